What follows belongs to an exercise in optimizing a design on an open flow for small area, a short achievable clock period and few clock cycles per item; a production flow would make more cautious choices. Function was checked by simulation only, so behaviour that the tests miss may differ from the original. The runs stand in the order in which they began. Some may have run side by side, so a run need not build on the results above it, and the first need not be the original design. Not every run is shown, and edits may drop behaviour that the tests do not exercise. Power is estimated from default activity; no workload was simulated.

===== flow/run.sh =====
#!/bin/bash
# synth_recipe.tcl (not shown) runs the flow's synth.tcl, then flattens the netlist and writes it again
# the make line also repeats each setting of config.mk as NAME=value (left out here)
make -C /OpenROAD-flow-scripts/flow DESIGN_CONFIG=/design/flow/config.mk WORK_HOME=/design/flow/orfs CLKGATE_MAP_FILE= SYNTH_SCRIPT=/design/flow/synth_recipe.tcl finish

===== flow/constraint.sdc =====
create_clock -name core_clock -period 8.0 [get_ports {clk}]
set_input_delay 1.6000 -clock core_clock [delete_from_list [all_inputs] [get_ports {clk}]]
set_output_delay 1.6000 -clock core_clock [all_outputs]
set_load 0.01 [all_outputs]

===== flow/config.mk =====
export PLATFORM = sky130hd
export DESIGN_NAME = bds_top
export DESIGN_NICKNAME = bds_top
export VERILOG_FILES = /design/flow/design.v
export SDC_FILE = /design/flow/constraint.sdc
export NUM_CORES = 4
export LEC_CHECK = 0
export CAP_MARGIN = 20
export CORE_MARGIN = 2
export CORE_UTILIZATION = 40
export SLEW_MARGIN = 20

===== flow/design.v =====
`timescale 1ns / 1ps
package bds_pkg;
  localparam int SBR_WIDTH   = 13;
  localparam int MAX_RATIO   = 32;
  localparam int FIRST_RATIO = 4;
  localparam int CLK_W       = 28;
  localparam int BAUD_W      = 23;
  localparam int OSR_W       = 5;
  localparam int RATIO_W     = 6;
  localparam int DIV_W       = 16;
  localparam int QUO_W       = 28;
  localparam int CNT_W       = 5;
  localparam logic [DIV_W-1:0] DIV_SAT = {DIV_W{1'b1}};
  localparam logic [OSR_W-1:0] EDGE_LOW  = OSR_W'(3);
  localparam logic [OSR_W-1:0] EDGE_HIGH = OSR_W'(6);
  typedef struct packed {
    logic [CLK_W-1:0]  clock_hz;
    logic [BAUD_W-1:0] baud_wanted;
  } query_t;
  typedef struct packed {
    logic [OSR_W-1:0]     osr_field;
    logic [SBR_WIDTH-1:0] sbr_divisor;
    logic                 both_edge;
    logic [CLK_W-1:0]     rate_error;
    logic                 divisor_overflow;
  } result_t;
  typedef struct packed {
    logic             start;
    logic [QUO_W-1:0] dividend;
    logic [QUO_W-1:0] divisor;
  } div_req_t;
  typedef struct packed {
    logic             done;
    logic [QUO_W-1:0] quotient;
  } div_rsp_t;
endpackage
`timescale 1ns / 1ps
module bds_divider
(
  input  logic     clk,
  input  logic     rst,
  input  bds_pkg::div_req_t req,
  output bds_pkg::div_rsp_t rsp
);
  logic [bds_pkg::QUO_W-1:0] rem;
  logic [bds_pkg::QUO_W-1:0] quo;
  logic [bds_pkg::QUO_W-1:0] dvs;
  logic [bds_pkg::CNT_W-1:0] cnt;
  logic             busy;
  logic             done;
  logic [bds_pkg::QUO_W:0]   trial;
  logic             fits;
  assign trial = {rem, quo[bds_pkg::QUO_W-1]};
  assign fits  = trial >= {1'b0, dvs};
  always_ff @(posedge clk) begin
    if (rst) begin
      busy <= 1'b0;
      done <= 1'b0;
      cnt  <= '0;
    end else begin
      done <= 1'b0;
      if (req.start) begin
        busy <= 1'b1;
        cnt  <= bds_pkg::CNT_W'(bds_pkg::QUO_W - 1);
      end else if (busy) begin
        if (cnt == '0) begin
          busy <= 1'b0;
          done <= 1'b1;
        end
        cnt <= cnt - 1'b1;
      end
    end
  end
  always_ff @(posedge clk) begin
    if (req.start) begin
      rem <= '0;
      quo <= req.dividend;
      dvs <= req.divisor;
    end else if (busy) begin
      if (fits) begin
        rem <= bds_pkg::QUO_W'(trial - {1'b0, dvs});
      end else begin
        rem <= trial[bds_pkg::QUO_W-1:0];
      end
      quo <= {quo[bds_pkg::QUO_W-2:0], fits};
    end
  end
  assign rsp.done     = done;
  assign rsp.quotient = quo;
endmodule
`timescale 1ns / 1ps
module baud_divisor_search
(
  input  logic    clk,
  input  logic    rst,
  input  logic    query_valid,
  output logic    query_stall,
  input  bds_pkg::query_t  query,
  output logic    result_valid,
  input  logic    result_stall,
  output bds_pkg::result_t result
);
  localparam logic [3:0] S_IDLE   = 4'd0;
  localparam logic [3:0] S_START1 = 4'd1;
  localparam logic [3:0] S_WAIT1  = 4'd2;
  localparam logic [3:0] S_START2 = 4'd3;
  localparam logic [3:0] S_WAIT2  = 4'd4;
  localparam logic [3:0] S_NEXT   = 4'd5;
  localparam logic [3:0] S_FINISH = 4'd6;
  logic [3:0]         state;
  logic [bds_pkg::CLK_W-1:0]   clk_hz;
  logic [bds_pkg::BAUD_W-1:0]  baud;
  logic [bds_pkg::RATIO_W-1:0] ratio;
  logic               may_bump;
  logic               is_bump;
  logic               have_best;
  logic [bds_pkg::OSR_W-1:0]   best_osr;
  logic [bds_pkg::DIV_W-1:0]   best_div;
  logic [bds_pkg::CLK_W-1:0]   best_err;
  logic [bds_pkg::DIV_W-1:0]   trial_d;
  bds_pkg::div_req_t           dreq;
  bds_pkg::div_rsp_t           drsp;
  logic [bds_pkg::CLK_W-1:0]   err;
  logic [bds_pkg::DIV_W-1:0]   q_sat;
  logic [bds_pkg::DIV_W-1:0]   bump_d;
  logic               accept;
  logic               out_free;
  bds_divider u_div (
    .clk (clk),
    .rst (rst),
    .req (dreq),
    .rsp (drsp)
  );
  assign accept   = query_valid && !query_stall;
  assign out_free = !result_valid || !result_stall;
  assign query_stall = (state != S_IDLE);
  always_comb begin
    if (drsp.quotient >= bds_pkg::CLK_W'(baud)) begin
      err = drsp.quotient - bds_pkg::CLK_W'(baud);
    end else begin
      err = bds_pkg::CLK_W'(baud) - drsp.quotient;
    end
    if (|drsp.quotient[bds_pkg::QUO_W-1:bds_pkg::DIV_W]) begin
      q_sat = bds_pkg::DIV_SAT;
    end else begin
      q_sat = drsp.quotient[bds_pkg::DIV_W-1:0];
    end
    bump_d = (trial_d == bds_pkg::DIV_SAT) ? bds_pkg::DIV_SAT : trial_d + 1'b1;
  end
  always_ff @(posedge clk) begin
    if (rst) begin
      state        <= S_IDLE;
      dreq.start   <= 1'b0;
      result_valid <= 1'b0;
    end else begin
      dreq.start <= (state == S_START1) || (state == S_START2);
      if (state == S_FINISH && out_free) begin
        result_valid <= 1'b1;
      end else if (!result_stall) begin
        result_valid <= 1'b0;
      end
      case (state)
        S_IDLE: begin
          if (accept) begin
            state <= S_START1;
          end
        end
        S_START1: begin
          state <= S_WAIT1;
        end
        S_WAIT1: begin
          if (drsp.done) begin
            state <= S_START2;
          end
        end
        S_START2: begin
          state <= S_WAIT2;
        end
        S_WAIT2: begin
          if (drsp.done) begin
            if (!is_bump && err == '0) begin
              state <= S_FINISH;
            end else if (!is_bump && (!have_best || err < best_err) && may_bump) begin
              state <= S_START2;
            end else begin
              state <= S_NEXT;
            end
          end
        end
        S_NEXT: begin
          state <= (ratio == bds_pkg::RATIO_W'(bds_pkg::MAX_RATIO)) ? S_FINISH : S_START1;
        end
        S_FINISH: begin
          if (out_free) begin
            state <= S_IDLE;
          end
        end
        default: begin
          state <= S_IDLE;
        end
      endcase
    end
  end
  always_ff @(posedge clk) begin
    case (state)
      S_IDLE: begin
        if (accept) begin
          clk_hz    <= query.clock_hz;
          baud      <= query.baud_wanted;
          ratio     <= bds_pkg::RATIO_W'(bds_pkg::FIRST_RATIO);
          may_bump  <= 1'b0;
          is_bump   <= 1'b0;
          have_best <= 1'b0;
        end
      end
      S_START1: begin
        dreq.dividend <= clk_hz;
        dreq.divisor  <= bds_pkg::QUO_W'(baud) * bds_pkg::QUO_W'(ratio);
      end
      S_WAIT1: begin
        if (drsp.done) begin
          if (drsp.quotient == '0) begin
            trial_d  <= bds_pkg::DIV_W'(1);
            may_bump <= 1'b0;
          end else begin
            trial_d <= q_sat;
          end
        end
      end
      S_START2: begin
        dreq.dividend <= clk_hz;
        dreq.divisor  <= bds_pkg::QUO_W'(trial_d) * bds_pkg::QUO_W'(ratio);
      end
      S_WAIT2: begin
        if (drsp.done) begin
          if (is_bump) begin
            if (err < best_err) begin
              best_div <= trial_d;
              best_err <= err;
            end
          end else if (err == '0 || !have_best || err < best_err) begin
            best_osr  <= bds_pkg::OSR_W'(ratio - 1'b1);
            best_div  <= trial_d;
            best_err  <= err;
            have_best <= 1'b1;
            if (err != '0 && may_bump) begin
              trial_d <= bump_d;
              is_bump <= 1'b1;
            end
          end
        end
      end
      S_NEXT: begin
        may_bump <= 1'b1;
        is_bump  <= 1'b0;
        ratio    <= ratio + 1'b1;
      end
      S_FINISH: begin
        if (out_free) begin
          result.osr_field        <= best_osr;
          result.sbr_divisor      <= best_div[bds_pkg::SBR_WIDTH-1:0];
          result.both_edge        <= (best_osr >= bds_pkg::EDGE_LOW) && (best_osr <= bds_pkg::EDGE_HIGH);
          result.rate_error       <= best_err;
          result.divisor_overflow <= |best_div[bds_pkg::DIV_W-1:bds_pkg::SBR_WIDTH];
        end
      end
      default: begin
      end
    endcase
  end
endmodule
`timescale 1ns / 1ps
module bds_top
(
  input  logic        clk,
  input  logic        rst,
  input  logic        query_valid,
  output logic        query_stall,
  input  logic [27:0] query_clock_hz,
  input  logic [22:0] query_baud_wanted,
  output logic        result_valid,
  input  logic        result_stall,
  output logic [4:0]  result_osr_field,
  output logic [12:0] result_sbr_divisor,
  output logic        result_both_edge,
  output logic [27:0] result_rate_error,
  output logic        result_divisor_overflow
);
  bds_pkg::query_t  query;
  bds_pkg::result_t result;
  assign query.clock_hz    = query_clock_hz;
  assign query.baud_wanted = query_baud_wanted;
  baud_divisor_search u_search (
    .clk          (clk),
    .rst          (rst),
    .query_valid  (query_valid),
    .query_stall  (query_stall),
    .query        (query),
    .result_valid (result_valid),
    .result_stall (result_stall),
    .result       (result)
  );
  assign result_osr_field        = result.osr_field;
  assign result_sbr_divisor      = result.sbr_divisor;
  assign result_both_edge        = result.both_edge;
  assign result_rate_error       = result.rate_error;
  assign result_divisor_overflow = result.divisor_overflow;
endmodule

==> impl_metrics.csv, run 1 <==
group,metric,value,unit
synthesis,yosys.area_share.xor_xnor,4.57,%
detailed_routing,dr.pass1.iters,5,
worst_setup_path,worst-path-stages,21,
worst_setup_path,end_kind,"flop",
synthesis,synth_seq_cells,325,
outcome,outcome,"complete, no violations",
pwr,total_power,10.8,mW
synthesis,synth_comb_area_leader,"adder cells",
clock_network,cts_setup_buffers,0,
detailed_routing,via_per_inst,5.37,
hold_path,hp-class,"reg -> reg",
worst_setup_path,crit_family,"compound AO/OA/AOI/OAI gates",
detailed_routing,drc,0,
placed_design,gp_routability_congestion,0.886,
clock_network,cts_buffer_depth,3,
floorplan,die_width,246,um
synthesis,syn_inst,2342,
grt,antenna_found_initial,2,
hold_path,min_from,"u_search.dreq[20]",
synthesis,synth_cell_type_count,79,
cells_and_area,diodes,0,
pwr,ir_drop,0.300,mV
synthesis,synth_area_leaders,"edfxtp_1 37%, fa_1 12%, ha_1 9.3%",
cells_and_area,drive_above_1_share,4.80,%
worst_setup_path,start_kind,"flop",
synthesis,netlist.area_leader.share,36.6,%
synthesis,synthAdderAreaFrac,21.6,%
clock_network,ctsResizeCount,0,
clock_network,root_buffer,"clkbuf_16",
hold_path,hold_depth,0,
clock_network,cts.reportedPaths.clkPinSlew,0.06,ns
synthesis,yosysTopAreaCell,"edfxtp_1",
synthesis,synthMuxAreaShare,1.27,%
pwr,pwr_density_cell,410,nW/um^2
worst_setup_path,critical_path.cell_chain,"ha_1, nand4_1, or3_4, o41a_1, nand2_2, a211o_1, mux2i_1, xnor2_1, ha_1, a21o_1, a21o_1, a21oi_1, nor2b_1, o21ai_0, nand2b_1, a2111o_1, a31oi_1, o21bai_1, and2_1, nor3_1, a21o_1",
floorplan,die_area,60400,um^2
cells_and_area,fillerInstances,5449,
synthesis,ys_warn_count,2,
floorplan,initial_core_util,40.5,%
clock_network,clk_latency,0.57,ns
clock_network,htreeDepth,2,
grt,grt_max_degree,52,
floorplan,core_area,57700,um^2
sta,rsz0062_at_grt,"no",
cells_and_area,final_util,45.7,%
floorplan,row_count,88,
cells_and_area,syn_to_final_growth,12.8,%
clock_network,cts.sinks,325,
run,cap_violations,0,
sta,setup_viol,0,
grt,grtUsageTotal,21.1,%
worst_setup_path,reg2reg_from,"u_search.baud[16]",
synthesis,synth_compound_area_share,12.3,%
worst_setup_path,arrival,7.41,ns
cells_and_area,multi_input_area,12500,um^2
detailed_routing,num_vias,17200,
worst_setup_path,cpPeakStageDelay,0.86,ns
worst_setup_path,path_common_cell,"a21o_1",
sta,worst_pin_slew,1.12,ns
synthesis,syn_area,23400,um^2
clock_network,cts_tree,"done",
cells_and_area,fin_nets,2781,
worst_setup_path,rr_worst_depth,21,
grt,grt_pass1_vias,17200,
clock_network,hold_buffers,0,
sta,fin_skew,0.0290,ns
detailed_routing,wl,62400,um
synthesis,synth_top_flop_cell,"edfxtp_1",
sta,fin_ws,0.773,ns
sta,fin_setup_tns,0,ns
placed_design,pre_cts_slack,0.897,ns
synthesis,seq_area_frac_synth,40.1,%
worst_setup_path,startpoint,"u_search.baud[16]",
sta,fin_crit_sh,90.3,%
detailed_routing,drtIter0Drc,1231,
sta,max_freq,138,MHz
sta,holdWs,0.410,ns
worst_setup_path,critical_path_class,"reg -> reg",
floorplan,die_h,246,um
detailed_routing,ant_nets,0,
sta,relSlewSlack,25.3,%
grt,grt-ovfl-total,0,
worst_setup_path,slowest_stage,"a211o_1",
synthesis,avgSynthCellArea,9.98,um^2
sta,slew_viol_final,0,
sta,fin_crit,7.23,ns
worst_setup_path,worstPathMaxFanout,25,
pwr,p_leak,11.4,nW
clock_network,numCtsBuffers,38,
cells_and_area,regArea,9360,um^2
grt,grt_first_pass_wirelength,98400,um
cells_and_area,final_cell_mix,"336 x nand2_1, 290 x inv_1, 285 x edfxtp_1, 173 x ha_1, 144 x fa_1",
worst_setup_path,cp_data_required_time,8.18,ns
placed_design,place_hpwl,48400,um
sta,hold_viol_final,0,
placed_design,port_buffers,104,
synthesis,synth_edf_count,285,
floorplan,boundaryPins,105,
synthesis,yosys.area_share.simple,13.6,%
synthesis,async_reset_ff_share,0,%
worst_setup_path,crit_buf_inv,0,
detailed_routing,routedWlPerCell,19.5,um
cells_and_area,mostFrequentLayoutCell,"nand2_1",
==> worst register-to-register path, delay by kind of cell (launching register included) <==
| family | cells | cell delay [ns] |
|---|---|---|
| and+or+nand+nor | 7 | 1.40 |
| AOI/OAI and AO/OA | 10 | 3.34 |
| muxes | 1 | 0.22 |
| DFF | 1 | 0.51 |
| xor gates and xnor gates | 1 | 0.43 |
| adders and majority gates | 2 | 0.94 |
==> area by class of cell <==
cell class                      instances  area share, %
Multi-Input combinational cell       1626           47.5
Sequential cell                       325           35.5
Timing Repair Buffer                  127           4.65
Inverter                              291           4.15
Clock buffer                           48           3.91
Tap cell                              765           3.63
Clock inverter                         21          0.670
==> final timing paths <==
path | end | slack [ns]
setup / recovery | u_search.trial_d[11] | 0.77
hold / removal | u_search.u_div.dvs[20] | 0.41
setup reg to reg | u_search.trial_d[11] | 0.77
hold reg to reg | u_search.u_div.dvs[20] | 0.41
==> Yosys cell counts, drive strengths merged, types with 5 or more instances <==
library cell    n
a211oi         30
a21boi          8
a21o           47
a21oi         136
a22o            9
a31oi          18
and2           37
and3           15
buf            27
clkbuf         73
dfxtp          40
edfxtp        285
fa            144
ha            173
inv           291
mux2            6
mux2i          23
nand2         337
nand2b         21
nand3          30
nand3b          5
nand4          20
nor2          135
nor2b          16
nor3           36
nor4           14
o211ai          9
o21a           17
o21ai         122
o21bai         15
o31ai           7
or2            10
or3             9
xnor2          66
xor2           56
==> through the flow <==
stage,area (um^2),instances
after floorplan,23400,2342
after global placement,25100,3134
after detailed placement,25100,3134
after CTS,26400,3203
after global routing,26400,3203
final,26400,3203
==> cell families after synthesis <==
kind of cell	after synthesis
buffers and inverters	391
AND/OR/NAND/NOR	700
AO/OA/AOI/OAI	458
multiplexers	29
XOR/XNOR	122
adder cells (fa/ha/maj)	317
flip-flops	325
==> where the power goes <==
group | internal (mW) | switching [mW]
sequential | 2.40 | 0.242
combinational | 2.56 | 3.91
clock | 0.981 | 0.725
total | 5.94 | 4.88
==> metal layers <==
metal	up-vias	wire (um)	GRT usage [%]
met3	83	4350	3.56
met1	8457	28300	29.3
met5	-	0	0
met4	0	1300	5.42
met2	543	28400	34.0
li1	8116	-	-
==> sequential cells by signal, summed over array words and instances (netlist names), 3 cells and up <==
register and count:
u_search.dreq 57, u_search.u_div.dvs 28, u_search.result 48, u_search.best_osr 5
u_search.u_div.cnt 5, u_search.trial_d 16, u_search.best_err 28, u_search.u_div.rem 28
u_search.u_div.quo 28, u_search.baud 23, u_search.ratio 6, u_search.clk_hz 28
u_search.state 3, u_search.best_div 16
Testbench counts, summed over its fixed seeds: cycles 304,857, queries 256.
==> run 2: changes to the inputs <==
==> flow/design.v (replaced) <==
`timescale 1ns / 1ps
package bds_pkg;
  localparam int SBR_WIDTH   = 13;
  localparam int MAX_RATIO   = 32;
  localparam int FIRST_RATIO = 4;
  localparam int CLK_W       = 28;
  localparam int BAUD_W      = 23;
  localparam int OSR_W       = 5;
  localparam int RATIO_W     = 6;
  localparam int DIV_W       = 16;
  localparam int QUO_W       = 28;
  localparam int CNT_W       = 5;
  localparam logic [DIV_W-1:0] DIV_SAT = {DIV_W{1'b1}};
  localparam logic [OSR_W-1:0] EDGE_LOW  = OSR_W'(3);
  localparam logic [OSR_W-1:0] EDGE_HIGH = OSR_W'(6);
  typedef struct packed {
    logic [CLK_W-1:0]  clock_hz;
    logic [BAUD_W-1:0] baud_wanted;
  } query_t;
  typedef struct packed {
    logic [OSR_W-1:0]     osr_field;
    logic [SBR_WIDTH-1:0] sbr_divisor;
    logic                 both_edge;
    logic [CLK_W-1:0]     rate_error;
    logic                 divisor_overflow;
  } result_t;
  typedef struct packed {
    logic             start;
    logic [QUO_W-1:0] dividend;
    logic [QUO_W-1:0] divisor;
  } div_req_t;
  typedef struct packed {
    logic             done;
    logic [QUO_W-1:0] quotient;
  } div_rsp_t;
endpackage
`timescale 1ns / 1ps
module bds_divider
(
  input  logic [4:0] osr,      
  input  logic [4:0] rem_in,   
  input  logic [3:0] bits,     
  output logic [4:0] rem_out,
  output logic [3:0] quo
);
  logic [5:0] t [4];
  logic [4:0] m [5];
  always_comb begin
    m[0] = rem_in;
    for (int j = 0; j < 4; j++) begin
      t[j] = {m[j], bits[3 - j]};
      quo[3 - j] = t[j] > {1'b0, osr};
      m[j + 1] = quo[3 - j] ? 5'(t[j] - {1'b0, osr} - 6'd1) : t[j][4:0];
    end
    rem_out = m[4];
  end
endmodule
`timescale 1ns / 1ps
module baud_divisor_search
(
  input  logic    clk,
  input  logic    rst,
  input  logic    query_valid,
  output logic    query_stall,
  input  bds_pkg::query_t  query,
  output logic    result_valid,
  input  logic    result_stall,
  output bds_pkg::result_t result
);
  localparam logic [3:0] S_IDLE  = 4'd0;
  localparam logic [3:0] S_QDIV  = 4'd1;
  localparam logic [3:0] S_RATIO = 4'd2;
  localparam logic [3:0] S_SCAN  = 4'd3;
  localparam logic [3:0] S_CAND  = 4'd4;
  localparam logic [3:0] S_DIV   = 4'd5;
  localparam logic [3:0] S_LOADB = 4'd6;
  localparam logic [3:0] S_ESUB  = 4'd7;
  localparam logic [3:0] S_CMP   = 4'd8;
  localparam logic [3:0] S_FIN   = 4'd9;
  localparam logic [3:0] S_FIN2  = 4'd10;
  localparam logic [3:0] S_FSCAN = 4'd11;
  localparam logic [3:0] S_ACC   = 4'd12;
  localparam logic [3:0] S_OUT   = 4'd13;
  localparam logic [1:0] K_NORM = 2'd0;   
  localparam logic [1:0] K_BUMP = 2'd1;   
  localparam logic [1:0] K_SAT  = 2'd2;   
  localparam logic [1:0] K_ZERO = 2'd3;   
  logic [3:0]  state;
  logic        qs;
  logic [22:0] rem;
  logic [27:0] quo;
  logic [22:0] dvs;
  logic [4:0]  cnt;
  logic [20:0] qv;         
  logic        qbig;       
  logic [4:0]  osr;        
  logic [4:0]  mrem;       
  logic [5:0]  mmin;       
  logic [2:0]  grp;        
  logic        dffff;      
  logic [1:0]  kind;
  logic [27:0] best_err;
  logic [4:0]  best_osr;
  logic [1:0]  best_kind;
  logic [27:0] qc;
  logic [22:0] qb;
  assign qc = query.clock_hz;
  assign qb = query.baud_wanted;
  logic [23:0] trial;
  logic [24:0] diff;
  logic        fits;
  logic        skip;
  logic        last;
  logic [22:0] rem_step;
  logic [27:0] quo_step;
  logic [4:0]  cnt_step;
  assign trial = {rem, quo[27]};
  assign diff  = {1'b0, trial} - {2'b0, dvs};
  assign fits  = !diff[24];
  assign skip  = (cnt >= 5'd4) && (rem[22:19] == 4'd0) && ({rem[18:0], quo[27:24]} < dvs);
  always_comb begin
    if (skip) begin
      rem_step = {rem[18:0], quo[27:24]};
      quo_step = {quo[23:0], 4'b0};
      cnt_step = cnt - 5'd4;
      last     = (cnt == 5'd4);
    end else begin
      rem_step = fits ? diff[22:0] : trial[22:0];
      quo_step = {quo[26:0], fits};
      cnt_step = cnt - 5'd1;
      last     = (cnt == 5'd1);
    end
  end
  logic [2:0]  top;        
  logic [23:0] qpad;
  logic [3:0]  gbits;
  logic [4:0]  m_next;
  logic [3:0]  q4;
  logic [4:0]  ratio_m1;
  assign qpad = {3'b0, qv};
  always_comb begin
    if (|qpad[23:20])      top = 3'd5;
    else if (|qpad[19:16]) top = 3'd4;
    else if (|qpad[15:12]) top = 3'd3;
    else if (|qpad[11:8])  top = 3'd2;
    else if (|qpad[7:4])   top = 3'd1;
    else                   top = 3'd0;
    case (grp)
      3'd0:    gbits = qpad[3:0];
      3'd1:    gbits = qpad[7:4];
      3'd2:    gbits = qpad[11:8];
      3'd3:    gbits = qpad[15:12];
      3'd4:    gbits = qpad[19:16];
      default: gbits = qpad[23:20];
    endcase
  end
  bds_divider u_div (
    .osr     (osr),
    .rem_in  (mrem),
    .bits    (gbits),
    .rem_out (m_next),
    .quo     (q4)
  );
  logic        add_r;
  logic [6:0]  xadd;
  logic [21:0] qsum;
  logic [5:0]  ratio;
  assign ratio = {1'b0, osr} + 6'd1;
  assign xadd  = (add_r ? {1'b0, ratio} : 7'd0) - {2'b0, mrem};
  assign qsum  = {1'b0, qv} + {{15{xadd[6]}}, xadd};
  logic        inv;
  logic [27:0] esum;
  logic        lt;
  logic        ez;
  assign inv  = (kind == K_BUMP) || (kind == K_ZERO);
  assign esum = quo + {5'h1F, ~dvs} + {27'b0, !inv};
  assign lt   = quo < best_err;
  assign ez   = (quo == 28'd0);
  logic        go_bump;
  assign go_bump = (kind == K_NORM) && lt && (osr != 5'd3) && !dffff && !ez;
  logic        is_sat;
  logic        is_zero;
  assign is_sat  = qbig || (qv[20:16] > osr);
  assign is_zero = (qv[20:6] == 15'd0) && (qv[5:0] <= {1'b0, osr});
  always_comb begin
    add_r = 1'b1;
    if (state == S_CAND) add_r = 1'b0;
  end
  always_ff @(posedge clk) begin
    if (rst) begin
      state        <= S_IDLE;
      qs           <= 1'b1;
      result_valid <= 1'b0;
    end else begin
      qs <= 1'b1;
      case (state)
        S_IDLE: begin
          if (query_valid) state <= S_QDIV;
        end
        S_QDIV: begin
          if (last) state <= S_RATIO;
        end
        S_RATIO: begin
          if (is_sat || is_zero) state <= S_DIV;
          else                   state <= S_SCAN;
        end
        S_SCAN: begin
          if (grp == 3'd0) begin
            if ({1'b0, m_next} < mmin) state <= S_CAND;
            else if (osr == 5'd31)     state <= S_FIN;
          end
        end
        S_CAND: state <= S_DIV;
        S_DIV: begin
          if (last) state <= S_LOADB;
        end
        S_LOADB: state <= S_ESUB;
        S_ESUB:  state <= S_CMP;
        S_CMP: begin
          if (ez && kind != K_BUMP) begin
            state <= S_FIN;
          end else if (go_bump) begin
            state <= S_DIV;
          end else if (kind == K_ZERO) begin
            state <= S_FIN;
          end else if (kind == K_SAT) begin
            state <= (osr == 5'd31) ? S_FIN : S_RATIO;
          end else if (mrem == 5'd0) begin
            state <= (qv < 21'd32) ? S_RATIO : S_FIN;
          end else begin
            state <= (osr == 5'd31) ? S_FIN : S_SCAN;
          end
        end
        S_FIN: begin
          if (best_kind == K_SAT || best_kind == K_ZERO) state <= S_ACC;
          else if (best_kind == K_BUMP)                  state <= S_FIN2;
          else                                           state <= S_FSCAN;
        end
        S_FIN2:  state <= S_FSCAN;
        S_FSCAN: begin
          if (grp == 3'd0) state <= S_ACC;
        end
        S_ACC: begin
          state        <= S_OUT;
          result_valid <= 1'b1;
        end
        S_OUT: begin
          if (!result_stall) begin
            state        <= S_IDLE;
            result_valid <= 1'b0;
          end
        end
        default: state <= S_IDLE;
      endcase
      if (state == S_FSCAN && grp == 3'd0) qs <= 1'b0;
      if (state == S_FIN && (best_kind == K_SAT || best_kind == K_ZERO)) qs <= 1'b0;
    end
  end
  always_ff @(posedge clk) begin
    case (state)
      S_IDLE: begin
        quo      <= qc;
        rem      <= '0;
        dvs      <= qb;
        cnt      <= 5'd28;
        best_err <= '1;
        osr      <= 5'd3;
        mmin     <= 6'd32;
      end
      S_QDIV: begin
        rem <= rem_step;
        quo <= quo_step;
        cnt <= cnt_step;
        if (last) begin
          qv   <= quo_step[20:0];
          qbig <= |quo_step[27:21];
        end
      end
      S_RATIO: begin
        quo  <= qc;
        rem  <= '0;
        cnt  <= 5'd28;
        mrem <= '0;
        grp  <= top;
        dffff <= (top >= 3'd3);
        if (is_sat) begin
          dvs  <= {2'b0, osr, 11'h7FF, ~osr};
          kind <= K_SAT;
        end else begin
          dvs  <= {17'b0, ratio};
          kind <= K_ZERO;
        end
      end
      S_SCAN: begin
        mrem <= m_next;
        if (grp <= 3'd3) dffff <= dffff & (&q4);
        if (grp == 3'd0) begin
          if (!({1'b0, m_next} < mmin)) begin
            osr   <= osr + 5'd1;
            mrem  <= '0;
            grp   <= top;
            dffff <= (top >= 3'd3);
          end
        end else begin
          grp <= grp - 3'd1;
        end
      end
      S_CAND: begin
        dvs  <= qsum[22-1:0];
        quo  <= qc;
        rem  <= '0;
        cnt  <= 5'd28;
        kind <= K_NORM;
        mmin <= {1'b0, mrem};
      end
      S_DIV: begin
        rem <= rem_step;
        quo <= quo_step;
        cnt <= cnt_step;
      end
      S_LOADB: begin
        dvs <= qb;
      end
      S_ESUB: begin
        quo <= inv ? ~esum : esum;
      end
      S_CMP: begin
        if (lt || (ez && kind != K_BUMP)) begin
          best_err  <= quo;
          best_kind <= kind;
          if (kind != K_BUMP) best_osr <= osr;
        end
        dvs  <= qsum[22-1:0];
        quo  <= qc;
        rem  <= '0;
        cnt  <= 5'd28;
        kind <= K_BUMP;
        if (kind == K_SAT) begin
          osr <= osr + 5'd1;
        end else if (kind != K_ZERO && !go_bump) begin
          if (mrem == 5'd0) begin
            osr <= qv[4:0];
          end else begin
            osr <= osr + 5'd1;
          end
        end
        if (!go_bump) mrem <= '0;
        grp   <= top;
        dffff <= (top >= 3'd3);
      end
      S_FIN: begin
        osr  <= best_osr;
        mrem <= '0;
        quo  <= '0;
        grp  <= (best_kind == K_BUMP && top != 3'd5) ? top + 3'd1 : top;
        if (best_kind == K_SAT)  quo <= 28'd65535;
        if (best_kind == K_ZERO) quo <= 28'd1;
      end
      S_FIN2: begin
        qv <= qsum[20:0];
      end
      S_FSCAN: begin
        mrem <= m_next;
        quo  <= {quo[23:0], q4};
        grp  <= grp - 3'd1;
      end
      default: begin
      end
    endcase
  end
  assign query_stall = qs;
  always_comb begin
    result.osr_field        = best_osr;
    result.sbr_divisor      = quo[bds_pkg::SBR_WIDTH-1:0];
    result.both_edge        = (best_osr >= bds_pkg::EDGE_LOW) && (best_osr <= bds_pkg::EDGE_HIGH);
    result.rate_error       = best_err;
    result.divisor_overflow = |quo[15:bds_pkg::SBR_WIDTH];
  end
endmodule
`timescale 1ns / 1ps
module bds_top
(
  input  logic        clk,
  input  logic        rst,
  input  logic        query_valid,
  output logic        query_stall,
  input  logic [27:0] query_clock_hz,
  input  logic [22:0] query_baud_wanted,
  output logic        result_valid,
  input  logic        result_stall,
  output logic [4:0]  result_osr_field,
  output logic [12:0] result_sbr_divisor,
  output logic        result_both_edge,
  output logic [27:0] result_rate_error,
  output logic        result_divisor_overflow
);
  bds_pkg::query_t  query;
  bds_pkg::result_t result;
  assign query.clock_hz    = query_clock_hz;
  assign query.baud_wanted = query_baud_wanted;
  baud_divisor_search u_search (
    .clk          (clk),
    .rst          (rst),
    .query_valid  (query_valid),
    .query_stall  (query_stall),
    .query        (query),
    .result_valid (result_valid),
    .result_stall (result_stall),
    .result       (result)
  );
  assign result_osr_field        = result.osr_field;
  assign result_sbr_divisor      = result.sbr_divisor;
  assign result_both_edge        = result.both_edge;
  assign result_rate_error       = result.rate_error;
  assign result_divisor_overflow = result.divisor_overflow;
endmodule
==> impl_metrics.csv, run 2 <==
group,metric,value,unit
outcome,outcome,"complete, but fails checks",
outcome,violatedChecks,"setup timing",
placed_design,port_buffers,104,
synthesis,avgSynthCellArea,8.96,um^2
synthesis,synth_area_leaders,"edfxtp_1 31%, ha_1 14%, a21oi_1 4.6%",
worst_setup_path,start_kind,"flop",
worst_setup_path,worstPathMaxFanout,7,
cells_and_area,drive_above_1_share,13.4,%
worst_setup_path,slowest_stage,"edfxtp_1",
sta,max_freq,120,MHz
sta,fin_skew,0.0148,ns
cells_and_area,mostFrequentLayoutCell,"ha_1",
synthesis,yosysTopAreaCell,"edfxtp_1",
cells_and_area,diodes,0,
cells_and_area,final_cell_mix,"159 x ha_1, 158 x edfxtp_1, 134 x a21oi_1, 128 x nand2_1, 118 x buf_4",
detailed_routing,num_vias,14300,
sta,setup_viol,18,
cells_and_area,syn_to_final_growth,21.8,%
sta,fin_ws,-0.359,ns
worst_setup_path,end_kind,"flop",
clock_network,htreeDepth,4,
clock_network,root_buffer,"clkbuf_16",
detailed_routing,ant_nets,0,
synthesis,synth_seq_cells,164,
synthesis,yosysMostFrequentCell,"ha_1",
clock_network,cts_buffer_depth,2,
synthesis,ys_warn_count,4,
clock_network,numCtsBuffers,17,
sta,rsz0062_at_grt,"yes",
floorplan,row_count,71,
hold_path,hp-class,"reg -> reg",
floorplan,die_area,40100,um^2
cells_and_area,instances_no_fill,2409,
grt,grtUsageTotal,26.0,%
sta,relSlewSlack,28.7,%
floorplan,die_h,200,um
sta,fin_crit_sh,104,%
worst_setup_path,cpPeakStageDelay,0.50,ns
synthesis,syn_inst,1719,
cells_and_area,fillerInstances,3554,
synthesis,synthTopCellsByCount,"174 x ha_1, 158 x edfxtp_1, 141 x a21oi_1",
worst_setup_path,critical_path_class,"reg -> reg",
cells_and_area,fin_nets,2122,
detailed_routing,routedWlPerCell,22.0,um
synthesis,synth_edf_count,158,
clock_network,cts.reportedPaths.clkPinSlew,0.07,ns
placed_design,place_hpwl,40800,um
clock_network,clk_latency,0.46,ns
grt,grt_first_pass_wirelength,81000,um
sta,hold_viol_final,0,
run,cap_violations,0,
clock_network,hold_buffers,0,
grt,grt-ovfl-total,0,
worst_setup_path,arrival,8.58,ns
grt,grt_pass1_vias,13900,
floorplan,initial_core_util,40.8,%
clock_network,cts.sinks,164,
floorplan,core_area,37800,um^2
sta,slew_viol_final,0,
synthesis,syn_area,15400,um^2
clock_network,cts_tree,"done",
synthesis,synth_cell_type_count,81,
placed_design,dp_cells,2350,
grt,grt_max_degree,50,
synthesis,async_reset_ff_share,0,%
sta,worst_pin_slew,1.07,ns
floorplan,boundaryPins,105,
synthesis,netlist.area_leader.share,30.8,%
grt,antenna_found_initial,0,
detailed_routing,wl,53000,um
detailed_routing,dr.pass1.iters,6,
cells_and_area,final_util,49.7,%
detailed_routing,drc,0,
placed_design,gp_routability_congestion,0.946,
detailed_routing,via_per_inst,5.94,
synthesis,synth_top_flop_cell,"edfxtp_1",
synthesis,seq_area_frac_synth,31.6,%
detailed_routing,drtIter0Drc,1182,
sta,holdWs,0.515,ns
worst_setup_path,path_common_cell,"ha_4",
sta,fin_crit,8.36,ns
worst_setup_path,cp_data_required_time,8.22,ns
floorplan,die_width,200,um
cells_and_area,largestRegisters,"u_search.best_err x28, u_search.quo x28",
==> run 2: cell count changes in the layout (fill, tap and decap cells not counted), moves of 21 or more <==
cell       before  now
nor2_1        135  114
dfxtp_1        39    6
nand2b_1       21   47
buf_4          22  118
a221o_1         0   23
clkbuf_16      39   17
xor2_1         56   31
fa_1          144    8
inv_1         290  116
nand2_1       336  128
edfxtp_1      285  158
and2_1         37   11
o21ai_0       119   78
==> run 2: repair_timing <==
action                                 CTS  global route
endpoints found under the hold margin    0             0
setup endpoints to repair               18            18
setup buffers                           18            10
pin swaps                               43            30
gates resized for setup                 26            25
==> run 2: final timing paths <==
check | depth (start not counted) | endpoint | slack (ns) | startpoint
setup / recovery | 40 | u_search.grp[1] | -0.36 | u_search.grp[0]
hold / removal | 2 | u_search.result_valid | 0.51 | u_search.result_valid
setup reg to reg | 40 | u_search.grp[1] | -0.36 | u_search.grp[0]
hold reg to reg | 2 | u_search.result_valid | 0.51 | u_search.result_valid
==> run 2: cells by family (layout without fill, tap and decap cells) <==
group / Yosys count / in the layout / share of synthesized area [%]
adder cells (fa/ha/maj): 182 / 182 / 15.2
multiplexers: 51 / 51 / 3.40
AO/OA/AOI/OAI: 510 / 510 / 22.4
AND/OR/NAND/NOR: 513 / 513 / 16.5
XOR/XNOR: 100 / 100 / 5.69
buffers and inverters: 199 / 378 / 5.26
flip-flops: 164 / 164 / 31.6
==> run 2: routing by layer <==
layer	global-route usage, %	part of all wire, %
met1	35.0	44
met2	42.2	46
met3	3.81	6.0
met4	9.57	3.4
met5	0	0
==> run 2: final cells by class <==
cell class              instances  area (um^2)  share of cell area (%)
inverters                     119          447                    2.38
repair buffers                227         1980                    10.6
clock inverters                13          150                   0.800
flip-flops and latches        164         4860                    25.9
well taps                     511          639                    3.41
multi-input cells            1356        10200                    54.6
clock buffers                  19          433                    2.31
==> run 2: stage by stage <==
step | worst slack [ns] | setup TNS (ns) | instance area (um^2)
final | -0.359 | -5.52 | 18800
after global routing | -0.622 | -10.60 | 18800
after CTS | -0.257 | -3.54 | 18600
after detailed placement | -0.505 | -7.62 | 17700
after global placement | -0.333 | -4.60 | 17700
after floorplan | -0.188 | -1.57 | 15600
==> run 2: worst max-delay path, delay by kind of cell, from the launching register on <==
family	cells	cell delay [ns]
AO/OA/AOI/OAI	13	2.17
AND/OR/NAND/NOR	9	1.65
adder cells (fa/ha/maj)	7	1.57
multiplexers	4	1.20
buffers and inverters	6	0.84
flip-flops	1	0.50
XOR/XNOR	1	0.20
Testbench counts for the RTL of run 2, summed over its fixed seeds: cycles 23,637, queries 256.
Power of run 2 is not shown: default switching activity piles up to over one toggle a cycle in this logic, so the estimate is an artifact.
==> run 3: changes to the inputs <==
--- a/flow/design.v
+++ b/flow/design.v
@@ -39,21 +39,21 @@
 (
   input  logic [4:0] osr,      
   input  logic [4:0] rem_in,   
-  input  logic [3:0] bits,     
+  input  logic [1:0] bits,     
   output logic [4:0] rem_out,
-  output logic [3:0] quo
+  output logic [1:0] quo
 );
-  logic [5:0] t [4];
-  logic [4:0] m [5];
-  always_comb begin
-    m[0] = rem_in;
-    for (int j = 0; j < 4; j++) begin
-      t[j] = {m[j], bits[3 - j]};
-      quo[3 - j] = t[j] > {1'b0, osr};
-      m[j + 1] = quo[3 - j] ? 5'(t[j] - {1'b0, osr} - 6'd1) : t[j][4:0];
-    end
-    rem_out = m[4];
-  end
+  logic [5:0] t0, t1;
+  logic [6:0] s0, s1;
+  logic [4:0] m1;
+  assign t0     = {rem_in, bits[1]};
+  assign s0     = {1'b0, t0} + {1'b0, ~{1'b0, osr}};
+  assign quo[1] = s0[6];
+  assign m1     = s0[6] ? s0[4:0] : t0[4:0];
+  assign t1     = {m1, bits[0]};
+  assign s1     = {1'b0, t1} + {1'b0, ~{1'b0, osr}};
+  assign quo[0] = s1[6];
+  assign rem_out = s1[6] ? s1[4:0] : t1[4:0];
 endmodule
 `timescale 1ns / 1ps
 module baud_divisor_search
@@ -93,19 +93,24 @@
   logic [4:0]  cnt;
   logic [20:0] qv;         
   logic        qbig;       
-  logic [4:0]  osr;        
+  logic [5:0]  osr;        
   logic [4:0]  mrem;       
-  logic [5:0]  mmin;       
-  logic [2:0]  grp;        
+  logic [3:0]  grp;        
   logic        dffff;      
+  logic        lastv;      
+  logic [4:0]  mlast;      
+  logic        dlast;      
+  logic [5:0]  mmin;       
   logic [1:0]  kind;
-  logic [27:0] best_err;
+  logic [22:0] best_err;
   logic [4:0]  best_osr;
   logic [1:0]  best_kind;
   logic [27:0] qc;
   logic [22:0] qb;
   assign qc = query.clock_hz;
   assign qb = query.baud_wanted;
+  logic        inv;
+  logic        cin;
   logic [23:0] trial;
   logic [24:0] diff;
   logic        fits;
@@ -114,10 +119,14 @@
   logic [22:0] rem_step;
   logic [27:0] quo_step;
   logic [4:0]  cnt_step;
+  logic [23:0] eval;
+  assign inv   = (kind == K_BUMP) || (kind == K_ZERO);
+  assign cin   = (state == S_ESUB) ? !inv : 1'b1;
   assign trial = {rem, quo[27]};
-  assign diff  = {1'b0, trial} - {2'b0, dvs};
+  assign diff  = {1'b0, trial} + {2'b11, ~dvs} + {24'b0, cin};
   assign fits  = !diff[24];
   assign skip  = (cnt >= 5'd4) && (rem[22:19] == 4'd0) && ({rem[18:0], quo[27:24]} < dvs);
+  assign eval  = diff[23:0] ^ {24{inv}};
   always_comb begin
     if (skip) begin
       rem_step = {rem[18:0], quo[27:24]};
@@ -131,61 +140,61 @@
       last     = (cnt == 5'd1);
     end
   end
-  logic [2:0]  top;        
-  logic [23:0] qpad;
-  logic [3:0]  gbits;
+  logic [3:0]  top;        
+  logic [21:0] qpad;
+  logic [1:0]  gbits;
   logic [4:0]  m_next;
-  logic [3:0]  q4;
-  logic [4:0]  ratio_m1;
-  assign qpad = {3'b0, qv};
+  logic [1:0]  q2;
+  logic        dffff_next;
+  assign qpad = {1'b0, qv};
   always_comb begin
-    if (|qpad[23:20])      top = 3'd5;
-    else if (|qpad[19:16]) top = 3'd4;
-    else if (|qpad[15:12]) top = 3'd3;
-    else if (|qpad[11:8])  top = 3'd2;
-    else if (|qpad[7:4])   top = 3'd1;
-    else                   top = 3'd0;
-    case (grp)
-      3'd0:    gbits = qpad[3:0];
-      3'd1:    gbits = qpad[7:4];
-      3'd2:    gbits = qpad[11:8];
-      3'd3:    gbits = qpad[15:12];
-      3'd4:    gbits = qpad[19:16];
-      default: gbits = qpad[23:20];
-    endcase
+    top = 4'd0;
+    for (int i = 1; i < 11; i++) begin
+      if (|qpad[2*i +: 2]) top = 4'(i);
+    end
+    gbits = 2'b00;
+    for (int i = 0; i < 11; i++) begin
+      if (grp == 4'(i)) gbits = qpad[2*i +: 2];
+    end
   end
   bds_divider u_div (
-    .osr     (osr),
+    .osr     (osr[4:0]),
     .rem_in  (mrem),
     .bits    (gbits),
     .rem_out (m_next),
-    .quo     (q4)
+    .quo     (q2)
   );
+  assign dffff_next = (grp <= 4'd7) ? (dffff & (&q2)) : dffff;
   logic        add_r;
+  logic [4:0]  msub;
   logic [6:0]  xadd;
   logic [21:0] qsum;
   logic [5:0]  ratio;
-  assign ratio = {1'b0, osr} + 6'd1;
-  assign xadd  = (add_r ? {1'b0, ratio} : 7'd0) - {2'b0, mrem};
+  assign ratio = osr + 6'd1;
+  assign add_r = (state != S_CAND);
+  always_comb begin
+    case (state)
+      S_CAND:  msub = mlast;
+      S_FIN2:  msub = 5'd0;
+      default: msub = mmin[4:0];
+    endcase
+  end
+  assign xadd  = (add_r ? {1'b0, ratio} : 7'd0) - {2'b0, msub};
   assign qsum  = {1'b0, qv} + {{15{xadd[6]}}, xadd};
-  logic        inv;
-  logic [27:0] esum;
+  logic        first;
   logic        lt;
   logic        ez;
-  assign inv  = (kind == K_BUMP) || (kind == K_ZERO);
-  assign esum = quo + {5'h1F, ~dvs} + {27'b0, !inv};
-  assign lt   = quo < best_err;
-  assign ez   = (quo == 28'd0);
   logic        go_bump;
-  assign go_bump = (kind == K_NORM) && lt && (osr != 5'd3) && !dffff && !ez;
+  logic        cand;
   logic        is_sat;
   logic        is_zero;
-  assign is_sat  = qbig || (qv[20:16] > osr);
-  assign is_zero = (qv[20:6] == 15'd0) && (qv[5:0] <= {1'b0, osr});
-  always_comb begin
-    add_r = 1'b1;
-    if (state == S_CAND) add_r = 1'b0;
-  end
+  assign first   = (osr == 6'd3) && (kind != K_BUMP);
+  assign lt      = diff[24] || first;
+  assign ez      = (trial == 24'd0);
+  assign go_bump = (kind == K_NORM) && lt && (osr != 6'd3) && !dlast && !ez;
+  assign cand    = lastv && ({1'b0, mlast} < mmin);
+  assign is_sat  = qbig || (qv[20:16] > osr[4:0]);
+  assign is_zero = (qv[20:6] == 15'd0) && (qv[5:0] <= osr);
   always_ff @(posedge clk) begin
     if (rst) begin
       state        <= S_IDLE;
@@ -205,10 +214,8 @@
           else                   state <= S_SCAN;
         end
         S_SCAN: begin
-          if (grp == 3'd0) begin
-            if ({1'b0, m_next} < mmin) state <= S_CAND;
-            else if (osr == 5'd31)     state <= S_FIN;
-          end
+          if (cand)                            state <= S_CAND;
+          else if (lastv && osr == 6'd32)      state <= S_FIN;
         end
         S_CAND: state <= S_DIV;
         S_DIV: begin
@@ -224,21 +231,29 @@
           end else if (kind == K_ZERO) begin
             state <= S_FIN;
           end else if (kind == K_SAT) begin
-            state <= (osr == 5'd31) ? S_FIN : S_RATIO;
-          end else if (mrem == 5'd0) begin
+            state <= (osr == 6'd31) ? S_FIN : S_RATIO;
+          end else if (mmin == 6'd0) begin
             state <= (qv < 21'd32) ? S_RATIO : S_FIN;
           end else begin
-            state <= (osr == 5'd31) ? S_FIN : S_SCAN;
+            state <= (osr == 6'd31) ? S_FIN : S_SCAN;
           end
         end
         S_FIN: begin
-          if (best_kind == K_SAT || best_kind == K_ZERO) state <= S_ACC;
-          else if (best_kind == K_BUMP)                  state <= S_FIN2;
-          else                                           state <= S_FSCAN;
+          if (best_kind == K_SAT || best_kind == K_ZERO) begin
+            state <= S_ACC;
+            qs    <= 1'b0;
+          end else if (best_kind == K_BUMP) begin
+            state <= S_FIN2;
+          end else begin
+            state <= S_FSCAN;
+          end
         end
         S_FIN2:  state <= S_FSCAN;
         S_FSCAN: begin
-          if (grp == 3'd0) state <= S_ACC;
+          if (grp == 4'd0) begin
+            state <= S_ACC;
+            qs    <= 1'b0;
+          end
         end
         S_ACC: begin
           state        <= S_OUT;
@@ -252,20 +267,17 @@
         end
         default: state <= S_IDLE;
       endcase
-      if (state == S_FSCAN && grp == 3'd0) qs <= 1'b0;
-      if (state == S_FIN && (best_kind == K_SAT || best_kind == K_ZERO)) qs <= 1'b0;
     end
   end
   always_ff @(posedge clk) begin
     case (state)
       S_IDLE: begin
-        quo      <= qc;
-        rem      <= '0;
-        dvs      <= qb;
-        cnt      <= 5'd28;
-        best_err <= '1;
-        osr      <= 5'd3;
-        mmin     <= 6'd32;
+        quo  <= qc;
+        rem  <= '0;
+        dvs  <= qb;
+        cnt  <= 5'd28;
+        osr  <= 6'd3;
+        mmin <= 6'd32;
       end
       S_QDIV: begin
         rem <= rem_step;
@@ -277,14 +289,15 @@
         end
       end
       S_RATIO: begin
-        quo  <= qc;
-        rem  <= '0;
-        cnt  <= 5'd28;
-        mrem <= '0;
-        grp  <= top;
-        dffff <= (top >= 3'd3);
+        quo   <= qc;
+        rem   <= '0;
+        cnt   <= 5'd28;
+        mrem  <= '0;
+        grp   <= top;
+        dffff <= (top >= 4'd7);
+        lastv <= 1'b0;
         if (is_sat) begin
-          dvs  <= {2'b0, osr, 11'h7FF, ~osr};
+          dvs  <= {2'b0, osr[4:0], 11'h7FF, ~osr[4:0]};
           kind <= K_SAT;
         end else begin
           dvs  <= {17'b0, ratio};
@@ -292,26 +305,29 @@
         end
       end
       S_SCAN: begin
-        mrem <= m_next;
-        if (grp <= 3'd3) dffff <= dffff & (&q4);
-        if (grp == 3'd0) begin
-          if (!({1'b0, m_next} < mmin)) begin
-            osr   <= osr + 5'd1;
-            mrem  <= '0;
-            grp   <= top;
-            dffff <= (top >= 3'd3);
-          end
+        if (grp == 4'd0) begin
+          mlast <= m_next;
+          dlast <= dffff_next;
+          lastv <= 1'b1;
+          osr   <= osr + 6'd1;
+          mrem  <= '0;
+          grp   <= top;
+          dffff <= (top >= 4'd7);
         end else begin
-          grp <= grp - 3'd1;
+          lastv <= 1'b0;
+          mrem  <= m_next;
+          grp   <= grp - 4'd1;
+          dffff <= dffff_next;
         end
       end
       S_CAND: begin
-        dvs  <= qsum[22-1:0];
+        osr  <= osr - 6'd1;
+        mmin <= {1'b0, mlast};
+        dvs  <= {1'b0, qsum};
         quo  <= qc;
         rem  <= '0;
         cnt  <= 5'd28;
         kind <= K_NORM;
-        mmin <= {1'b0, mrem};
       end
       S_DIV: begin
         rem <= rem_step;
@@ -319,40 +335,40 @@
         cnt <= cnt_step;
       end
       S_LOADB: begin
-        dvs <= qb;
+        dvs     <= qb;
+        rem     <= quo[23:1];
+        quo[27] <= quo[0];
       end
       S_ESUB: begin
-        quo <= inv ? ~esum : esum;
+        dvs     <= best_err;
+        rem     <= eval[23:1];
+        quo[27] <= eval[0];
       end
       S_CMP: begin
         if (lt || (ez && kind != K_BUMP)) begin
-          best_err  <= quo;
+          best_err  <= trial[22:0];
           best_kind <= kind;
-          if (kind != K_BUMP) best_osr <= osr;
+          if (kind != K_BUMP) best_osr <= osr[4:0];
         end
-        dvs  <= qsum[22-1:0];
-        quo  <= qc;
-        rem  <= '0;
-        cnt  <= 5'd28;
-        kind <= K_BUMP;
-        if (kind == K_SAT) begin
-          osr <= osr + 5'd1;
-        end else if (kind != K_ZERO && !go_bump) begin
-          if (mrem == 5'd0) begin
-            osr <= qv[4:0];
-          end else begin
-            osr <= osr + 5'd1;
-          end
-        end
-        if (!go_bump) mrem <= '0;
+        dvs   <= {1'b0, qsum};
+        quo   <= qc;
+        rem   <= '0;
+        cnt   <= 5'd28;
+        kind  <= K_BUMP;
+        mrem  <= '0;
         grp   <= top;
-        dffff <= (top >= 3'd3);
+        dffff <= (top >= 4'd7);
+        lastv <= 1'b0;
+        if (!go_bump) begin
+          if (kind != K_SAT && mmin == 6'd0) osr <= {1'b0, qv[4:0]};
+          else                               osr <= osr + 6'd1;
+        end
       end
       S_FIN: begin
-        osr  <= best_osr;
+        osr  <= {1'b0, best_osr};
         mrem <= '0;
         quo  <= '0;
-        grp  <= (best_kind == K_BUMP && top != 3'd5) ? top + 3'd1 : top;
+        grp  <= (best_kind == K_BUMP && top != 4'd10) ? top + 4'd1 : top;
         if (best_kind == K_SAT)  quo <= 28'd65535;
         if (best_kind == K_ZERO) quo <= 28'd1;
       end
@@ -361,8 +377,8 @@
       end
       S_FSCAN: begin
         mrem <= m_next;
-        quo  <= {quo[23:0], q4};
-        grp  <= grp - 3'd1;
+        quo  <= {quo[25:0], q2};
+        grp  <= grp - 4'd1;
       end
       default: begin
       end
@@ -373,7 +389,7 @@
     result.osr_field        = best_osr;
     result.sbr_divisor      = quo[bds_pkg::SBR_WIDTH-1:0];
     result.both_edge        = (best_osr >= bds_pkg::EDGE_LOW) && (best_osr <= bds_pkg::EDGE_HIGH);
-    result.rate_error       = best_err;
+    result.rate_error       = {5'b0, best_err};
     result.divisor_overflow = |quo[15:bds_pkg::SBR_WIDTH];
   end
 endmodule
==> impl_metrics.csv, run 3 <==
group,metric,value,unit
outcome,outcome,"complete, no violations",
detailed_routing,drtIter0Drc,1518,
worst_setup_path,worstPathMaxFanout,30,
synthesis,synth_top_flop_cell,"edfxtp_1",
synthesis,async_reset_ff_share,0,%
sta,max_freq,163,MHz
sta,rsz0062_at_grt,"no",
clock_network,hold_buffers,0,
worst_setup_path,path_common_cell,"nor2_1",
worst_setup_path,slowest_stage,"dfxtp_1",
cells_and_area,fillerInstances,3205,
worst_setup_path,cp_data_required_time,8.20,ns
detailed_routing,via_per_inst,6.13,
synthesis,synth_cell_type_count,74,
cells_and_area,largest_register,"u_search.quo",
grt,grt-ovfl-total,0,
cells_and_area,multi_input_area,7830,um^2
synthesis,synth_edf_count,162,
clock_network,htreeDepth,4,
clock_network,cts.sinks,168,
clock_network,cts_setup_buffers,0,
worst_setup_path,end_kind,"flop",
sta,fin_skew,0.0138,ns
floorplan,boundaryPins,105,
cells_and_area,mostFrequentLayoutCell,"edfxtp_1",
sta,worst_pin_slew,1.06,ns
sta,fin_setup_tns,0,ns
hold_path,hp-class,"reg -> reg",
synthesis,yosysTopAreaCell,"edfxtp_1",
sta,hold_viol_final,0,
detailed_routing,num_vias,12000,
placed_design,place_hpwl,35700,um
worst_setup_path,critical_path_class,"reg -> reg",
clock_network,cts.reportedPaths.clkPinSlew,0.08,ns
sta,slew_viol_final,0,
sta,fin_crit,6.12,ns
synthesis,avgSynthCellArea,9.36,um^2
worst_setup_path,critical_path.cell_chain,"nand2b_1, nor2_1, buf_4, nor2_1, a21o_1, ha_1, inv_1, fa_1, a21oi_1, nor2_1, nor2_1, nor2b_1, or3_4, inv_1, ha_1, o21a_1, o21ai_0, a21oi_1, o21ai_0, o21a_1, nor3_1, nor2_1, mux2_2, or3_1",
worst_setup_path,start_kind,"flop",
floorplan,die_area,35100,um^2
run,cap_violations,0,
synthesis,synthTopCellsByCount,"162 x edfxtp_1, 131 x a21oi_1, 110 x ha_1",
sta,setup_viol,0,
detailed_routing,dr.pass1.iters,6,
cells_and_area,largest_reg_flops,28,
grt,grtUsageTotal,26.7,%
sta,fin_crit_sh,76.5,%
clock_network,ctsResizeCount,0,
grt,grt_max_degree,48,
synthesis,ys_warn_count,1,
floorplan,row_count,67,
cells_and_area,fin_nets,1669,
sta,holdWs,0.487,ns
grt,grt_pass1_vias,11300,
detailed_routing,routedWlPerCell,24.0,um
detailed_routing,drc,0,
synthesis,netlist.area_leader.share,36.1,%
floorplan,die_h,187,um
floorplan,core_area,33400,um^2
placed_design,gp_routability_congestion,0.959,
synthesis,synth_area_leaders,"edfxtp_1 36%, ha_1 10%, a21oi_1 4.9%",
clock_network,numCtsBuffers,17,
floorplan,initial_core_util,40.3,%
cells_and_area,regArea,4980,um^2
synthesis,syn_area,13500,um^2
grt,grt_first_pass_wirelength,71300,um
worst_setup_path,crit_buf_inv,3,
detailed_routing,ant_nets,0,
worst_setup_path,crit_family,"simple AND/OR/NAND/NOR gates",
floorplan,die_width,187,um
worst_setup_path,arrival,6.32,ns
cells_and_area,final_cell_mix,"162 x edfxtp_1, 130 x a21oi_1, 110 x ha_1, 101 x nor2_1, 99 x clkdlybuf4s50_1",
synthesis,syn_inst,1438,
clock_network,clk_latency,0.45,ns
synthesis,seq_area_frac_synth,37.0,%
clock_network,root_buffer,"clkbuf_16",
cells_and_area,drive_above_1_share,6.15,%
grt,antenna_found_initial,0,
clock_network,cts_tree,"done",
sta,relSlewSlack,28.8,%
synthesis,yosysMostFrequentCell,"edfxtp_1",
clock_network,cts_buffer_depth,2,
cells_and_area,diodes,0,
placed_design,port_buffers,99,
cells_and_area,syn_to_final_growth,14.6,%
detailed_routing,wl,47000,um
worst_setup_path,cpPeakStageDelay,0.90,ns
synthesis,synth_seq_cells,168,
[run 3: changes by cell type in the layout (fill, tap and decap cells not counted), moves of 25 or more]
cell | before | now
inv_1 | 116 | 76
buf_4 | 118 | 19
a21o_1 | 48 | 23
a221oi_1 | 7 | 41
nand2_1 | 128 | 89
ha_1 | 159 | 110
[run 3: stage by stage]
step                util, %  area [um^2]  setup slack, ns  std cells
CTS                    46.3        15400             1.95       1959
finish                 46.3        15400             1.88       1959
global placement       44.4        14800             2.09       1926
detailed placement     44.4        14800             2.00       1927
global route           46.3        15400             1.30       1959
floorplan                 -        13500             2.79       1442
[run 3: worst min-delay path, delay by kind of cell (launching register included)]
kind           cells  cell delay (ns)
flip-flops         1             0.32
AO/OA/AOI/OAI      2             0.13
[run 3: cell families after synthesis]
kind of cell / after synthesis / synth area share [%]
compound gates: 463 / 22.4
buf+inv: 161 / 5.26
flops: 168 / 37.0
xor+xnor: 87 / 5.66
simple gates: 382 / 14.0
other cells: 1 / 0.0279
fa+ha+maj: 116 / 11.1
mux: 60 / 4.54
[run 3: worst paths after layout]
path,from,endpoint,slack [ns],cells after the start
min,u_search.result_valid,u_search.result_valid,0.49,2
max reg2reg,u_search.state[0],u_search.dvs[21],1.88,24
min reg2reg,u_search.result_valid,u_search.result_valid,0.49,2
max,u_search.state[0],u_search.dvs[21],1.88,24
[run 3: cell type report]
class	count	area share [%]
multi-input cells	1113	50.7
flip-flops and latches	168	32.3
repair buffers	119	7.44
inverters	79	1.92
clock inverters	14	1.14
well taps	448	3.63
clock buffers	18	2.85
[run 3: routing by layer]
layer | track usage [%] | share of wire, % | vias up
met4 | 7.69 | 2.5 | 0
met3 | 4.03 | 8.2 | 67
met1 | 39.1 | 45 | 5771
met2 | 40.9 | 44 | 633
li1 | - | - | 5533
met5 | 0 | 0 | -
Testbench counts for the RTL of run 3, summed over its fixed seeds: cycles 27,704, queries 256.
Power of run 3 is not shown: the default activity estimate is doubtful for this run.
==> run 4: changes to the inputs <==
==> flow/design.v (replaced) <==
`timescale 1ns / 1ps
package bds_pkg;
  localparam int SBR_WIDTH   = 13;
  localparam int MAX_RATIO   = 32;
  localparam int FIRST_RATIO = 4;
  localparam int CLK_W       = 28;
  localparam int BAUD_W      = 23;
  localparam int OSR_W       = 5;
  localparam int RATIO_W     = 6;
  localparam int DIV_W       = 16;
  localparam int QUO_W       = 28;
  localparam int CNT_W       = 5;
  localparam logic [DIV_W-1:0] DIV_SAT = {DIV_W{1'b1}};
  localparam logic [OSR_W-1:0] EDGE_LOW  = OSR_W'(3);
  localparam logic [OSR_W-1:0] EDGE_HIGH = OSR_W'(6);
  typedef struct packed {
    logic [CLK_W-1:0]  clock_hz;
    logic [BAUD_W-1:0] baud_wanted;
  } query_t;
  typedef struct packed {
    logic [OSR_W-1:0]     osr_field;
    logic [SBR_WIDTH-1:0] sbr_divisor;
    logic                 both_edge;
    logic [CLK_W-1:0]     rate_error;
    logic                 divisor_overflow;
  } result_t;
  typedef struct packed {
    logic             start;
    logic [QUO_W-1:0] dividend;
    logic [QUO_W-1:0] divisor;
  } div_req_t;
  typedef struct packed {
    logic             done;
    logic [QUO_W-1:0] quotient;
  } div_rsp_t;
endpackage
`timescale 1ns / 1ps
module bds_divider
(
  input  logic [4:0] osr,      
  input  logic [4:0] rem_in,   
  input  logic [1:0] bits,     
  output logic [4:0] rem_out,
  output logic [1:0] quo
);
  logic [5:0] r1;
  logic [6:0] r2;
  logic [7:0] r3;
  logic [6:0] t;
  logic [7:0] d1, d2, d3;
  assign r1 = {1'b0, osr} + 6'd1;
  assign r2 = {r1, 1'b0};
  assign r3 = {2'b0, r1} + {1'b0, r2};
  assign t  = {rem_in, bits};
  assign d1 = {1'b0, t} - {2'b0, r1};
  assign d2 = {1'b0, t} - {1'b0, r2};
  assign d3 = {1'b0, t} - r3;
  always_comb begin
    if (!d3[7]) begin
      quo     = 2'd3;
      rem_out = d3[4:0];
    end else if (!d2[7]) begin
      quo     = 2'd2;
      rem_out = d2[4:0];
    end else if (!d1[7]) begin
      quo     = 2'd1;
      rem_out = d1[4:0];
    end else begin
      quo     = 2'd0;
      rem_out = t[4:0];
    end
  end
endmodule
`timescale 1ns / 1ps
module baud_divisor_search
(
  input  logic    clk,
  input  logic    rst,
  input  logic    query_valid,
  output logic    query_stall,
  input  bds_pkg::query_t  query,
  output logic    result_valid,
  input  logic    result_stall,
  output bds_pkg::result_t result
);
  localparam logic [3:0] S_IDLE  = 4'd0;
  localparam logic [3:0] S_QDIV  = 4'd1;
  localparam logic [3:0] S_START = 4'd2;
  localparam logic [3:0] S_SEL   = 4'd3;
  localparam logic [3:0] S_CAND  = 4'd4;
  localparam logic [3:0] S_DIV   = 4'd5;
  localparam logic [3:0] S_ESUB  = 4'd6;
  localparam logic [3:0] S_CMP   = 4'd7;
  localparam logic [3:0] S_FIN   = 4'd8;
  localparam logic [3:0] S_FIN2  = 4'd9;
  localparam logic [3:0] S_FIN3  = 4'd10;
  localparam logic [3:0] S_FSCAN = 4'd11;
  localparam logic [3:0] S_ACC   = 4'd12;
  localparam logic [3:0] S_OUT   = 4'd13;
  localparam logic [1:0] K_NORM = 2'd0;   
  localparam logic [1:0] K_BUMP = 2'd1;   
  localparam logic [1:0] K_SAT  = 2'd2;   
  localparam logic [1:0] K_ZERO = 2'd3;   
  logic [3:0]  state;
  logic        qs;
  logic [22:0] rem;
  logic [27:0] quo;
  logic [22:0] dvs;
  logic [4:0]  cnt;
  logic [1:0]  kind;
  logic [4:0]  osr;        
  logic [4:0]  cm;         
  logic        cdf;        
  logic [20:0] qv;         
  logic        qbig;       
  logic [5:0]  sosr;       
  logic [4:0]  mrem;       
  logic [3:0]  grp;        
  logic [1:0]  gbits;      
  logic        dffff;      
  logic        lastv;      
  logic [4:0]  mlast;      
  logic        dlast;      
  logic [5:0]  mmin;       
  logic        pend;       
  logic [22:0] best_err;
  logic [4:0]  best_osr;
  logic [1:0]  best_kind;
  logic [27:0] qc;
  logic [22:0] qb;
  assign qc = query.clock_hz;
  assign qb = query.baud_wanted;
  logic        inv;
  logic        cin;        
  logic [23:0] trial;
  logic [24:0] diff;
  logic        fits;
  logic        skip;
  logic        last;
  logic [22:0] rem_step;
  logic [27:0] quo_step;
  logic [4:0]  cnt_step;
  logic [23:0] eval;
  assign inv   = (kind == K_BUMP) || (kind == K_ZERO);
  always_ff @(posedge clk) begin
    cin <= !(state == S_DIV && last && inv);
  end
  assign trial = {rem, quo[27]};
  assign diff  = {1'b0, trial} + {2'b11, ~dvs} + {24'b0, cin};
  assign fits  = !diff[24];
  assign skip  = (cnt >= 5'd4) && (rem[22:19] == 4'd0) && ({rem[18:0], quo[27:24]} < dvs);
  assign eval  = diff[23:0] ^ {24{inv}};
  always_comb begin
    if (skip) begin
      rem_step = {rem[18:0], quo[27:24]};
      quo_step = {quo[23:0], 4'b0};
      cnt_step = cnt - 5'd4;
      last     = (cnt == 5'd4);
    end else begin
      rem_step = fits ? diff[22:0] : trial[22:0];
      quo_step = {quo[26:0], fits};
      cnt_step = cnt - 5'd1;
      last     = (cnt == 5'd1);
    end
  end
  logic [3:0]  top;        
  logic [21:0] qpad;
  logic [1:0]  gtop;       
  logic [1:0]  gdec;       
  logic [4:0]  m_next;
  logic [1:0]  q2;
  logic        dffff_next;
  assign qpad = {1'b0, qv};
  always_comb begin
    top = 4'd0;
    for (int i = 1; i < 11; i++) begin
      if (|qpad[2*i +: 2]) top = 4'(i);
    end
    gtop = 2'b00;
    gdec = 2'b00;
    for (int i = 0; i < 11; i++) begin
      if (top == 4'(i)) gtop = qpad[2*i +: 2];
      if (grp == 4'(i + 1)) gdec = qpad[2*i +: 2];
    end
  end
  bds_divider u_div (
    .osr     (sosr[4:0]),
    .rem_in  (mrem),
    .bits    (gbits),
    .rem_out (m_next),
    .quo     (q2)
  );
  assign dffff_next = (grp <= 4'd7) ? (dffff & (&q2)) : dffff;
  logic        searching;   
  logic        sfin;        
  logic        srun;        
  logic        snew;        
  logic        sdone;       
  assign searching = (state == S_SEL) || (state == S_CAND) || (state == S_DIV) ||
                     (state == S_ESUB) || (state == S_CMP);
  assign sfin  = (mmin == 6'd0) || sosr[5] || ((qv[20:6] == 15'd0) && (qv[5:0] <= sosr));
  assign srun  = searching && !pend && !sfin;
  assign snew  = lastv && ({1'b0, mlast} < mmin);
  assign sdone = sfin && !lastv && !pend;
  logic [6:0]  xadd;       
  logic [21:0] qsum;
  logic [5:0]  ratio;
  assign ratio = {1'b0, osr} + 6'd1;
  always_ff @(posedge clk) begin
    if (state == S_ESUB)     xadd <= {1'b0, ratio} - {2'b0, cm};
    else if (state == S_FIN) xadd <= {2'b0, best_osr} + 7'd1;
    else                     xadd <= 7'd0 - {2'b0, mlast};
  end
  assign qsum  = {1'b0, qv} + {{15{xadd[6]}}, xadd};
  logic        first;
  logic        lt;
  logic        ez;
  logic        go_bump;
  logic        is_sat;
  logic [4:0]  zosr;       
  logic        has_zero;
  assign first    = (osr == 5'd3) && (kind != K_BUMP);
  assign lt       = diff[24] || first;
  assign ez       = (trial == 24'd0);
  assign go_bump  = (kind == K_NORM) && lt && (osr != 5'd3) && !cdf && !ez;
  assign is_sat   = qbig || (qv[20:16] > osr);
  assign has_zero = (qv[20:5] == 16'd0);
  assign zosr     = (qv[4:0] < 5'd3) ? 5'd3 : qv[4:0];
  logic [3:0]  nxt_state;
  logic [1:0]  nxt_kind;
  logic        nxt_div;     
  always_comb begin
    nxt_state = S_SEL;
    nxt_kind  = K_SAT;
    nxt_div   = 1'b0;
    if (is_sat) begin
      nxt_state = S_DIV;
      nxt_div   = 1'b1;
    end else if (pend) begin
      nxt_state = S_CAND;
    end else if (sdone) begin
      if (has_zero) begin
        nxt_state = S_DIV;
        nxt_kind  = K_ZERO;
        nxt_div   = 1'b1;
      end else begin
        nxt_state = S_FIN;
      end
    end
  end
  always_ff @(posedge clk) begin
    if (rst) begin
      state        <= S_IDLE;
      qs           <= 1'b1;
      result_valid <= 1'b0;
    end else begin
      qs      <= 1'b1;
      case (state)
        S_IDLE: begin
          if (query_valid) state <= S_QDIV;
        end
        S_QDIV: begin
          if (last) state <= S_START;
        end
        S_START: state <= S_SEL;
        S_SEL: begin
          state <= nxt_state;
        end
        S_CAND: state <= S_DIV;
        S_DIV: begin
          if (last) state <= S_ESUB;
        end
        S_ESUB: state <= S_CMP;
        S_CMP: begin
          if ((ez && kind != K_BUMP) || kind == K_ZERO) begin
            state <= S_FIN;
          end else if (go_bump) begin
            state <= S_DIV;
          end else if (kind == K_SAT && osr == 5'd31) begin
            state <= S_FIN;
          end else if (kind != K_SAT && pend) begin
            state <= S_CAND;
          end else begin
            state <= S_SEL;
          end
        end
        S_FIN: begin
          if (best_kind == K_SAT || best_kind == K_ZERO) begin
            state <= S_ACC;
            qs    <= 1'b0;
          end else if (best_kind == K_BUMP) begin
            state <= S_FIN2;
          end else begin
            state <= S_FSCAN;
          end
        end
        S_FIN2:  state <= S_FIN3;
        S_FIN3:  state <= S_FSCAN;
        S_FSCAN: begin
          if (grp == 4'd0) begin
            state <= S_ACC;
            qs    <= 1'b0;
          end
        end
        S_ACC: begin
          state        <= S_OUT;
          result_valid <= 1'b1;
        end
        S_OUT: begin
          if (!result_stall) begin
            state        <= S_IDLE;
            result_valid <= 1'b0;
          end
        end
        default: state <= S_IDLE;
      endcase
    end
  end
  always_ff @(posedge clk) begin
    case (state)
      S_IDLE: begin
        quo <= qc;
        rem <= '0;
        dvs <= qb;
        cnt <= 5'd28;
        osr <= 5'd3;
      end
      S_QDIV: begin
        rem <= rem_step;
        quo <= quo_step;
        cnt <= cnt_step;
        if (last) begin
          qv   <= quo_step[20:0];
          qbig <= |quo_step[27:21];
        end
      end
      S_SEL: begin
        quo  <= qc;
        rem  <= '0;
        cnt  <= 5'd28;
        kind <= nxt_kind;
        if (nxt_kind == K_ZERO) begin
          osr <= zosr;
          dvs <= {17'b0, {1'b0, zosr} + 6'd1};
        end else begin
          dvs <= {2'b0, osr, 11'h7FF, ~osr};
        end
      end
      S_CAND: begin
        osr  <= sosr[4:0] - 5'd1;
        cm   <= mlast;
        cdf  <= dlast;
        dvs  <= {1'b0, qsum};
        quo  <= qc;
        rem  <= '0;
        cnt  <= 5'd28;
        kind <= K_NORM;
      end
      S_DIV: begin
        cnt <= cnt_step;
        if (last) begin
          dvs     <= qb;
          rem     <= quo_step[23:1];
          quo[27] <= quo_step[0];
        end else begin
          rem <= rem_step;
          quo <= quo_step;
        end
      end
      S_ESUB: begin
        dvs     <= best_err;
        rem     <= eval[23:1];
        quo[27] <= eval[0];
      end
      S_CMP: begin
        if (lt || (ez && kind != K_BUMP)) begin
          best_err  <= trial[22:0];
          best_kind <= kind;
          if (kind != K_BUMP) best_osr <= osr;
        end
        dvs  <= {1'b0, qsum};
        quo  <= qc;
        rem  <= '0;
        cnt  <= 5'd28;
        kind <= K_BUMP;
        if (kind == K_SAT) osr <= osr + 5'd1;
      end
      S_FIN: begin
        osr <= best_osr;
        cm  <= '0;
        quo <= '0;
        if (best_kind == K_SAT)  quo <= 28'd65535;
        if (best_kind == K_ZERO) quo <= 28'd1;
      end
      S_FIN2: begin
        qv <= qsum[20:0];
      end
      S_FSCAN: begin
        quo <= {quo[25:0], q2};
      end
      default: begin
      end
    endcase
  end
  always_ff @(posedge clk) begin
    if (state == S_START) begin
      sosr  <= qbig ? 6'd32 : ((qv[20:16] < 5'd3) ? 6'd3 : {1'b0, qv[20:16]});
      mrem  <= '0;
      grp   <= top;
      gbits <= gtop;
      dffff <= (top >= 4'd7);
      lastv <= 1'b0;
      mmin  <= 6'd32;
      pend  <= 1'b0;
    end else if (state == S_FIN || state == S_FIN3) begin
      sosr  <= {1'b0, best_osr};
      mrem  <= '0;
      grp   <= top;
      gbits <= gtop;
      lastv <= 1'b0;
      pend  <= 1'b0;
    end else if (state == S_FSCAN) begin
      mrem  <= m_next;
      grp   <= grp - 4'd1;
      gbits <= gdec;
    end else if (searching) begin
      if (state == S_CAND) pend <= 1'b0;
      if (snew) begin
        pend <= 1'b1;
        mmin <= {1'b0, mlast};
      end
      lastv <= 1'b0;
      if (srun) begin
        if (grp == 4'd0) begin
          lastv <= 1'b1;
          mlast <= m_next;
          dlast <= dffff_next;
          sosr  <= sosr + 6'd1;
          mrem  <= '0;
          grp   <= top;
          gbits <= gtop;
          dffff <= (top >= 4'd7);
        end else begin
          mrem  <= m_next;
          grp   <= grp - 4'd1;
          gbits <= gdec;
          dffff <= dffff_next;
        end
      end
    end
  end
  assign query_stall = qs;
  always_comb begin
    result.osr_field        = best_osr;
    result.sbr_divisor      = quo[bds_pkg::SBR_WIDTH-1:0];
    result.both_edge        = (best_osr >= bds_pkg::EDGE_LOW) && (best_osr <= bds_pkg::EDGE_HIGH);
    result.rate_error       = {5'b0, best_err};
    result.divisor_overflow = |quo[15:bds_pkg::SBR_WIDTH];
  end
endmodule
`timescale 1ns / 1ps
module bds_top
(
  input  logic        clk,
  input  logic        rst,
  input  logic        query_valid,
  output logic        query_stall,
  input  logic [27:0] query_clock_hz,
  input  logic [22:0] query_baud_wanted,
  output logic        result_valid,
  input  logic        result_stall,
  output logic [4:0]  result_osr_field,
  output logic [12:0] result_sbr_divisor,
  output logic        result_both_edge,
  output logic [27:0] result_rate_error,
  output logic        result_divisor_overflow
);
  bds_pkg::query_t  query;
  bds_pkg::result_t result;
  assign query.clock_hz    = query_clock_hz;
  assign query.baud_wanted = query_baud_wanted;
  baud_divisor_search u_search (
    .clk          (clk),
    .rst          (rst),
    .query_valid  (query_valid),
    .query_stall  (query_stall),
    .query        (query),
    .result_valid (result_valid),
    .result_stall (result_stall),
    .result       (result)
  );
  assign result_osr_field        = result.osr_field;
  assign result_sbr_divisor      = result.sbr_divisor;
  assign result_both_edge        = result.both_edge;
  assign result_rate_error       = result.rate_error;
  assign result_divisor_overflow = result.divisor_overflow;
endmodule
==> impl_metrics.csv, run 4 <==
group,metric,value,unit
outcome,outcome,"complete, no violations",
clock_network,clk_latency,0.47,ns
cells_and_area,finalInstanceArea,17200,um^2
cells_and_area,mostFrequentLayoutCell,"edfxtp_1",
synthesis,synth_seq_cells,190,
clock_network,numCtsBuffers,17,
cells_and_area,multi_input_area,8960,um^2
sta,fin_crit,4.29,ns
detailed_routing,wl,51900,um
synthesis,ys_warn_count,2,
detailed_routing,highest_layer,"met4",
clock_network,cts_setup_buffers,0,
clock_network,ctsResizeCount,0,
detailed_routing,ant_nets,0,
cells_and_area,instances_no_fill,2216,
floorplan,core_area,37500,um^2
synthesis,avgSynthCellArea,9.22,um^2
detailed_routing,via_per_inst,6.16,
worst_setup_path,arrival,4.64,ns
placed_design,place_hpwl,39900,um
detailed_routing,dr_wl_met3,4480,um
synthesis,synth_area_leaders,"edfxtp_1 32%, ha_1 10%, a21oi_1 3.9%",
worst_setup_path,end_kind,"flop",
sta,fin_setup_tns,0,ns
sta,worst_pin_slew,0.894,ns
grt,grt_first_pass_wirelength,78100,um
pwr,pwr_density_cell,396,nW/um^2
worst_setup_path,reg2reg_from,"u_search.sosr[0]",
cells_and_area,largest_register,"u_search.quo",
placed_design,gp_routability_congestion,0.952,
clock_network,cts_tree,"done",
hold_path,hold_depth,0,
detailed_routing,met2WireLength,23100,um
sta,slew_viol_final,0,
cells_and_area,fillerInstances,3685,
synthesis,synth_edf_count,163,
worst_setup_path,cp_data_required_time,8.35,ns
detailed_routing,routedWlPerCell,23.4,um
pwr,internal_power,3.55,mW
worst_setup_path,critical_path.cell_chain,"inv_1, ha_1, inv_1, fa_1, ha_1, a21o_1, a2111oi_0, o21bai_1, xor2_1, a21oi_1, mux2i_1, a32o_1",
clock_network,cts.sinks,190,
cells_and_area,fin_nets,1884,
floorplan,die_area,39500,um^2
sta,fin_crit_sh,53.6,%
clock_network,hold_buffers,0,
synthesis,synth_top_flop_cell,"edfxtp_1",
floorplan,die_width,199,um
sta,setup_viol,0,
grt,grt_max_degree,46,
pwr,swShare,47.8,%
synthesis,yosysMostFrequentCell,"edfxtp_1",
floorplan,initial_core_util,40.5,%
hold_path,min_from,"u_search.dlast",
sta,fin_skew,0.0203,ns
grt,antenna_found_initial,2,
sta,max_freq,233,MHz
clock_network,root_buffer,"clkbuf_16",
sta,rsz0062_at_grt,"no",
worst_setup_path,worstPathMaxFanout,10,
placed_design,dp_cells,2183,
grt,grt-ovfl-total,0,
hold_path,hp-class,"reg -> reg",
grt,grtUsageTotal,26.4,%
worst_setup_path,slowest_stage,"xor2_1",
synthesis,syn_inst,1644,
clock_network,htreeDepth,4,
worst_setup_path,startpoint,"u_search.sosr[0]",
floorplan,row_count,71,
pwr,clock_power_share,13.1,%
placed_design,port_buffers,99,
cells_and_area,largest_reg_flops,28,
pwr,p_switching,3.25,mW
detailed_routing,drc,0,
cells_and_area,syn_to_final_growth,13.1,%
placed_design,post_dp_cell_area,16600,um^2
synthesis,seq_area_frac_synth,35.8,%
detailed_routing,wl_met1,23000,um
floorplan,die_h,199,um
cells_and_area,final_cell_mix,"163 x edfxtp_1, 136 x nand2_1, 126 x ha_1, 117 x a21oi_1, 112 x o21ai_0",
sta,relSlewSlack,40.0,%
pwr,total_power,6.79,mW
synthesis,yosysTopAreaCell,"edfxtp_1",
floorplan,boundaryPins,105,
worst_setup_path,start_kind,"flop",
run,cap_violations,0,
synthesis,synthTopCellsByCount,"163 x edfxtp_1, 136 x nand2_1, 126 x ha_1",
grt,grt_pass1_vias,12800,
worst_setup_path,reg2reg_setup_slack,3.71,ns
pwr,p_leak,6.74,nW
synthesis,syn_area,15200,um^2
sta,hold_viol_final,0,
pwr,ir_drop,0.264,mV
pwr,p_seq_share,28.2,%
detailed_routing,num_vias,13700,
cells_and_area,regArea,5440,um^2
synthesis,synth_cell_type_count,80,
synthesis,netlist.area_leader.share,32.3,%
worst_setup_path,cpPeakStageDelay,0.70,ns
worst_setup_path,critical_path_class,"reg -> reg",
detailed_routing,drtIter0Drc,1645,
cells_and_area,drive_above_1_share,5.22,%
worst_setup_path,rr_worst_depth,12,
pwr,combPwrFrac,58.7,%
clock_network,cts_buffer_depth,2,
hold_path,hold_end,"u_search.cdf",
worst_setup_path,reg2reg_to,"u_search.mrem[0]",
clock_network,cts.reportedPaths.clkPinSlew,0.08,ns
synthesis,async_reset_ff_share,0,%
detailed_routing,dr.pass1.iters,6,
run 4: logic make-up (layout without fill, tap and decap cells):
logic type | Yosys count | in the layout | synth area share [%]
xor+xnor | 96 | 96 | 5.73
buf+inv | 196 | 252 | 5.45
mux | 59 | 59 | 4.03
flops | 190 | 190 | 35.8
simple gates | 459 | 459 | 14.6
fa+ha+maj | 138 | 138 | 12.0
other cells | 1 | 6 | 0.0247
compound gates | 505 | 505 | 22.4
run 4: critical path, delay by kind of cell, from the launching register on:
family                     cells  cell delay (ns)
xor gates and xnor gates       1             0.70
adders and majority gates      3             1.11
AOI/OAI and AO/OA              5             1.17
DFF                            1             0.51
buffers and inverters          2             0.49
muxes                          1             0.18
run 4: final cells by class:
| cell class | instances | share of cell area, % |
|---|---|---|
| multi-input cells | 1262 | 52.3 |
| flip-flops and latches | 190 | 31.7 |
| repair buffers | 117 | 6.56 |
| well taps | 511 | 3.73 |
| clock buffers | 17 | 2.48 |
| inverters | 103 | 2.25 |
| clock inverters | 15 | 1.02 |
| diodes | 1 | 0.0146 |
run 4: metal layers:
| layer | vias up | GRT usage [%] |
|---|---|---|
| li1 | 6253 | - |
| met1 | 6649 | 37.4 |
| met2 | 672 | 40.6 |
| met3 | 83 | 5.21 |
| met4 | 0 | 7.99 |
| met5 | - | 0 |
run 4: through the flow:
stage	hold slack, ns	worst slack, ns	util [%]
after floorplan	0.400	3.46	-
after global placement	0.403	3.84	44.1
after detailed placement	0.419	3.77	44.1
after CTS	0.418	3.72	45.8
after global routing	0.422	3.45	45.8
final	0.415	3.71	45.8
run 4: how the worst max path moves through the flow:
stage	depth (start not counted)	endpoint	slack, ns
finish	12	u_search.mrem[0]	3.71
global route	11	u_search.mrem[3]	3.45
CTS	12	u_search.mrem[0]	3.72
detailed placement	12	u_search.mrem[0]	3.77
global placement	11	u_search.mrem[0]	3.84
floorplan	13	u_search.best_osr[0]	3.46
run 4: power groups by stage:
stage,registers [mW],logic [mW],clock network (mW)
5_1_grt,1.95,4.39,0.935
3_3_place_gp,1.92,3.88,0
2_1_floorplan,1.73,2.92,0
4_1_cts,1.91,3.93,0.903
3_5_place_dp,1.92,3.89,0
6_report,1.92,3.99,0.890
Testbench counts for the RTL of run 4, summed over its fixed seeds: cycles 24,454, queries 256.
==> run 5: changes to the inputs <==
--- a/flow/design.v
+++ b/flow/design.v
@@ -37,32 +37,28 @@
 `timescale 1ns / 1ps
 module bds_divider
 (
-  input  logic [4:0] osr,      
+  input  logic [7:0] nr1,      
+  input  logic [7:0] nr2,      
+  input  logic [7:0] nr3,      
   input  logic [4:0] rem_in,   
   input  logic [1:0] bits,     
   output logic [4:0] rem_out,
   output logic [1:0] quo
 );
-  logic [5:0] r1;
-  logic [6:0] r2;
-  logic [7:0] r3;
   logic [6:0] t;
-  logic [7:0] d1, d2, d3;
-  assign r1 = {1'b0, osr} + 6'd1;
-  assign r2 = {r1, 1'b0};
-  assign r3 = {2'b0, r1} + {1'b0, r2};
+  logic [8:0] d1, d2, d3;
   assign t  = {rem_in, bits};
-  assign d1 = {1'b0, t} - {2'b0, r1};
-  assign d2 = {1'b0, t} - {1'b0, r2};
-  assign d3 = {1'b0, t} - r3;
+  assign d1 = {2'b0, t} + {1'b0, nr1};
+  assign d2 = {2'b0, t} + {1'b0, nr2};
+  assign d3 = {2'b0, t} + {1'b0, nr3};
   always_comb begin
-    if (!d3[7]) begin
+    if (d3[8]) begin
       quo     = 2'd3;
       rem_out = d3[4:0];
-    end else if (!d2[7]) begin
+    end else if (d2[8]) begin
       quo     = 2'd2;
       rem_out = d2[4:0];
-    end else if (!d1[7]) begin
+    end else if (d1[8]) begin
       quo     = 2'd1;
       rem_out = d1[4:0];
     end else begin
@@ -115,8 +111,8 @@
   logic        qbig;       
   logic [5:0]  sosr;       
   logic [4:0]  mrem;       
-  logic [3:0]  grp;        
-  logic [1:0]  gbits;      
+  logic [2:0]  grp;        
+  logic [3:0]  gbits;      
   logic        dffff;      
   logic        lastv;      
   logic [4:0]  mlast;      
@@ -163,34 +159,56 @@
       last     = (cnt == 5'd1);
     end
   end
-  logic [3:0]  top;        
-  logic [21:0] qpad;
-  logic [1:0]  gtop;       
-  logic [1:0]  gdec;       
+  logic [2:0]  top;        
+  logic [23:0] qpad;
+  logic [3:0]  gtop;       
+  logic [3:0]  gdec;       
+  logic [4:0]  m_mid;
   logic [4:0]  m_next;
-  logic [1:0]  q2;
+  logic [3:0]  q4;
   logic        dffff_next;
-  assign qpad = {1'b0, qv};
+  assign qpad = {3'b0, qv};
   always_comb begin
-    top = 4'd0;
-    for (int i = 1; i < 11; i++) begin
-      if (|qpad[2*i +: 2]) top = 4'(i);
+    top = 3'd0;
+    for (int i = 1; i < 6; i++) begin
+      if (|qpad[4*i +: 4]) top = 3'(i);
     end
-    gtop = 2'b00;
-    gdec = 2'b00;
-    for (int i = 0; i < 11; i++) begin
-      if (top == 4'(i)) gtop = qpad[2*i +: 2];
-      if (grp == 4'(i + 1)) gdec = qpad[2*i +: 2];
+    gtop = 4'b0;
+    gdec = 4'b0;
+    for (int i = 0; i < 6; i++) begin
+      if (top == 3'(i)) gtop = qpad[4*i +: 4];
+      if (grp == 3'(i + 1)) gdec = qpad[4*i +: 4];
     end
   end
-  bds_divider u_div (
-    .osr     (sosr[4:0]),
+  logic [7:0]  nr1, nr2, nr3;
+  logic [5:0]  sosr_d;     
+  logic        sosr_we;
+  logic [5:0]  sr_next;    
+  assign sr_next = sosr_d + 6'd1;
+  assign nr1 = ~{3'b0, sosr[4:0]};
+  assign nr2 = {nr1[6:0], 1'b0};
+  always_ff @(posedge clk) begin
+    if (sosr_we) nr3 <= 8'd0 - ({2'b0, sr_next} + {1'b0, sr_next, 1'b0});
+  end
+  bds_divider u_div_hi (
+    .nr1     (nr1),
+    .nr2     (nr2),
+    .nr3     (nr3),
     .rem_in  (mrem),
-    .bits    (gbits),
+    .bits    (gbits[3:2]),
+    .rem_out (m_mid),
+    .quo     (q4[3:2])
+  );
+  bds_divider u_div_lo (
+    .nr1     (nr1),
+    .nr2     (nr2),
+    .nr3     (nr3),
+    .rem_in  (m_mid),
+    .bits    (gbits[1:0]),
     .rem_out (m_next),
-    .quo     (q2)
+    .quo     (q4[1:0])
   );
-  assign dffff_next = (grp <= 4'd7) ? (dffff & (&q2)) : dffff;
+  assign dffff_next = (grp <= 3'd3) ? (dffff & (&q4)) : dffff;
   logic        searching;   
   logic        sfin;        
   logic        srun;        
@@ -199,9 +217,11 @@
   assign searching = (state == S_SEL) || (state == S_CAND) || (state == S_DIV) ||
                      (state == S_ESUB) || (state == S_CMP);
   assign sfin  = (mmin == 6'd0) || sosr[5] || ((qv[20:6] == 15'd0) && (qv[5:0] <= sosr));
-  assign srun  = searching && !pend && !sfin;
+  assign srun  = searching && !pend && !sfin && !snew;
   assign snew  = lastv && ({1'b0, mlast} < mmin);
   assign sdone = sfin && !lastv && !pend;
+  logic        r4_norm;
+  assign r4_norm = !qbig && (qv[20:18] == 3'd0) && (qv[17:2] != 16'd0);
   logic [6:0]  xadd;       
   logic [21:0] qsum;
   logic [5:0]  ratio;
@@ -297,7 +317,7 @@
         S_FIN2:  state <= S_FIN3;
         S_FIN3:  state <= S_FSCAN;
         S_FSCAN: begin
-          if (grp == 4'd0) begin
+          if (grp == 3'd0) begin
             state <= S_ACC;
             qs    <= 1'b0;
           end
@@ -396,24 +416,44 @@
         qv <= qsum[20:0];
       end
       S_FSCAN: begin
-        quo <= {quo[25:0], q2};
+        quo <= {quo[23:0], q4};
       end
       default: begin
       end
     endcase
   end
+  always_comb begin
+    sosr_we = 1'b1;
+    if (state == S_START) begin
+      if (r4_norm)   sosr_d = 6'd4;
+      else if (qbig) sosr_d = 6'd32;
+      else           sosr_d = (qv[20:16] < 5'd3) ? 6'd3 : {1'b0, qv[20:16]};
+    end else if (state == S_FIN || state == S_FIN3) begin
+      sosr_d = {1'b0, best_osr};
+    end else begin
+      sosr_d  = sosr + 6'd1;
+      sosr_we = searching && srun && (grp == 3'd0);
+    end
+  end
+  always_ff @(posedge clk) begin
+    if (sosr_we) sosr <= sosr_d;
+  end
   always_ff @(posedge clk) begin
     if (state == S_START) begin
-      sosr  <= qbig ? 6'd32 : ((qv[20:16] < 5'd3) ? 6'd3 : {1'b0, qv[20:16]});
       mrem  <= '0;
       grp   <= top;
       gbits <= gtop;
-      dffff <= (top >= 4'd7);
-      lastv <= 1'b0;
+      dffff <= (top >= 3'd3);
       mmin  <= 6'd32;
       pend  <= 1'b0;
+      if (r4_norm) begin
+        lastv <= 1'b1;
+        mlast <= {3'b0, qv[1:0]};
+        dlast <= (qv[17:2] == 16'hFFFF);
+      end else begin
+        lastv <= 1'b0;
+      end
     end else if (state == S_FIN || state == S_FIN3) begin
-      sosr  <= {1'b0, best_osr};
       mrem  <= '0;
       grp   <= top;
       gbits <= gtop;
@@ -421,7 +461,7 @@
       pend  <= 1'b0;
     end else if (state == S_FSCAN) begin
       mrem  <= m_next;
-      grp   <= grp - 4'd1;
+      grp   <= grp - 3'd1;
       gbits <= gdec;
     end else if (searching) begin
       if (state == S_CAND) pend <= 1'b0;
@@ -431,18 +471,17 @@
       end
       lastv <= 1'b0;
       if (srun) begin
-        if (grp == 4'd0) begin
+        if (grp == 3'd0) begin
           lastv <= 1'b1;
           mlast <= m_next;
           dlast <= dffff_next;
-          sosr  <= sosr + 6'd1;
           mrem  <= '0;
           grp   <= top;
           gbits <= gtop;
-          dffff <= (top >= 4'd7);
+          dffff <= (top >= 3'd3);
         end else begin
           mrem  <= m_next;
-          grp   <= grp - 4'd1;
+          grp   <= grp - 3'd1;
           gbits <= gdec;
           dffff <= dffff_next;
         end
==> impl_metrics.csv, run 5 <==
group,metric,value,unit
outcome,outcome,"complete, no violations",
cells_and_area,multi_input_area,9480,um^2
worst_setup_path,arrival,5.90,ns
clock_network,cts_setup_buffers,0,
cells_and_area,regArea,5720,um^2
cells_and_area,final_cell_mix,"173 x edfxtp_1, 152 x ha_1, 146 x nor2_1, 128 x a21oi_1, 120 x nand2_1",
detailed_routing,num_vias,14000,
sta,max_freq,175,MHz
sta,fin_crit,5.71,ns
detailed_routing,dr.pass1.iters,5,
synthesis,async_reset_ff_share,0,%
sta,setup_viol,0,
synthesis,seq_area_frac_synth,36.0,%
synthesis,avgSynthCellArea,9.36,um^2
floorplan,initial_core_util,40.3,%
cells_and_area,fin_nets,1975,
cells_and_area,largest_register,"u_search.quo",
clock_network,numCtsBuffers,17,
detailed_routing,drc,0,
sta,rsz0062_at_grt,"no",
synthesis,syn_inst,1698,
worst_setup_path,start_kind,"flop",
worst_setup_path,critical_path.cell_chain,"inv_1, ha_1, a211oi_1, o21bai_1, a211o_1, nor2_1, mux2i_1, o21ai_0, ha_1, nor2b_1, o21ai_0, a21boi_0, o211a_1, o21ai_1, nand2_1, a221oi_1, a21oi_1",
synthesis,syn_area,15900,um^2
synthesis,synth_seq_cells,199,
cells_and_area,diodes,0,
synthesis,yosysTopAreaCell,"edfxtp_1",
synthesis,synth_edf_count,173,
clock_network,cts_tree,"done",
worst_setup_path,critical_path_class,"reg -> reg",
sta,hold_viol_final,0,
floorplan,core_area,39500,um^2
clock_network,hold_buffers,0,
worst_setup_path,worstPathMaxFanout,12,
synthesis,ys_warn_count,2,
clock_network,cts.sinks,199,
sta,relSlewSlack,26.5,%
worst_setup_path,cp_data_required_time,8.19,ns
hold_path,hp-class,"reg -> reg",
placed_design,port_buffers,99,
synthesis,synth_cell_type_count,79,
placed_design,place_hpwl,41600,um
detailed_routing,routedWlPerCell,23.8,um
synthesis,netlist.area_leader.share,32.7,%
detailed_routing,ant_nets,0,
sta,fin_setup_tns,0,ns
detailed_routing,drtIter0Drc,1305,
floorplan,die_area,41300,um^2
clock_network,htreeDepth,4,
cells_and_area,largest_reg_flops,28,
placed_design,gp_routability_congestion,0.913,
worst_setup_path,end_kind,"flop",
grt,grt_max_degree,65,
grt,grt-ovfl-total,0,
grt,antenna_found_initial,0,
synthesis,synth_area_leaders,"edfxtp_1 33%, ha_1 12%, xnor2_1 4.2%",
synthesis,yosysMostFrequentCell,"edfxtp_1",
floorplan,row_count,73,
grt,grt_pass1_vias,13400,
floorplan,die_width,203,um
cells_and_area,mostFrequentLayoutCell,"edfxtp_1",
synthesis,synth_top_flop_cell,"edfxtp_1",
clock_network,clk_latency,0.47,ns
clock_network,cts_buffer_depth,2,
sta,fin_skew,0.0159,ns
grt,grt_first_pass_wirelength,82200,um
detailed_routing,wl,54600,um
clock_network,root_buffer,"clkbuf_16",
clock_network,cts.reportedPaths.clkPinSlew,0.07,ns
grt,grtUsageTotal,26.2,%
clock_network,ctsResizeCount,0,
worst_setup_path,cpPeakStageDelay,0.63,ns
sta,fin_crit_sh,71.3,%
worst_setup_path,slowest_stage,"o21ai_1",
sta,slew_viol_final,0,
detailed_routing,via_per_inst,6.10,
run,cap_violations,0,
sta,worst_pin_slew,1.10,ns
cells_and_area,syn_to_final_growth,12.9,%
floorplan,die_h,203,um
floorplan,boundaryPins,105,
synthesis,synthTopCellsByCount,"173 x edfxtp_1, 152 x ha_1, 148 x nor2_1",
cells_and_area,fillerInstances,3850,
cells_and_area,drive_above_1_share,4.97,%
==> run 5: cell types whose count changed after synthesis, sizes merged, moves of 11 or more <==
cell / change
a21oi: +11
ha: +26
o21ai: -13
a22oi: +11
nor2: +37
xnor2: +15
nand2: -15
==> run 5: stage by stage <==
stage | hold slack, ns | setup slack [ns] | instances | util [%] | area, um^2
final | 0.497 | 2.29 | 2294 | 45.5 | 17900
after CTS | 0.485 | 2.34 | 2294 | 45.5 | 17900
after floorplan | 0.400 | 3.04 | 1702 | - | 15900
after global placement | 0.471 | 2.02 | 2263 | 44.0 | 17400
after global routing | 0.494 | 1.83 | 2294 | 45.5 | 17900
after detailed placement | 0.439 | 2.36 | 2263 | 44.0 | 17400
==> run 5: critical path: cells and delay by family (launching register included) <==
kind | cells | cell delay [ns]
AO/OA/AOI/OAI | 10 | 3.07
adder cells (fa/ha/maj) | 2 | 0.72
buffers and inverters | 1 | 0.35
flip-flops | 1 | 0.50
multiplexers | 1 | 0.11
AND/OR/NAND/NOR | 3 | 0.69
==> run 5: final cells by class <==
class / instances / area share, %
clock inverter: 13 / 0.739
sequential: 199 / 31.9
clock buffer: 18 / 2.39
tap: 525 / 3.66
timing repair buffer: 119 / 6.36
multi-input combinational: 1319 / 52.9
inverter: 101 / 2.11
==> run 5: worst paths after layout <==
kind / start / end / slack [ns] / depth (start not counted)
setup / recovery: u_search.sosr[1] / u_search.quo[1] / 2.29 / 17
hold / removal: u_search.result_valid / u_search.result_valid / 0.50 / 2
setup reg to reg: u_search.sosr[1] / u_search.quo[1] / 2.29 / 17
hold reg to reg: u_search.result_valid / u_search.result_valid / 0.50 / 2
==> run 5: kinds of logic after synthesis <==
kind of cell | share of synthesized area (%)
xor+xnor | 5.95
compound gates | 22.4
other cells | 0.0236
mux | 3.89
flops | 36.0
fa+ha+maj | 13.4
buf+inv | 4.82
simple gates | 13.6
==> run 5: metal layers <==
metal / track usage [%] / share of wire [%] / wire length [um]
met5: 0 / 0 / 0
met4: 9.85 / 3.3 / 1800
met3: 4.28 / 7.5 / 4100
met2: 41.4 / 46 / 25200
met1: 36.0 / 43 / 23500
Testbench counts for the RTL of run 5, summed over its fixed seeds: cycles 20,821, queries 256.
Power of run 5 is not shown: the default activity estimate is doubtful for this run.
==> run 6: changes to the inputs <==
--- a/flow/config.mk
+++ b/flow/config.mk
@@ -7,5 +7,6 @@
 export LEC_CHECK = 0
 export CAP_MARGIN = 20
 export CORE_MARGIN = 2
-export CORE_UTILIZATION = 40
+export CORE_UTILIZATION = 65
+export SETUP_SLACK_MARGIN = 4.2
 export SLEW_MARGIN = 20
==> impl_metrics.csv, run 6 <==
group,metric,value,unit
synthesis,async_reset_ff_share,0,%
clock_network,cts.reportedPaths.clkPinSlew,0.08,ns
synthesis,ys_warn_count,2,
cells_and_area,drive_above_1_share,16.7,%
detailed_routing,ant_nets,0,
floorplan,row_count,57,
sta,max_freq,239,MHz
synthesis,synth_area_leaders,"edfxtp_1 33%, ha_1 12%, xnor2_1 4.2%",
clock_network,clk_latency,0.45,ns
clock_network,cts.sinks,199,
sta,setup_viol,0,
placed_design,gp_routability_congestion,0.956,
cells_and_area,fin_nets,2081,
placed_design,post_dp_cell_area,17200,um^2
synthesis,syn_area,15900,um^2
clock_network,htreeDepth,4,
grt,grt_first_pass_wirelength,82600,um
synthesis,synthMuxAreaShare,3.89,%
worst_setup_path,start_kind,"flop",
placed_design,place_hpwl,38500,um
floorplan,boundaryPins,105,
floorplan,die_h,160,um
worst_setup_path,reg2reg_to,"u_search.mlast[0]",
cells_and_area,syn_to_final_growth,22.0,%
floorplan,die_width,160,um
synthesis,synth_edf_count,173,
cells_and_area,fillerInstances,1525,
synthesis,synth_cell_type_count,79,
floorplan,core_area,24200,um^2
synthesis,synth_comb_area_leader,"compound AO/OA/AOI/OAI gates",
grt,grt_max_degree,51,
cells_and_area,largest_reg_flops,28,
clock_network,numCtsBuffers,17,
sta,rsz0062_at_grt,"yes",
sta,slew_viol_final,0,
detailed_routing,drc,0,
synthesis,synth_top_flop_cell,"edfxtp_1",
synthesis,synthAdderAreaFrac,13.4,%
clock_network,hold_buffers,0,
grt,grt-ovfl-total,0,
hold_path,hold_depth,2,
synthesis,syn_inst,1698,
outcome,outcome,"complete, no violations",
synthesis,yosysMostFrequentCell,"edfxtp_1",
synthesis,synth_seq_cells,199,
synthesis,netlist.area_leader.share,32.7,%
clock_network,root_buffer,"clkbuf_16",
floorplan,initial_core_util,65.7,%
worst_setup_path,critical_path_class,"reg -> reg",
worst_setup_path,rr_worst_depth,19,
grt,grtUsageTotal,42.1,%
worst_setup_path,worstPathMaxFanout,4,
detailed_routing,num_vias,15400,
placed_design,port_buffers,99,
worst_setup_path,cp_data_required_time,8.20,ns
detailed_routing,dr.pass1.iters,8,
cells_and_area,finalInstanceArea,19400,um^2
grt,grt_pass1_vias,14300,
run,cap_violations,0,
sta,fin_crit,4.18,ns
worst_setup_path,reg2reg_setup_slack,3.82,ns
worst_setup_path,end_kind,"flop",
synthesis,synthTopCellsByCount,"173 x edfxtp_1, 152 x ha_1, 148 x nor2_1",
clock_network,cts_tree,"done",
grt,antenna_found_initial,3,
worst_setup_path,arrival,4.38,ns
floorplan,die_area,25700,um^2
cells_and_area,largest_register,"u_search.quo",
cells_and_area,mostFrequentLayoutCell,"edfxtp_1",
detailed_routing,wl,56300,um
hold_path,min_from,"u_search.result_valid",
clock_network,cts_buffer_depth,2,
sta,hold_viol_final,0,
synthesis,seq_area_frac_synth,36.0,%
detailed_routing,via_per_inst,7.02,
synthesis,yosys.area_share.simple,13.6,%
detailed_routing,routedWlPerCell,25.6,um
worst_setup_path,reg2reg_from,"u_search.sosr[0]",
synthesis,synth_compound_area_share,22.4,%
synthesis,yosys.area_share.xor_xnor,5.95,%
detailed_routing,drtIter0Drc,2090,
synthesis,yosysTopAreaCell,"edfxtp_1",
sta,worst_pin_slew,1.10,ns
sta,fin_skew,0.0172,ns
sta,fin_crit_sh,52.2,%
synthesis,avgSynthCellArea,9.36,um^2
hold_path,hold_end,"u_search.result_valid",
sta,relSlewSlack,26.7,%
sta,fin_setup_tns,0,ns
hold_path,hp-class,"reg -> reg",
cells_and_area,final_cell_mix,"173 x edfxtp_1, 141 x nor2_1, 138 x ha_1, 119 x a21oi_1, 114 x nand2_1",
## run 6: cell count changes in the layout (fill, tap and decap cells not counted), sizes merged, moves of 2 or more
| cell | previous run | this run |
|---|---|---|
| buf | 20 | 124 |
| clkinv | 11 | 6 |
| clkinvlp | 1 | 3 |
| inv | 100 | 105 |
## run 6: worst max path at each step
stage,from,to,slack (ns),cells past startpoint
after floorplan,u_search.sosr[0],u_search.mlast[0],4.02,20
after global placement,u_search.sosr[2],u_search.quo[1],3.42,15
after detailed placement,u_search.sosr[2],u_search.mlast[0],3.31,16
after CTS,u_search.sosr[3],u_search.mlast[0],4.00,18
after global routing,u_search.sosr[3],u_search.mlast[0],3.74,18
final,u_search.sosr[0],u_search.mlast[0],3.82,19
## run 6: cell families (layout without fill, tap and decap cells)
kind of cell / count (synthesis) / after routing
AND/OR/NAND/NOR: 454 / 454
AO/OA/AOI/OAI: 528 / 530
XOR/XNOR: 108 / 108
other: 1 / 6
multiplexers: 61 / 61
adder cells (fa/ha/maj): 163 / 163
flip-flops: 199 / 199
buffers and inverters: 184 / 355
## run 6: repair_timing
| item | CTS | global route |
|---|---|---|
| pin swaps | 40 | 39 |
| setup buffers | 67 | 40 |
| gates resized for setup | 103 | 68 |
| gates cloned | 2 | 0 |
| setup endpoints to repair | 143 | 51 |
## run 6: worst max-delay path, stage by stage, from the launching register on
cell      delay (ns)
edfxtp_1        0.39
inv_2           0.08
buf_6           0.13
ha_4            0.17
a211oi_2        0.23
o21bai_1        0.13
a211o_1         0.30
nor2_2          0.16
mux2i_1         0.24
o21ai_2         0.09
ha_1            0.31
a21o_1          0.19
a21oi_2         0.18
o21bai_1        0.11
a221oi_2        0.26
o31a_1          0.27
o31ai_4         0.11
mux2i_1         0.19
a21oi_1         0.11
mux2_2          0.27
## run 6: area by class of cell
| type | count | area, um^2 | share of cell area [%] |
|---|---|---|---|
| flip-flops and latches | 199 | 5730 | 29.6 |
| repair buffers | 223 | 2010 | 10.4 |
| diodes | 1 | 2.50 | 0.0129 |
| clock buffers | 17 | 425 | 2.19 |
| inverters | 101 | 388 | 2.00 |
| clock inverters | 14 | 161 | 0.833 |
| multi-input cells | 1321 | 10300 | 52.9 |
| well taps | 324 | 405 | 2.09 |
## run 6: per-stage QoR
stage / util [%] / hold slack [ns] / setup WS, ns / instances
floorplan: - / 0.400 / 4.02 / 1702
global placement: 71.0 / 0.478 / 3.42 / 2059
detailed placement: 71.0 / 0.475 / 3.31 / 2059
CTS: 77.4 / 0.507 / 4.00 / 2159
global route: 80.2 / 0.507 / 3.74 / 2199
finish: 80.2 / 0.516 / 3.82 / 2200
## run 6: per-layer routing
metal | routed length [um] | global-route usage [%]
met2 | 25100 | 65.2
met1 | 20100 | 56.0
met4 | 4050 | 25.0
met5 | 13 | 0
met3 | 6940 | 7.23
Power of run 6 is not shown: the default activity estimate is doubtful for this run.
==> run 7: changes to the inputs <==
--- a/flow/design.v
+++ b/flow/design.v
@@ -111,8 +111,8 @@
   logic        qbig;       
   logic [5:0]  sosr;       
   logic [4:0]  mrem;       
-  logic [2:0]  grp;        
-  logic [3:0]  gbits;      
+  logic [3:0]  grp;        
+  logic [1:0]  gbits;      
   logic        dffff;      
   logic        lastv;      
   logic [4:0]  mlast;      
@@ -159,25 +159,24 @@
       last     = (cnt == 5'd1);
     end
   end
-  logic [2:0]  top;        
-  logic [23:0] qpad;
-  logic [3:0]  gtop;       
-  logic [3:0]  gdec;       
-  logic [4:0]  m_mid;
+  logic [3:0]  top;        
+  logic [21:0] qpad;
+  logic [1:0]  gtop;       
+  logic [1:0]  gdec;       
   logic [4:0]  m_next;
-  logic [3:0]  q4;
+  logic [1:0]  q2;
   logic        dffff_next;
-  assign qpad = {3'b0, qv};
+  assign qpad = {1'b0, qv};
   always_comb begin
-    top = 3'd0;
-    for (int i = 1; i < 6; i++) begin
-      if (|qpad[4*i +: 4]) top = 3'(i);
+    top = 4'd0;
+    for (int i = 1; i < 11; i++) begin
+      if (|qpad[2*i +: 2]) top = 4'(i);
     end
-    gtop = 4'b0;
-    gdec = 4'b0;
-    for (int i = 0; i < 6; i++) begin
-      if (top == 3'(i)) gtop = qpad[4*i +: 4];
-      if (grp == 3'(i + 1)) gdec = qpad[4*i +: 4];
+    gtop = 2'b0;
+    gdec = 2'b0;
+    for (int i = 0; i < 11; i++) begin
+      if (top == 4'(i)) gtop = qpad[2*i +: 2];
+      if (grp == 4'(i + 1)) gdec = qpad[2*i +: 2];
     end
   end
   logic [7:0]  nr1, nr2, nr3;
@@ -190,25 +189,24 @@
   always_ff @(posedge clk) begin
     if (sosr_we) nr3 <= 8'd0 - ({2'b0, sr_next} + {1'b0, sr_next, 1'b0});
   end
-  bds_divider u_div_hi (
+  bds_divider u_div (
     .nr1     (nr1),
     .nr2     (nr2),
     .nr3     (nr3),
     .rem_in  (mrem),
-    .bits    (gbits[3:2]),
-    .rem_out (m_mid),
-    .quo     (q4[3:2])
-  );
-  bds_divider u_div_lo (
-    .nr1     (nr1),
-    .nr2     (nr2),
-    .nr3     (nr3),
-    .rem_in  (m_mid),
-    .bits    (gbits[1:0]),
+    .bits    (gbits),
     .rem_out (m_next),
-    .quo     (q4[1:0])
+    .quo     (q2)
   );
-  assign dffff_next = (grp <= 3'd3) ? (dffff & (&q4)) : dffff;
+  assign dffff_next = (grp <= 4'd7) ? (dffff & (&q2)) : dffff;
+  logic        sdh;        
+  logic        dhi_next;
+  logic        dlo2;       
+  logic [1:0]  dlo4;       
+  logic        dlh;        
+  logic [4:0]  dll;        
+  logic        clos;       
+  assign dhi_next = sdh | ((grp >= 4'd3) ? (|q2) : (grp == 4'd2) ? q2[1] : 1'b0);
   logic        searching;   
   logic        sfin;        
   logic        srun;        
@@ -242,7 +240,7 @@
   assign first    = (osr == 5'd3) && (kind != K_BUMP);
   assign lt       = diff[24] || first;
   assign ez       = (trial == 24'd0);
-  assign go_bump  = (kind == K_NORM) && lt && (osr != 5'd3) && !cdf && !ez;
+  assign go_bump  = (kind == K_NORM) && lt && (osr != 5'd3) && !cdf && !ez && !clos;
   assign is_sat   = qbig || (qv[20:16] > osr);
   assign has_zero = (qv[20:5] == 16'd0);
   assign zosr     = (qv[4:0] < 5'd3) ? 5'd3 : qv[4:0];
@@ -317,7 +315,7 @@
         S_FIN2:  state <= S_FIN3;
         S_FIN3:  state <= S_FSCAN;
         S_FSCAN: begin
-          if (grp == 3'd0) begin
+          if (grp == 4'd0) begin
             state <= S_ACC;
             qs    <= 1'b0;
           end
@@ -370,6 +368,7 @@
         osr  <= sosr[4:0] - 5'd1;
         cm   <= mlast;
         cdf  <= dlast;
+        clos <= ({mlast, 1'b0} + 6'd3 <= sosr) && (dlh || (dll > mlast));
         dvs  <= {1'b0, qsum};
         quo  <= qc;
         rem  <= '0;
@@ -416,7 +415,7 @@
         qv <= qsum[20:0];
       end
       S_FSCAN: begin
-        quo <= {quo[23:0], q4};
+        quo <= {quo[25:0], q2};
       end
       default: begin
       end
@@ -432,7 +431,7 @@
       sosr_d = {1'b0, best_osr};
     end else begin
       sosr_d  = sosr + 6'd1;
-      sosr_we = searching && srun && (grp == 3'd0);
+      sosr_we = searching && srun && (grp == 4'd0);
     end
   end
   always_ff @(posedge clk) begin
@@ -443,13 +442,18 @@
       mrem  <= '0;
       grp   <= top;
       gbits <= gtop;
-      dffff <= (top >= 3'd3);
+      dffff <= (top >= 4'd7);
+      sdh   <= 1'b0;
+      dlo2  <= 1'b0;
+      dlo4  <= 2'b0;
       mmin  <= 6'd32;
       pend  <= 1'b0;
       if (r4_norm) begin
         lastv <= 1'b1;
         mlast <= {3'b0, qv[1:0]};
         dlast <= (qv[17:2] == 16'hFFFF);
+        dlh   <= |qv[20:7];
+        dll   <= qv[6:2];
       end else begin
         lastv <= 1'b0;
       end
@@ -461,7 +465,7 @@
       pend  <= 1'b0;
     end else if (state == S_FSCAN) begin
       mrem  <= m_next;
-      grp   <= grp - 3'd1;
+      grp   <= grp - 4'd1;
       gbits <= gdec;
     end else if (searching) begin
       if (state == S_CAND) pend <= 1'b0;
@@ -471,19 +475,27 @@
       end
       lastv <= 1'b0;
       if (srun) begin
-        if (grp == 3'd0) begin
+        if (grp == 4'd0) begin
           lastv <= 1'b1;
           mlast <= m_next;
           dlast <= dffff_next;
+          dlh   <= dhi_next;
+          dll   <= {dlo2, dlo4, q2};
+          sdh   <= 1'b0;
+          dlo2  <= 1'b0;
+          dlo4  <= 2'b0;
           mrem  <= '0;
           grp   <= top;
           gbits <= gtop;
-          dffff <= (top >= 3'd3);
+          dffff <= (top >= 4'd7);
         end else begin
           mrem  <= m_next;
-          grp   <= grp - 3'd1;
+          grp   <= grp - 4'd1;
           gbits <= gdec;
           dffff <= dffff_next;
+          sdh   <= dhi_next;
+          if (grp == 4'd1) dlo4 <= q2;
+          if (grp == 4'd2) dlo2 <= q2[0];
         end
       end
     end
==> impl_metrics.csv, run 7 <==
group,metric,value,unit
sta,rsz0062_at_grt,"yes",
cells_and_area,mostFrequentLayoutCell,"edfxtp_1",
synthesis,avgSynthCellArea,9.32,um^2
hold_path,hold_end,"u_search.cdf",
detailed_routing,num_vias,15500,
clock_network,cts.reportedPaths.clkPinSlew,0.06,ns
run,cap_violations,0,
sta,worst_pin_slew,1.00,ns
worst_setup_path,reg2reg_setup_slack,3.88,ns
floorplan,die_h,163,um
detailed_routing,drtIter0Drc,2016,
detailed_routing,routedWlPerCell,25.8,um
synthesis,syn_area,16400,um^2
worst_setup_path,end_kind,"flop",
grt,grtUsageTotal,41.7,%
grt,grt-ovfl-total,0,
detailed_routing,dr.pass1.iters,7,
pwr,pwr_density_cell,363,nW/um^2
sta,fin_ws,3.88,ns
floorplan,die_width,163,um
placed_design,place_hpwl,41200,um
worst_setup_path,start_kind,"flop",
synthesis,ys_warn_count,2,
placed_design,pre_cts_slack,3.50,ns
worst_setup_path,critical_path.cell_chain,"or4_4, nor2_4, a41oi_4, a211o_2, a21oi_4, ha_4, xor2_4, inv_2, ha_4, ha_4, or4b_4, a41o_1, and3b_1, mux2i_1",
worst_setup_path,crit_buf_inv,1,
cells_and_area,final_util,76.7,%
hold_path,min_from,"u_search.dlast",
synthesis,async_reset_ff_share,0,%
detailed_routing,via_per_inst,7.03,
grt,antenna_found_initial,1,
clock_network,clk_latency,0.55,ns
clock_network,cts_buffer_depth,3,
synthesis,synth_area_leaders,"edfxtp_1 33%, ha_1 11%, xnor2_1 4.0%",
sta,max_freq,243,MHz
sta,relSlewSlack,33.1,%
worst_setup_path,critical_path_class,"reg -> reg",
cells_and_area,largest_register,"u_search.quo",
floorplan,row_count,58,
worst_setup_path,arrival,4.38,ns
clock_network,hold_buffers,0,
grt,grt_max_degree,45,
sta,fin_crit,4.12,ns
cells_and_area,syn_to_final_growth,16.5,%
worst_setup_path,cp_data_required_time,8.26,ns
sta,setup_viol,0,
worst_setup_path,worstPathMaxFanout,5,
worst_setup_path,crit_family,"simple AND/OR/NAND/NOR gates",
sta,hold_viol_final,0,
synthesis,synth_seq_cells,209,
clock_network,root_buffer,"clkbuf_16",
clock_network,cts_tree,"done",
synthesis,synth_edf_count,179,
outcome,outcome,"complete, no violations",
sta,holdWs,0.458,ns
worst_setup_path,cpPeakStageDelay,0.58,ns
synthesis,seq_area_frac_synth,36.4,%
pwr,p_leak,7.60,nW
cells_and_area,final_cell_mix,"179 x edfxtp_1, 151 x nor2_1, 137 x ha_1, 129 x nand2_1, 124 x a21oi_1",
worst_setup_path,slowest_stage,"or4_4",
hold_path,hold_depth,0,
synthesis,yosysMostFrequentCell,"edfxtp_1",
worst_setup_path,reg2reg_to,"u_search.nr3[7]",
cells_and_area,fillerInstances,1754,
cells_and_area,drive_above_1_share,10.8,%
grt,grt_first_pass_wirelength,84600,um
worst_setup_path,path_common_cell,"ha_4",
clock_network,numCtsBuffers,25,
placed_design,port_buffers,99,
hold_path,hp-class,"reg -> reg",
sta,fin_skew,0.0238,ns
synthesis,yosysTopAreaCell,"edfxtp_1",
floorplan,boundaryPins,105,
synthesis,synth_cell_type_count,90,
sta,slew_viol_final,0,
worst_setup_path,reg2reg_from,"u_search.qv[10]",
grt,grt_pass1_vias,14400,
clock_network,cts.sinks,209,
floorplan,core_area,25000,um^2
pwr,ir_drop,0.536,mV
floorplan,initial_core_util,65.8,%
sta,fin_setup_tns,0,ns
cells_and_area,fin_nets,2064,
synthesis,synth_top_flop_cell,"edfxtp_1",
detailed_routing,ant_nets,0,
placed_design,gp_routability_congestion,1.02,
worst_setup_path,rr_worst_depth,14,
clock_network,htreeDepth,1,
sta,fin_crit_sh,51.5,%
synthesis,syn_inst,1763,
synthesis,netlist.area_leader.share,32.7,%
cells_and_area,largest_reg_flops,28,
synthesis,synthTopCellsByCount,"179 x edfxtp_1, 158 x nor2_1, 144 x ha_1",
detailed_routing,wl,56900,um
floorplan,die_area,26600,um^2
detailed_routing,drc,0,
[run 7: where the power goes]
part | leakage, nW | internal, mW | switching, mW | total (mW)
clock | 0.418 | 0.735 | 0.487 | 1.22
combinational | 5.18 | 1.56 | 2.23 | 3.79
sequential | 2.00 | 1.60 | 0.326 | 1.93
total | 7.60 | 3.90 | 3.05 | 6.95
[run 7: logic make-up after synthesis]
group	Yosys count	synth area share (%)
multiplexers	75	4.74
XOR/XNOR	105	5.76
adder cells (fa/ha/maj)	152	11.9
AND/OR/NAND/NOR	506	14.8
other	1	0.0228
buffers and inverters	204	5.47
flip-flops	209	36.4
AO/OA/AOI/OAI	511	20.9
[run 7: area by class of cell]
cell class                 count  area [um^2]  share of cell area [%]
inverter                     107          404                    2.11
antenna                        1         2.50                  0.0131
sequential                   209         5980                    31.2
timing repair buffer         157         1490                    7.79
multi-input combinational   1357         9990                    52.2
tap                          330          413                    2.16
clock inverter                12          176                   0.922
clock buffer                  34          689                    3.60
[run 7: per-stage QoR]
stage	power (mW)	cells	area, um^2
floorplan	4.33	1767	16600
global placement	5.22	2119	17600
detailed placement	5.33	2119	17600
CTS	6.71	2196	18900
global route	7.25	2206	19100
finish	6.95	2207	19100
[run 7: worst max-delay path by stage]
stage / cells after the start / slack [ns] / from / end
floorplan: 14 / 4.07 / u_search.qv[14] / u_search.nr3[7]
global placement: 14 / 3.57 / u_search.state[0] / u_search.nr3[7]
detailed placement: 14 / 3.50 / u_search.state[0] / u_search.nr3[7]
CTS: 14 / 3.97 / u_search.qv[13] / u_search.nr3[7]
global route: 14 / 3.84 / u_search.qv[10] / u_search.nr3[7]
finish: 14 / 3.88 / u_search.qv[10] / u_search.nr3[7]
[run 7: metal layers]
metal	GRT usage, %	share of wire [%]
met1	55.3	37
met2	66.7	45
met5	0	0
met3	6.93	13
met4	19.8	5.7
[run 7: worst register-to-register path: cells and delay by family, from the launching register on]
kind	cells	cell delay (ns)
xor gates and xnor gates	1	0.16
muxes	1	0.13
buffers and inverters	1	0.08
DFF	1	0.41
AOI/OAI and AO/OA	4	0.94
adders and majority gates	3	0.73
and+or+nand+nor	4	1.40
[run 7: repair_timing]
action                                  CTS  global route
resized for setup                        33            38
pin swaps                                18            12
endpoints found under the setup margin  125           136
setup buffers                            29             9
cloned                                    2             1
Testbench counts for the RTL of run 7, summed over its fixed seeds: cycles 20,735, queries 256.
==> run 8: changes to the inputs <==
--- a/flow/config.mk
+++ b/flow/config.mk
@@ -7,6 +7,6 @@
 export LEC_CHECK = 0
 export CAP_MARGIN = 20
 export CORE_MARGIN = 2
-export CORE_UTILIZATION = 65
-export SETUP_SLACK_MARGIN = 4.2
+export CORE_UTILIZATION = 50
+export SETUP_SLACK_MARGIN = 4.8
 export SLEW_MARGIN = 20
==> impl_metrics.csv, run 8 <==
group,metric,value,unit
worst_setup_path,end_kind,"flop",
detailed_routing,dr.pass1.iters,6,
sta,hold_viol_final,0,
detailed_routing,wl,63400,um
cells_and_area,mostFrequentLayoutCell,"edfxtp_1",
cells_and_area,final_cell_mix,"179 x edfxtp_1, 149 x nor2_1, 143 x buf_4, 124 x nand2_1, 124 x ha_1",
sta,fin_setup_tns,0,ns
synthesis,syn_inst,1763,
synthesis,avgSynthCellArea,9.32,um^2
floorplan,row_count,66,
placed_design,gp_routability_congestion,0.948,
synthesis,synth_cell_type_count,90,
cells_and_area,largest_register,"u_search.quo",
cells_and_area,largest_reg_flops,28,
clock_network,cts_buffer_depth,3,
synthesis,async_reset_ff_share,0,%
sta,rsz0062_at_grt,"yes",
clock_network,clk_latency,0.55,ns
synthesis,synth_edf_count,179,
cells_and_area,drive_above_1_share,22.5,%
synthesis,ys_warn_count,2,
clock_network,cts.reportedPaths.clkPinSlew,0.06,ns
grt,grt-ovfl-total,0,
sta,relSlewSlack,36.0,%
placed_design,port_buffers,99,
detailed_routing,via_per_inst,6.42,
worst_setup_path,cp_data_required_time,8.28,ns
detailed_routing,drc,0,
grt,antenna_found_initial,2,
synthesis,syn_area,16400,um^2
hold_path,hp-class,"reg -> reg",
placed_design,place_hpwl,42900,um
cells_and_area,fin_nets,2202,
grt,grt_pass1_vias,14500,
synthesis,synth_top_flop_cell,"edfxtp_1",
worst_setup_path,start_kind,"flop",
detailed_routing,drtIter0Drc,1886,
clock_network,numCtsBuffers,26,
clock_network,cts_tree,"done",
synthesis,seq_area_frac_synth,36.4,%
worst_setup_path,arrival,4.35,ns
synthesis,synth_seq_cells,209,
floorplan,boundaryPins,105,
sta,setup_viol,0,
floorplan,die_area,34300,um^2
synthesis,yosysTopAreaCell,"edfxtp_1",
pwr,pwr_density_cell,375,nW/um^2
synthesis,synthTopCellsByCount,"179 x edfxtp_1, 158 x nor2_1, 144 x ha_1",
grt,grtUsageTotal,35.6,%
pwr,ir_drop,0.297,mV
detailed_routing,routedWlPerCell,25.8,um
synthesis,synth_area_leaders,"edfxtp_1 33%, ha_1 11%, xnor2_1 4.0%",
grt,grt_max_degree,48,
worst_setup_path,critical_path_class,"reg -> reg",
sta,max_freq,246,MHz
clock_network,hold_buffers,0,
clock_network,cts.sinks,209,
worst_setup_path,worstPathMaxFanout,5,
synthesis,netlist.area_leader.share,32.7,%
floorplan,die_width,185,um
placed_design,pre_cts_slack,3.16,ns
sta,fin_skew,0.0115,ns
detailed_routing,ant_nets,0,
sta,fin_ws,3.93,ns
detailed_routing,num_vias,15800,
sta,fin_crit,4.07,ns
synthesis,yosysMostFrequentCell,"edfxtp_1",
run,cap_violations,0,
floorplan,initial_core_util,50.6,%
floorplan,core_area,32500,um^2
pwr,p_leak,8.43,nW
cells_and_area,syn_to_final_growth,30.5,%
sta,worst_pin_slew,0.958,ns
sta,fin_crit_sh,50.9,%
floorplan,die_h,185,um
clock_network,htreeDepth,1,
outcome,outcome,"complete, no violations",
grt,grt_first_pass_wirelength,90700,um
clock_network,root_buffer,"clkbuf_16",
sta,slew_viol_final,0,
## run 8: cell types whose count changed in the layout (fill, tap and decap cells not counted), moves of 9 or more
| cell | previous run | this run |
|---|---|---|
| buf_4 | 51 | 143 |
| buf_6 | 2 | 25 |
| mux2i_4 | 0 | 13 |
| ha_1 | 137 | 124 |
| o21ai_1 | 6 | 16 |
| o21ai_0 | 94 | 75 |
| a21oi_1 | 124 | 110 |
| o221ai_2 | 1 | 11 |
| a21oi_2 | 2 | 11 |
| o221ai_1 | 30 | 19 |
| mux2i_1 | 61 | 40 |
| ha_4 | 5 | 17 |
## run 8: layout make-up
cell class	instances	area, um^2
fill	2610	11000
multi-input combinational	1363	11000
sequential	209	5980
timing repair buffer	288	2780
clock buffer	31	669
tap	442	553
inverter	107	407
clock inverter	15	82.6
antenna	1	2.50
## run 8: per-layer routing
metal	up-vias	part of all wire [%]	global-route usage, %
li1	7087	-	-
met1	7570	39	45.9
met2	917	45	56.7
met3	202	9.4	6.55
met4	2	6.5	19.5
met5	-	0.028	0
## run 8: cell families after synthesis
group,after synthesis,synth area share [%]
fa+ha+maj,152,11.9
other cells,1,0.0228
simple gates,506,14.8
flops,209,36.4
xor+xnor,105,5.76
mux,75,4.74
buf+inv,204,5.47
compound gates,511,20.9
## run 8: repair_timing
| item | 4_1_cts | 5_1_grt |
|---|---|---|
| resized for setup | 169 | 135 |
| cloned | 9 | 4 |
| setup buffers | 108 | 59 |
| setup endpoints to repair | 268 | 249 |
| pin swaps | 47 | 61 |
## run 8: worst max-delay path: stages (launching register included)
cell and delay (ns):
edfxtp_1 0.42, or4_4 0.59, nor2_4 0.16, a41oi_4 0.16
a211o_2 0.34, a21oi_4 0.24, ha_4 0.22, xor2_4 0.15
inv_2 0.07, ha_4 0.22, ha_4 0.27, or4b_4 0.46
a41o_1 0.21, and3b_1 0.17, mux2i_1 0.12
## run 8: final timing paths
kind                                       from               to  slack (ns)  cells past startpoint
worst max register to register  u_search.qv[12]  u_search.nr3[7]        3.93                     14
worst min-delay path             u_search.dlast     u_search.cdf        0.43                      0
worst max-delay path            u_search.qv[12]  u_search.nr3[7]        3.93                     14
worst min register to register   u_search.dlast     u_search.cdf        0.43                      0
## run 8: metrics by stage
stage,utilization (%),std cells,power [mW],area (um^2),hold slack [ns]
finish,66.1,2456,8.04,21400,0.429
detailed placement,54.8,2229,5.45,17800,0.406
CTS,62.5,2392,7.31,20300,0.428
floorplan,-,1767,4.35,16600,0.400
global route,66.1,2455,8.39,21400,0.433
global placement,54.8,2229,5.40,17800,0.422
## run 8: where the power goes
part	leakage, nW	total [mW]	switching [mW]	internal [mW]
Combinational	6.06	5.05	2.79	2.26
Sequential	2.00	1.90	0.299	1.60
Clock	0.364	1.08	0.488	0.593
Total	8.43	8.04	3.58	4.46
==> run 9: changes to the inputs <==
--- a/flow/design.v
+++ b/flow/design.v
@@ -67,6 +67,41 @@
     end
   end
 endmodule
+module bds_add #(parameter int W = 25)   
+(
+  input  logic [W-1:0] a,
+  input  logic [W-1:0] b,
+  input  logic         ci,
+  output logic [W-1:0] s,
+  output logic         co
+);
+  localparam int L = 5;   
+  logic [W:0] g [L+1];
+  logic [W:0] p [L+1];
+  always_comb begin
+    g[0][0] = ci;
+    p[0][0] = 1'b0;
+    for (int i = 0; i < W; i++) begin
+      g[0][i + 1] = a[i] & b[i];
+      p[0][i + 1] = a[i] ^ b[i];
+    end
+    for (int l = 0; l < L; l++) begin
+      for (int i = 0; i <= W; i++) begin
+        if (((i >> l) & 1) == 1) begin
+          g[l + 1][i] = g[l][i] | (p[l][i] & g[l][((i >> l) << l) - 1]);
+          p[l + 1][i] = p[l][i] & p[l][((i >> l) << l) - 1];
+        end else begin
+          g[l + 1][i] = g[l][i];
+          p[l + 1][i] = p[l][i];
+        end
+      end
+    end
+    for (int i = 0; i < W; i++) begin
+      s[i] = p[0][i + 1] ^ g[L][i];
+    end
+    co = g[L][W];
+  end
+endmodule
 `timescale 1ns / 1ps
 module baud_divisor_search
 (
@@ -128,6 +163,7 @@
   assign qb = query.baud_wanted;
   logic        inv;
   logic        cin;        
+  logic [23:0] eval;
   logic [23:0] trial;
   logic [24:0] diff;
   logic        fits;
@@ -136,16 +172,22 @@
   logic [22:0] rem_step;
   logic [27:0] quo_step;
   logic [4:0]  cnt_step;
-  logic [23:0] eval;
   assign inv   = (kind == K_BUMP) || (kind == K_ZERO);
   always_ff @(posedge clk) begin
     cin <= !(state == S_DIV && last && inv);
   end
   assign trial = {rem, quo[27]};
-  assign diff  = {1'b0, trial} + {2'b11, ~dvs} + {24'b0, cin};
+  assign eval  = diff[23:0] ^ {24{inv}};
+  logic        dco;
+  bds_add #(.W(25)) u_sub (
+    .a  ({1'b0, trial}),
+    .b  ({2'b11, ~dvs}),
+    .ci (cin),
+    .s  (diff),
+    .co (dco)
+  );
   assign fits  = !diff[24];
   assign skip  = (cnt >= 5'd4) && (rem[22:19] == 4'd0) && ({rem[18:0], quo[27:24]} < dvs);
-  assign eval  = diff[23:0] ^ {24{inv}};
   always_comb begin
     if (skip) begin
       rem_step = {rem[18:0], quo[27:24]};
@@ -162,6 +204,8 @@
   logic [3:0]  top;        
   logic [21:0] qpad;
   logic [1:0]  gtop;       
+  logic [1:0]  gtop1;      
+  logic [1:0]  gtop2;      
   logic [1:0]  gdec;       
   logic [4:0]  m_next;
   logic [1:0]  q2;
@@ -172,22 +216,26 @@
     for (int i = 1; i < 11; i++) begin
       if (|qpad[2*i +: 2]) top = 4'(i);
     end
-    gtop = 2'b0;
-    gdec = 2'b0;
+    gtop  = 2'b0;
+    gtop1 = 2'b0;
+    gtop2 = 2'b0;
+    gdec  = 2'b0;
     for (int i = 0; i < 11; i++) begin
       if (top == 4'(i)) gtop = qpad[2*i +: 2];
+      if (top == 4'(i + 1)) gtop1 = qpad[2*i +: 2];
+      if (top == 4'(i + 2)) gtop2 = qpad[2*i +: 2];
       if (grp == 4'(i + 1)) gdec = qpad[2*i +: 2];
     end
   end
   logic [7:0]  nr1, nr2, nr3;
   logic [5:0]  sosr_d;     
   logic        sosr_we;
-  logic [5:0]  sr_next;    
-  assign sr_next = sosr_d + 6'd1;
+  logic [5:0]  sosr_st;    
+  logic [7:0]  nr3_d;
   assign nr1 = ~{3'b0, sosr[4:0]};
   assign nr2 = {nr1[6:0], 1'b0};
   always_ff @(posedge clk) begin
-    if (sosr_we) nr3 <= 8'd0 - ({2'b0, sr_next} + {1'b0, sr_next, 1'b0});
+    if (sosr_we) nr3 <= nr3_d;
   end
   bds_divider u_div (
     .nr1     (nr1),
@@ -199,6 +247,30 @@
     .quo     (q2)
   );
   assign dffff_next = (grp <= 4'd7) ? (dffff & (&q2)) : dffff;
+  logic        pre2;
+  logic [4:0]  mrem_init;
+  logic [3:0]  grp_init;
+  logic [1:0]  gbits_init;
+  logic        dffff_init;
+  always_comb begin
+    pre2 = (sosr_d >= 6'd15) && (top >= 4'd2);
+    if (top == 4'd0) begin
+      mrem_init  = 5'd0;
+      grp_init   = 4'd0;
+      gbits_init = gtop;
+      dffff_init = 1'b0;
+    end else if (pre2) begin
+      mrem_init  = {1'b0, gtop, gtop1};
+      grp_init   = top - 4'd2;
+      gbits_init = gtop2;
+      dffff_init = (top >= 4'd9);
+    end else begin
+      mrem_init  = {3'b0, gtop};
+      grp_init   = top - 4'd1;
+      gbits_init = gtop1;
+      dffff_init = (top >= 4'd8);
+    end
+  end
   logic        sdh;        
   logic        dhi_next;
   logic        dlo2;       
@@ -424,9 +496,7 @@
   always_comb begin
     sosr_we = 1'b1;
     if (state == S_START) begin
-      if (r4_norm)   sosr_d = 6'd4;
-      else if (qbig) sosr_d = 6'd32;
-      else           sosr_d = (qv[20:16] < 5'd3) ? 6'd3 : {1'b0, qv[20:16]};
+      sosr_d = sosr_st;
     end else if (state == S_FIN || state == S_FIN3) begin
       sosr_d = {1'b0, best_osr};
     end else begin
@@ -437,12 +507,21 @@
   always_ff @(posedge clk) begin
     if (sosr_we) sosr <= sosr_d;
   end
+  always_comb begin
+    if (r4_norm)   sosr_st = 6'd4;
+    else if (qbig) sosr_st = 6'd32;
+    else           sosr_st = (qv[20:16] < 5'd3) ? 6'd3 : {1'b0, qv[20:16]};
+    if (state == S_START || state == S_FIN || state == S_FIN3)
+      nr3_d = ~({2'b0, sosr_d} + {1'b0, sosr_d, 1'b0} + 8'd2);
+    else
+      nr3_d = nr3 - 8'd3;
+  end
   always_ff @(posedge clk) begin
     if (state == S_START) begin
-      mrem  <= '0;
-      grp   <= top;
-      gbits <= gtop;
-      dffff <= (top >= 4'd7);
+      mrem  <= mrem_init;
+      grp   <= grp_init;
+      gbits <= gbits_init;
+      dffff <= dffff_init;
       sdh   <= 1'b0;
       dlo2  <= 1'b0;
       dlo4  <= 2'b0;
@@ -458,9 +537,9 @@
         lastv <= 1'b0;
       end
     end else if (state == S_FIN || state == S_FIN3) begin
-      mrem  <= '0;
-      grp   <= top;
-      gbits <= gtop;
+      mrem  <= mrem_init;
+      grp   <= grp_init;
+      gbits <= gbits_init;
       lastv <= 1'b0;
       pend  <= 1'b0;
     end else if (state == S_FSCAN) begin
@@ -484,10 +563,10 @@
           sdh   <= 1'b0;
           dlo2  <= 1'b0;
           dlo4  <= 2'b0;
-          mrem  <= '0;
-          grp   <= top;
-          gbits <= gtop;
-          dffff <= (top >= 4'd7);
+          mrem  <= mrem_init;
+          grp   <= grp_init;
+          gbits <= gbits_init;
+          dffff <= dffff_init;
         end else begin
           mrem  <= m_next;
           grp   <= grp - 4'd1;
--- a/flow/config.mk
+++ b/flow/config.mk
@@ -8,5 +8,5 @@
 export CAP_MARGIN = 20
 export CORE_MARGIN = 2
 export CORE_UTILIZATION = 50
-export SETUP_SLACK_MARGIN = 4.8
+export SETUP_SLACK_MARGIN = 4.5
 export SLEW_MARGIN = 20
==> impl_metrics.csv, run 9 <==
group,metric,value,unit
pwr,pwr_density_cell,307,nW/um^2
synthesis,synth_cell_type_count,90,
cells_and_area,final_util,61.4,%
pwr,clock_power_share,17.8,%
grt,grtUsageTotal,35.3,%
synthesis,yosysMostFrequentCell,"edfxtp_1",
synthesis,ys_warn_count,5,
synthesis,synth_seq_cells,209,
worst_setup_path,end_kind,"flop",
pwr,p_switching,2.71,mW
sta,hold_viol_final,0,
grt,grt_first_pass_wirelength,95100,um
detailed_routing,drtIter0Drc,2163,
synthesis,seq_area_frac_synth,35.7,%
sta,fin_skew,0.0157,ns
clock_network,cts.sinks,209,
grt,grt_max_degree,43,
clock_network,hold_buffers,0,
floorplan,initial_core_util,50.6,%
clock_network,cts_buffer_depth,3,
grt,grt_pass1_vias,15300,
clock_network,cts.reportedPaths.clkPinSlew,0.06,ns
synthesis,synthTopCellsByCount,"184 x edfxtp_1, 174 x nand2_1, 164 x nor2_1",
hold_path,hold_end,"u_search.cdf",
clock_network,root_buffer,"clkbuf_16",
detailed_routing,via_per_inst,6.49,
synthesis,async_reset_ff_share,0,%
worst_setup_path,arrival,3.86,ns
placed_design,dp_cells,2327,
pwr,combPwrFrac,53.6,%
worst_setup_path,start_kind,"flop",
placed_design,gp_routability_congestion,0.982,
worst_setup_path,critical_path_class,"reg -> reg",
sta,fin_crit,3.60,ns
sta,setup_viol,0,
clock_network,clk_latency,0.55,ns
cells_and_area,final_cell_mix,"184 x edfxtp_1, 168 x nand2_1, 154 x nor2_1, 148 x a21oi_1, 145 x ha_1",
sta,worst_pin_slew,0.941,ns
floorplan,die_h,188,um
floorplan,die_area,35300,um^2
cells_and_area,syn_to_final_growth,21.3,%
sta,fin_setup_tns,0,ns
pwr,p_leak,8.09,nW
detailed_routing,wl,64000,um
synthesis,avgSynthCellArea,9.08,um^2
worst_setup_path,rr_worst_depth,13,
cells_and_area,mostFrequentLayoutCell,"edfxtp_1",
sta,max_freq,278,MHz
clock_network,cts_tree,"done",
sta,relSlewSlack,37.1,%
outcome,outcome,"complete, no violations",
cells_and_area,instances_no_fill,2482,
floorplan,core_area,33400,um^2
sta,holdWs,0.445,ns
placed_design,port_buffers,99,
synthesis,netlist.area_leader.share,32.7,%
sta,rsz0062_at_grt,"yes",
worst_setup_path,cp_data_required_time,8.26,ns
sta,fin_crit_sh,45.0,%
cells_and_area,fin_nets,2231,
synthesis,synth_top_flop_cell,"edfxtp_1",
floorplan,row_count,67,
synthesis,syn_area,16900,um^2
synthesis,syn_inst,1859,
grt,grt-ovfl-total,0,
pwr,ir_drop,0.258,mV
pwr,p_seq_share,28.6,%
cells_and_area,largest_reg_flops,28,
hold_path,hold_depth,0,
synthesis,synth_area_leaders,"edfxtp_1 33%, ha_1 11%, a21oi_1 4.8%",
detailed_routing,drc,0,
clock_network,numCtsBuffers,26,
worst_setup_path,reg2reg_setup_slack,4.40,ns
placed_design,place_hpwl,45100,um
worst_setup_path,worstPathMaxFanout,3,
cells_and_area,diodes,0,
hold_path,hp-class,"reg -> reg",
worst_setup_path,reg2reg_from,"u_search.qv[1]",
floorplan,die_width,188,um
worst_setup_path,reg2reg_to,"u_search.dvs[2]",
cells_and_area,largest_register,"u_search.quo",
run,cap_violations,0,
pwr,internal_power,3.57,mW
synthesis,yosysTopAreaCell,"edfxtp_1",
floorplan,boundaryPins,105,
sta,slew_viol_final,0,
grt,antenna_found_initial,1,
pwr,swShare,43.1,%
cells_and_area,drive_above_1_share,15.1,%
detailed_routing,ant_nets,0,
detailed_routing,dr.pass1.iters,8,
synthesis,synth_edf_count,184,
hold_path,min_from,"u_search.dlast",
detailed_routing,num_vias,16100,
clock_network,htreeDepth,1,
detailed_routing,routedWlPerCell,25.8,um
## run 9: logic make-up after synthesis
logic type / synth area share (%)
AO/OA/AOI/OAI: 22.6
AND/OR/NAND/NOR: 14.7
buffers and inverters: 5.45
flip-flops: 35.7
adder cells (fa/ha/maj): 12.5
XOR/XNOR: 5.19
multiplexers: 3.80
other: 0.0222
## run 9: repair_timing
item | 4_1_cts | 5_1_grt
pin swaps | 12 | 30
endpoints found under the setup margin | 184 | 145
gates cloned | 5 | 2
setup buffers | 57 | 42
gates resized for setup | 65 | 75
## run 9: how the worst max path moves through the flow
stage	endpoint	slack (ns)	from	cells after the start
final	u_search.dvs[2]	4.40	u_search.qv[1]	13
after global routing	u_search.dvs[0]	4.37	u_search.sosr[1]	12
after CTS	u_search.rem[22]	4.46	u_search.rem[4]	11
after detailed placement	u_search.rem[15]	3.55	u_search.rem[6]	12
after global placement	u_search.rem[7]	3.61	u_search.rem[6]	12
after floorplan	u_search.best_osr[0]	4.52	u_search.rem[0]	10
## run 9: critical path, cell delays in order (launching register included)
cell and delay (ns):
edfxtp_1 0.47, buf_4 0.20, ha_4 0.23, nor2b_1 0.12, o21a_1 0.16, o21a_1 0.18
o21bai_1 0.18, a21oi_2 0.11, a2111oi_4 0.42, nand2_2 0.15, buf_6 0.15, mux2i_1 0.13
a222oi_1 0.69, a21oi_1 0.13
## run 9: per-layer routing
metal | vias to the layer above | GRT usage, % | wire [um]
li1 | 7215 | - | -
met2 | 888 | 55.8 | 28600
met4 | 0 | 20.2 | 4500
met5 | - | 0 | 0
met3 | 211 | 4.70 | 5360
met1 | 7783 | 46.8 | 25600
## run 9: cell type report
cell class                 count  area, um^2
multi-input combinational   1439       10500
tap                          448         561
clock buffer                  37         733
timing repair buffer         229        2130
fill                        2891       12900
sequential                   209        6030
inverter                     108         417
clock inverter                11        55.1
timing repair inverter         1        6.26
## run 9: stage by stage
stage / total power [mW] / area, um^2 / worst slack (ns)
6_report: 6.28 / 20500 / 4.40
3_3_place_gp: 4.62 / 18200 / 3.61
4_1_cts: 6.09 / 19800 / 4.46
5_1_grt: 6.60 / 20500 / 4.37
2_1_floorplan: 3.74 / 16900 / 4.52
3_5_place_dp: 4.65 / 18200 / 3.55
## run 9: power by group through the flow
stage | combinational (mW) | sequential, mW | clock, mW
5_1_grt | 3.61 | 1.82 | 1.17
3_3_place_gp | 2.80 | 1.81 | 0
2_1_floorplan | 2.06 | 1.68 | 0
6_report | 3.37 | 1.80 | 1.12
3_5_place_dp | 2.83 | 1.82 | 0
4_1_cts | 3.16 | 1.80 | 1.13
Testbench counts for the RTL of run 9, summed over its fixed seeds: cycles 18,835, queries 256.
==> run 10: changes to the inputs <==
--- a/flow/design.v
+++ b/flow/design.v
@@ -164,9 +164,14 @@
   logic        inv;
   logic        cin;        
   logic [23:0] eval;
-  logic [23:0] trial;
-  logic [24:0] diff;
-  logic        fits;
+  logic [24:0] trial;
+  logic [25:0] diff;       
+  logic [25:0] diff2;      
+  logic [25:0] diff3;      
+  logic [24:0] d3;         
+  logic        dnew;       
+  logic        hold;       
+  logic [1:0]  qd;         
   logic        skip;
   logic        last;
   logic [22:0] rem_step;
@@ -176,17 +181,44 @@
   always_ff @(posedge clk) begin
     cin <= !(state == S_DIV && last && inv);
   end
-  assign trial = {rem, quo[27]};
   assign eval  = diff[23:0] ^ {24{inv}};
-  logic        dco;
-  bds_add #(.W(25)) u_sub (
+  logic [24:0] d3_sum;
+  logic        d3_co, dco, dco2, dco3;
+  bds_add #(.W(25)) u_d3 (
+    .a  ({2'b0, dvs}),
+    .b  ({1'b0, dvs, 1'b0}),
+    .ci (1'b0),
+    .s  (d3_sum),
+    .co (d3_co)
+  );
+  always_ff @(posedge clk) begin
+    d3   <= d3_sum;
+    dnew <= (state == S_IDLE) || (state == S_SEL) || (state == S_CAND) || (state == S_CMP);
+  end
+  assign trial = {rem, quo[27:26]};
+  bds_add #(.W(26)) u_sub1 (
     .a  ({1'b0, trial}),
-    .b  ({2'b11, ~dvs}),
+    .b  ({3'b111, ~dvs}),
     .ci (cin),
     .s  (diff),
     .co (dco)
   );
-  assign fits  = !diff[24];
+  bds_add #(.W(26)) u_sub2 (
+    .a  ({1'b0, trial}),
+    .b  ({2'b11, ~dvs, 1'b1}),
+    .ci (1'b1),
+    .s  (diff2),
+    .co (dco2)
+  );
+  bds_add #(.W(26)) u_sub3 (
+    .a  ({1'b0, trial}),
+    .b  ({1'b1, ~d3}),
+    .ci (1'b1),
+    .s  (diff3),
+    .co (dco3)
+  );
+  assign qd    = !diff3[25] ? 2'd3 : !diff2[25] ? 2'd2 : !diff[25] ? 2'd1 : 2'd0;
+  assign hold  = dnew && !skip;
   assign skip  = (cnt >= 5'd4) && (rem[22:19] == 4'd0) && ({rem[18:0], quo[27:24]} < dvs);
   always_comb begin
     if (skip) begin
@@ -195,10 +227,15 @@
       cnt_step = cnt - 5'd4;
       last     = (cnt == 5'd4);
     end else begin
-      rem_step = fits ? diff[22:0] : trial[22:0];
-      quo_step = {quo[26:0], fits};
-      cnt_step = cnt - 5'd1;
-      last     = (cnt == 5'd1);
+      case (qd)
+        2'd3:    rem_step = diff3[22:0];
+        2'd2:    rem_step = diff2[22:0];
+        2'd1:    rem_step = diff[22:0];
+        default: rem_step = trial[22:0];
+      endcase
+      quo_step = {quo[25:0], qd};
+      cnt_step = cnt - 5'd2;
+      last     = (cnt == 5'd2) && !hold;
     end
   end
   logic [3:0]  top;        
@@ -310,8 +347,8 @@
   logic [4:0]  zosr;       
   logic        has_zero;
   assign first    = (osr == 5'd3) && (kind != K_BUMP);
-  assign lt       = diff[24] || first;
-  assign ez       = (trial == 24'd0);
+  assign lt       = diff[25] || first;
+  assign ez       = (trial == 25'd0);
   assign go_bump  = (kind == K_NORM) && lt && (osr != 5'd3) && !cdf && !ez && !clos;
   assign is_sat   = qbig || (qv[20:16] > osr);
   assign has_zero = (qv[20:5] == 16'd0);
@@ -416,9 +453,11 @@
         osr <= 5'd3;
       end
       S_QDIV: begin
-        rem <= rem_step;
-        quo <= quo_step;
-        cnt <= cnt_step;
+        if (!hold) begin
+          rem <= rem_step;
+          quo <= quo_step;
+          cnt <= cnt_step;
+        end
         if (last) begin
           qv   <= quo_step[20:0];
           qbig <= |quo_step[27:21];
@@ -448,20 +487,20 @@
         kind <= K_NORM;
       end
       S_DIV: begin
-        cnt <= cnt_step;
+        if (!hold) cnt <= cnt_step;
         if (last) begin
-          dvs     <= qb;
-          rem     <= quo_step[23:1];
-          quo[27] <= quo_step[0];
-        end else begin
+          dvs        <= qb;
+          rem        <= {1'b0, quo_step[23:2]};
+          quo[27:26] <= quo_step[1:0];
+        end else if (!hold) begin
           rem <= rem_step;
           quo <= quo_step;
         end
       end
       S_ESUB: begin
         dvs     <= best_err;
-        rem     <= eval[23:1];
-        quo[27] <= eval[0];
+        rem        <= {1'b0, eval[23:2]};
+        quo[27:26] <= eval[1:0];
       end
       S_CMP: begin
         if (lt || (ez && kind != K_BUMP)) begin
==> impl_metrics.csv, run 10 <==
group,metric,value,unit
clock_network,cts_tree,"done",
worst_setup_path,reg2reg_from,"u_search.rem[0]",
cells_and_area,fin_nets,2942,
placed_design,gp_routability_congestion,0.971,
synthesis,synth_seq_cells,234,
synthesis,yosysTopAreaCell,"edfxtp_1",
detailed_routing,dr_wl_met3,6660,um
synthesis,syn_inst,2421,
synthesis,ys_warn_count,8,
worst_setup_path,reg2reg_to,"u_search.rem[16]",
worst_setup_path,arrival,3.99,ns
sta,fin_setup_tns,0,ns
grt,grt_pass1_vias,20400,
grt,antenna_found_initial,1,
detailed_routing,met2WireLength,40800,um
pwr,clock_power_share,12.3,%
sta,rsz0062_at_grt,"yes",
hold_path,min_from,"u_search.dlast",
cells_and_area,drive_above_1_share,17.3,%
hold_path,hold_end,"u_search.cdf",
cells_and_area,syn_to_final_growth,22.0,%
sta,setup_viol,0,
detailed_routing,wl,86700,um
clock_network,clk_latency,0.59,ns
cells_and_area,largest_reg_flops,28,
placed_design,place_hpwl,62200,um
floorplan,row_count,75,
placed_design,dp_cells,2978,
cells_and_area,final_util,61.8,%
pwr,p_leak,10.7,nW
worst_setup_path,worstPathMaxFanout,6,
hold_path,hp-class,"reg -> reg",
detailed_routing,ant_nets,0,
clock_network,cts_buffer_depth,3,
synthesis,synthTopCellsByCount,"227 x nand2_1, 219 x ha_1, 192 x nor2_1",
clock_network,numCtsBuffers,29,
pwr,total_power,10.5,mW
outcome,outcome,"complete, no violations",
floorplan,boundaryPins,105,
pwr,internal_power,5.44,mW
worst_setup_path,cp_data_required_time,8.34,ns
synthesis,yosysMostFrequentCell,"nand2_1",
detailed_routing,drtIter0Drc,2376,
detailed_routing,routedWlPerCell,27.1,um
grt,grt_max_degree,43,
cells_and_area,largest_register,"u_search.quo",
clock_network,root_buffer,"clkbuf_16",
synthesis,seq_area_frac_synth,30.6,%
cells_and_area,instances_no_fill,3205,
pwr,combPwrFrac,67.7,%
cells_and_area,mostFrequentLayoutCell,"nand2_1",
detailed_routing,wl_met1,32200,um
hold_path,hold_depth,0,
synthesis,async_reset_ff_share,0,%
clock_network,htreeDepth,1,
clock_network,cts.sinks,234,
detailed_routing,num_vias,21200,
synthesis,synth_cell_type_count,112,
floorplan,die_width,210,um
sta,relSlewSlack,32.0,%
synthesis,netlist.area_leader.share,25.8,%
floorplan,die_h,210,um
clock_network,cts.reportedPaths.clkPinSlew,0.07,ns
sta,fin_skew,0.0184,ns
sta,fin_crit_sh,45.6,%
cells_and_area,largestRegisters,"u_search.quo x28, u_search.d3 x25",
grt,grtUsageTotal,38.1,%
detailed_routing,via_per_inst,6.62,
synthesis,avgSynthCellArea,8.80,um^2
sta,worst_pin_slew,1.02,ns
worst_setup_path,reg2reg_setup_slack,4.35,ns
pwr,p_seq_share,20.1,%
synthesis,synth_edf_count,183,
sta,fin_crit,3.65,ns
floorplan,die_area,44300,um^2
detailed_routing,dr.pass1.iters,8,
sta,slew_viol_final,0,
sta,max_freq,274,MHz
pwr,swShare,48.4,%
worst_setup_path,end_kind,"flop",
worst_setup_path,critical_path_class,"reg -> reg",
pwr,p_switching,5.11,mW
placed_design,port_buffers,99,
synthesis,syn_area,21300,um^2
worst_setup_path,start_kind,"flop",
pwr,ir_drop,0.235,mV
synthesis,synth_area_leaders,"edfxtp_1 26%, ha_1 13%, dfxtp_1 4.8%",
sta,hold_viol_final,0,
grt,grt_first_pass_wirelength,127000,um
floorplan,core_area,42000,um^2
floorplan,initial_core_util,50.7,%
run,cap_violations,0,
detailed_routing,highest_layer,"met5",
cells_and_area,diodes,0,
cells_and_area,final_cell_mix,"214 x nand2_1, 207 x ha_1, 186 x buf_4, 183 x edfxtp_1, 181 x nor2_1",
grt,grt-ovfl-total,0,
detailed_routing,drc,0,
synthesis,synth_top_flop_cell,"edfxtp_1",
worst_setup_path,rr_worst_depth,13,
pwr,pwr_density_cell,406,nW/um^2
worst_setup_path,startpoint,"u_search.rem[0]",
==> run 10: power groups by stage <==
stage | Combinational [mW] | Sequential, mW | Clock (mW)
after CTS | 6.50 | 2.11 | 1.29
after global placement | 5.55 | 2.20 | 0
after floorplan | 3.89 | 2.03 | 0
final | 7.14 | 2.12 | 1.29
after global routing | 7.54 | 2.14 | 1.34
after detailed placement | 5.58 | 2.20 | 0
==> run 10: stage by stage <==
stage	worst slack, ns	instance area (um^2)	hold WS, ns
final	4.35	26000	0.448
after global routing	4.25	26000	0.445
after CTS	4.33	25100	0.440
after detailed placement	3.40	22800	0.405
after global placement	3.37	22700	0.402
after floorplan	4.52	21400	0.400
==> run 10: how the worst max path moves through the flow <==
stage | slack (ns) | endpoint | cells past startpoint
after CTS | 4.33 | u_search.rem[16] | 12
after floorplan | 4.52 | u_search.quo[0] | 11
after detailed placement | 3.40 | u_search.rem[16] | 10
after global placement | 3.37 | u_search.rem[16] | 10
after global routing | 4.25 | u_search.rem[16] | 13
final | 4.35 | u_search.rem[16] | 13
==> run 10: cell families after synthesis <==
group | Yosys count | synth area share [%]
xor gates and xnor gates | 143 | 5.94
other | 1 | 0.0176
adders and majority gates | 242 | 15.0
AOI/OAI and AO/OA | 723 | 23.6
DFF | 234 | 30.6
muxes | 42 | 2.06
and+or+nand+nor | 765 | 17.5
buffers and inverters | 271 | 5.35
==> run 10: timing repair <==
| action | in CTS | in global routing |
|---|---|---|
| cloned | 7 | 2 |
| hold buffers | 0 | 0 |
| setup buffers | 102 | 64 |
| gates resized for setup | 118 | 96 |
| pin swaps | 27 | 36 |
| endpoints found under the setup margin | 229 | 160 |
==> run 10: routing by layer <==
| layer | vias to the layer above | track usage, % |
|---|---|---|
| met5 | - | 0 |
| met4 | 2 | 25.3 |
| met3 | 337 | 5.96 |
| met2 | 1133 | 64.5 |
| met1 | 10200 | 44.8 |
| li1 | 9518 | - |
==> run 10: layout make-up <==
class,instances,area [um^2]
clock buffer,41,811
tap,539,674
fill,3673,16100
clock inverter,11,82.6
multi-input combinational,1921,14600
timing repair buffer,304,2720
inverter,152,604
sequential,234,6520
timing repair inverter,3,26.3
==> run 10: critical path, stage by stage (launching register included) <==
cell and delay, ns:
edfxtp_1 0.37, buf_4 0.19, ha_1 0.36, o21ai_2 0.11, a2111oi_4 0.41, o2111a_2 0.38, or3_4 0.17, inv_2 0.07
fa_1 0.43, xor2_1 0.18, nand2_1 0.11, o31ai_1 0.11, a221oi_1 0.15, a221o_1 0.36
Testbench counts for the RTL of run 10, summed over its fixed seeds: cycles 14,576, queries 256.
==> run 11: changes to the inputs <==
==> flow/design.v: back to that of run 9 <==
--- a/flow/config.mk
+++ b/flow/config.mk
@@ -8,5 +8,5 @@
 export CAP_MARGIN = 20
 export CORE_MARGIN = 2
 export CORE_UTILIZATION = 50
-export SETUP_SLACK_MARGIN = 4.5
+export SETUP_SLACK_MARGIN = 5.0
 export SLEW_MARGIN = 20
==> impl_metrics.csv, run 11 <==
group,metric,value,unit
clock_network,clk_latency,0.57,ns
clock_network,root_buffer,"clkbuf_16",
synthesis,synth_top_flop_cell,"edfxtp_1",
sta,setup_viol,0,
detailed_routing,routedWlPerCell,26.7,um
cells_and_area,regArea,6040,um^2
worst_setup_path,slowest_stage,"edfxtp_1",
hold_path,hp-class,"reg -> reg",
grt,grt_first_pass_wirelength,102000,um
sta,slew_viol_final,0,
floorplan,die_area,35300,um^2
synthesis,synth_edf_count,184,
grt,antenna_found_initial,3,
floorplan,die_h,188,um
run,cap_violations,0,
clock_network,numCtsBuffers,27,
clock_network,hold_buffers,0,
worst_setup_path,worstPathMaxFanout,5,
pwr,p_leak,9.50,nW
grt,grt_pass1_vias,16500,
synthesis,avgSynthCellArea,9.08,um^2
pwr,ir_drop,0.348,mV
floorplan,boundaryPins,105,
sta,fin_crit,3.51,ns
cells_and_area,largest_register,"u_search.quo",
clock_network,cts.sinks,209,
synthesis,synthTopCellsByCount,"184 x edfxtp_1, 174 x nand2_1, 164 x nor2_1",
placed_design,port_buffers,99,
cells_and_area,syn_to_final_growth,40.3,%
synthesis,syn_inst,1859,
worst_setup_path,cpPeakStageDelay,0.47,ns
worst_setup_path,arrival,3.82,ns
worst_setup_path,start_kind,"flop",
cells_and_area,final_cell_mix,"221 x buf_4, 184 x edfxtp_1, 155 x nand2_1, 146 x nor2_1, 127 x ha_1",
sta,fin_setup_tns,0,ns
synthesis,syn_area,16900,um^2
synthesis,async_reset_ff_share,0,%
sta,relSlewSlack,26.3,%
floorplan,core_area,33400,um^2
grt,grt-ovfl-total,0,
sta,rsz0062_at_grt,"yes",
synthesis,synth_seq_cells,209,
cells_and_area,instances_no_fill,2660,
sta,worst_pin_slew,1.10,ns
clock_network,cts_tree,"done",
worst_setup_path,cp_data_required_time,8.31,ns
sta,fin_crit_sh,43.8,%
grt,grtUsageTotal,38.2,%
floorplan,die_width,188,um
detailed_routing,drtIter0Drc,1895,
worst_setup_path,critical_path_class,"reg -> reg",
placed_design,post_dp_cell_area,18300,um^2
detailed_routing,dr.pass1.iters,8,
detailed_routing,wl,70900,um
detailed_routing,ant_nets,0,
floorplan,row_count,67,
synthesis,synth_cell_type_count,90,
pwr,pwr_density_cell,330,nW/um^2
clock_network,cts.reportedPaths.clkPinSlew,0.06,ns
outcome,outcome,"complete, no violations",
cells_and_area,finalInstanceArea,23700,um^2
clock_network,htreeDepth,1,
worst_setup_path,critical_path.cell_chain,"ha_4, and4_4, o211ai_1, a21oi_2, nand4_1, o211ai_4, mux2_4, nor2_4, buf_6, o22ai_4, buf_12, inv_16, a2111oi_2, a311o_1",
cells_and_area,multi_input_area,11700,um^2
cells_and_area,largest_reg_flops,28,
synthesis,netlist.area_leader.share,32.7,%
synthesis,yosysMostFrequentCell,"edfxtp_1",
sta,hold_viol_final,0,
cells_and_area,drive_above_1_share,29.4,%
detailed_routing,num_vias,17400,
detailed_routing,drc,0,
cells_and_area,final_util,71.0,%
placed_design,place_hpwl,45600,um
worst_setup_path,end_kind,"flop",
synthesis,seq_area_frac_synth,35.7,%
grt,grt_max_degree,43,
sta,fin_skew,0.0312,ns
cells_and_area,fillerInstances,2572,
synthesis,yosysTopAreaCell,"edfxtp_1",
synthesis,ys_warn_count,5,
synthesis,synth_area_leaders,"edfxtp_1 33%, ha_1 11%, a21oi_1 4.8%",
cells_and_area,fin_nets,2408,
placed_design,gp_routability_congestion,0.973,
placed_design,dp_cells,2326,
sta,max_freq,285,MHz
detailed_routing,via_per_inst,6.53,
floorplan,initial_core_util,50.6,%
cells_and_area,mostFrequentLayoutCell,"buf_4",
clock_network,cts_buffer_depth,3,
cells_and_area,diodes,0,
run 11: changes by cell type in the layout (fill, tap and decap cells not counted), sizes merged, moves of 26 or more:
cell,delta
inv,-46
dfxtp,-26
dlygate4sd2,+40
clkdlybuf4s50,-43
a21oi,-27
buf,+103
nand3,-37
nor2,-30
ha,-69
nand2,-56
run 11: per-layer routing:
metal / GRT usage (%) / vias to the layer above / wire, um
met5: 0 / - / 10
li1: - / 7598 / -
met3: 5.71 / 283 / 6270
met2: 62.2 / 1040 / 32600
met4: 25.7 / 2 / 5730
met1: 47.0 / 8450 / 26300
run 11: cells by family after synthesis:
group	share of synthesized area, %
multiplexers	3.80
XOR/XNOR	5.19
AO/OA/AOI/OAI	22.6
buffers and inverters	5.45
other	0.0222
flip-flops	35.7
AND/OR/NAND/NOR	14.7
adder cells (fa/ha/maj)	12.5
run 11: final timing paths:
path,start,end,slack [ns],cells past startpoint
max,u_search.rem[16],u_search.rem[15],4.49,14
min,u_search.dlast,u_search.cdf,0.44,0
max reg2reg,u_search.rem[16],u_search.rem[15],4.49,14
min reg2reg,u_search.dlast,u_search.cdf,0.44,0
run 11: power breakdown:
part           switching [mW]  total [mW]  internal (mW)
Combinational            2.49        4.77           2.28
Sequential              0.253        1.77           1.51
Clock                   0.513        1.29          0.774
run 11: cell type report:
class / count / share of cell area [%]
clock buffer: 42 / 3.34
clock inverter: 8 / 0.507
inverter: 108 / 1.85
multi-input combinational: 1437 / 49.6
sequential: 209 / 25.5
tap: 448 / 2.37
timing repair buffer: 406 / 16.7
timing repair inverter: 2 / 0.153
run 11: repair_timing:
item	in CTS	in global routing
gates cloned	10	6
pin swaps	89	97
setup buffers	174	94
setup endpoints to repair	324	276
resized for setup	326	202
run 11: worst max-delay path, delay by kind of cell, from the launching register on:
family | cells | cell delay, ns
buf+inv | 3 | 0.40
compound gates | 6 | 1.06
fa+ha+maj | 1 | 0.31
mux | 1 | 0.36
simple gates | 3 | 0.62
flops | 1 | 0.47
run 11: stage by stage:
stage	total power, mW	hold WS, ns	setup WS, ns
after floorplan	3.77	0.400	4.71
after CTS	7.02	0.438	4.68
after detailed placement	4.69	0.411	3.69
final	7.82	0.439	4.49
after global placement	4.65	0.419	3.81
after global routing	8.13	0.451	4.47
Testbench counts for the RTL of run 11, summed over its fixed seeds: cycles 18,835, queries 256.
==> run 12: changes to the inputs <==
--- a/flow/design.v
+++ b/flow/design.v
@@ -292,6 +292,10 @@
   assign sdone = sfin && !lastv && !pend;
   logic        r4_norm;
   assign r4_norm = !qbig && (qv[20:18] == 3'd0) && (qv[17:2] != 16'd0);
+  logic        exact4;
+  assign exact4 = r4_norm && (qv[1:0] == 2'd0) && (rem < {2'b0, qv});
+  logic        fin4;
+  assign fin4 = (best_kind == K_NORM) && (best_osr == 5'd3);
   logic [6:0]  xadd;       
   logic [21:0] qsum;
   logic [5:0]  ratio;
@@ -352,7 +356,7 @@
         S_QDIV: begin
           if (last) state <= S_START;
         end
-        S_START: state <= S_SEL;
+        S_START: state <= exact4 ? S_FIN : S_SEL;
         S_SEL: begin
           state <= nxt_state;
         end
@@ -375,7 +379,7 @@
           end
         end
         S_FIN: begin
-          if (best_kind == K_SAT || best_kind == K_ZERO) begin
+          if (best_kind == K_SAT || best_kind == K_ZERO || fin4) begin
             state <= S_ACC;
             qs    <= 1'b0;
           end else if (best_kind == K_BUMP) begin
@@ -463,6 +467,13 @@
         rem     <= eval[23:1];
         quo[27] <= eval[0];
       end
+      S_START: begin
+        if (exact4) begin
+          best_err  <= '0;
+          best_kind <= K_NORM;
+          best_osr  <= 5'd3;
+        end
+      end
       S_CMP: begin
         if (lt || (ez && kind != K_BUMP)) begin
           best_err  <= trial[22:0];
@@ -482,6 +493,7 @@
         quo <= '0;
         if (best_kind == K_SAT)  quo <= 28'd65535;
         if (best_kind == K_ZERO) quo <= 28'd1;
+        if (fin4)                quo <= {9'b0, qv[20:2]};
       end
       S_FIN2: begin
         qv <= qsum[20:0];
--- a/flow/config.mk
+++ b/flow/config.mk
@@ -8,5 +8,5 @@
 export CAP_MARGIN = 20
 export CORE_MARGIN = 2
 export CORE_UTILIZATION = 50
-export SETUP_SLACK_MARGIN = 5.0
+export SETUP_SLACK_MARGIN = 4.5
 export SLEW_MARGIN = 20
==> impl_metrics.csv, run 12 <==
group,metric,value,unit
synthesis,synth_edf_count,184,
floorplan,initial_core_util,50.3,%
floorplan,core_area,35300,um^2
worst_setup_path,arrival,3.94,ns
grt,grt_max_degree,44,
grt,grt-ovfl-total,0,
sta,rsz0062_at_grt,"yes",
run,cap_violations,0,
synthesis,synth_area_leaders,"edfxtp_1 31%, ha_1 12%, a21oi_1 3.8%",
synthesis,syn_inst,1972,
worst_setup_path,rr_worst_depth,15,
worst_setup_path,cp_data_required_time,8.29,ns
sta,relSlewSlack,21.6,%
floorplan,die_area,37100,um^2
sta,fin_setup_tns,0,ns
sta,fin_crit,3.65,ns
synthesis,synth_top_flop_cell,"edfxtp_1",
floorplan,die_h,193,um
sta,fin_crit_sh,45.6,%
synthesis,seq_area_frac_synth,33.9,%
cells_and_area,final_cell_mix,"184 x edfxtp_1, 166 x buf_4, 165 x ha_1, 160 x nor2_1, 135 x nand2_1",
worst_setup_path,reg2reg_to,"u_search.nr3[6]",
placed_design,port_buffers,99,
synthesis,synth_cell_type_count,92,
hold_path,hp-class,"reg -> reg",
synthesis,synthTopCellsByCount,"184 x edfxtp_1, 170 x ha_1, 170 x nor2_1",
worst_setup_path,critical_path_class,"reg -> reg",
sta,fin_skew,0.0196,ns
worst_setup_path,worstPathMaxFanout,3,
floorplan,boundaryPins,105,
pwr,p_leak,9.00,nW
clock_network,cts_buffer_depth,3,
synthesis,netlist.area_leader.share,31.1,%
worst_setup_path,end_kind,"flop",
sta,max_freq,274,MHz
sta,slew_viol_final,0,
clock_network,hold_buffers,0,
detailed_routing,drc,0,
grt,antenna_found_initial,1,
grt,grt_first_pass_wirelength,108000,um
synthesis,avgSynthCellArea,9.01,um^2
sta,setup_viol,0,
floorplan,row_count,69,
detailed_routing,ant_nets,0,
placed_design,place_hpwl,52100,um
cells_and_area,mostFrequentLayoutCell,"edfxtp_1",
cells_and_area,largest_register,"u_search.quo",
synthesis,async_reset_ff_share,0,%
hold_path,min_from,"u_search.dlast",
worst_setup_path,timing.critical_path.to,"u_search.nr3[6]",
detailed_routing,via_per_inst,6.66,
cells_and_area,syn_to_final_growth,26.8,%
synthesis,syn_area,17800,um^2
grt,grt_pass1_vias,16700,
worst_setup_path,reg2reg_from,"u_search.qv[14]",
pwr,ir_drop,0.304,mV
clock_network,clk_latency,0.56,ns
detailed_routing,routedWlPerCell,28.4,um
cells_and_area,diodes,0,
clock_network,cts.reportedPaths.clkPinSlew,0.06,ns
clock_network,root_buffer,"clkbuf_16",
clock_network,cts.sinks,209,
synthesis,ys_warn_count,5,
detailed_routing,num_vias,17800,
detailed_routing,drtIter0Drc,2237,
synthesis,yosysTopAreaCell,"edfxtp_1",
detailed_routing,dr.pass1.iters,9,
cells_and_area,fin_nets,2423,
sta,worst_pin_slew,1.17,ns
synthesis,synth_seq_cells,209,
clock_network,numCtsBuffers,26,
placed_design,gp_routability_congestion,1.03,
worst_setup_path,reg2reg_setup_slack,4.35,ns
cells_and_area,largest_reg_flops,28,
sta,hold_viol_final,0,
cells_and_area,drive_above_1_share,19.6,%
clock_network,htreeDepth,1,
worst_setup_path,startpoint,"u_search.qv[14]",
synthesis,yosysMostFrequentCell,"edfxtp_1",
detailed_routing,wl,75800,um
cells_and_area,final_util,63.8,%
floorplan,die_width,193,um
clock_network,cts_tree,"done",
worst_setup_path,start_kind,"flop",
grt,grtUsageTotal,39.8,%
outcome,outcome,"complete, no violations",
pwr,pwr_density_cell,380,nW/um^2
[run 12: changes by cell type after synthesis, moves of 8 or more]
| cell | before | now |
|---|---|---|
| nand2_1 | 174 | 142 |
| a21oi_1 | 161 | 135 |
| and2_1 | 6 | 31 |
| a221oi_1 | 30 | 10 |
| ha_1 | 150 | 170 |
| o21ai_0 | 111 | 131 |
| a22oi_1 | 21 | 32 |
| a31oi_1 | 15 | 26 |
| o221ai_1 | 10 | 21 |
| inv_1 | 106 | 116 |
| o221ai_2 | 10 | 1 |
| a21o_1 | 29 | 37 |
| and3_1 | 15 | 23 |
[run 12: area by class of cell]
type                            count  area [um^2]
Timing Repair Buffer              293         2720
Multi-Input combinational cell   1539        11900
Fill cell                        2963        12800
Clock buffer                       35          736
Inverter                          117          457
Sequential cell                   209         6040
Clock inverter                     13          160
Tap cell                          461          577
[run 12: worst min path at each step]
stage | endpoint | slack, ns | depth (start not counted)
after CTS | u_search.cdf | 0.43 | 0
after floorplan | u_search.cdf | 0.40 | 0
after global routing | u_search.cdf | 0.43 | 0
after detailed placement | u_search.cdf | 0.42 | 0
after global placement | u_search.cdf | 0.41 | 0
final | u_search.cdf | 0.43 | 0
[run 12: metal layers]
metal	global-route usage, %	part of all wire (%)
met4	21.7	6.9
met5	0	0
met3	9.22	10
met2	62.3	44
met1	50.8	38
[run 12: cells by family after synthesis]
family / count (synthesis) / share of synthesized area [%]
AND/OR/NAND/NOR: 590 / 16.3
multiplexers: 58 / 3.37
XOR/XNOR: 105 / 5.17
other: 1 / 0.0211
AO/OA/AOI/OAI: 590 / 22.1
adder cells (fa/ha/maj): 182 / 13.3
flip-flops: 209 / 33.9
buffers and inverters: 237 / 5.82
[run 12: timing repair]
item | CTS | global route
pin swaps | 32 | 39
setup buffers | 83 | 71
endpoints found under the setup margin | 263 | 193
gates resized for setup | 122 | 115
cloned | 7 | 8
[run 12: metrics by stage]
step	hold WS, ns	setup WS (ns)	cells	total power [mW]	area, um^2
global route	0.435	4.32	2667	8.94	22500
finish	0.432	4.35	2667	8.56	22500
global placement	0.406	3.29	2450	6.18	19100
CTS	0.427	4.43	2588	7.97	21300
detailed placement	0.425	3.26	2450	6.20	19100
floorplan	0.400	4.46	1976	4.81	17900
[run 12: critical path: stages, from the launching register on]
cell and delay [ns]:
edfxtp_1 0.51, or4_4 0.61, nor2_4 0.16, a41oi_4 0.18, or2_4 0.31, o21ai_4 0.14
o221a_4 0.21, ha_1 0.27, ha_4 0.18, inv_2 0.05, fa_2 0.20, inv_1 0.04
a21o_1 0.16, a21oi_2 0.13, xnor2_1 0.13, a21oi_1 0.09
[run 12: report_power, final]
part / internal [mW] / switching (mW) / total (mW)
combinational: 2.16 / 2.99 / 5.15
clock: 0.747 / 0.511 / 1.26
sequential: 1.71 / 0.437 / 2.15
total: 4.61 / 3.94 / 8.56
Testbench counts for the RTL of run 12, summed over its fixed seeds: cycles 17,169, queries 256.
==> run 13: changes to the inputs <==
--- a/flow/design.v
+++ b/flow/design.v
@@ -356,7 +356,10 @@
         S_QDIV: begin
           if (last) state <= S_START;
         end
-        S_START: state <= exact4 ? S_FIN : S_SEL;
+        S_START: begin
+          state <= exact4 ? S_FIN : S_SEL;
+          if (exact4) qs <= 1'b0;
+        end
         S_SEL: begin
           state <= nxt_state;
         end
@@ -380,8 +383,13 @@
         end
         S_FIN: begin
           if (best_kind == K_SAT || best_kind == K_ZERO || fin4) begin
-            state <= S_ACC;
-            qs    <= 1'b0;
+            if (!qs) begin
+              state        <= S_OUT;
+              result_valid <= 1'b1;
+            end else begin
+              state <= S_ACC;
+              qs    <= 1'b0;
+            end
           end else if (best_kind == K_BUMP) begin
             state <= S_FIN2;
           end else begin
@@ -391,9 +399,15 @@
         S_FIN2:  state <= S_FIN3;
         S_FIN3:  state <= S_FSCAN;
         S_FSCAN: begin
+          if (grp == 4'd1) qs <= 1'b0;
           if (grp == 4'd0) begin
-            state <= S_ACC;
-            qs    <= 1'b0;
+            if (!qs) begin
+              state        <= S_OUT;
+              result_valid <= 1'b1;
+            end else begin
+              state <= S_ACC;
+              qs    <= 1'b0;
+            end
           end
         end
         S_ACC: begin
@@ -402,7 +416,7 @@
         end
         S_OUT: begin
           if (!result_stall) begin
-            state        <= S_IDLE;
+            state        <= query_valid ? S_QDIV : S_IDLE;
             result_valid <= 1'b0;
           end
         end
@@ -412,7 +426,7 @@
   end
   always_ff @(posedge clk) begin
     case (state)
-      S_IDLE: begin
+      S_IDLE, S_OUT: begin
         quo <= qc;
         rem <= '0;
         dvs <= qb;
@@ -488,18 +502,19 @@
         if (kind == K_SAT) osr <= osr + 5'd1;
       end
       S_FIN: begin
+        if (best_kind == K_SAT)  qv <= 21'd65535;
+        if (best_kind == K_ZERO) qv <= 21'd1;
+        if (fin4)                qv <= {2'b0, qv[20:2]};
         osr <= best_osr;
         cm  <= '0;
         quo <= '0;
-        if (best_kind == K_SAT)  quo <= 28'd65535;
-        if (best_kind == K_ZERO) quo <= 28'd1;
-        if (fin4)                quo <= {9'b0, qv[20:2]};
       end
       S_FIN2: begin
         qv <= qsum[20:0];
       end
       S_FSCAN: begin
         quo <= {quo[25:0], q2};
+        if (grp == 4'd0) qv <= {quo[18:0], q2};
       end
       default: begin
       end
@@ -594,10 +609,10 @@
   assign query_stall = qs;
   always_comb begin
     result.osr_field        = best_osr;
-    result.sbr_divisor      = quo[bds_pkg::SBR_WIDTH-1:0];
+    result.sbr_divisor      = qv[bds_pkg::SBR_WIDTH-1:0];
     result.both_edge        = (best_osr >= bds_pkg::EDGE_LOW) && (best_osr <= bds_pkg::EDGE_HIGH);
     result.rate_error       = {5'b0, best_err};
-    result.divisor_overflow = |quo[15:bds_pkg::SBR_WIDTH];
+    result.divisor_overflow = |qv[15:bds_pkg::SBR_WIDTH];
   end
 endmodule
 `timescale 1ns / 1ps
==> impl_metrics.csv, run 13 <==
group,metric,value,unit
grt,grt_first_pass_wirelength,105000,um
detailed_routing,via_per_inst,6.55,
sta,fin_setup_tns,0,ns
pwr,pwr_density_cell,350,nW/um^2
placed_design,post_dp_cell_area,19100,um^2
sta,slew_viol_final,0,
cells_and_area,mostFrequentLayoutCell,"nand2_1",
outcome,outcome,"complete, no violations",
cells_and_area,largest_register,"u_search.quo",
floorplan,boundaryPins,105,
placed_design,dp_cells,2494,
worst_setup_path,cp_data_required_time,8.31,ns
grt,use_met1,49.5,%
clock_network,cts_buffer_depth,3,
worst_setup_path,arrival,3.87,ns
pwr,p_leak,8.84,nW
pwr,p_switching,3.44,mW
cells_and_area,final_cell_mix,"191 x nand2_1, 184 x edfxtp_1, 163 x ha_1, 150 x nor2_1, 129 x a21oi_1",
detailed_routing,drtIter0Drc,2357,
floorplan,die_width,192,um
detailed_routing,num_vias,17400,
grt,grtUsageTotal,38.6,%
pwr,swShare,45.3,%
synthesis,avgSynthCellArea,8.77,um^2
worst_setup_path,slowest_stage,"edfxtp_1",
hold_path,hp-class,"reg -> reg",
cells_and_area,fillerInstances,3094,
floorplan,die_area,37000,um^2
worst_setup_path,start_kind,"flop",
sta,max_freq,280,MHz
floorplan,row_count,69,
clock_network,root_buffer,"clkbuf_16",
worst_setup_path,path_common_cell,"buf_12",
worst_setup_path,end_kind,"flop",
synthesis,async_reset_ff_share,0,%
synthesis,syn_inst,2023,
synthesis,syn_area,17700,um^2
cells_and_area,syn_to_final_growth,22.2,%
placed_design,place_hpwl,52800,um
grt,top_usage_layer,"met2",
worst_setup_path,reg2reg_setup_slack,4.43,ns
worst_setup_path,worstPathMaxFanout,6,
clock_network,numCtsBuffers,26,
grt,grt_max_degree,42,
clock_network,htreeDepth,1,
cells_and_area,largest_reg_flops,28,
worst_setup_path,cpPeakStageDelay,0.44,ns
placed_design,port_buffers,99,
grt,use_met3,6.75,%
worst_setup_path,timing.critical_path.to,"u_search.rem[2]",
worst_setup_path,startpoint,"u_search.rem[7]",
detailed_routing,drc,0,
synthesis,netlist.area_leader.share,31.1,%
synthesis,synth_edf_count,184,
floorplan,core_area,35200,um^2
cells_and_area,final_util,61.6,%
pwr,ir_drop,0.270,mV
sta,relSlewSlack,28.9,%
cells_and_area,drive_above_1_share,15.7,%
synthesis,synth_seq_cells,209,
worst_setup_path,reg2reg_from,"u_search.rem[7]",
pwr,combPwrFrac,57.3,%
detailed_routing,ant_nets,0,
sta,fin_skew,0.0139,ns
sta,worst_pin_slew,1.06,ns
synthesis,ys_warn_count,5,
clock_network,clk_latency,0.56,ns
synthesis,seq_area_frac_synth,33.9,%
sta,fin_ws,4.43,ns
cells_and_area,instances_no_fill,2658,
pwr,clock_power_share,16.6,%
sta,fin_crit_sh,44.6,%
floorplan,die_h,192,um
run,cap_violations,0,
grt,grt-ovfl-total,0,
sta,setup_viol,0,
pwr,internal_power,4.16,mW
detailed_routing,routedWlPerCell,27.4,um
detailed_routing,dr.pass1.iters,9,
worst_setup_path,critical_path.cell_chain,"ha_1, a211o_1, a21oi_2, o21ai_1, a211oi_2, o21ai_4, buf_12, mux2_4, or3_4, buf_12, and2_4, clkinv_8, nor2_4, a221o_1",
grt,antenna_found_initial,1,
sta,fin_crit,3.57,ns
sta,holdWs,0.455,ns
sta,rsz0062_at_grt,"yes",
worst_setup_path,reg2reg_to,"u_search.rem[2]",
placed_design,pre_cts_slack,3.20,ns
synthesis,synth_top_flop_cell,"edfxtp_1",
grt,use_met2,60.3,%
pwr,p_seq_share,26.1,%
pwr,total_power,7.60,mW
sta,hold_viol_final,0,
detailed_routing,wl,72800,um
floorplan,initial_core_util,50.4,%
worst_setup_path,rr_worst_depth,14,
synthesis,synth_cell_type_count,83,
synthesis,synth_area_leaders,"edfxtp_1 31%, ha_1 12%, nand2_1 4.1%",
cells_and_area,finalInstanceArea,21700,um^2
clock_network,cts.reportedPaths.clkPinSlew,0.07,ns
synthesis,synthTopCellsByCount,"196 x nand2_1, 184 x edfxtp_1, 170 x ha_1",
cells_and_area,fin_nets,2414,
synthesis,yosysTopAreaCell,"edfxtp_1",
grt,grt_pass1_vias,16400,
hold_path,min_from,"u_search.sdh",
synthesis,yosysMostFrequentCell,"nand2_1",
clock_network,cts.sinks,209,
worst_setup_path,critical_path_class,"reg -> reg",
placed_design,gp_routability_congestion,1.05,
clock_network,cts_tree,"done",
-- run 13: cell types whose count changed in the layout (fill, tap and decap cells not counted), moves of 7 or more --
cell,delta
inv_1,+9
mux2i_4,-13
a21o_1,+9
and3_1,-13
nor2_1,-10
nor2b_1,-7
o22ai_1,+10
buf_4,-39
nand2_1,+56
o21ai_0,+10
nand2b_1,+7
buf_12,-11
a211oi_1,+9
-- run 13: worst min path at each step --
stage                         endpoint  slack [ns]  cells past startpoint
after CTS                 u_search.sdh        0.46                      2
after detailed placement  u_search.sdh        0.45                      2
final                     u_search.sdh        0.46                      2
after global routing      u_search.sdh        0.49                      2
after floorplan           u_search.cdf        0.40                      0
after global placement    u_search.sdh        0.44                      2
-- run 13: worst max-delay path, delay by kind of cell, from the launching register on --
family,cells,cell delay (ns)
AO/OA/AOI/OAI,6,1.25
AND/OR/NAND/NOR,3,0.63
adder cells (fa/ha/maj),1,0.34
flip-flops,1,0.44
buffers and inverters,3,0.34
multiplexers,1,0.30
-- run 13: metal layers --
layer,up-vias,wire [um]
li1,7813,-
met1,8322,28100
met2,1049,32400
met3,230,6640
met4,2,5590
met5,-,13
-- run 13: cell families after synthesis --
logic type,Yosys count,share of synthesized area [%]
buffers and inverters,252,5.79
multiplexers,44,2.68
other,1,0.0211
XOR/XNOR,101,5.14
adder cells (fa/ha/maj),182,13.3
AND/OR/NAND/NOR,620,16.5
flip-flops,209,33.9
AO/OA/AOI/OAI,614,22.6
-- run 13: what timing repair did --
| action | 4_1_cts | 5_1_grt |
|---|---|---|
| endpoints found under the setup margin | 192 | 119 |
| setup buffers | 77 | 34 |
| cloned | 4 | 1 |
| resized for setup | 86 | 106 |
| hold buffers | 0 | 0 |
| pin swaps | 24 | 46 |
-- run 13: final cells by class --
| class | count | area (um^2) | area share (%) |
|---|---|---|---|
| Antenna cell | 1 | 2.50 | 0.0115 |
| Timing Repair Buffer | 244 | 2220 | 10.2 |
| Clock buffer | 31 | 711 | 3.28 |
| Tap cell | 461 | 577 | 2.66 |
| Timing Repair inverter | 2 | 25.0 | 0.115 |
| Multi-Input combinational cell | 1567 | 11500 | 52.8 |
| Clock inverter | 16 | 176 | 0.813 |
| Inverter | 127 | 498 | 2.30 |
| Sequential cell | 209 | 6030 | 27.8 |
-- run 13: power groups by stage --
stage / logic (mW) / registers, mW / clock network (mW)
6_report: 4.35 / 1.99 / 1.26
5_1_grt: 4.70 / 2.00 / 1.30
4_1_cts: 4.11 / 1.97 / 1.27
3_5_place_dp: 3.82 / 2.02 / 0
3_3_place_gp: 3.81 / 2.02 / 0
2_1_floorplan: 2.76 / 1.87 / 0
Testbench counts for the RTL of run 13, summed over its fixed seeds: cycles 16,795, queries 256.
==> run 14: changes to the inputs <==
--- a/flow/design.v
+++ b/flow/design.v
@@ -206,6 +206,7 @@
   logic [1:0]  gtop;       
   logic [1:0]  gtop1;      
   logic [1:0]  gtop2;      
+  logic [1:0]  gtop3;      
   logic [1:0]  gdec;       
   logic [4:0]  m_next;
   logic [1:0]  q2;
@@ -219,11 +220,13 @@
     gtop  = 2'b0;
     gtop1 = 2'b0;
     gtop2 = 2'b0;
+    gtop3 = 2'b0;
     gdec  = 2'b0;
     for (int i = 0; i < 11; i++) begin
       if (top == 4'(i)) gtop = qpad[2*i +: 2];
       if (top == 4'(i + 1)) gtop1 = qpad[2*i +: 2];
       if (top == 4'(i + 2)) gtop2 = qpad[2*i +: 2];
+      if (top == 4'(i + 3)) gtop3 = qpad[2*i +: 2];
       if (grp == 4'(i + 1)) gdec = qpad[2*i +: 2];
     end
   end
@@ -248,17 +251,24 @@
   );
   assign dffff_next = (grp <= 4'd7) ? (dffff & (&q2)) : dffff;
   logic        pre2;
+  logic        pre3;
   logic [4:0]  mrem_init;
   logic [3:0]  grp_init;
   logic [1:0]  gbits_init;
   logic        dffff_init;
   always_comb begin
-    pre2 = (sosr_d >= 6'd15) && (top >= 4'd2);
+    pre3 = (top >= 4'd3) && ({gtop, gtop1, gtop2} <= sosr_d);
+    pre2 = (top >= 4'd2) && ({2'b0, gtop, gtop1} <= sosr_d);
     if (top == 4'd0) begin
       mrem_init  = 5'd0;
       grp_init   = 4'd0;
       gbits_init = gtop;
       dffff_init = 1'b0;
+    end else if (pre3) begin
+      mrem_init  = {gtop[0], gtop1, gtop2};
+      grp_init   = top - 4'd3;
+      gbits_init = gtop3;
+      dffff_init = (top >= 4'd10);
     end else if (pre2) begin
       mrem_init  = {1'b0, gtop, gtop1};
       grp_init   = top - 4'd2;
==> impl_metrics.csv, run 14 <==
group,metric,value,unit
synthesis,yosysMostFrequentCell,"nand2_1",
floorplan,die_width,197,um
placed_design,gp_routability_congestion,0.967,
sta,fin_crit_sh,59.5,%
pwr,pwr_density_cell,266,nW/um^2
cells_and_area,finalInstanceArea,23000,um^2
detailed_routing,wl,78300,um
floorplan,boundaryPins,105,
clock_network,cts_tree,"done",
synthesis,avgSynthCellArea,8.70,um^2
grt,grt_pass1_vias,17600,
floorplan,row_count,70,
placed_design,place_hpwl,55100,um
cells_and_area,final_cell_mix,"224 x nand2_1, 184 x edfxtp_1, 172 x ha_1, 171 x buf_4, 160 x nor2_1",
floorplan,die_area,38800,um^2
clock_network,root_buffer,"clkbuf_16",
synthesis,async_reset_ff_share,0,%
clock_network,clk_latency,0.57,ns
worst_setup_path,arrival,5.05,ns
pwr,p_leak,9.34,nW
cells_and_area,largest_register,"u_search.quo",
synthesis,synth_seq_cells,209,
worst_setup_path,crit_family,"compound AO/OA/AOI/OAI gates",
clock_network,cts_buffer_depth,3,
sta,fin_crit,4.76,ns
pwr,swShare,43.8,%
clock_network,numCtsBuffers,26,
grt,antenna_found_initial,3,
worst_setup_path,cp_data_required_time,8.29,ns
sta,rsz0062_at_grt,"yes",
grt,grt-ovfl-total,0,
cells_and_area,mostFrequentLayoutCell,"nand2_1",
detailed_routing,via_per_inst,6.72,
outcome,outcome,"complete, no violations",
pwr,p_seq_share,29.6,%
placed_design,port_buffers,99,
detailed_routing,routedWlPerCell,27.7,um
worst_setup_path,slowest_stage,"or4_4",
synthesis,yosysTopAreaCell,"edfxtp_1",
worst_setup_path,critical_path.cell_chain,"or4_4, o21bai_4, a31oi_4, inv_4, ha_4, and3_4, or4_4, a211o_1, o311a_1, ha_2, nor2b_1, o21a_1, o21a_1, o21ai_1, a21o_1, o21a_4, or2_4, o221ai_2, o22ai_2",
detailed_routing,ant_nets,0,
worst_setup_path,worstPathMaxFanout,8,
worst_setup_path,crit_buf_inv,1,
cells_and_area,largest_reg_flops,28,
floorplan,initial_core_util,50.8,%
placed_design,post_dp_cell_area,20000,um^2
synthesis,netlist.area_leader.share,29.6,%
sta,fin_skew,0.0158,ns
floorplan,die_h,197,um
pwr,ir_drop,0.283,mV
synthesis,synth_area_leaders,"edfxtp_1 30%, ha_1 12%, nand2_1 4.6%",
run,cap_violations,0,
pwr,clock_power_share,19.4,%
sta,slew_viol_final,0,
sta,max_freq,210,MHz
pwr,combPwrFrac,51.0,%
synthesis,synth_cell_type_count,97,
detailed_routing,drc,0,
synthesis,syn_area,18600,um^2
clock_network,cts.reportedPaths.clkPinSlew,0.06,ns
grt,grtUsageTotal,39.5,%
pwr,internal_power,3.44,mW
worst_setup_path,critical_path_class,"reg -> reg",
detailed_routing,drtIter0Drc,2423,
cells_and_area,syn_to_final_growth,23.7,%
worst_setup_path,end_kind,"flop",
floorplan,core_area,36700,um^2
sta,setup_viol,0,
clock_network,cts.sinks,209,
detailed_routing,dr.pass1.iters,7,
synthesis,syn_inst,2142,
synthesis,synth_top_flop_cell,"edfxtp_1",
synthesis,synth_edf_count,184,
grt,grt_first_pass_wirelength,114000,um
worst_setup_path,cpPeakStageDelay,0.58,ns
sta,hold_viol_final,0,
hold_path,hp-class,"reg -> reg",
sta,fin_setup_tns,0,ns
sta,relSlewSlack,30.3,%
cells_and_area,drive_above_1_share,17.5,%
synthesis,seq_area_frac_synth,32.3,%
grt,grt_max_degree,51,
worst_setup_path,start_kind,"flop",
sta,worst_pin_slew,1.03,ns
pwr,p_switching,2.68,mW
synthesis,ys_warn_count,5,
clock_network,htreeDepth,1,
synthesis,synthTopCellsByCount,"229 x nand2_1, 184 x edfxtp_1, 183 x ha_1",
cells_and_area,fin_nets,2590,
detailed_routing,num_vias,19000,
run 14: metrics by stage:
stage / worst slack, ns / hold WS [ns] / total power [mW] / instances / utilization [%]
after global routing: 3.14 / 0.460 / 6.39 / 2827 / 62.8
after CTS: 3.30 / 0.442 / 5.89 / 2771 / 60.5
final: 3.24 / 0.451 / 6.12 / 2828 / 62.8
after floorplan: 3.48 / 0.400 / 3.60 / 2146 / -
after detailed placement: 2.31 / 0.432 / 4.50 / 2613 / 54.6
after global placement: 2.43 / 0.414 / 4.47 / 2613 / 54.6
run 14: final timing paths:
check	startpoint	to	slack, ns	cells past startpoint
setup reg to reg	u_search.qv[14]	u_search.mrem[0]	3.24	19
hold reg to reg	u_search.dlast	u_search.cdf	0.45	0
setup / recovery	u_search.qv[14]	u_search.mrem[0]	3.24	19
hold / removal	u_search.dlast	u_search.cdf	0.45	0
run 14: area by class of cell:
class,count,area [um^2]
Tap cell,468,586
Timing Repair Buffer,293,2630
Sequential cell,209,6030
Antenna cell,2,5.00
Inverter,124,497
Clock inverter,14,130
Multi-Input combinational cell,1685,12500
Fill cell,3159,13600
Clock buffer,32,694
Timing Repair inverter,1,7.51
run 14: per-layer routing:
layer / share of wire (%) / global-route usage (%) / up-vias
met5: 0.023 / 0 / -
met4: 4.5 / 15.4 / 2
met3: 13 / 10.5 / 210
met2: 41 / 57.0 / 1262
met1: 41 / 56.3 / 9161
li1: - / - / 8365
run 14: cell families (layout without fill, tap and decap cells):
logic type	count (synthesis)	in the layout	share of synthesized area, %
AOI/OAI and AO/OA	667	668	23.9
and+or+nand+nor	664	665	16.8
buffers and inverters	254	464	5.81
DFF	209	209	32.3
adders and majority gates	195	195	13.6
xor gates and xnor gates	104	104	4.89
muxes	48	48	2.74
other	1	7	0.0201
run 14: worst reg2reg max path: stages, from the launching register on:
cell and delay (ns):
edfxtp_1 0.46, or4_4 0.58, o21bai_4 0.20, a31oi_4 0.31
inv_4 0.11, ha_4 0.23, and3_4 0.18, or4_4 0.42
a211o_1 0.33, o311a_1 0.14, ha_2 0.18, nor2b_1 0.11
o21a_1 0.13, o21a_1 0.11, o21ai_1 0.05, a21o_1 0.23
o21a_4 0.17, or2_4 0.25, o221ai_2 0.21, o22ai_2 0.08
run 14: power by group through the flow:
stage	sequential, mW	clock (mW)	combinational [mW]
floorplan	1.70	0	1.90
global placement	1.86	0	2.61
detailed placement	1.86	0	2.64
CTS	1.79	1.19	2.91
global route	1.82	1.22	3.35
finish	1.81	1.19	3.13
run 14: timing repair:
item	CTS	global route
cloned	7	0
pin swaps	33	34
setup endpoints to repair	219	124
hold buffers	0	0
gates resized for setup	95	89
setup buffers	105	55
Testbench counts for the RTL of run 14, summed over its fixed seeds: cycles 16,274, queries 256.
==> run 15: changes to the inputs <==
--- a/flow/design.v
+++ b/flow/design.v
@@ -128,6 +128,7 @@
   localparam logic [3:0] S_FSCAN = 4'd11;
   localparam logic [3:0] S_ACC   = 4'd12;
   localparam logic [3:0] S_OUT   = 4'd13;
+  localparam logic [3:0] S_FIN4  = 4'd14;
   localparam logic [1:0] K_NORM = 2'd0;   
   localparam logic [1:0] K_BUMP = 2'd1;   
   localparam logic [1:0] K_SAT  = 2'd2;   
@@ -164,9 +165,14 @@
   logic        inv;
   logic        cin;        
   logic [23:0] eval;
-  logic [23:0] trial;
-  logic [24:0] diff;
-  logic        fits;
+  logic [24:0] trial;
+  logic [25:0] diff;       
+  logic [25:0] diff2;      
+  logic [25:0] diff3;      
+  logic [24:0] d3;         
+  logic        dnew;       
+  logic        hold;       
+  logic [1:0]  qd;         
   logic        skip;
   logic        last;
   logic [22:0] rem_step;
@@ -176,17 +182,45 @@
   always_ff @(posedge clk) begin
     cin <= !(state == S_DIV && last && inv);
   end
-  assign trial = {rem, quo[27]};
   assign eval  = diff[23:0] ^ {24{inv}};
-  logic        dco;
-  bds_add #(.W(25)) u_sub (
+  logic [24:0] d3_sum;
+  logic        d3_co, dco, dco2, dco3;
+  bds_add #(.W(25)) u_d3 (
+    .a  ({2'b0, dvs}),
+    .b  ({1'b0, dvs, 1'b0}),
+    .ci (1'b0),
+    .s  (d3_sum),
+    .co (d3_co)
+  );
+  always_ff @(posedge clk) begin
+    d3   <= d3_sum;
+    dnew <= (state == S_IDLE) || (state == S_OUT) || (state == S_SEL) || (state == S_CAND) ||
+            (state == S_CMP);
+  end
+  assign trial = {rem, quo[27:26]};
+  bds_add #(.W(26)) u_sub1 (
     .a  ({1'b0, trial}),
-    .b  ({2'b11, ~dvs}),
+    .b  ({3'b111, ~dvs}),
     .ci (cin),
     .s  (diff),
     .co (dco)
   );
-  assign fits  = !diff[24];
+  bds_add #(.W(26)) u_sub2 (
+    .a  ({1'b0, trial}),
+    .b  ({2'b11, ~dvs, 1'b1}),
+    .ci (1'b1),
+    .s  (diff2),
+    .co (dco2)
+  );
+  bds_add #(.W(26)) u_sub3 (
+    .a  ({1'b0, trial}),
+    .b  ({1'b1, ~d3}),
+    .ci (1'b1),
+    .s  (diff3),
+    .co (dco3)
+  );
+  assign qd    = !diff3[25] ? 2'd3 : !diff2[25] ? 2'd2 : !diff[25] ? 2'd1 : 2'd0;
+  assign hold  = dnew && !skip;
   assign skip  = (cnt >= 5'd4) && (rem[22:19] == 4'd0) && ({rem[18:0], quo[27:24]} < dvs);
   always_comb begin
     if (skip) begin
@@ -195,13 +229,20 @@
       cnt_step = cnt - 5'd4;
       last     = (cnt == 5'd4);
     end else begin
-      rem_step = fits ? diff[22:0] : trial[22:0];
-      quo_step = {quo[26:0], fits};
-      cnt_step = cnt - 5'd1;
-      last     = (cnt == 5'd1);
+      case (qd)
+        2'd3:    rem_step = diff3[22:0];
+        2'd2:    rem_step = diff2[22:0];
+        2'd1:    rem_step = diff[22:0];
+        default: rem_step = trial[22:0];
+      endcase
+      quo_step = {quo[25:0], qd};
+      cnt_step = cnt - 5'd2;
+      last     = (cnt == 5'd2) && !hold;
     end
   end
   logic [3:0]  top;        
+  logic [3:0]  top_c;
+  logic [1:0]  gtop_c, gtop1_c, gtop2_c, gtop3_c;
   logic [21:0] qpad;
   logic [1:0]  gtop;       
   logic [1:0]  gtop1;      
@@ -213,23 +254,30 @@
   logic        dffff_next;
   assign qpad = {1'b0, qv};
   always_comb begin
-    top = 4'd0;
+    top_c = 4'd0;
     for (int i = 1; i < 11; i++) begin
-      if (|qpad[2*i +: 2]) top = 4'(i);
+      if (|qpad[2*i +: 2]) top_c = 4'(i);
     end
-    gtop  = 2'b0;
-    gtop1 = 2'b0;
-    gtop2 = 2'b0;
-    gtop3 = 2'b0;
-    gdec  = 2'b0;
+    gtop_c  = 2'b0;
+    gtop1_c = 2'b0;
+    gtop2_c = 2'b0;
+    gtop3_c = 2'b0;
+    gdec    = 2'b0;
     for (int i = 0; i < 11; i++) begin
-      if (top == 4'(i)) gtop = qpad[2*i +: 2];
-      if (top == 4'(i + 1)) gtop1 = qpad[2*i +: 2];
-      if (top == 4'(i + 2)) gtop2 = qpad[2*i +: 2];
-      if (top == 4'(i + 3)) gtop3 = qpad[2*i +: 2];
+      if (top_c == 4'(i)) gtop_c = qpad[2*i +: 2];
+      if (top_c == 4'(i + 1)) gtop1_c = qpad[2*i +: 2];
+      if (top_c == 4'(i + 2)) gtop2_c = qpad[2*i +: 2];
+      if (top_c == 4'(i + 3)) gtop3_c = qpad[2*i +: 2];
       if (grp == 4'(i + 1)) gdec = qpad[2*i +: 2];
     end
   end
+  always_ff @(posedge clk) begin
+    top   <= top_c;
+    gtop  <= gtop_c;
+    gtop1 <= gtop1_c;
+    gtop2 <= gtop2_c;
+    gtop3 <= gtop3_c;
+  end
   logic [7:0]  nr1, nr2, nr3;
   logic [5:0]  sosr_d;     
   logic        sosr_we;
@@ -252,13 +300,16 @@
   assign dffff_next = (grp <= 4'd7) ? (dffff & (&q2)) : dffff;
   logic        pre2;
   logic        pre3;
+  logic        sinit;       
+  logic [5:0]  s_init_osr;  
+  assign s_init_osr = sinit ? sosr : sosr_d;
   logic [4:0]  mrem_init;
   logic [3:0]  grp_init;
   logic [1:0]  gbits_init;
   logic        dffff_init;
   always_comb begin
-    pre3 = (top >= 4'd3) && ({gtop, gtop1, gtop2} <= sosr_d);
-    pre2 = (top >= 4'd2) && ({2'b0, gtop, gtop1} <= sosr_d);
+    pre3 = (top >= 4'd3) && ({gtop, gtop1, gtop2} <= s_init_osr);
+    pre2 = (top >= 4'd2) && ({2'b0, gtop, gtop1} <= s_init_osr);
     if (top == 4'd0) begin
       mrem_init  = 5'd0;
       grp_init   = 4'd0;
@@ -297,7 +348,7 @@
   assign searching = (state == S_SEL) || (state == S_CAND) || (state == S_DIV) ||
                      (state == S_ESUB) || (state == S_CMP);
   assign sfin  = (mmin == 6'd0) || sosr[5] || ((qv[20:6] == 15'd0) && (qv[5:0] <= sosr));
-  assign srun  = searching && !pend && !sfin && !snew;
+  assign srun  = searching && !pend && !sfin && !snew && !sinit;
   assign snew  = lastv && ({1'b0, mlast} < mmin);
   assign sdone = sfin && !lastv && !pend;
   logic        r4_norm;
@@ -311,9 +362,10 @@
   logic [5:0]  ratio;
   assign ratio = {1'b0, osr} + 6'd1;
   always_ff @(posedge clk) begin
-    if (state == S_ESUB)     xadd <= {1'b0, ratio} - {2'b0, cm};
-    else if (state == S_FIN) xadd <= {2'b0, best_osr} + 7'd1;
-    else                     xadd <= 7'd0 - {2'b0, mlast};
+    if (state == S_ESUB)       xadd <= {1'b0, ratio} - {2'b0, cm};
+    else if (state == S_FIN)   xadd <= {2'b0, best_osr} + 7'd1;
+    else if (state == S_START) xadd <= 7'd0 - {5'b0, qv[1:0]};
+    else                       xadd <= 7'd0 - {2'b0, mlast};
   end
   assign qsum  = {1'b0, qv} + {{15{xadd[6]}}, xadd};
   logic        first;
@@ -324,8 +376,8 @@
   logic [4:0]  zosr;       
   logic        has_zero;
   assign first    = (osr == 5'd3) && (kind != K_BUMP);
-  assign lt       = diff[24] || first;
-  assign ez       = (trial == 24'd0);
+  assign lt       = diff[25] || first;
+  assign ez       = (trial == 25'd0);
   assign go_bump  = (kind == K_NORM) && lt && (osr != 5'd3) && !cdf && !ez && !clos;
   assign is_sat   = qbig || (qv[20:16] > osr);
   assign has_zero = (qv[20:5] == 16'd0);
@@ -367,7 +419,7 @@
           if (last) state <= S_START;
         end
         S_START: begin
-          state <= exact4 ? S_FIN : S_SEL;
+          state <= exact4 ? S_FIN : r4_norm ? S_CAND : S_SEL;
           if (exact4) qs <= 1'b0;
         end
         S_SEL: begin
@@ -407,7 +459,8 @@
           end
         end
         S_FIN2:  state <= S_FIN3;
-        S_FIN3:  state <= S_FSCAN;
+        S_FIN3:  state <= S_FIN4;
+        S_FIN4:  state <= S_FSCAN;
         S_FSCAN: begin
           if (grp == 4'd1) qs <= 1'b0;
           if (grp == 4'd0) begin
@@ -444,9 +497,11 @@
         osr <= 5'd3;
       end
       S_QDIV: begin
-        rem <= rem_step;
-        quo <= quo_step;
-        cnt <= cnt_step;
+        if (!hold) begin
+          rem <= rem_step;
+          quo <= quo_step;
+          cnt <= cnt_step;
+        end
         if (last) begin
           qv   <= quo_step[20:0];
           qbig <= |quo_step[27:21];
@@ -476,20 +531,20 @@
         kind <= K_NORM;
       end
       S_DIV: begin
-        cnt <= cnt_step;
+        if (!hold) cnt <= cnt_step;
         if (last) begin
-          dvs     <= qb;
-          rem     <= quo_step[23:1];
-          quo[27] <= quo_step[0];
-        end else begin
+          dvs        <= qb;
+          rem        <= {1'b0, quo_step[23:2]};
+          quo[27:26] <= quo_step[1:0];
+        end else if (!hold) begin
           rem <= rem_step;
           quo <= quo_step;
         end
       end
       S_ESUB: begin
         dvs     <= best_err;
-        rem     <= eval[23:1];
-        quo[27] <= eval[0];
+        rem        <= {1'b0, eval[23:2]};
+        quo[27:26] <= eval[1:0];
       end
       S_START: begin
         if (exact4) begin
@@ -534,7 +589,7 @@
     sosr_we = 1'b1;
     if (state == S_START) begin
       sosr_d = sosr_st;
-    end else if (state == S_FIN || state == S_FIN3) begin
+    end else if (state == S_FIN || state == S_FIN4) begin
       sosr_d = {1'b0, best_osr};
     end else begin
       sosr_d  = sosr + 6'd1;
@@ -548,32 +603,31 @@
     if (r4_norm)   sosr_st = 6'd4;
     else if (qbig) sosr_st = 6'd32;
     else           sosr_st = (qv[20:16] < 5'd3) ? 6'd3 : {1'b0, qv[20:16]};
-    if (state == S_START || state == S_FIN || state == S_FIN3)
+    if (state == S_START || state == S_FIN || state == S_FIN4)
       nr3_d = ~({2'b0, sosr_d} + {1'b0, sosr_d, 1'b0} + 8'd2);
     else
       nr3_d = nr3 - 8'd3;
   end
   always_ff @(posedge clk) begin
+    sinit <= (state == S_START);
     if (state == S_START) begin
-      mrem  <= mrem_init;
-      grp   <= grp_init;
-      gbits <= gbits_init;
-      dffff <= dffff_init;
       sdh   <= 1'b0;
       dlo2  <= 1'b0;
       dlo4  <= 2'b0;
-      mmin  <= 6'd32;
-      pend  <= 1'b0;
       if (r4_norm) begin
-        lastv <= 1'b1;
+        mmin  <= {4'b0, qv[1:0]};
+        pend  <= 1'b1;
+        lastv <= 1'b0;
         mlast <= {3'b0, qv[1:0]};
         dlast <= (qv[17:2] == 16'hFFFF);
         dlh   <= |qv[20:7];
         dll   <= qv[6:2];
       end else begin
+        mmin  <= 6'd32;
+        pend  <= 1'b0;
         lastv <= 1'b0;
       end
-    end else if (state == S_FIN || state == S_FIN3) begin
+    end else if (state == S_FIN || state == S_FIN4) begin
       mrem  <= mrem_init;
       grp   <= grp_init;
       gbits <= gbits_init;
@@ -584,6 +638,12 @@
       grp   <= grp - 4'd1;
       gbits <= gdec;
     end else if (searching) begin
+      if (sinit) begin
+        mrem  <= mrem_init;
+        grp   <= grp_init;
+        gbits <= gbits_init;
+        dffff <= dffff_init;
+      end
       if (state == S_CAND) pend <= 1'b0;
       if (snew) begin
         pend <= 1'b1;
==> impl_metrics.csv, run 15 <==
group,metric,value,unit
cells_and_area,fin_nets,3222,
worst_setup_path,end_kind,"flop",
grt,grt_pass1_vias,21400,
worst_setup_path,worst-path-stages,20,
run,cap_violations,0,
detailed_routing,drc,0,
worst_setup_path,crit_family,"compound AO/OA/AOI/OAI gates",
cells_and_area,largest_register,"u_search.quo",
worst_setup_path,crit_buf_inv,3,
cells_and_area,drive_above_1_share,22.9,%
pwr,p_leak,12.2,nW
worst_setup_path,critical_path_class,"reg -> reg",
hold_path,hp-class,"reg -> reg",
placed_design,pre_cts_slack,2.82,ns
detailed_routing,num_vias,23500,
grt,grt-ovfl-total,0,
cells_and_area,mostFrequentLayoutCell,"nand2_1",
clock_network,cts.sinks,247,
worst_setup_path,critical_path.cell_chain,"inv_1, nand3_2, nor2_4, a41oi_4, nor2b_4, nor2_4, o21ai_0, o211a_1, mux2i_4, ha_4, o21a_1, o21a_1, o21ai_1, nand2b_1, a31oi_4, buf_6, buf_4, nor3_1, a211oi_1, o22ai_1",
cells_and_area,syn_to_final_growth,31.0,%
pwr,pwr_density_cell,458,nW/um^2
cells_and_area,regArea,6850,um^2
grt,use_met2,55.7,%
detailed_routing,drtIter0Drc,3760,
worst_setup_path,timing.critical_path.to,"u_search.grp[1]",
synthesis,netlist.area_leader.share,25.4,%
worst_setup_path,reg2reg_setup_slack,3.84,ns
synthesis,synth_edf_count,189,
sta,hold_viol_final,0,
sta,slew_viol_final,0,
clock_network,numCtsBuffers,30,
clock_network,cts_buffer_depth,3,
floorplan,core_area,44100,um^2
sta,max_freq,240,MHz
placed_design,dp_cells,3172,
pwr,ir_drop,0.259,mV
detailed_routing,via_per_inst,6.69,
sta,setup_viol,0,
grt,grt_max_degree,47,
worst_setup_path,worstPathMaxFanout,5,
cells_and_area,final_cell_mix,"240 x nand2_1, 236 x ha_1, 236 x buf_4, 189 x edfxtp_1, 182 x nor2_1",
detailed_routing,wl,98800,um
detailed_routing,dr.pass1.iters,10,
synthesis,synth_top_flop_cell,"edfxtp_1",
grt,antenna_found_initial,1,
worst_setup_path,rr_worst_depth,20,
sta,fin_ws,3.84,ns
sta,rsz0062_at_grt,"yes",
worst_setup_path,cp_data_required_time,8.32,ns
floorplan,row_count,77,
sta,fin_crit_sh,52.1,%
synthesis,syn_area,22300,um^2
synthesis,yosysMostFrequentCell,"nand2_1",
worst_setup_path,reg2reg_from,"u_search.qv[13]",
worst_setup_path,arrival,4.49,ns
synthesis,syn_inst,2570,
grt,use_met3,10.0,%
worst_setup_path,slowest_stage,"edfxtp_1",
synthesis,synth_cell_type_count,87,
placed_design,gp_routability_congestion,0.996,
synthesis,synthTopCellsByCount,"253 x nand2_1, 251 x ha_1, 199 x nor2_1",
sta,fin_setup_tns,0,ns
synthesis,synth_seq_cells,247,
grt,grt_first_pass_wirelength,138000,um
worst_setup_path,cpPeakStageDelay,0.44,ns
cells_and_area,largest_reg_flops,28,
synthesis,seq_area_frac_synth,30.6,%
placed_design,place_hpwl,67900,um
detailed_routing,ant_nets,0,
floorplan,boundaryPins,105,
sta,worst_pin_slew,1.16,ns
clock_network,hold_buffers,0,
sta,relSlewSlack,22.8,%
clock_network,cts_tree,"done",
floorplan,die_width,215,um
synthesis,avgSynthCellArea,8.68,um^2
worst_setup_path,reg2reg_to,"u_search.grp[1]",
clock_network,htreeDepth,1,
cells_and_area,instances_no_fill,3509,
outcome,outcome,"complete, no violations",
cells_and_area,fillerInstances,3639,
synthesis,synth_area_leaders,"edfxtp_1 25%, ha_1 14%, dfxtp_1 5.2%",
cells_and_area,multi_input_area,16000,um^2
worst_setup_path,startpoint,"u_search.qv[13]",
floorplan,die_h,215,um
synthesis,async_reset_ff_share,0,%
floorplan,initial_core_util,50.6,%
detailed_routing,routedWlPerCell,28.2,um
synthesis,yosysTopAreaCell,"edfxtp_1",
synthesis,ys_warn_count,8,
placed_design,port_buffers,99,
grt,use_met1,57.5,%
clock_network,clk_latency,0.59,ns
worst_setup_path,start_kind,"flop",
sta,fin_crit,4.16,ns
cells_and_area,largestRegisters,"u_search.quo x28, u_search.d3 x25",
clock_network,cts.reportedPaths.clkPinSlew,0.07,ns
grt,top_usage_layer,"met1",
floorplan,die_area,46300,um^2
grt,grtUsageTotal,39.6,%
clock_network,root_buffer,"clkbuf_16",
sta,fin_skew,0.0142,ns
[run 15: cell types whose count changed after synthesis, sizes merged, moves of 16 or more]
cell    previous run  this run
nand2            230       253
a222oi             7        27
nor2             177       199
ha               183       251
xnor2             60        99
dfxtp             25        58
o22ai             17        33
a21oi            165       189
inv              123       172
o21ai            150       183
[run 15: per-stage QoR]
step | cell area, um^2 | power (mW) | utilization, % | hold slack, ns
floorplan | 22500 | 6.53 | - | 0.400
finish | 29200 | 13.4 | 66.3 | 0.441
global placement | 23900 | 8.45 | 54.1 | 0.415
CTS | 27200 | 11.4 | 61.7 | 0.440
detailed placement | 23900 | 8.56 | 54.1 | 0.419
global route | 29200 | 13.9 | 66.2 | 0.447
[run 15: routing by layer]
layer  wire length (um)  part of all wire (%)  vias up
met4               5400                   5.5        2
met5                 13                 0.013        -
met3              14300                    14      351
met1              40000                    40    11100
li1                   -                     -    10200
met2              39200                    40     1796
[run 15: power by group]
part	leakage [nW]	internal, mW	switching (mW)
sequential	2.33	1.90	0.385
combinational	9.38	4.19	5.45
clock	0.498	0.862	0.600
[run 15: worst min path at each step]
stage	from	to	slack [ns]	cells past startpoint
finish	u_search.dlast	u_search.cdf	0.44	0
global route	u_search.dlast	u_search.cdf	0.45	0
CTS	u_search.dlast	u_search.cdf	0.44	0
detailed placement	u_search.dlast	u_search.cdf	0.42	0
global placement	u_search.dlast	u_search.cdf	0.42	0
floorplan	u_search.dlast	u_search.cdf	0.40	0
[run 15: logic make-up (layout without fill, tap and decap cells)]
family	count (synthesis)	in the layout	share of synthesized area (%)
AOI/OAI and AO/OA	794	796	23.8
and+or+nand+nor	764	768	16.2
buffers and inverters	305	641	5.65
adders and majority gates	274	274	16.1
DFF	247	247	30.6
xor gates and xnor gates	144	144	5.65
muxes	41	41	1.97
other	1	6	0.0168
[run 15: final cells by class]
type | instances | area share (%)
multi-input combinational | 2028 | 54.6
antenna | 1 | 0.00856
inverter | 172 | 2.37
tap | 592 | 2.53
clock buffer | 36 | 2.72
timing repair buffer | 411 | 13.4
sequential | 247 | 23.4
timing repair inverter | 3 | 0.133
clock inverter | 19 | 0.740
[run 15: timing repair]
item / in CTS / in global routing
gates cloned: 9 / 12
setup buffers: 160 / 100
pin swaps: 76 / 97
gates resized for setup: 241 / 219
endpoints found under the setup margin: 288 / 233
[run 15: worst reg2reg max path, stage by stage, from the launching register on]
cell,delay [ns]
edfxtp_1,0.44
inv_1,0.23
nand3_2,0.21
nor2_4,0.17
a41oi_4,0.22
nor2b_4,0.22
nor2_4,0.12
o21ai_0,0.09
o211a_1,0.18
mux2i_4,0.29
ha_4,0.26
o21a_1,0.09
o21a_1,0.16
o21ai_1,0.14
nand2b_1,0.14
a31oi_4,0.24
buf_6,0.17
buf_4,0.12
nor3_1,0.04
a211oi_1,0.25
o22ai_1,0.10
Testbench counts for the RTL of run 15, summed over its fixed seeds: cycles 11,813, queries 256.
==> run 16: changes to the inputs <==
==> flow/design.v: back to that of run 13 <==
--- a/flow/config.mk
+++ b/flow/config.mk
@@ -7,6 +7,6 @@
 export LEC_CHECK = 0
 export CAP_MARGIN = 20
 export CORE_MARGIN = 2
-export CORE_UTILIZATION = 50
+export CORE_UTILIZATION = 60
 export SETUP_SLACK_MARGIN = 4.5
 export SLEW_MARGIN = 20
==> impl_metrics.csv, run 16 <==
group,metric,value,unit
outcome,outcome,"complete, no violations",
sta,max_freq,281,MHz
sta,hold_viol_final,0,
grt,grtUsageTotal,43.4,%
detailed_routing,ant_nets,0,
synthesis,netlist.area_leader.share,31.1,%
worst_setup_path,arrival,1.96,ns
placed_design,gp_routability_congestion,1.02,
placed_design,pre_cts_slack,3.19,ns
sta,worst_pin_slew,1.09,ns
clock_network,cts_buffer_depth,3,
synthesis,syn_inst,2023,
sta,rsz0062_at_grt,"yes",
synthesis,synth_area_leaders,"edfxtp_1 31%, ha_1 12%, nand2_1 4.1%",
synthesis,async_reset_ff_share,0,%
floorplan,boundaryPins,105,
detailed_routing,dr.pass1.iters,7,
floorplan,row_count,62,
floorplan,die_h,176,um
placed_design,post_dp_cell_area,19000,um^2
synthesis,synthMuxAreaShare,2.68,%
floorplan,initial_core_util,61.3,%
synthesis,synthAdderAreaFrac,13.3,%
synthesis,yosysTopAreaCell,"edfxtp_1",
synthesis,avgSynthCellArea,8.77,um^2
run,cap_violations,0,
sta,setup_viol,0,
sta,relSlewSlack,26.9,%
cells_and_area,mostFrequentLayoutCell,"nand2_1",
cells_and_area,syn_to_final_growth,22.4,%
synthesis,synth_cell_type_count,83,
worst_setup_path,critical_path_class,"reg -> out",
cells_and_area,drive_above_1_share,16.4,%
grt,antenna_found_initial,0,
detailed_routing,num_vias,18200,
synthesis,ys_warn_count,5,
placed_design,place_hpwl,49100,um
cells_and_area,fin_nets,2437,
sta,fin_crit_sh,44.5,%
synthesis,synth_compound_area_share,22.6,%
pwr,p_leak,8.93,nW
worst_setup_path,worstPathMaxFanout,3,
grt,grt_max_degree,45,
synthesis,synth_comb_area_leader,"compound AO/OA/AOI/OAI gates",
cells_and_area,finalInstanceArea,21700,um^2
synthesis,synthTopCellsByCount,"196 x nand2_1, 184 x edfxtp_1, 170 x ha_1",
synthesis,yosys.area_share.simple,16.5,%
cells_and_area,largest_register,"u_search.quo",
pwr,ir_drop,0.267,mV
synthesis,synth_edf_count,184,
cells_and_area,largest_reg_flops,28,
floorplan,die_area,31000,um^2
hold_path,hp-class,"reg -> reg",
clock_network,clk_latency,0.56,ns
synthesis,seq_area_frac_synth,33.9,%
detailed_routing,via_per_inst,7.00,
clock_network,root_buffer,"clkbuf_16",
sta,fin_ws,4.44,ns
synthesis,synth_seq_cells,209,
sta,fin_crit,3.56,ns
cells_and_area,final_cell_mix,"189 x nand2_1, 184 x edfxtp_1, 165 x ha_1, 152 x buf_4, 150 x nor2_1",
cells_and_area,diodes,0,
detailed_routing,drtIter0Drc,2457,
detailed_routing,drc,0,
clock_network,cts.reportedPaths.clkPinSlew,0.06,ns
grt,grt_pass1_vias,16700,
pwr,pwr_density_cell,350,nW/um^2
synthesis,yosys.area_share.xor_xnor,5.14,%
worst_setup_path,cp_data_required_time,6.40,ns
clock_network,htreeDepth,1,
synthesis,synth_top_flop_cell,"edfxtp_1",
sta,slew_viol_final,0,
worst_setup_path,end_kind,"output pin",
worst_setup_path,start_kind,"flop",
synthesis,syn_area,17700,um^2
clock_network,numCtsBuffers,26,
detailed_routing,routedWlPerCell,26.8,um
grt,grt_first_pass_wirelength,102000,um
synthesis,yosysMostFrequentCell,"nand2_1",
floorplan,die_width,176,um
floorplan,core_area,28900,um^2
clock_network,cts.sinks,209,
detailed_routing,wl,69800,um
sta,fin_setup_tns,0,ns
placed_design,port_buffers,99,
grt,grt-ovfl-total,0,
sta,fin_skew,0.0210,ns
clock_network,cts_tree,"done",
-- run 16: cell count changes after synthesis, sizes merged, moves of 17 or more --
cell    before  now
dfxtp       58   25
nand2      253  196
nor2       199  165
a21oi      189  142
ha         251  170
inv        172  124
xor2        45   26
clkbuf      82   99
o21ai      183  144
buf         51   26
nor2b       34   17
xnor2       99   73
-- run 16: repair_timing --
action                     in CTS  in global routing
cloned                          3                  1
pin swaps                      17                 57
setup endpoints to repair     179                113
setup buffers                  91                 51
hold buffers                    0                  0
resized for setup              77                124
-- run 16: cells by family after synthesis --
kind of cell | after synthesis
and+or+nand+nor | 620
AOI/OAI and AO/OA | 614
buffers and inverters | 252
DFF | 209
adders and majority gates | 182
xor gates and xnor gates | 101
muxes | 44
other | 1
-- run 16: worst max-delay path, stage by stage (launching register included) --
cell and delay (ns):
edfxtp_1 0.48, buf_4 0.19, buf_4 0.14, buf_4 0.14, clkdlybuf4s50_1 0.47
-- run 16: report_power, final --
group	switching, mW	internal [mW]
clock	0.487	0.699
sequential	0.301	1.67
combinational	2.66	1.78
total	3.45	4.15
-- run 16: worst paths after layout --
| path | depth (start not counted) | from | slack, ns | end |
|---|---|---|---|---|
| min reg2reg | 2 | u_search.mmin[5] | 0.48 | u_search.mmin[5] |
| max reg2reg | 11 | u_search.qv[20] | 4.47 | u_search.dvs[20] |
| min | 2 | u_search.mmin[5] | 0.48 | u_search.mmin[5] |
| max | 4 | u_search.qv[6] | 4.44 | result_sbr_divisor[6] |
-- run 16: area by class of cell --
type,instances,area [um^2]
tap,384,480
sequential,209,6030
timing repair buffer,267,2350
fill,2133,7200
clock buffer,37,733
clock inverter,11,104
multi-input combinational,1568,11500
inverter,127,508
timing repair inverter,1,8.76
-- run 16: metal layers --
layer  wire (um)  global-route usage (%)  part of all wire (%)
met1       25700                    57.6                    37
met2       29800                    64.4                    43
met3        8810                    9.71                    13
met4        5540                    27.1                   7.9
met5           0                       0                     0
-- run 16: stage by stage --
step | utilization, % | total power [mW] | instances | hold WS, ns
CTS | 71.9 | 7.13 | 2552 | 0.477
finish | 75.1 | 7.61 | 2604 | 0.481
global route | 75.1 | 7.98 | 2604 | 0.502
global placement | 65.5 | 5.68 | 2410 | 0.438
detailed placement | 65.5 | 5.75 | 2410 | 0.466
floorplan | - | 4.62 | 2027 | 0.400
Testbench counts for the RTL of run 16, summed over its fixed seeds: cycles 16,795, queries 256.
==> run 17: changes to the inputs <==
--- a/flow/design.v
+++ b/flow/design.v
@@ -301,9 +301,10 @@
   logic [5:0]  ratio;
   assign ratio = {1'b0, osr} + 6'd1;
   always_ff @(posedge clk) begin
-    if (state == S_ESUB)     xadd <= {1'b0, ratio} - {2'b0, cm};
-    else if (state == S_FIN) xadd <= {2'b0, best_osr} + 7'd1;
-    else                     xadd <= 7'd0 - {2'b0, mlast};
+    if (state == S_ESUB)       xadd <= {1'b0, ratio} - {2'b0, cm};
+    else if (state == S_FIN)   xadd <= {2'b0, best_osr} + 7'd1;
+    else if (state == S_START) xadd <= 7'd0 - {5'b0, qv[1:0]};
+    else                       xadd <= 7'd0 - {2'b0, mlast};
   end
   assign qsum  = {1'b0, qv} + {{15{xadd[6]}}, xadd};
   logic        first;
@@ -357,7 +358,7 @@
           if (last) state <= S_START;
         end
         S_START: begin
-          state <= exact4 ? S_FIN : S_SEL;
+          state <= exact4 ? S_FIN : r4_norm ? S_CAND : S_SEL;
           if (exact4) qs <= 1'b0;
         end
         S_SEL: begin
@@ -552,16 +553,17 @@
       sdh   <= 1'b0;
       dlo2  <= 1'b0;
       dlo4  <= 2'b0;
-      mmin  <= 6'd32;
-      pend  <= 1'b0;
+      lastv <= 1'b0;
       if (r4_norm) begin
-        lastv <= 1'b1;
+        mmin  <= {4'b0, qv[1:0]};
+        pend  <= 1'b1;
         mlast <= {3'b0, qv[1:0]};
         dlast <= (qv[17:2] == 16'hFFFF);
         dlh   <= |qv[20:7];
         dll   <= qv[6:2];
       end else begin
-        lastv <= 1'b0;
+        mmin  <= 6'd32;
+        pend  <= 1'b0;
       end
     end else if (state == S_FIN || state == S_FIN3) begin
       mrem  <= mrem_init;
--- a/flow/config.mk
+++ b/flow/config.mk
@@ -7,6 +7,6 @@
 export LEC_CHECK = 0
 export CAP_MARGIN = 20
 export CORE_MARGIN = 2
-export CORE_UTILIZATION = 60
+export CORE_UTILIZATION = 55
 export SETUP_SLACK_MARGIN = 4.5
 export SLEW_MARGIN = 20
==> impl_metrics.csv, run 17 <==
group,metric,value,unit
synthesis,avgSynthCellArea,8.82,um^2
clock_network,hold_buffers,0,
synthesis,ys_warn_count,5,
grt,grt_max_degree,43,
cells_and_area,finalInstanceArea,21800,um^2
cells_and_area,final_util,67.1,%
sta,max_freq,278,MHz
worst_setup_path,slowest_stage,"or4_4",
detailed_routing,routedWlPerCell,27.9,um
clock_network,cts.sinks,209,
hold_path,hold_end,"u_search.cdf",
floorplan,boundaryPins,105,
clock_network,clk_latency,0.57,ns
worst_setup_path,end_kind,"flop",
grt,antenna_found_initial,2,
pwr,ir_drop,0.275,mV
floorplan,core_area,32500,um^2
worst_setup_path,path_common_cell,"buf_4",
detailed_routing,via_per_inst,6.94,
synthesis,synth_top_flop_cell,"edfxtp_1",
worst_setup_path,reg2reg_setup_slack,4.41,ns
detailed_routing,wl,74300,um
synthesis,synth_seq_cells,209,
outcome,outcome,"complete, no violations",
cells_and_area,drive_above_1_share,14.5,%
floorplan,die_area,34400,um^2
synthesis,synth_cell_type_count,88,
pwr,pwr_density_cell,293,nW/um^2
sta,fin_crit,3.59,ns
placed_design,place_hpwl,52700,um
clock_network,htreeDepth,1,
sta,setup_viol,0,
grt,grtUsageTotal,42.0,%
synthesis,synth_area_leaders,"edfxtp_1 31%, ha_1 12%, nand2_1 4.5%",
worst_setup_path,critical_path_class,"reg -> reg",
detailed_routing,drtIter0Drc,2588,
synthesis,seq_area_frac_synth,33.6,%
floorplan,die_width,186,um
synthesis,syn_area,18100,um^2
synthesis,synthTopCellsByCount,"218 x nand2_1, 190 x edfxtp_1, 185 x nor2_1",
sta,fin_ws,4.41,ns
synthesis,yosysTopAreaCell,"edfxtp_1",
cells_and_area,largest_reg_flops,28,
synthesis,syn_inst,2056,
floorplan,die_h,186,um
sta,fin_skew,0.0199,ns
run,cap_violations,0,
synthesis,async_reset_ff_share,0,%
sta,fin_crit_sh,44.9,%
detailed_routing,ant_nets,0,
cells_and_area,largest_register,"u_search.quo",
sta,slew_viol_final,0,
grt,grt-ovfl-total,0,
worst_setup_path,worstPathMaxFanout,17,
floorplan,row_count,66,
sta,rsz0062_at_grt,"yes",
detailed_routing,drc,0,
clock_network,numCtsBuffers,26,
clock_network,cts.reportedPaths.clkPinSlew,0.06,ns
worst_setup_path,worst-path-stages,12,
clock_network,cts_buffer_depth,3,
cells_and_area,fin_nets,2437,
hold_path,hold_depth,0,
worst_setup_path,start_kind,"flop",
worst_setup_path,critical_path.cell_chain,"buf_4, buf_4, or4_4, nor3_4, a211oi_2, buf_6, nor2_4, mux2i_1, a2111oi_1, a31oi_1, a211o_1, o311ai_1",
pwr,p_leak,8.79,nW
placed_design,port_buffers,99,
hold_path,min_from,"u_search.dlast",
cells_and_area,syn_to_final_growth,20.3,%
sta,fin_setup_tns,0,ns
sta,worst_pin_slew,1.09,ns
cells_and_area,mostFrequentLayoutCell,"nand2_1",
cells_and_area,multi_input_area,11700,um^2
clock_network,root_buffer,"clkbuf_16",
cells_and_area,fillerInstances,2790,
grt,grt_pass1_vias,17500,
cells_and_area,final_cell_mix,"212 x nand2_1, 190 x edfxtp_1, 176 x nor2_1, 167 x ha_1, 138 x o21ai_0",
placed_design,post_dp_cell_area,19400,um^2
worst_setup_path,cp_data_required_time,8.33,ns
synthesis,synth_edf_count,190,
worst_setup_path,reg2reg_from,"u_search.qv[13]",
sta,relSlewSlack,26.4,%
detailed_routing,num_vias,18500,
hold_path,hp-class,"reg -> reg",
placed_design,gp_routability_congestion,1.03,
placed_design,pre_cts_slack,3.48,ns
worst_setup_path,crit_buf_inv,3,
detailed_routing,dr.pass1.iters,8,
synthesis,netlist.area_leader.share,31.5,%
worst_setup_path,reg2reg_to,"u_search.gbits[1]",
worst_setup_path,arrival,3.92,ns
worst_setup_path,crit_family,"compound AO/OA/AOI/OAI gates",
cells_and_area,regArea,6100,um^2
floorplan,initial_core_util,55.7,%
grt,grt_first_pass_wirelength,107000,um
synthesis,yosysMostFrequentCell,"nand2_1",
worst_setup_path,rr_worst_depth,12,
worst_setup_path,cpPeakStageDelay,0.58,ns
clock_network,cts_tree,"done",
sta,hold_viol_final,0,
## run 17: timing repair
action	4_1_cts	5_1_grt
setup buffers	61	31
resized for setup	95	77
cloned	6	1
endpoints found under the setup margin	258	148
pin swaps	23	28
## run 17: report_power, final
group / internal (mW) / leakage (nW) / switching, mW
Combinational: 1.32 / 6.27 / 1.94
Sequential: 1.52 / 2.07 / 0.308
Clock: 0.790 / 0.448 / 0.521
## run 17: cells by family after synthesis
family / after synthesis / synth area share, %
DFF: 209 / 33.6
AOI/OAI and AO/OA: 601 / 22.1
muxes: 54 / 3.12
and+or+nand+nor: 656 / 17.1
xor gates and xnor gates: 103 / 5.13
adders and majority gates: 183 / 13.1
other: 1 / 0.0207
buffers and inverters: 249 / 5.91
## run 17: how the worst max path moves through the flow
stage	slack (ns)	start	to
2_1_floorplan	4.54	u_search.quo[27]	u_search.best_err[0]
3_3_place_gp	3.50	u_search.qv[4]	u_search.gbits[1]
3_5_place_dp	3.48	u_search.state[0]	u_search.dvs[3]
4_1_cts	4.42	u_search.qv[18]	u_search.gbits[1]
5_1_grt	4.33	u_search.qv[4]	u_search.gbits[1]
6_report	4.41	u_search.qv[13]	u_search.gbits[1]
## run 17: final cells by class
cell class | count | share of cell area [%]
Clock buffer | 29 | 3.03
Clock inverter | 19 | 1.20
Sequential cell | 209 | 27.9
Multi-Input combinational cell | 1607 | 53.7
Inverter | 127 | 2.20
Timing Repair Buffer | 228 | 9.37
Antenna cell | 1 | 0.0115
Tap cell | 442 | 2.53
## run 17: per-layer routing
layer  track usage [%]  vias to the layer above  share of wire, %
li1                  -                     7936                 -
met1              52.3                     8856                36
met2              69.0                     1367                46
met3              7.79                      320                11
met4              23.1                        4               6.6
met5                 0                        -             0.036
## run 17: per-stage QoR
step                std cells  hold WS, ns  power [mW]
CTS                      2628        0.445        6.03
global placement         2513        0.403        4.49
finish                   2662        0.456        6.39
floorplan                2060        0.400        3.65
detailed placement       2513        0.437        4.52
global route             2661        0.444        6.63
Testbench counts for the RTL of run 17, summed over its fixed seeds: cycles 16,411, queries 256.
==> run 18: changes to the inputs <==
--- a/flow/config.mk
+++ b/flow/config.mk
@@ -7,6 +7,6 @@
 export LEC_CHECK = 0
 export CAP_MARGIN = 20
 export CORE_MARGIN = 2
-export CORE_UTILIZATION = 55
+export CORE_UTILIZATION = 50
 export SETUP_SLACK_MARGIN = 4.5
 export SLEW_MARGIN = 20
==> impl_metrics.csv, run 18 <==
group,metric,value,unit
clock_network,htreeDepth,1,
detailed_routing,drtIter0Drc,2219,
sta,fin_crit_sh,46.0,%
cells_and_area,drive_above_1_share,14.7,%
cells_and_area,largest_register,"u_search.quo",
sta,holdWs,0.433,ns
worst_setup_path,start_kind,"flop",
synthesis,netlist.area_leader.share,31.5,%
detailed_routing,num_vias,18100,
detailed_routing,via_per_inst,6.71,
grt,grt_max_degree,44,
grt,grt_first_pass_wirelength,109000,um
synthesis,seq_area_frac_synth,33.6,%
cells_and_area,syn_to_final_growth,20.9,%
floorplan,die_width,194,um
synthesis,syn_area,18100,um^2
worst_setup_path,end_kind,"flop",
sta,fin_crit,3.68,ns
synthesis,synth_top_flop_cell,"edfxtp_1",
synthesis,yosysTopAreaCell,"edfxtp_1",
grt,grt_pass1_vias,17100,
floorplan,initial_core_util,50.9,%
pwr,ir_drop,0.281,mV
sta,setup_viol,0,
clock_network,cts.sinks,209,
detailed_routing,drc,0,
detailed_routing,dr.pass1.iters,22,
placed_design,place_hpwl,54200,um
clock_network,cts_tree,"done",
outcome,outcome,"complete, no violations",
cells_and_area,diodes,0,
cells_and_area,finalInstanceArea,21900,um^2
sta,worst_pin_slew,1.16,ns
sta,fin_skew,0.0140,ns
sta,max_freq,272,MHz
detailed_routing,wl,75300,um
synthesis,synth_comb_area_leader,"compound AO/OA/AOI/OAI gates",
floorplan,die_area,37800,um^2
floorplan,core_area,35700,um^2
sta,fin_setup_tns,0,ns
synthesis,synthTopCellsByCount,"218 x nand2_1, 190 x edfxtp_1, 185 x nor2_1",
placed_design,post_dp_cell_area,19400,um^2
synthesis,yosys.area_share.xor_xnor,5.13,%
sta,slew_viol_final,0,
clock_network,root_buffer,"clkbuf_16",
synthesis,synthMuxAreaShare,3.12,%
synthesis,synth_edf_count,190,
cells_and_area,final_util,61.5,%
clock_network,cts_buffer_depth,3,
synthesis,synth_seq_cells,209,
cells_and_area,mostFrequentLayoutCell,"nand2_1",
clock_network,clk_latency,0.57,ns
sta,relSlewSlack,22.3,%
worst_setup_path,arrival,3.97,ns
clock_network,hold_buffers,0,
clock_network,cts.reportedPaths.clkPinSlew,0.06,ns
pwr,pwr_density_cell,293,nW/um^2
worst_setup_path,worstPathMaxFanout,5,
cells_and_area,final_cell_mix,"212 x nand2_1, 190 x edfxtp_1, 174 x nor2_1, 167 x ha_1, 137 x o21ai_0",
synthesis,syn_inst,2056,
placed_design,gp_routability_congestion,0.961,
synthesis,async_reset_ff_share,0,%
synthesis,avgSynthCellArea,8.82,um^2
floorplan,row_count,69,
clock_network,numCtsBuffers,26,
floorplan,boundaryPins,105,
grt,antenna_found_initial,0,
grt,grt-ovfl-total,0,
cells_and_area,fin_nets,2450,
sta,rsz0062_at_grt,"yes",
floorplan,die_h,194,um
run,cap_violations,0,
grt,grtUsageTotal,38.5,%
detailed_routing,ant_nets,0,
pwr,p_leak,8.88,nW
synthesis,synth_area_leaders,"edfxtp_1 31%, ha_1 12%, nand2_1 4.5%",
sta,hold_viol_final,0,
synthesis,synth_cell_type_count,88,
synthesis,synth_compound_area_share,22.1,%
synthesis,yosys.area_share.simple,17.1,%
worst_setup_path,cp_data_required_time,8.30,ns
cells_and_area,multi_input_area,11600,um^2
synthesis,ys_warn_count,5,
synthesis,yosysMostFrequentCell,"nand2_1",
cells_and_area,largest_reg_flops,28,
synthesis,synthAdderAreaFrac,13.1,%
detailed_routing,routedWlPerCell,28.0,um
worst_setup_path,critical_path_class,"reg -> reg",
cells_and_area,fillerInstances,3198,
placed_design,port_buffers,99,
cells_and_area,regArea,6090,um^2
hold_path,hp-class,"reg -> reg",
-- run 18: cell counts after synthesis --
No cell type changed its count.
-- run 18: worst max-delay path: stages (launching register included) --
cell and delay (ns):
edfxtp_1 0.48, or4_4 0.63, or4b_4 0.55, nor4_4 0.25
nor4b_4 0.37, nand3_4 0.16, nor2_1 0.12, a21oi_1 0.05
a222oi_1 0.65, a21oi_1 0.13
-- run 18: final timing paths --
path / from / end / slack, ns / cells after the start
worst max-delay path: u_search.qv[15] / u_search.dvs[2] / 4.32 / 9
worst min-delay path: u_search.dlast / u_search.cdf / 0.43 / 0
worst max register to register: u_search.qv[15] / u_search.dvs[2] / 4.32 / 9
worst min register to register: u_search.dlast / u_search.cdf / 0.43 / 0
-- run 18: routing by layer --
layer	vias up	wire length (um)	share of wire [%]	global-route usage [%]
met5	-	0	0	0
met4	0	4690	6.2	20.5
met3	274	7830	10	6.89
met2	1175	33700	45	61.3
met1	8670	29100	39	50.0
li1	7951	-	-	-
-- run 18: timing repair --
action                                  4_1_cts  5_1_grt
cloned                                        7        2
endpoints found under the setup margin      226      116
setup buffers                                70       36
pin swaps                                    20       32
resized for setup                            64       86
endpoints found under the hold margin         0        0
-- run 18: per-stage QoR --
step                      instances  setup WS [ns]  total power, mW
after floorplan                2060           4.54             3.65
after global placement         2530           3.48             4.54
after detailed placement       2530           3.40             4.54
after CTS                      2655           4.39             6.12
after global routing           2693           4.35             6.68
final                          2693           4.32             6.42
-- run 18: power by group --
group,internal [mW],switching [mW]
clock network,0.709,0.518
registers,1.52,0.255
logic,1.44,1.98
total,3.67,2.75
-- run 18: cells by family after synthesis --
kind of cell / count (synthesis)
AOI/OAI and AO/OA: 601
DFF: 209
muxes: 54
buffers and inverters: 249
xor gates and xnor gates: 103
and+or+nand+nor: 656
other: 1
adders and majority gates: 183
-- run 18: final cells by class --
class	count	area share [%]
multi-input cells	1605	53.0
well taps	461	2.63
inverters	127	2.21
repair buffers	243	10.4
clock buffers	35	3.35
flip-flops and latches	209	27.8
clock inverters	13	0.610
==> run 19: changes to the inputs <==
--- a/flow/config.mk
+++ b/flow/config.mk
@@ -8,5 +8,6 @@
 export CAP_MARGIN = 20
 export CORE_MARGIN = 2
 export CORE_UTILIZATION = 50
+export PLACE_DENSITY = 0.75
 export SETUP_SLACK_MARGIN = 4.5
 export SLEW_MARGIN = 20
==> impl_metrics.csv, run 19 <==
group,metric,value,unit
run,cap_violations,0,
pwr,p_seq_share,27.6,%
synthesis,seq_area_frac_synth,33.6,%
clock_network,cts_buffer_depth,3,
placed_design,place_hpwl,53400,um
detailed_routing,dr.pass1.iters,8,
grt,grt_pass1_vias,17400,
synthesis,synth_compound_area_share,22.1,%
detailed_routing,via_per_inst,6.86,
worst_setup_path,reg2reg_to,"u_search.nr3[6]",
cells_and_area,largest_reg_flops,28,
sta,fin_crit_sh,46.7,%
pwr,internal_power,3.63,mW
synthesis,synthTopCellsByCount,"218 x nand2_1, 190 x edfxtp_1, 185 x nor2_1",
clock_network,numCtsBuffers,27,
synthesis,async_reset_ff_share,0,%
sta,setup_viol,0,
floorplan,row_count,69,
worst_setup_path,crit_family,"compound AO/OA/AOI/OAI gates",
synthesis,ys_warn_count,5,
synthesis,synth_area_leaders,"edfxtp_1 31%, ha_1 12%, nand2_1 4.5%",
clock_network,cts.sinks,209,
sta,hold_viol_final,0,
synthesis,synth_seq_cells,209,
detailed_routing,drtIter0Drc,3077,
worst_setup_path,start_kind,"flop",
worst_setup_path,startpoint,"u_search.qv[15]",
cells_and_area,largest_register,"u_search.quo",
synthesis,yosys.area_share.simple,17.1,%
pwr,p_switching,2.82,mW
sta,fin_ws,4.26,ns
cells_and_area,final_cell_mix,"209 x nand2_1, 190 x edfxtp_1, 173 x nor2_1, 163 x ha_1, 133 x o21ai_0",
clock_network,clk_latency,0.57,ns
sta,max_freq,267,MHz
synthesis,synth_top_flop_cell,"edfxtp_1",
worst_setup_path,worst-path-stages,17,
worst_setup_path,cpPeakStageDelay,0.55,ns
worst_setup_path,crit_buf_inv,5,
pwr,swShare,43.7,%
worst_setup_path,end_kind,"flop",
synthesis,syn_area,18100,um^2
floorplan,die_area,37800,um^2
synthesis,synth_comb_area_leader,"compound AO/OA/AOI/OAI gates",
worst_setup_path,rr_worst_depth,17,
placed_design,pre_cts_slack,3.49,ns
worst_setup_path,arrival,4.04,ns
floorplan,die_h,194,um
synthesis,synthMuxAreaShare,3.12,%
synthesis,yosys.area_share.xor_xnor,5.13,%
placed_design,gp_routability_congestion,1.07,
cells_and_area,fin_nets,2463,
pwr,p_leak,8.94,nW
detailed_routing,drc,0,
floorplan,die_width,194,um
cells_and_area,fillerInstances,2985,
cells_and_area,mostFrequentLayoutCell,"nand2_1",
pwr,total_power,6.44,mW
grt,grtUsageTotal,38.0,%
sta,rsz0062_at_grt,"yes",
floorplan,boundaryPins,105,
placed_design,port_buffers,99,
synthesis,avgSynthCellArea,8.82,um^2
sta,relSlewSlack,19.7,%
cells_and_area,syn_to_final_growth,22.3,%
clock_network,root_buffer,"clkbuf_16",
worst_setup_path,reg2reg_from,"u_search.qv[15]",
clock_network,htreeDepth,1,
synthesis,yosysTopAreaCell,"edfxtp_1",
detailed_routing,wl,76600,um
synthesis,netlist.area_leader.share,31.5,%
cells_and_area,diodes,0,
synthesis,synth_edf_count,190,
outcome,outcome,"complete, no violations",
sta,fin_skew,0.0160,ns
pwr,clock_power_share,18.8,%
sta,worst_pin_slew,1.20,ns
detailed_routing,ant_nets,0,
grt,grt_first_pass_wirelength,109000,um
grt,grt-ovfl-total,0,
worst_setup_path,cp_data_required_time,8.30,ns
worst_setup_path,critical_path_class,"reg -> reg",
grt,antenna_found_initial,1,
sta,slew_viol_final,0,
hold_path,hp-class,"reg -> reg",
synthesis,yosysMostFrequentCell,"nand2_1",
synthesis,synth_cell_type_count,88,
synthesis,syn_inst,2056,
pwr,pwr_density_cell,291,nW/um^2
worst_setup_path,slowest_stage,"or4_4",
pwr,ir_drop,0.268,mV
sta,fin_crit,3.74,ns
detailed_routing,num_vias,18600,
grt,grt_max_degree,43,
worst_setup_path,worstPathMaxFanout,3,
floorplan,initial_core_util,50.9,%
synthesis,synthAdderAreaFrac,13.1,%
cells_and_area,drive_above_1_share,15.8,%
clock_network,cts.reportedPaths.clkPinSlew,0.07,ns
worst_setup_path,reg2reg_setup_slack,4.26,ns
sta,fin_setup_tns,0,ns
detailed_routing,routedWlPerCell,28.3,um
worst_setup_path,timing.critical_path.to,"u_search.nr3[6]",
clock_network,cts_tree,"done",
worst_setup_path,critical_path.cell_chain,"or4_4, buf_6, nor2_4, a41oi_4, buf_6, a211oi_4, o221ai_2, ha_2, inv_2, ha_4, inv_2, fa_2, inv_1, a21o_1, a21oi_2, xnor2_1, a21oi_1",
pwr,combPwrFrac,53.5,%
floorplan,core_area,35700,um^2
[run 19: area by class of cell]
| cell class | count | area, um^2 | area share, % |
|---|---|---|---|
| clock inverters | 14 | 120 | 0.542 |
| multi-input cells | 1608 | 11900 | 53.5 |
| flip-flops and latches | 209 | 6090 | 27.5 |
| inverters | 127 | 477 | 2.15 |
| well taps | 461 | 577 | 2.60 |
| repair buffers | 252 | 2310 | 10.4 |
| clock buffers | 35 | 726 | 3.27 |
[run 19: cell families after synthesis]
group                    after synthesis
buffers and inverters                249
other                                  1
flip-flops                           209
adder cells (fa/ha/maj)              183
AO/OA/AOI/OAI                        601
AND/OR/NAND/NOR                      656
multiplexers                          54
XOR/XNOR                             103
[run 19: metal layers]
| metal | global-route usage, % | vias to the layer above | wire (um) |
|---|---|---|---|
| met5 | 0 | - | 0 |
| met4 | 18.9 | 0 | 5430 |
| met3 | 12.1 | 431 | 10300 |
| met2 | 59.0 | 1480 | 33400 |
| met1 | 47.7 | 8674 | 27600 |
| li1 | - | 7975 | - |
[run 19: how the worst min path moves through the flow]
stage / startpoint / end / depth (start not counted)
after CTS: u_search.dlast / u_search.cdf / 0
final: u_search.dlast / u_search.cdf / 0
after detailed placement: u_search.dlast / u_search.cdf / 0
after global placement: u_search.dlast / u_search.cdf / 0
after global routing: u_search.dlast / u_search.cdf / 0
after floorplan: u_search.dlast / u_search.cdf / 0
[run 19: power groups by stage]
stage	Sequential, mW	Clock (mW)	Combinational (mW)
finish	1.78	1.21	3.45
floorplan	1.67	0	1.97
global placement	1.80	0	2.71
detailed placement	1.81	0	2.73
CTS	1.76	1.21	2.95
global route	1.79	1.25	3.65
[run 19: through the flow]
stage                     std cells  cell area [um^2]  util (%)  hold slack (ns)
after floorplan                2060             18200         -            0.400
after global placement         2532             19400      54.5            0.413
after detailed placement       2532             19400      54.5            0.423
after CTS                      2649             21100      59.1            0.442
after global routing           2706             22200      62.2            0.457
final                          2706             22200      62.2            0.439
[run 19: timing repair]
| action | CTS | global route |
|---|---|---|
| hold buffers | 0 | 0 |
| setup buffers | 64 | 51 |
| endpoints found under the setup margin | 250 | 137 |
| pin swaps | 17 | 50 |
| gates resized for setup | 72 | 134 |
| gates cloned | 4 | 6 |

-- port drivers added, routing unchanged --
The results above use ideal ports. As a check the final layouts listed here were re-extracted and re-timed, cells and wires unchanged. Step 1, drivers: a clkbuf_16 drives clk and a buf_2 each remaining input, both assumed. Step 2 times the ports against the registers' clock, not the clock port: input delays grow and output delays shrink by t, the midpoint of the rising clock arrivals with the driver on. a / b / c = no drivers / after step 1 / after step 2; a / b = the first two.
run | t (ns) | slack for setup (ns) | latest minus earliest clock arrival (ns) | slew at the worst register clock pin (ns)
run 1 | 0.617 | 0.773 / 0.773 / 0.773 | 0.031 / 0.031 | 0.06 / 0.06
run 2 | 0.510 | -0.359 / -0.359 / -0.359 | 0.015 / 0.015 | 0.08 / 0.08
run 3 | 0.500 | 1.882 / 1.882 / 1.882 | 0.014 / 0.014 | 0.08 / 0.08
run 4 | 0.512 | 3.712 / 3.712 / 3.712 | 0.020 / 0.021 | 0.09 / 0.09
run 5 | 0.515 | 2.292 / 2.292 / 2.292 | 0.016 / 0.016 | 0.08 / 0.08
run 6 | 0.499 | 3.824 / 3.824 / 3.824 | 0.017 / 0.017 | 0.08 / 0.08
run 7 | 0.587 | 3.883 / 3.883 / 3.883 | 0.024 / 0.025 | 0.07 / 0.07
run 8 | 0.599 | 3.927 / 3.927 / 3.927 | 0.012 / 0.012 | 0.06 / 0.06
run 9 | 0.592 | 4.399 / 4.399 / 4.399 | 0.016 / 0.016 | 0.06 / 0.06
run 10 | 0.633 | 4.349 / 4.349 / 4.349 | 0.019 / 0.019 | 0.07 / 0.07
run 11 | 0.613 | 4.494 / 4.494 / 4.494 | 0.032 / 0.031 | 0.07 / 0.07
run 12 | 0.603 | 4.354 / 4.354 / 4.354 | 0.019 / 0.019 | 0.07 / 0.07
run 13 | 0.611 | 4.434 / 4.434 / 4.434 | 0.014 / 0.014 | 0.07 / 0.07
run 14 | 0.614 | 3.239 / 3.239 / 3.239 | 0.016 / 0.016 | 0.07 / 0.07
run 15 | 0.648 | 3.836 / 3.836 / 3.836 | 0.014 / 0.014 | 0.07 / 0.07
run 16 | 0.602 | 4.444 / 4.389 / 4.467 | 0.022 / 0.022 | 0.07 / 0.07
run 17 | 0.615 | 4.407 / 4.407 / 4.407 | 0.019 / 0.020 | 0.07 / 0.07
run 18 | 0.621 | 4.324 / 4.324 / 4.324 | 0.014 / 0.014 | 0.06 / 0.06
run 19 | 0.613 | 4.261 / 4.261 / 4.261 | 0.018 / 0.017 | 0.07 / 0.07
